From an optimization exercise on the open Yosys and OpenROAD flow, aimed at small area, a short achievable clock period and few clock cycles per item; shortcuts taken in it are not production practice.
RTL that was checked went through simulation tests only; none was proved equivalent to the original.
Order is by start time. A run may have started before the one above it ended, and the first run may already hold edits.
Some runs may be left out. An edit can pass the tests and still lose a function that they never use.
For runs 4 and 5, only the layout was checked, not whether the RTL still works.
In runs 16 to 19 the design's own scripts or RTL, not TritonCTS, make the clock network.
No driver is modelled on the clock port, so clock power and skew are understated where the tree is cut down; a real chip needs a root buffer or a tree.

===== design/flow/run.sh =====
#!/bin/bash
# synth_recipe.tcl (not shown) runs the flow's synth.tcl, then flattens the netlist and writes it again
# the make line also repeats each setting of config.mk as NAME=value (left out here)
make -C /OpenROAD-flow-scripts/flow DESIGN_CONFIG=/design/flow/config.mk WORK_HOME=/design/flow/orfs CLKGATE_MAP_FILE= SYNTH_SCRIPT=/design/flow/synth_recipe.tcl finish

===== design/flow/config.mk =====
export PLATFORM = sky130hd
export DESIGN_NAME = bytedecode_top
export DESIGN_NICKNAME = bytedecode_top
export VERILOG_FILES = /design/flow/design.v
export SDC_FILE = /design/flow/constraint.sdc
export NUM_CORES = 4
export LEC_CHECK = 0
export CAP_MARGIN = 20
export CORE_MARGIN = 2
export CORE_UTILIZATION = 40
export PLACE_DENSITY = 0.6
export SLEW_MARGIN = 20

===== design/flow/constraint.sdc =====
create_clock -name core_clock -period 10.5 [get_ports {i_clk}]
set_input_delay 2.1000 -clock core_clock [delete_from_list [all_inputs] [get_ports {i_clk}]]
set_output_delay 2.1000 -clock core_clock [all_outputs]
set_load 0.01 [all_outputs]

===== design/flow/design.v =====
package bytedecode_pkg;
	typedef enum logic [3:0] {
		W1  = 4'd1,
		W4  = 4'd4,
		W5  = 4'd5,
		W10 = 4'd10,
		W11 = 4'd11,
		W12 = 4'd12
	} coeff_width_e;
	typedef enum logic [1:0] {
		S_IDLE = 2'd0,
		S_RUN  = 2'd1,
		S_DONE = 2'd2
	} ctrl_state_e;
	function automatic logic [6:0] coeffs_per_word(coeff_width_e w);
		case (w)
			4'd1:    coeffs_per_word = 7'd64;
			4'd4:    coeffs_per_word = 7'd16;
			4'd5:    coeffs_per_word = 7'd12;
			4'd10:   coeffs_per_word = 7'd6;
			default: coeffs_per_word = 7'd5;
		endcase
	endfunction
	function automatic logic [5:0] out_words(coeff_width_e w);
		case (w)
			4'd1:    out_words = 6'd4;
			4'd4:    out_words = 6'd16;
			4'd5:    out_words = 6'd22;
			4'd10:   out_words = 6'd43;
			default: out_words = 6'd52;
		endcase
	endfunction
	function automatic logic [6:0] last_bits(coeff_width_e w);
		int unsigned left;
		left = 256 - (out_words(w) - 1) * coeffs_per_word(w);
		last_bits = 7'(left * w);
	endfunction
endpackage
`timescale 1ns/10ps
module bytedecode_ctrl (
	input  logic							i_clk,
	input  logic							i_rstn,
	input  logic							i_ibytes_valid,
	input  logic [3:0]						i_l,
	input  logic [8-1:0]			i_fill,
	input  logic							i_last,
	output logic							o_ibytes_ready,
	output logic							o_load,
	output logic [8-1:0]			o_take,
	output logic							o_emit,
	output bytedecode_pkg::coeff_width_e	o_width,
	output logic							o_clear,
	output logic							o_done
);
	bytedecode_pkg::ctrl_state_e	state_q;
	bytedecode_pkg::coeff_width_e	width_q;
	logic [6-1:0]		in_cnt_q;
	logic [6-1:0]		in_words;
	logic [6:0]						full_bits;
	logic [8-1:0]			word_bits;
	assign in_words  = {width_q, 2'b00};
	assign full_bits = 7'(bytedecode_pkg::coeffs_per_word(width_q) * width_q);
	always_comb begin
		if (i_last) begin
			word_bits = {1'b0, bytedecode_pkg::last_bits(width_q)};
		end else begin
			word_bits = {1'b0, full_bits};
		end
	end
	always_comb begin
		o_ibytes_ready = 1'b0;
		o_emit         = 1'b0;
		case (state_q)
			bytedecode_pkg::S_IDLE: begin
				o_ibytes_ready = 1'b1;
			end
			bytedecode_pkg::S_RUN: begin
				o_ibytes_ready = (i_fill <= 8'(64)) && (in_cnt_q < in_words);
				o_emit         = (i_fill >= word_bits);
			end
			default: begin
				o_ibytes_ready = 1'b0;
			end
		endcase
	end
	assign o_load  = i_ibytes_valid & o_ibytes_ready;
	assign o_take  = o_emit ? word_bits : '0;
	assign o_width = width_q;
	assign o_clear = (state_q == bytedecode_pkg::S_DONE);
	always_ff @(posedge i_clk or negedge i_rstn) begin
		if (!i_rstn) begin
			state_q  <= bytedecode_pkg::S_IDLE;
			width_q  <= bytedecode_pkg::W1;
			in_cnt_q <= '0;
			o_done   <= 1'b0;
		end else begin
			o_done <= (state_q == bytedecode_pkg::S_DONE);
			case (state_q)
				bytedecode_pkg::S_IDLE: begin
					if (o_load) begin
						state_q  <= bytedecode_pkg::S_RUN;
						width_q  <= bytedecode_pkg::coeff_width_e'(i_l);
						in_cnt_q <= 6'(1);
					end
				end
				bytedecode_pkg::S_RUN: begin
					if (o_load) begin
						in_cnt_q <= in_cnt_q + 1'b1;
					end
					if (o_emit && i_last) begin
						state_q <= bytedecode_pkg::S_DONE;
					end
				end
				default: begin
					state_q <= bytedecode_pkg::S_IDLE;
				end
			endcase
		end
	end
endmodule
`timescale 1ns/10ps
module bit_buffer (
	input  logic					i_clk,
	input  logic					i_rstn,
	input  logic					i_load,
	input  logic [64-1:0]	i_ibytes,
	input  logic [8-1:0]	i_take,
	input  logic					i_clear,
	output logic [64-1:0]	o_window,
	output logic [8-1:0]	o_fill
);
	logic [128-1:0]	buf_q;
	logic [8-1:0]	fill_q;
	logic [128-1:0]	kept;
	logic [8-1:0]	kept_fill;
	logic [128-1:0]	incoming;
	assign kept      = buf_q >> i_take;
	assign kept_fill = fill_q - i_take;
	assign incoming = {{(128-64){1'b0}}, i_ibytes} << kept_fill;
	always_ff @(posedge i_clk or negedge i_rstn) begin
		if (!i_rstn) begin
			buf_q  <= '0;
			fill_q <= '0;
		end else if (i_clear) begin
			buf_q  <= '0;
			fill_q <= '0;
		end else if (i_load) begin
			buf_q  <= kept | incoming;
			fill_q <= kept_fill + 8'(64);
		end else begin
			buf_q  <= kept;
			fill_q <= kept_fill;
		end
	end
	assign o_window = buf_q[64-1:0];
	assign o_fill   = fill_q;
endmodule
`timescale 1ns/10ps
module coeff_emitter (
	input  logic							i_clk,
	input  logic							i_rstn,
	input  logic							i_emit,
	input  bytedecode_pkg::coeff_width_e	i_width,
	input  logic [64-1:0]			i_window,
	output logic [64-1:0]			o_coeffs,
	output logic							o_coeffs_valid,
	output logic							o_last
);
	logic [6-1:0]	out_cnt_q;
	logic [6-1:0]	last_idx;
	logic [6:0]					word_bits;
	logic [64-1:0]		mask;
	assign last_idx = bytedecode_pkg::out_words(i_width) - 1'b1;
	assign o_last   = (out_cnt_q == last_idx);
	always_comb begin
		if (o_last) begin
			word_bits = bytedecode_pkg::last_bits(i_width);
		end else begin
			word_bits = 7'(bytedecode_pkg::coeffs_per_word(i_width) * i_width);
		end
	end
	assign mask = ~({64{1'b1}} << word_bits);
	always_ff @(posedge i_clk) begin
		if (i_emit) begin
			o_coeffs <= i_window & mask;
		end
	end
	always_ff @(posedge i_clk or negedge i_rstn) begin
		if (!i_rstn) begin
			o_coeffs_valid <= 1'b0;
			out_cnt_q      <= '0;
		end else begin
			o_coeffs_valid <= i_emit;
			if (i_emit) begin
				if (o_last) begin
					out_cnt_q <= '0;
				end else begin
					out_cnt_q <= out_cnt_q + 1'b1;
				end
			end
		end
	end
endmodule
`timescale 1ns/10ps
module bytedecode_top (
	input  logic					i_clk,
	input  logic					i_rstn,
	input  logic [64-1:0]	i_ibytes,
	input  logic					i_ibytes_valid,
	output logic					o_ibytes_ready,
	input  logic [3:0]				i_l,
	output logic [64-1:0]	o_coeffs,
	output logic					o_coeffs_valid,
	output logic					o_done
);
	logic							load;
	logic [8-1:0]			take;
	logic [8-1:0]			fill;
	logic							clear;
	logic							emit;
	logic							last;
	logic [64-1:0]			window;
	bytedecode_pkg::coeff_width_e	width;
	bytedecode_ctrl u_ctrl (
		.i_clk			(i_clk),
		.i_rstn			(i_rstn),
		.i_ibytes_valid	(i_ibytes_valid),
		.i_l			(i_l),
		.i_fill			(fill),
		.i_last			(last),
		.o_ibytes_ready	(o_ibytes_ready),
		.o_load			(load),
		.o_take			(take),
		.o_emit			(emit),
		.o_width		(width),
		.o_clear		(clear),
		.o_done			(o_done)
	);
	bit_buffer u_buf (
		.i_clk			(i_clk),
		.i_rstn			(i_rstn),
		.i_load			(load),
		.i_ibytes		(i_ibytes),
		.i_take			(take),
		.i_clear		(clear),
		.o_window		(window),
		.o_fill			(fill)
	);
	coeff_emitter u_emit (
		.i_clk			(i_clk),
		.i_rstn			(i_rstn),
		.i_emit			(emit),
		.i_width		(width),
		.i_window		(window),
		.o_coeffs		(o_coeffs),
		.o_coeffs_valid	(o_coeffs_valid),
		.o_last			(last)
	);
endmodule

==> results of run 1 <==
==> logic make-up (layout without fill, tap and decap cells) <==
kind of cell             Yosys count  in the layout
AO/OA/AOI/OAI                   1251           1251
AND/OR/NAND/NOR                 1218           1218
buffers and inverters            409            489
multiplexers                     342            342
flip-flops                       220            220
adder cells (fa/ha/maj)           72             72
XOR/XNOR                          38             38
other                              2             15
==> metrics by stage <==
| step | instance area (sq um) | setup TNS, ns |
|---|---|---|
| after floorplan | 27000 | 0 |
| after global placement | 30100 | 0 |
| after detailed placement | 30100 | 0 |
| after CTS | 31100 | 0 |
| after global routing | 31300 | -0.0154 |
| final | 31300 | 0 |
==> Yosys cell counts (all sizes together), types with 49 or more instances <==
cell    number
nand2      423
nand3      163
a211oi      71
edfxtp      64
o211ai      49
a21oi      259
buf        139
o22ai       63
ha          51
nor2       324
inv         73
a22oi       63
mux4        57
dfrtp      155
mux2i      256
or3         52
a31oi       84
nor3        92
o21ai      284
clkbuf     195
==> critical path: cells and delay by family (launching register included) <==
kind	cells	cell delay, ns
xor gates and xnor gates	2	0.33
DFF	1	0.59
muxes	2	0.54
buffers and inverters	7	1.52
and+or+nand+nor	7	0.97
AOI/OAI and AO/OA	8	2.74
adders and majority gates	9	3.42
==> routing by layer <==
metal	vias to the layer above	GRT usage, %	part of all wire (%)
met5	-	0	0.048
met4	12	22.6	6.0
met3	533	17.3	16
met2	2736	62.7	40
met1	15700	60.8	39
li1	13600	-	-
==> state kept, by name, summed over array words and instances, names as in the netlist <==
| register | flops |
|---|---|
| u_buf.buf_q | 128 |
| u_buf.fill_q | 8 |
| u_ctrl.in_cnt_q | 6 |
| u_ctrl.o_done | 1 |
| u_ctrl.state_q | 2 |
| u_ctrl.width_q | 4 |
| u_emit.o_coeffs | 64 |
| u_emit.o_coeffs_valid | 1 |
| u_emit.out_cnt_q | 6 |
==> worst max-delay path by stage <==
stage / startpoint / cells past startpoint / endpoint / slack [ns]
5_1_grt: u_ctrl.width_q[0] / 40 / u_buf.buf_q[116] / -0.01
4_1_cts: u_ctrl.width_q[0] / 39 / u_buf.buf_q[77] / 0.22
2_1_floorplan: u_ctrl.width_q[0] / 47 / u_buf.buf_q[88] / 0.005
6_report: u_ctrl.width_q[0] / 35 / u_buf.buf_q[0] / 0.27
3_5_place_dp: u_ctrl.width_q[0] / 40 / u_buf.buf_q[6] / 0.25
3_3_place_gp: u_ctrl.width_q[0] / 34 / u_buf.buf_q[2] / 0.27
==> final cells by class <==
cell class	count	area, sq um	share of cell area (%)
diodes	5	12.5	0.0400
clock buffers	37	815	2.60
clock inverters	19	214	0.684
inverters	75	289	0.924
multi-input cells	2931	19800	63.4
flip-flops and latches	220	5830	18.6
well taps	873	1090	3.49
repair buffers	358	3220	10.3
==> repair_timing <==
| item | CTS | global route |
|---|---|---|
| setup endpoints to repair | 0 | 119 |
| hold buffers | 0 | 0 |
| resized for setup | 0 | 36 |
| hold endpoints to repair | 0 | 0 |
| setup buffers | 0 | 6 |
==> flow_summary.json, run 1 <==
{
  "final-max-slew-violation-count": 0,
  "maximum_number_of_pins_on_one_net_before_global_route_repair": 153,
  "count_of_flip_flops_with_a_built_in_enable_after_synthesis": 64,
  "timing.final.crit_share_pct": 97.5,
  "floorplan.initialDensity_pct": 40.2,
  "cts-root-buf": "sky130_fd_sc_hd__clkbuf_16",
  "max_stage_delay_ns": 0.99,
  "cts_tree": "built",
  "crit_path_end_kind": "flop",
  "antenna_found_initial": 8,
  "cp-start-kind": "flop",
  "timing.hold.worst_endpoint": "u_emit.out_cnt_q[5]",
  "port-buffer-count": 137,
  "final_antenna_net_count": 0,
  "synth-xor-area-share_pct": 1.29,
  "crit-reg2reg-launch": "u_ctrl.width_q[0]",
  "timing.critical_path.arrival_ns": 10.79,
  "share_of_cell_area_taken_by_muxes_after_synthesis_pct": 15.5,
  "gpl.final_weighted_congestion": 1.13,
  "yosys_warnings": 3,
  "final_cells": 4518,
  "detailedRoute.firstIterationViolations": 6023,
  "post-place-ws_ns": 0.250,
  "die_width_um": 263,
  "ys_types": 95,
  "area.growth.synth_to_final_pct": 16.3,
  "timing.critical_path.slowest_stage_cell": "sky130_fd_sc_hd__o21ai_0",
  "tightestPinTransition_ns": 1.24,
  "hold_path.startpoint": "u_emit.out_cnt_q[5]",
  "numCtsBuffers": 30,
  "drt_pre_antenna_iters": 9,
  "finalHoldViolations": 0,
  "grt_remaining_overflow": 0,
  "status": "finished clean",
  "yosys.area_share.adder_pct": 3.93,
  "global_route.usage.total_pct": 45.2,
  "achievable-frequency_ghz": 0.0977,
  "synth_top_cell_by_area": "sky130_fd_sc_hd__dfrtp_1",
  "yosys-top-cells-area": "sky130_fd_sc_hd__dfrtp_1 (14%), sky130_fd_sc_hd__mux2i_1 (9.5%), sky130_fd_sc_hd__edfxtp_1 (7.1%), sky130_fd_sc_hd__nand2_1 (5.9%), sky130_fd_sc_hd__o21ai_0 (4.9%)",
  "cts.clk_slew.worst_paths_ns": 0.06,
  "wl_um": 163000,
  "die_y_um": 263,
  "main_combinational_cell_family_by_area_after_synthesis": "compound AO/OA/AOI/OAI gates",
  "grt_pass1_wl_um": 228000,
  "placed_cells": 4451,
  "design.die.area_sq_mm": 0.0694,
  "critPathMostFrequentCell": "sky130_fd_sc_hd__ha_1",
  "route.detailed.wl_per_inst_um": 36.1,
  "synth-main-ff-cell": "sky130_fd_sc_hd__dfrtp_1",
  "timing.critical_path.fanout_max": 57,
  "r2r_slack_ns": 0.27,
  "r2r.worst_path.cells": 35,
  "layout.filler_cells": 6769,
  "cts_max_level": 1,
  "worstSkewPairLatency_ns": 0.66,
  "gate_count_after_technology_mapping": 3552,
  "post_synthesis_register_bit_count": 220,
  "crit-reg2reg-capture": "u_buf.buf_q[0]",
  "syn_avg_cell_area_sq_um": 7.58,
  "async_flop_share_pct": 70.9,
  "netlist_area_sq_mm": 0.0269,
  "least_setup_slack_across_all_paths_after_layout_ns": 0.265,
  "remaining_drc_errors": 0,
  "final_common_cell": "sky130_fd_sc_hd__nand2_1",
  "post-route-util_pct": 46.8,
  "num_rows": 95,
  "timing.hold.worst.class": "flop to flop",
  "fin_nets": 3759,
  "worst_hold_slack_ns": 0.476,
  "synthSimpleGateAreaFrac_pct": 20.5,
  "setup-violations-final": 0,
  "final.min_clock_period_ns": 10.23,
  "criticalPathCategory": "flop to flop",
  "yosysTopAreaCellShare_pct": 14.4,
  "required_time_of_the_critical_path_ns": 11.05,
  "drv.max_cap_violation_count": 0,
  "cts_sinks": 220,
  "timing.hold.worst_path_depth": 1,
  "synth-compound-area-share_pct": 30.8,
  "post_drt_via_cell_ratio": 7.21,
  "sequential_to_total_area_share_from_yosys_stat_pct": 21.6,
  "slew_headroom_pct": 16.6,
  "drive_above_1_share_pct": 13.0,
  "design.core.area_sq_mm": 0.0669,
  "clock_path_buffers": 3,
  "first_global_vias": 30000,
  "boundaryPins": 138,
  "fin_skew_ns": 0.0656,
  "layout_common_cells": "sky130_fd_sc_hd__nand2_1 (416), sky130_fd_sc_hd__nor2_1 (313), sky130_fd_sc_hd__o21ai_0 (263), sky130_fd_sc_hd__a21oi_1 (251), sky130_fd_sc_hd__mux2i_1 (250)",
  "route.vias.total": 32600,
  "dp.final_hpwl_um": 124000
}
Testbench counts, summed over its fixed seeds: cycles 20,350, frames 384.
Power of run 1 is left out: the tool's default activity adds up to more than one toggle a clock period on the data nets, which glitch-free logic cannot reach.
==> inputs of run 2 (changes only) <==
==> design/flow/design.v (replaced) <==
package bytedecode_pkg;
	function automatic logic [3:0] width_therm(logic [3:0] l);
		case (l)
			4'd11:   width_therm = 4'b1111;
			4'd12:   width_therm = 4'b1110;
			4'd5:    width_therm = 4'b1100;
			4'd10:   width_therm = 4'b1000;
			default: width_therm = 4'b0000;
		endcase
	endfunction
endpackage
`timescale 1ns/10ps
module bytedecode_top (
	input  logic					i_clk,
	input  logic					i_rstn,
	input  logic [64-1:0]	i_ibytes,
	input  logic					i_ibytes_valid,
	output logic					o_ibytes_ready,
	input  logic [3:0]				i_l,
	output logic [64-1:0]	o_coeffs,
	output logic					o_coeffs_valid,
	output logic					o_done
);
	logic [63:0]	a_q, b_q;
	logic			va_q, vb_q;
	logic [3:0]		ta_q, tb_q;		 
	logic			la_q, lb_q;		 
	logic [5:0]		p_q;
	logic [1:0]		sub_q;			 
	logic [3:0]		grp_q;			 
	logic			ready_q;
	logic [5:0]		thr;
	logic			p_ge_thr, p_gt_thr;
	logic			emit, lastbeat, pop, amove;
	logic [5:0]		p_d;
	assign thr      = ta_q[0] ? 6'd9 : (ta_q[3] ? 6'd4 : 6'd0);
	assign p_ge_thr = (p_q >= thr);
	assign p_gt_thr = (p_q > thr);
	assign emit     = va_q & (la_q | ~p_gt_thr | vb_q);
	assign lastbeat = la_q & p_ge_thr;
	assign pop      = emit & p_ge_thr;
	assign amove    = ~va_q | pop;
	assign p_d      = emit ? (lastbeat ? 6'd0 : p_q - thr) : p_q;
	logic			load, in_last;
	assign load    = i_ibytes_valid & ready_q;
	assign in_last = (sub_q == 2'd3) && (grp_q == i_l);
	logic			va_d, vb_d;
	logic [3:0]		ta_d;
	logic			ready_d;
	logic [5:0]		thr_d;
	assign va_d  = amove ? vb_q : va_q;
	assign vb_d  = ready_q ? i_ibytes_valid : (vb_q & ~amove);
	assign ta_d  = amove ? tb_q : ta_q;
	assign thr_d = ta_d[0] ? 6'd9 : (ta_d[3] ? 6'd4 : 6'd0);
	assign ready_d = ~vb_d | ~va_d | (p_d >= thr_d);
	always_ff @(posedge i_clk or negedge i_rstn) begin
		if (!i_rstn) begin
			va_q    <= 1'b0;
			vb_q    <= 1'b0;
			p_q     <= '0;
			sub_q   <= '0;
			grp_q   <= 4'd1;
			ready_q <= 1'b1;
		end else begin
			va_q    <= va_d;
			vb_q    <= vb_d;
			p_q     <= p_d;
			ready_q <= ready_d;
			if (load) begin
				if (in_last) begin
					sub_q <= '0;
					grp_q <= 4'd1;
				end else begin
					sub_q <= sub_q + 1'b1;
					if (sub_q == 2'd3) grp_q <= grp_q + 1'b1;
				end
			end
		end
	end
	always_ff @(posedge i_clk) begin
		if (amove) begin
			a_q  <= b_q;
			ta_q <= tb_q;
			la_q <= lb_q;
		end
		if (ready_q) begin
			b_q  <= i_ibytes;
			tb_q <= bytedecode_pkg::width_therm(i_l);
			lb_q <= in_last;
		end
	end
	logic [127:0]	cat;
	logic [59:0]	sh4;
	logic [54:0]	sh;
	logic [63:0]	win;
	logic			m11, m12, m20, m40, m55, m60;
	assign cat = {b_q, a_q};
	assign sh4 = 60'(cat >> {p_q[5:2], 2'b00});
	assign sh  = 55'(sh4 >> p_q[1:0]);
	assign m11 = ~(lastbeat & ta_q[0]);
	assign m12 = ~(lastbeat & ta_q[1]);
	assign m20 = ~(lastbeat & ta_q[2]);
	assign m40 = ~(lastbeat & ta_q[3]);
	assign m55 = ~ta_q[0] & m40;
	assign m60 = ~ta_q[3];
	assign win = {a_q[63:60] & {4{m60}},
	              sh4[59:55] & {5{m55}},
	              sh[54:40]  & {15{m40}},
	              sh[39:20]  & {20{m20}},
	              sh[19:12]  & {8{m12}},
	              sh[11]     & m11,
	              sh[10:0]};
	always_ff @(posedge i_clk) begin
		o_coeffs <= win;
	end
	always_ff @(posedge i_clk or negedge i_rstn) begin
		if (!i_rstn) begin
			o_coeffs_valid <= 1'b0;
			o_done         <= 1'b0;
		end else begin
			o_coeffs_valid <= emit;
			o_done         <= emit & lastbeat;
		end
	end
	assign o_ibytes_ready = ready_q;
endmodule
==> run 2 against run 1 <==
Critical endpoint is now ready_q. Routed wire length fell by 76%. Via count shrank 71%. Utilization grew 1.4 points. Worst setup slack better by 5.4 ns. Clock skew fell by 0.050 ns. Largest cell class unchanged. Critical path type unchanged. Flip-flop and latch count decreased by 1.
==> flow_summary.json, run 2 <==
{
  "wl_um": 38900,
  "post_cts_resize_count": 0,
  "crit_path_end_kind": "flop",
  "post_synthesis_register_bit_count": 219,
  "maximum_number_of_pins_on_one_net_before_global_route_repair": 73,
  "tightestPinTransition_ns": 1.09,
  "floorplan.initialDensity_pct": 40.3,
  "yosysTopAreaCellShare_pct": 33.4,
  "yosys-top-cells-area": "sky130_fd_sc_hd__edfxtp_1 (33%), sky130_fd_sc_hd__mux4_2 (12%), sky130_fd_sc_hd__dfxtp_1 (11%), sky130_fd_sc_hd__mux2i_1 (6.1%), sky130_fd_sc_hd__mux2_2 (3.7%)",
  "gpl.final_weighted_congestion": 0.981,
  "design.die.area_sq_mm": 0.0320,
  "fin_tns_setup_ns": 0,
  "design.core.area_sq_mm": 0.0303,
  "cts-root-buf": "sky130_fd_sc_hd__clkbuf_16",
  "path_cells": "clkinv_1, ha_1, nor2b_1, o22ai_1, a21oi_1, nor2_1, inv_2, buf_4, a21oi_1, ha_1, a21o_1, nor3_1, a21oi_1, or4_1",
  "grt_pass1_wl_um": 56800,
  "die_y_um": 179,
  "layout_common_cells": "sky130_fd_sc_hd__clkdlybuf4s50_1 (137), sky130_fd_sc_hd__edfxtp_1 (136), sky130_fd_sc_hd__nand2_1 (103), sky130_fd_sc_hd__mux2i_1 (75)",
  "rsz0062_at_grt": "false",
  "route.detailed.wl_per_inst_um": 25.8,
  "fin_skew_ns": 0.0159,
  "global_route.usage.total_pct": 24.1,
  "cts_sinks": 219,
  "synth-main-ff-cell": "sky130_fd_sc_hd__edfxtp_1",
  "num_rows": 64,
  "critical_path.n_buffers_inverters": 3,
  "critPathMostFrequentCell": "sky130_fd_sc_hd__a21oi_1",
  "layout.filler_cells": 2698,
  "cts.clk_slew.worst_paths_ns": 0.06,
  "timing.critical_path.arrival_ns": 5.27,
  "cpLargestDelayFamily": "buffers and inverters",
  "dp.final_hpwl_um": 29700,
  "route.vias.total": 9387,
  "cts.repair_timing.setup_buffer_count": 0,
  "count_of_flip_flops_with_a_built_in_enable_after_synthesis": 136,
  "netlist_area_sq_mm": 0.0122,
  "timing.critical_path.slowest_stage_cell": "sky130_fd_sc_hd__dfrtp_1",
  "timing.final.crit_share_pct": 45.9,
  "yosys_warnings": 1,
  "finish.instance_area_sq_mm": 0.0146,
  "cts_max_level": 1,
  "sequential_to_total_area_share_from_yosys_stat_pct": 47.7,
  "slew_headroom_pct": 27.2,
  "timing.critical_path.fanout_max": 70,
  "die_width_um": 179,
  "cp-start-kind": "flop",
  "final.min_clock_period_ns": 4.82,
  "area.growth.synth_to_final_pct": 19.4,
  "antenna_found_initial": 0,
  "drt_pre_antenna_iters": 6,
  "timing.hold.worst.class": "flop to flop",
  "drive_above_1_share_pct": 16.2,
  "synth_top_cell_by_area": "sky130_fd_sc_hd__edfxtp_1",
  "worstSkewPairLatency_ns": 0.53,
  "boundaryPins": 138,
  "post_drt_via_cell_ratio": 6.23,
  "remaining_drc_errors": 0,
  "post_synth_most_frequent_cells": "sky130_fd_sc_hd__edfxtp_1 (136), sky130_fd_sc_hd__nand2_1 (103), sky130_fd_sc_hd__mux2i_1 (75)",
  "final_antenna_net_count": 0,
  "drv.max_cap_violation_count": 0,
  "numCtsBuffers": 24,
  "dpl-instance-area_sq_mm": 0.0138,
  "diode_insertion_count_for_antenna_repair": 0,
  "gate_count_after_technology_mapping": 992,
  "port-buffer-count": 137,
  "finalHoldViolations": 0,
  "required_time_of_the_critical_path_ns": 10.94,
  "max_stage_delay_ns": 0.85,
  "grt_remaining_overflow": 0,
  "first_global_vias": 8777,
  "ys_types": 72,
  "async_flop_share_pct": 7.76,
  "criticalPathCategory": "flop to flop",
  "achievable-frequency_ghz": 0.207,
  "postCtsHoldBufs": 0,
  "detailedRoute.firstIterationViolations": 1007,
  "fin_nets": 1173,
  "largestRegisters": "a_q (64), b_q (64), o_coeffs (64)",
  "post-route-util_pct": 48.1,
  "synthMostInstantiatedCell": "sky130_fd_sc_hd__edfxtp_1",
  "syn_avg_cell_area_sq_um": 12.3,
  "status": "finished clean",
  "setup-violations-final": 0,
  "final_common_cell": "sky130_fd_sc_hd__clkdlybuf4s50_1",
  "final-max-slew-violation-count": 0,
  "clock_path_buffers": 3,
  "cts_tree": "built"
}
==> run 2: cell types whose count changed in the layout (fill, tap and decap cells not counted), sizes merged, moves of 66 or more <==
| cell | previous run | this run |
|---|---|---|
| dfxtp | 0 | 66 |
| buf | 222 | 11 |
| a21oi | 259 | 15 |
| nor3 | 92 | 9 |
| a31oi | 84 | 3 |
| nand3 | 163 | 5 |
| o21ai | 284 | 42 |
| nor2 | 324 | 40 |
| nand2 | 423 | 103 |
| edfxtp | 64 | 136 |
| dfrtp | 155 | 15 |
| mux2i | 256 | 77 |
==> run 2: final cells by class <==
type	count	area (sq um)	share of cell area, %
Clock inverter	9	76.3	0.523
Sequential cell	219	5840	40.0
Multi-Input combinational cell	685	5940	40.7
Tap cell	396	495	3.39
Clock buffer	35	737	5.05
Timing Repair Buffer	148	1450	9.95
Inverter	14	55.1	0.377
==> run 2: logic make-up after synthesis <==
family / Yosys count / synth area share (%)
AO/OA/AOI/OAI: 265 / 16.1
XOR/XNOR: 7 / 0.501
AND/OR/NAND/NOR: 213 / 7.94
flip-flops: 219 / 47.7
multiplexers: 190 / 22.9
adder cells (fa/ha/maj): 10 / 1.02
buffers and inverters: 88 / 3.86
==> run 2: routing by layer <==
metal  GRT usage, %  share of wire [%]
met5              0                  0
met4           8.33                3.6
met3           5.70                9.5
met2           34.6                 42
met1           35.6                 45
==> run 2: final timing paths <==
check | start | endpoint | slack, ns | cells past startpoint
min in group asynchronous | i_rstn | p_q[5] | 2.05 | 1
max | p_q[1] | ready_q | 5.68 | 14
max in group asynchronous | i_rstn | p_q[3] | 7.85 | 1
max reg2reg | p_q[1] | ready_q | 5.68 | 14
min | b_q[61] | a_q[61] | 0.42 | 0
min reg2reg | b_q[61] | a_q[61] | 0.42 | 0
==> run 2: per-stage QoR <==
stage / setup WS, ns / std cells / hold WS, ns
final: 5.68 / 1506 / 0.418
after global routing: 5.18 / 1506 / 0.428
after CTS: 5.67 / 1506 / 0.420
after detailed placement: 5.69 / 1462 / 0.406
after global placement: 5.80 / 1462 / 0.403
after floorplan: 5.51 / 992 / 0.400
Testbench counts for the RTL of run 2, summed over its fixed seeds: cycles 11,787, frames 384.
Power of run 2 is not shown: the default activity estimate is doubtful for this run.
==> inputs of run 3 (changes only) <==
--- a/design/flow/design.v
+++ b/design/flow/design.v
@@ -29,16 +29,14 @@
 	logic [1:0]		sub_q;			 
 	logic [3:0]		grp_q;			 
 	logic			ready_q;
+	logic			pge_q, pgt_q;
 	logic [5:0]		thr;
-	logic			p_ge_thr, p_gt_thr;
 	logic			emit, lastbeat, pop, amove;
 	logic [5:0]		p_d;
 	assign thr      = ta_q[0] ? 6'd9 : (ta_q[3] ? 6'd4 : 6'd0);
-	assign p_ge_thr = (p_q >= thr);
-	assign p_gt_thr = (p_q > thr);
-	assign emit     = va_q & (la_q | ~p_gt_thr | vb_q);
-	assign lastbeat = la_q & p_ge_thr;
-	assign pop      = emit & p_ge_thr;
+	assign emit     = va_q & (la_q | ~pgt_q | vb_q);
+	assign lastbeat = la_q & pge_q;
+	assign pop      = emit & pge_q;
 	assign amove    = ~va_q | pop;
 	assign p_d      = emit ? (lastbeat ? 6'd0 : p_q - thr) : p_q;
 	logic			load, in_last;
@@ -48,11 +46,14 @@
 	logic [3:0]		ta_d;
 	logic			ready_d;
 	logic [5:0]		thr_d;
+	logic			pge_d, pgt_d;
 	assign va_d  = amove ? vb_q : va_q;
 	assign vb_d  = ready_q ? i_ibytes_valid : (vb_q & ~amove);
 	assign ta_d  = amove ? tb_q : ta_q;
 	assign thr_d = ta_d[0] ? 6'd9 : (ta_d[3] ? 6'd4 : 6'd0);
-	assign ready_d = ~vb_d | ~va_d | (p_d >= thr_d);
+	assign pge_d   = (p_d >= thr_d);
+	assign pgt_d   = (p_d > thr_d);
+	assign ready_d = ~vb_d | ~va_d | pge_d;
 	always_ff @(posedge i_clk or negedge i_rstn) begin
 		if (!i_rstn) begin
 			va_q    <= 1'b0;
@@ -61,11 +62,15 @@
 			sub_q   <= '0;
 			grp_q   <= 4'd1;
 			ready_q <= 1'b1;
+			pge_q   <= 1'b1;
+			pgt_q   <= 1'b0;
 		end else begin
 			va_q    <= va_d;
 			vb_q    <= vb_d;
 			p_q     <= p_d;
 			ready_q <= ready_d;
+			pge_q   <= pge_d;
+			pgt_q   <= pgt_d;
 			if (load) begin
 				if (in_last) begin
 					sub_q <= '0;
==> design/flow/flow/run.sh (new file) <==
#!/bin/bash
# Standard ORFS layout, with the timing repair steps asked to reach a
# tighter setup margin than the clock period alone would ask for.
set -euo pipefail
bash standard.sh SETUP_SLACK_MARGIN=7.3 finish > flow_make.log 2>&1
==> design/flow/standard.sh (new file) <==
#!/bin/bash
# synth_recipe.tcl (not shown) runs the flow's synth.tcl, then flattens the netlist and writes it again
# the make line also repeats each setting of config.mk as NAME=value (left out here)
make -C /OpenROAD-flow-scripts/flow DESIGN_CONFIG=/design/flow/config.mk WORK_HOME=/design/flow/orfs CLKGATE_MAP_FILE= SYNTH_SCRIPT=/design/flow/synth_recipe.tcl "${@:-finish}"
removed: design/flow/run.sh
==> run 3 against run 2 <==
Still clean. Routed wire length decreased by 10%. Flip-flop and latch count increased by 2. Count of clock-buffer cells in the layout increased by 6. Via count decreased by 8.7%. Critical path depth decreased by 13. Cell count decreased by 7.3%. Register-to-register slack improved by 1.8 ns. Worst setup slack improved by 1.4 ns. Utilization increased by 0.55 points. Non-clock buffer count increased by 4. Hold slack about the same. Highest routed layer unchanged.
==> flow_summary.json, run 3 <==
{
  "achievable-frequency_ghz": 0.292,
  "synthMostInstantiatedCell": "sky130_fd_sc_hd__edfxtp_1",
  "die_y_um": 178,
  "worstSkewPairLatency_ns": 0.55,
  "timing.critical_path.fanout_max": 2,
  "cts_tree": "built",
  "yosys_warnings": 1,
  "gate_count_after_technology_mapping": 878,
  "wl_um": 34900,
  "timing.final.crit_share_pct": 32.6,
  "design.core.area_sq_mm": 0.0298,
  "area.growth.synth_to_final_pct": 19.1,
  "setup-violations-final": 0,
  "status": "finished clean",
  "layout_common_cells": "sky130_fd_sc_hd__edfxtp_1 (136), sky130_fd_sc_hd__mux4_2 (113), sky130_fd_sc_hd__nand2_1 (73), sky130_fd_sc_hd__clkdlybuf4s50_1 (70), sky130_fd_sc_hd__dfxtp_1 (61)",
  "fin_nets": 1069,
  "timing.hold.worst.class": "flop to flop",
  "cts.clk_slew.worst_paths_ns": 0.06,
  "post_synth_most_frequent_cells": "sky130_fd_sc_hd__edfxtp_1 (136), sky130_fd_sc_hd__mux4_2 (113), sky130_fd_sc_hd__nand2_1 (74)",
  "critical_path.n_buffers_inverters": 1,
  "fin_tns_setup_ns": 0,
  "largestRegisters": "a_q (64), b_q (64), o_coeffs (64)",
  "drive_above_1_share_pct": 29.1,
  "floorplan.initialDensity_pct": 40.9,
  "final.min_clock_period_ns": 3.42,
  "gpl.final_weighted_congestion": 0.955,
  "port-buffer-count": 137,
  "route.detailed.wl_per_inst_um": 25.0,
  "cts_max_level": 1,
  "crit_path_end_kind": "primary output",
  "rsz0062_at_grt": "true",
  "post_drt_via_cell_ratio": 6.14,
  "async_flop_share_pct": 8.60,
  "synth-main-ff-cell": "sky130_fd_sc_hd__edfxtp_1",
  "required_time_of_the_critical_path_ns": 8.40,
  "synth_top_cell_by_area": "sky130_fd_sc_hd__edfxtp_1",
  "clock_path_buffers": 3,
  "path_cells": "buf_6",
  "dp.final_hpwl_um": 25300,
  "netlist_area_sq_mm": 0.0122,
  "count_of_flip_flops_with_a_built_in_enable_after_synthesis": 136,
  "route.vias.total": 8569,
  "max_stage_delay_ns": 0.66,
  "first_global_vias": 8259,
  "numCtsBuffers": 24,
  "grt_pass1_wl_um": 52300,
  "cpLargestDelayFamily": "flip-flops",
  "maximum_number_of_pins_on_one_net_before_global_route_repair": 83,
  "global_route.usage.total_pct": 21.9,
  "cts_sinks": 221,
  "detailedRoute.firstIterationViolations": 901,
  "diode_insertion_count_for_antenna_repair": 0,
  "drt_pre_antenna_iters": 5,
  "final_antenna_net_count": 0,
  "cts-root-buf": "sky130_fd_sc_hd__clkbuf_16",
  "num_rows": 63,
  "boundaryPins": 138,
  "timing.critical_path.slowest_stage_cell": "sky130_fd_sc_hd__dfstp_4",
  "die_width_um": 178,
  "grt_remaining_overflow": 0,
  "remaining_drc_errors": 0,
  "tightestPinTransition_ns": 1.09,
  "finalHoldViolations": 0,
  "timing.critical_path.arrival_ns": 1.32,
  "yosys-top-cells-area": "sky130_fd_sc_hd__edfxtp_1 (34%), sky130_fd_sc_hd__mux4_2 (21%), sky130_fd_sc_hd__dfxtp_1 (11%), sky130_fd_sc_hd__mux2i_1 (4.4%), sky130_fd_sc_hd__mux2_2 (3.8%)",
  "postCtsHoldBufs": 0,
  "antenna_found_initial": 0,
  "post_synthesis_register_bit_count": 221,
  "sequential_to_total_area_share_from_yosys_stat_pct": 48.3,
  "final-max-slew-violation-count": 0,
  "syn_avg_cell_area_sq_um": 13.9,
  "cp-start-kind": "flop",
  "final_common_cell": "sky130_fd_sc_hd__edfxtp_1",
  "fin_skew_ns": 0.0253,
  "post-route-util_pct": 48.7,
  "slew_headroom_pct": 27.2,
  "criticalPathCategory": "flop to primary output",
  "design.die.area_sq_mm": 0.0318,
  "ys_types": 66,
  "drv.max_cap_violation_count": 0,
  "yosysTopAreaCellShare_pct": 33.5
}
-- run 3: worst paths after layout --
check                           startpoint  cells after the start  slack, ns              to
worst max-delay path               ready_q                      1       7.08  o_ibytes_ready
worst min-delay path               b_q[63]                      0       0.42         a_q[63]
worst max register to register      p_q[2]                      6       7.47    o_coeffs[11]
worst min register to register     b_q[63]                      0       0.42         a_q[63]
max in group asynchronous           i_rstn                      1       7.77          p_q[5]
min in group asynchronous           i_rstn                      1       2.07        grp_q[2]
-- run 3: logic make-up after synthesis --
group	after synthesis	synth area share, %
buffers and inverters	78	3.08
DFF	221	48.3
muxes	209	29.4
and+or+nand+nor	161	6.10
adders and majority gates	10	1.03
xor gates and xnor gates	8	0.575
AOI/OAI and AO/OA	191	11.5
-- run 3: final cells by class --
class / count / area [sq um]
fillers: 2665 / 15300
multi-input cells: 579 / 5940
flip-flops and latches: 221 / 5910
repair buffers: 152 / 1300
clock buffers: 41 / 810
well taps: 390 / 488
inverters: 10 / 37.5
clock inverters: 3 / 27.5
-- run 3: what timing repair did --
item / CTS / global route
gates resized for setup: 184 / 57
cloned: 0 / 1
pin swaps: 0 / 1
setup buffers: 3 / 1
setup endpoints to repair: 126 / 65
-- run 3: metrics by stage --
stage               worst slack (ns)  area (sq um)  cells  hold slack (ns)
finish                          7.08         14500   1396            0.419
global placement                6.40         13800   1347            0.403
CTS                             7.05         14600   1394            0.419
detailed placement              6.37         13800   1347            0.405
floorplan                       7.33         12200    878            0.400
global route                    7.05         14500   1396            0.423
-- run 3: routing by layer --
metal / track usage (%) / share of wire (%) / up-vias / wire [um]
li1: - / - / 3818 / -
met1: 32.7 / 45 / 4270 / 15800
met2: 32.3 / 44 / 422 / 15200
met3: 4.52 / 8.5 / 59 / 2980
met4: 6.30 / 2.7 / 0 / 956
met5: 0 / 0 / - / 0
Testbench counts for the RTL of run 3, summed over its fixed seeds: cycles 11,787, frames 384.
Power of run 3 is not shown: the default activity estimate is doubtful for this run.
==> inputs of run 4 (changes only) <==
--- a/design/flow/design.v
+++ b/design/flow/design.v
@@ -26,8 +26,7 @@
 	logic [3:0]		ta_q, tb_q;		 
 	logic			la_q, lb_q;		 
 	logic [5:0]		p_q;
-	logic [1:0]		sub_q;			 
-	logic [3:0]		grp_q;			 
+	logic [5:0]		cnt_q;			 
 	logic			ready_q;
 	logic			pge_q, pgt_q;
 	logic [5:0]		thr;
@@ -41,7 +40,7 @@
 	assign p_d      = emit ? (lastbeat ? 6'd0 : p_q - thr) : p_q;
 	logic			load, in_last;
 	assign load    = i_ibytes_valid & ready_q;
-	assign in_last = (sub_q == 2'd3) && (grp_q == i_l);
+	assign in_last = (cnt_q == 6'd1);
 	logic			va_d, vb_d;
 	logic [3:0]		ta_d;
 	logic			ready_d;
@@ -59,9 +58,8 @@
 			va_q    <= 1'b0;
 			vb_q    <= 1'b0;
 			p_q     <= '0;
-			sub_q   <= '0;
-			grp_q   <= 4'd1;
-			ready_q <= 1'b1;
+			cnt_q   <= '0;
+			ready_q <= 1'b0;
 			pge_q   <= 1'b1;
 			pgt_q   <= 1'b0;
 		end else begin
@@ -72,12 +70,10 @@
 			pge_q   <= pge_d;
 			pgt_q   <= pgt_d;
 			if (load) begin
-				if (in_last) begin
-					sub_q <= '0;
-					grp_q <= 4'd1;
+				if (cnt_q == 6'd0) begin
+					cnt_q <= {i_l - 4'd1, 2'b11};
 				end else begin
-					sub_q <= sub_q + 1'b1;
-					if (sub_q == 2'd3) grp_q <= grp_q + 1'b1;
+					cnt_q <= cnt_q - 1'b1;
 				end
 			end
 		end
==> design/flow/flow/run.sh (replaced) <==
#!/bin/bash
# Standard ORFS layout, with the timing repair steps asked to reach a
# tighter setup margin than the clock period alone would ask for, and
# the smallest buffer on the ports.
set -euo pipefail
bash standard.sh SETUP_SLACK_MARGIN=7.5 "BUFFER_PORTS_ARGS=-buffer_cell sky130_fd_sc_hd__buf_1" finish > flow_make.log 2>&1
==> run 4 against run 3 <==
Critical path depth unchanged. Area after synthesis rose by 16%. Register-to-register slack improved by 0.03 ns. Sequential share of layout area is 4.5 points lower. Largest cell class unchanged. Clock skew down 0.016 ns. Global-route usage increased by 7.6 points. Maximum frequency grew 2.6%. Cell count increased by 20%. Routed wire length increased by 57%. Still clean. Hold slack is essentially flat. Die area rose by 16%.
==> flow_summary.json, run 4 <==
{
  "sequential_to_total_area_share_from_yosys_stat_pct": 41.5,
  "final_antenna_net_count": 0,
  "cpLargestDelayFamily": "flip-flops",
  "worstSkewPairLatency_ns": 0.55,
  "final_common_cell": "sky130_fd_sc_hd__edfxtp_1",
  "tightestPinTransition_ns": 0.938,
  "timing.critical_path.arrival_ns": 1.24,
  "max_stage_delay_ns": 0.54,
  "synth-main-ff-cell": "sky130_fd_sc_hd__edfxtp_1",
  "remaining_drc_errors": 0,
  "cp-start-kind": "flop",
  "wl_um": 54800,
  "grt_pass1_wl_um": 78300,
  "crit_path_end_kind": "primary output",
  "antenna_found_initial": 1,
  "timing.hold.worst_endpoint": "a_q[56]",
  "first_global_vias": 10900,
  "syn_avg_cell_area_sq_um": 12.9,
  "design.core.area_sq_mm": 0.0347,
  "cts_max_level": 1,
  "floorplan.initialDensity_pct": 40.8,
  "synthMostInstantiatedCell": "sky130_fd_sc_hd__edfxtp_1",
  "dpl-instance-area_sq_mm": 0.0149,
  "netlist_area_sq_mm": 0.0142,
  "setup-violations-final": 0,
  "criticalPathCategory": "flop to primary output",
  "port-buffer-count": 137,
  "timing.hold.worst_path_depth": 0,
  "hold_path.startpoint": "b_q[56]",
  "detailedRoute.firstIterationViolations": 1705,
  "timing.critical_path.from": "ready_q",
  "route.detailed.wl_per_inst_um": 32.7,
  "fin_tns_setup_ns": 0,
  "placed_cells": 1616,
  "ys_types": 81,
  "numCtsBuffers": 25,
  "clock_path_buffers": 3,
  "gate_count_after_technology_mapping": 1101,
  "layout_common_cells": "sky130_fd_sc_hd__edfxtp_1 (136), sky130_fd_sc_hd__mux4_2 (123), sky130_fd_sc_hd__mux2i_1 (98), sky130_fd_sc_hd__nand2_1 (74), sky130_fd_sc_hd__buf_1 (67)",
  "status": "finished clean",
  "die_y_um": 192,
  "diode_insertion_count_for_antenna_repair": 0,
  "finalHoldViolations": 0,
  "route.vias.total": 11400,
  "count_of_flip_flops_with_a_built_in_enable_after_synthesis": 136,
  "fin_skew_ns": 0.00894,
  "slew_headroom_pct": 36.8,
  "final.min_clock_period_ns": 3.34,
  "postCtsHoldBufs": 0,
  "async_flop_share_pct": 8.60,
  "timing.hold.worst.class": "flop to flop",
  "maximum_number_of_pins_on_one_net_before_global_route_repair": 68,
  "post_drt_via_cell_ratio": 6.79,
  "dp.final_hpwl_um": 39500,
  "r2r.worst_path.cells": 6,
  "required_time_of_the_critical_path_ns": 8.40,
  "crit-reg2reg-launch": "p_q[0]",
  "yosys-top-cells-area": "sky130_fd_sc_hd__edfxtp_1 (29%), sky130_fd_sc_hd__mux4_2 (20%), sky130_fd_sc_hd__dfxtp_1 (9.3%), sky130_fd_sc_hd__mux2i_1 (7.1%), sky130_fd_sc_hd__dfrtp_1 (3.2%)",
  "layout.filler_cells": 3164,
  "timing.final.crit_share_pct": 31.8,
  "synth_top_cell_by_area": "sky130_fd_sc_hd__edfxtp_1",
  "post_synthesis_register_bit_count": 221,
  "final-max-slew-violation-count": 0,
  "path_cells": "buf_6",
  "yosysTopAreaCellShare_pct": 28.8,
  "timing.critical_path.slowest_stage_cell": "sky130_fd_sc_hd__dfrtp_4",
  "critical_path.n_buffers_inverters": 1,
  "die_width_um": 192,
  "cts.clk_slew.worst_paths_ns": 0.06,
  "area.growth.synth_to_final_pct": 16.0,
  "r2r_slack_ns": 7.50,
  "final_cells": 1675,
  "drv.max_cap_violation_count": 0,
  "timing.critical_path.fanout_max": 2,
  "cts_sinks": 221,
  "yosys_warnings": 1,
  "num_rows": 68,
  "finish.instance_area_sq_mm": 0.0164,
  "cts_tree": "built",
  "gpl.final_weighted_congestion": 1.01,
  "boundaryPins": 138,
  "cts-root-buf": "sky130_fd_sc_hd__clkbuf_16",
  "post_synth_most_frequent_cells": "sky130_fd_sc_hd__edfxtp_1 (136), sky130_fd_sc_hd__mux4_2 (123), sky130_fd_sc_hd__mux2i_1 (101)",
  "drive_above_1_share_pct": 30.2,
  "post-route-util_pct": 47.3,
  "design.die.area_sq_mm": 0.0369,
  "fin_nets": 1288,
  "rsz0062_at_grt": "true",
  "crit-reg2reg-capture": "o_coeffs[3]",
  "largestRegisters": "a_q (64), b_q (64), o_coeffs (64)",
  "global_route.usage.total_pct": 29.6,
  "drt_pre_antenna_iters": 6,
  "grt_remaining_overflow": 0,
  "achievable-frequency_ghz": 0.300
}
==> run 4: cell count changes after synthesis, moves of 9 or more <==
cell                      before  now
sky130_fd_sc_hd__nor3_1        6   19
sky130_fd_sc_hd__o22ai_1      43   63
sky130_fd_sc_hd__mux2i_1      54  101
sky130_fd_sc_hd__mux2_1        0   15
sky130_fd_sc_hd__mux2_2       41   28
sky130_fd_sc_hd__buf_2        18   35
sky130_fd_sc_hd__nor2_1       30   55
sky130_fd_sc_hd__buf_6         3   12
sky130_fd_sc_hd__a22oi_1      26   50
sky130_fd_sc_hd__o21ai_1       0   14
sky130_fd_sc_hd__mux4_2      113  123
==> run 4: logic make-up after synthesis <==
kind of cell               count (synthesis)  synth area share [%]
adders and majority gates                 14                  1.24
buffers and inverters                    114                  4.59
and+or+nand+nor                          209                  6.96
DFF                                      221                  41.5
xor gates and xnor gates                   5                 0.309
AOI/OAI and AO/OA                        261                  13.4
muxes                                    277                  32.0
==> run 4: worst max path at each step <==
stage | endpoint | depth (start not counted)
final | o_ibytes_ready | 1
after global routing | o_ibytes_ready | 1
after CTS | o_ibytes_ready | 1
after detailed placement | o_coeffs[11] | 6
after global placement | o_coeffs[2] | 5
after floorplan | tb_q[3] | 6
==> run 4: cell type report <==
class	instances	area, sq um	share of cell area, %
clock buffers	33	699	4.26
well taps	455	569	3.47
multi-input cells	766	7750	47.2
repair buffers	169	1250	7.60
inverters	20	108	0.655
flip-flops and latches	221	5940	36.2
clock inverters	11	106	0.647
==> run 4: layer usage <==
metal  track usage (%)  routed length, um
met1              41.4              21800
met2              44.8              24000
met3              7.44               6460
met4              9.98               2490
met5                 0                 11
==> run 4: through the flow <==
step	worst slack [ns]	hold slack, ns
6_report	7.16	0.419
5_1_grt	7.12	0.431
4_1_cts	7.14	0.422
3_5_place_dp	6.79	0.408
3_3_place_gp	6.76	0.402
2_1_floorplan	7.46	0.400
==> run 4: what timing repair did <==
action | CTS | global route
gates cloned | 0 | 2
setup endpoints to repair | 129 | 96
pin swaps | 1 | 2
gates resized for setup | 139 | 47
setup buffers | 5 | 8
Power of run 4 is not shown: the default activity estimate is doubtful for this run.
==> inputs of run 5 (changes only) <==
--- a/design/flow/config.mk
+++ b/design/flow/config.mk
@@ -7,6 +7,7 @@
 export LEC_CHECK = 0
 export CAP_MARGIN = 20
 export CORE_MARGIN = 2
-export CORE_UTILIZATION = 40
-export PLACE_DENSITY = 0.6
+export CORE_UTILIZATION = 55
+export CTS_BUF_LIST = sky130_fd_sc_hd__clkbuf_8
+export PLACE_DENSITY = 0.7
 export SLEW_MARGIN = 20
==> run 5 against run 4 <==
Maximum frequency rose by 0.87%. Routed wire length fell by 4.3%. Synthesized cell count did not move. Highest routed layer unchanged. Count of clock-buffer cells in the layout rose by 9. Die area fell by 27%. Hold slack improved by 0.0025 ns. Area after synthesis did not move. Utilization rose by 17 points. Clock skew rose by 0.025 ns. Global-route usage rose by 9.2 points.
==> flow_summary.json, run 5 <==
{
  "cts_max_level": 2,
  "timing.hold.worst_endpoint": "ta_q[1]",
  "first_global_vias": 10700,
  "final.min_clock_period_ns": 3.31,
  "boundaryPins": 138,
  "finalHoldViolations": 0,
  "drive_above_1_share_pct": 30.7,
  "remaining_drc_errors": 0,
  "drv.max_cap_violation_count": 0,
  "cts.clk_slew.worst_paths_ns": 0.07,
  "cts_tree": "built",
  "critical_path.n_buffers_inverters": 1,
  "timing.hold.worst_path_depth": 0,
  "ys_types": 81,
  "dp.final_hpwl_um": 37100,
  "die_width_um": 164,
  "async_flop_share_pct": 8.60,
  "crit-reg2reg-capture": "o_coeffs[52]",
  "route.vias.total": 11700,
  "cpLargestDelayFamily": "flip-flops",
  "design.core.area_sq_mm": 0.0253,
  "worst_hold_slack_ns": 0.421,
  "port-buffer-count": 137,
  "grt_util_met1_pct": 56.0,
  "post_synth_most_frequent_cells": "sky130_fd_sc_hd__edfxtp_1 (136), sky130_fd_sc_hd__mux4_2 (123), sky130_fd_sc_hd__mux2i_1 (101)",
  "layout.filler_cells": 1920,
  "count_of_flip_flops_with_a_built_in_enable_after_synthesis": 136,
  "max_stage_delay_ns": 0.53,
  "diode_insertion_count_for_antenna_repair": 0,
  "timing.critical_path.fanout_max": 2,
  "post_drt_via_cell_ratio": 7.45,
  "yosys-top-cells-area": "sky130_fd_sc_hd__edfxtp_1 (29%), sky130_fd_sc_hd__mux4_2 (20%), sky130_fd_sc_hd__dfxtp_1 (9.3%), sky130_fd_sc_hd__mux2i_1 (7.1%), sky130_fd_sc_hd__dfrtp_1 (3.2%)",
  "timing.critical_path.slowest_stage_cell": "sky130_fd_sc_hd__dfrtp_4",
  "sequential_to_total_area_share_from_yosys_stat_pct": 41.5,
  "fin_skew_ns": 0.0340,
  "slew_headroom_pct": 28.7,
  "final_antenna_net_count": 0,
  "setup-violations-final": 0,
  "numCtsBuffers": 36,
  "design.die.area_sq_mm": 0.0270,
  "final_common_cell": "sky130_fd_sc_hd__edfxtp_1",
  "grt.met3_usage_pct": 11.3,
  "timing.hold.worst.class": "flop to flop",
  "largestRegisters": "a_q (64), b_q (64), o_coeffs (64)",
  "detailedRoute.firstIterationViolations": 2037,
  "path_depth": 1,
  "layout_common_cells": "sky130_fd_sc_hd__edfxtp_1 (136), sky130_fd_sc_hd__mux4_2 (123), sky130_fd_sc_hd__mux2i_1 (94), sky130_fd_sc_hd__nand2_1 (73), sky130_fd_sc_hd__buf_1 (69)",
  "drt_pre_antenna_iters": 6,
  "path_cells": "buf_6",
  "grt_remaining_overflow": 0,
  "tightestPinTransition_ns": 1.07,
  "maximum_number_of_pins_on_one_net_before_global_route_repair": 65,
  "final-max-slew-violation-count": 0,
  "achievable-frequency_ghz": 0.302,
  "cts-root-buf": "sky130_fd_sc_hd__clkbuf_8",
  "synthMostInstantiatedCell": "sky130_fd_sc_hd__edfxtp_1",
  "gate_count_after_technology_mapping": 1101,
  "dpl-instance-area_sq_mm": 0.0147,
  "cp-start-kind": "flop",
  "fin_nets": 1300,
  "antenna_found_initial": 1,
  "worstSkewPairLatency_ns": 0.56,
  "netlist_area_sq_mm": 0.0142,
  "timing.final.crit_share_pct": 31.5,
  "cts_sinks": 221,
  "criticalPathCategory": "flop to primary output",
  "r2r.worst_path.cells": 6,
  "syn_avg_cell_area_sq_um": 12.9,
  "global_route.usage.total_pct": 38.8,
  "post-route-util_pct": 64.1,
  "yosysTopAreaCellShare_pct": 28.8,
  "fin_tns_setup_ns": 0,
  "synth-main-ff-cell": "sky130_fd_sc_hd__edfxtp_1",
  "global_routing_s_busiest_layer": "met1",
  "area.growth.synth_to_final_pct": 14.3,
  "wl_um": 52400,
  "hold_path.startpoint": "tb_q[1]",
  "post_synthesis_register_bit_count": 221,
  "crit-reg2reg-launch": "p_q[3]",
  "route.detailed.wl_per_inst_um": 33.5,
  "floorplan.initialDensity_pct": 56.1,
  "synth_top_cell_by_area": "sky130_fd_sc_hd__edfxtp_1",
  "rsz0062_at_grt": "true",
  "postCtsHoldBufs": 0,
  "die_y_um": 164,
  "status": "finished clean",
  "timing.critical_path.arrival_ns": 1.21,
  "num_rows": 58,
  "finish.instance_area_sq_mm": 0.0162,
  "gpl.final_weighted_congestion": 1.05,
  "crit_path_end_kind": "primary output",
  "clock_path_buffers": 3,
  "r2r_slack_ns": 7.57,
  "grt_pass1_wl_um": 74100,
  "timing.critical_path.from": "ready_q",
  "required_time_of_the_critical_path_ns": 8.40,
  "yosys_warnings": 1,
  "grt_use_met2_pct": 55.2
}
run 5: cell type report:
cell class / count / area (sq um) / area share, %
repair buffers: 169 / 1290 / 7.97
multi-input cells: 766 / 7750 / 47.9
repair inverters: 1 / 5.00 / 0.0309
well taps: 330 / 413 / 2.55
inverters: 20 / 116 / 0.719
clock inverters: 17 / 75.1 / 0.464
flip-flops and latches: 221 / 5940 / 36.7
clock buffers: 42 / 578 / 3.57
run 5: layer usage:
layer / vias up / share of wire, %
li1: 4747 / -
met1: 5729 / 39
met2: 981 / 41
met3: 206 / 14
met4: 2 / 5.4
met5: - / 0.076
run 5: kinds of logic (layout without fill, tap and decap cells):
family,Yosys count,in the layout,share of synthesized area (%)
buffers and inverters,114,249,4.59
AO/OA/AOI/OAI,261,261,13.4
multiplexers,277,277,32.0
AND/OR/NAND/NOR,209,209,6.96
adder cells (fa/ha/maj),14,14,1.24
XOR/XNOR,5,5,0.309
flip-flops,221,221,41.5
run 5: how the worst max path moves through the flow:
stage	end	slack (ns)
finish	o_ibytes_ready	7.19
global route	o_ibytes_ready	7.18
CTS	o_ibytes_ready	7.18
detailed placement	o_coeffs[2]	6.48
global placement	o_coeffs[0]	6.49
floorplan	tb_q[3]	7.46
run 5: metrics by stage:
| step | instances | setup WS [ns] |
|---|---|---|
| floorplan | 1101 | 7.46 |
| global placement | 1489 | 6.49 |
| detailed placement | 1490 | 6.48 |
| CTS | 1557 | 7.18 |
| global route | 1566 | 7.18 |
| finish | 1566 | 7.19 |
run 5: what timing repair did:
item	4_1_cts	5_1_grt
endpoints found under the setup margin	131	101
pin swaps	0	1
setup buffers	5	7
gates cloned	3	2
resized for setup	139	52
run 5: worst register-to-register path, stage by stage (launching register included):
cell                         delay, ns
sky130_fd_sc_hd__dfrtp_4          0.46
sky130_fd_sc_hd__buf_12           0.30
sky130_fd_sc_hd__clkinvlp_2       0.73
sky130_fd_sc_hd__mux4_2           0.63
sky130_fd_sc_hd__a22oi_1          0.27
sky130_fd_sc_hd__nand3_1          0.16
sky130_fd_sc_hd__o32ai_1          0.25
Power of run 5 is not shown: the default activity estimate is doubtful for this run.
==> inputs of run 6 (changes only) <==
--- a/design/flow/design.v
+++ b/design/flow/design.v
@@ -59,16 +59,10 @@
 			vb_q    <= 1'b0;
 			p_q     <= '0;
 			cnt_q   <= '0;
-			ready_q <= 1'b0;
-			pge_q   <= 1'b1;
-			pgt_q   <= 1'b0;
 		end else begin
 			va_q    <= va_d;
 			vb_q    <= vb_d;
 			p_q     <= p_d;
-			ready_q <= ready_d;
-			pge_q   <= pge_d;
-			pgt_q   <= pgt_d;
 			if (load) begin
 				if (cnt_q == 6'd0) begin
 					cnt_q <= {i_l - 4'd1, 2'b11};
@@ -77,6 +71,11 @@
 				end
 			end
 		end
+	end
+	always_ff @(posedge i_clk) begin
+		ready_q <= ready_d;
+		pge_q   <= pge_d;
+		pgt_q   <= pgt_d;
 	end
 	always_ff @(posedge i_clk) begin
 		if (amove) begin
@@ -95,9 +94,17 @@
 	logic [54:0]	sh;
 	logic [63:0]	win;
 	logic			m11, m12, m20, m40, m55, m60;
+	logic [87:0]	l5;
+	logic [71:0]	l4;
+	logic [63:0]	l3;
+	logic [56:0]	l1;
 	assign cat = {b_q, a_q};
-	assign sh4 = 60'(cat >> {p_q[5:2], 2'b00});
-	assign sh  = 55'(sh4 >> p_q[1:0]);
+	assign l5  = p_q[5] ? cat[119:32] : cat[87:0];
+	assign l4  = p_q[4] ? l5[87:16]   : l5[71:0];
+	assign l3  = p_q[3] ? l4[71:8]    : l4[63:0];
+	assign sh4 = p_q[2] ? l3[63:4]    : l3[59:0];
+	assign l1  = p_q[1] ? sh4[58:2]   : sh4[56:0];
+	assign sh  = p_q[0] ? l1[55:1]    : l1[54:0];
 	assign m11 = ~(lastbeat & ta_q[0]);
 	assign m12 = ~(lastbeat & ta_q[1]);
 	assign m20 = ~(lastbeat & ta_q[2]);
@@ -114,14 +121,9 @@
 	always_ff @(posedge i_clk) begin
 		o_coeffs <= win;
 	end
-	always_ff @(posedge i_clk or negedge i_rstn) begin
-		if (!i_rstn) begin
-			o_coeffs_valid <= 1'b0;
-			o_done         <= 1'b0;
-		end else begin
-			o_coeffs_valid <= emit;
-			o_done         <= emit & lastbeat;
-		end
+	always_ff @(posedge i_clk) begin
+		o_coeffs_valid <= emit;
+		o_done         <= emit & lastbeat;
 	end
 	assign o_ibytes_ready = ready_q;
 endmodule
==> design/flow/flow/run.sh (replaced) <==
#!/bin/bash
# Standard ORFS layout, with the timing repair steps asked to reach a
# tighter setup margin than the clock period alone would ask for, the
# smallest buffer on the ports, and a clock tree of large clustered buffers.
set -euo pipefail
bash standard.sh SETUP_SLACK_MARGIN=7.5 \
	"BUFFER_PORTS_ARGS=-buffer_cell sky130_fd_sc_hd__buf_1" \
	"CTS_ARGS=-sink_clustering_enable -repair_clock_nets -buf_list sky130_fd_sc_hd__clkbuf_16 -sink_clustering_size 30 -sink_clustering_max_diameter 100" \
	finish > flow_make.log 2>&1
--- a/design/flow/config.mk
+++ b/design/flow/config.mk
@@ -7,7 +7,6 @@
 export LEC_CHECK = 0
 export CAP_MARGIN = 20
 export CORE_MARGIN = 2
-export CORE_UTILIZATION = 55
-export CTS_BUF_LIST = sky130_fd_sc_hd__clkbuf_8
-export PLACE_DENSITY = 0.7
+export CORE_UTILIZATION = 40
+export PLACE_DENSITY = 0.6
 export SLEW_MARGIN = 20
==> run 6 against run 5 <==
Still clean on timing, DRC and antenna. Global-route usage fell by 20 points. Maximum frequency increased by 6.5%. Die area is 8.3% higher. Cell count decreased by 12%. Sequential share of layout area up 10 points. Synthesized cell count is 18% lower. Via count fell by 32%. Final area shrank 22%. Clock skew down 0.0069 ns. Worst setup slack improved by 0.20 ns. First-iteration DRC count shrank 56%. Critical path depth unchanged. Critical path type unchanged. Critical endpoint unchanged.
==> flow_summary.json, run 6 <==
{
  "port-buffer-count": 137,
  "design.core.area_sq_mm": 0.0276,
  "global_route.usage.total_pct": 19.1,
  "crit-reg2reg-launch": "p_q[5]",
  "maximum_number_of_pins_on_one_net_before_global_route_repair": 73,
  "timing.hold.worst_path_depth": 0,
  "grt_pass1_wl_um": 43000,
  "yosys_warnings": 1,
  "cts_tree": "built",
  "path_cells": "buf_6",
  "worstSkewPairLatency_ns": 0.49,
  "synth_top_cell_by_area": "sky130_fd_sc_hd__edfxtp_1",
  "hold_path.startpoint": "b_q[59]",
  "r2r_slack_ns": 7.69,
  "achievable-frequency_ghz": 0.322,
  "boundaryPins": 138,
  "post_synth_most_frequent_cells": "sky130_fd_sc_hd__edfxtp_1 (136), sky130_fd_sc_hd__o22ai_1 (110), sky130_fd_sc_hd__dfxtp_1 (71)",
  "cts-root-buf": "sky130_fd_sc_hd__clkbuf_16",
  "detailedRoute.firstIterationViolations": 893,
  "diode_insertion_count_for_antenna_repair": 0,
  "gpl.final_weighted_congestion": 0.921,
  "r2r.worst_path.cells": 6,
  "gate_count_after_technology_mapping": 903,
  "count_of_flip_flops_with_a_built_in_enable_after_synthesis": 136,
  "syn_avg_cell_area_sq_um": 12.4,
  "final_common_cell": "sky130_fd_sc_hd__edfxtp_1",
  "final.min_clock_period_ns": 3.11,
  "die_width_um": 171,
  "first_global_vias": 7219,
  "drv.max_cap_violation_count": 0,
  "route.detailed.wl_per_inst_um": 20.4,
  "finalHoldViolations": 0,
  "remaining_drc_errors": 0,
  "criticalPathCategory": "flop to primary output",
  "async_flop_share_pct": 6.33,
  "design.die.area_sq_mm": 0.0293,
  "num_rows": 61,
  "fin_tns_setup_ns": 0,
  "final_antenna_net_count": 0,
  "wl_um": 28200,
  "max_stage_delay_ns": 0.41,
  "sequential_to_total_area_share_from_yosys_stat_pct": 52.4,
  "setup-violations-final": 0,
  "drt_pre_antenna_iters": 6,
  "final_cells": 1381,
  "layout_common_cells": "sky130_fd_sc_hd__edfxtp_1 (136), sky130_fd_sc_hd__o22ai_1 (110), sky130_fd_sc_hd__nand2_1 (68), sky130_fd_sc_hd__buf_1 (68), sky130_fd_sc_hd__nor2_1 (65)",
  "die_y_um": 171,
  "tightestPinTransition_ns": 1.15,
  "fin_skew_ns": 0.0271,
  "netlist_area_sq_mm": 0.0112,
  "timing.final.crit_share_pct": 29.6,
  "timing.critical_path.arrival_ns": 1.01,
  "final-max-slew-violation-count": 0,
  "layout.filler_cells": 2572,
  "area.growth.synth_to_final_pct": 12.3,
  "cpLargestDelayFamily": "flip-flops",
  "timing.hold.worst_endpoint": "a_q[59]",
  "required_time_of_the_critical_path_ns": 8.40,
  "timing.critical_path.fanout_max": 2,
  "numCtsBuffers": 11,
  "critical_path.n_buffers_inverters": 1,
  "largestRegisters": "a_q (64), b_q (64), o_coeffs (64)",
  "post-place-ws_ns": 6.98,
  "grt_remaining_overflow": 0,
  "drive_above_1_share_pct": 22.9,
  "cts_max_level": 1,
  "antenna_found_initial": 0,
  "yosysTopAreaCellShare_pct": 36.6,
  "least_setup_slack_across_all_paths_after_layout_ns": 7.39,
  "crit_path_end_kind": "primary output",
  "synthMostInstantiatedCell": "sky130_fd_sc_hd__edfxtp_1",
  "slew_headroom_pct": 23.0,
  "multiInputGateArea_sq_mm": 0.00484,
  "post_synthesis_register_bit_count": 221,
  "dp.final_hpwl_um": 20400,
  "status": "finished clean",
  "cts_sinks": 221,
  "cp-start-kind": "flop",
  "post_drt_via_cell_ratio": 5.76,
  "synth-main-ff-cell": "sky130_fd_sc_hd__edfxtp_1",
  "ys_types": 69,
  "cts.clk_slew.worst_paths_ns": 0.11,
  "crit-reg2reg-capture": "o_coeffs[20]",
  "timing.critical_path.slowest_stage_cell": "sky130_fd_sc_hd__dfxtp_4",
  "regArea_sq_mm": 0.00591,
  "route.vias.total": 7948,
  "rsz0062_at_grt": "true",
  "yosys-top-cells-area": "sky130_fd_sc_hd__edfxtp_1 (37%), sky130_fd_sc_hd__dfxtp_1 (13%), sky130_fd_sc_hd__o22ai_1 (6.2%), sky130_fd_sc_hd__mux4_2 (5.8%), sky130_fd_sc_hd__mux2i_1 (4.8%)",
  "clock_path_buffers": 3,
  "floorplan.initialDensity_pct": 40.4,
  "fin_nets": 1084,
  "placed_cells": 1358,
  "timing.hold.worst.class": "flop to flop"
}
[run 6: logic make-up (layout without fill, tap and decap cells)]
kind of cell / after synthesis / count (layout) / share of synthesized area [%]
AO/OA/AOI/OAI: 250 / 250 / 15.9
XOR/XNOR: 5 / 5 / 0.392
adder cells (fa/ha/maj): 14 / 14 / 1.57
buffers and inverters: 82 / 182 / 4.59
flip-flops: 221 / 221 / 52.4
multiplexers: 129 / 129 / 16.8
AND/OR/NAND/NOR: 202 / 202 / 8.25
[run 6: through the flow]
step                cell area, sq um  utilization, %  hold WS (ns)
floorplan                      11200               -         0.400
global placement               11800            42.7         0.403
detailed placement             11800            42.7         0.405
CTS                            12300            44.6         0.432
global route                   12500            45.4         0.439
finish                         12500            45.4         0.430
[run 6: worst max-delay path by stage]
stage | start | end | slack [ns] | cells after the start
after detailed placement | i_l[1] | tb_q[3] | 6.98 | 7
after CTS | ready_q | o_ibytes_ready | 7.38 | 1
after global routing | ready_q | o_ibytes_ready | 7.37 | 1
after global placement | i_l[1] | tb_q[3] | 7.02 | 7
final | ready_q | o_ibytes_ready | 7.39 | 1
after floorplan | ready_q | o_ibytes_ready | 7.27 | 0
[run 6: final cells by class]
class	count	area share [%]
inverter	16	0.669
tap	378	3.77
sequential	221	47.1
clock buffer	11	2.20
multi-input combinational	600	38.6
clock inverter	6	0.279
timing repair buffer	149	7.33
[run 6: routing by layer]
metal | vias to the layer above | routed length, um | share of wire (%) | global-route usage [%]
li1 | 3730 | - | - | -
met1 | 3847 | 13800 | 49 | 30.5
met2 | 335 | 11800 | 42 | 27.1
met3 | 36 | 2020 | 7.2 | 2.91
met4 | 0 | 507 | 1.8 | 4.05
met5 | - | 0 | 0 | 0
[run 6: timing repair]
| action | CTS | global route |
|---|---|---|
| endpoints found under the setup margin | 120 | 114 |
| setup buffers | 1 | 5 |
| gates resized for setup | 100 | 48 |
| hold buffers | 0 | 0 |
Testbench counts for the RTL of run 6, summed over its fixed seeds: cycles 11,787, frames 384.
Power of run 6 is not shown: the default activity estimate is doubtful for this run.
==> inputs of run 7 (changes only) <==
==> design/flow/design.v (replaced) <==
package bytedecode_pkg;
	function automatic logic [3:0] width_therm(logic [3:0] l);
		case (l)
			4'd11:   width_therm = 4'b1111;
			4'd12:   width_therm = 4'b1110;
			4'd5:    width_therm = 4'b1100;
			4'd10:   width_therm = 4'b1000;
			default: width_therm = 4'b0000;
		endcase
	endfunction
endpackage
`timescale 1ns/10ps
module bytedecode_top (
	input  logic					i_clk,
	input  logic					i_rstn,
	input  logic [64-1:0]	i_ibytes,
	input  logic					i_ibytes_valid,
	output logic					o_ibytes_ready,
	input  logic [3:0]				i_l,
	output logic [64-1:0]	o_coeffs,
	output logic					o_coeffs_valid,
	output logic					o_done
);
	logic [63:0]	a_q;
	logic			va_q;
	logic [3:0]		ta_q;			 
	logic			la_q;			 
	logic [5:0]		p_q;
	logic [5:0]		cnt_q;			 
	logic			ready_q;		 
	logic			pge_q, pgt_q;
	logic [5:0]		thr;
	logic			emit, lastbeat, amove, load;
	assign thr      = ta_q[0] ? 6'd9 : (ta_q[3] ? 6'd4 : 6'd0);
	assign emit     = va_q & (la_q | ~pgt_q | i_ibytes_valid);
	assign lastbeat = la_q & pge_q;
	assign amove    = ~va_q | (emit & pge_q);
	assign load     = i_ibytes_valid & ready_q;
	logic [5:0]		p_sub, p_move, p_stay;
	logic [3:0]		t_in;
	logic			in_last;
	logic			ge_move, gt_move, ge_stay, gt_stay;
	assign p_sub  = p_q - thr;
	assign p_move = ~va_q ? p_q : (la_q ? 6'd0 : p_sub);
	assign p_stay = pge_q ? p_q : p_sub;
	assign t_in    = bytedecode_pkg::width_therm(i_l);
	assign in_last = (cnt_q == 6'd1);
	always_comb begin
		if (t_in[0]) begin
			ge_move = (p_move >= 6'd9);
			gt_move = (p_move >  6'd9);
		end else if (t_in[3]) begin
			ge_move = (p_move >= 6'd4);
			gt_move = (p_move >  6'd4);
		end else begin
			ge_move = 1'b1;
			gt_move = (p_move != 6'd0);
		end
		ge_stay = (p_stay >= thr);
		gt_stay = (p_stay >  thr);
	end
	always_ff @(posedge i_clk or negedge i_rstn) begin
		if (!i_rstn) begin
			va_q  <= 1'b0;
			p_q   <= '0;
			cnt_q <= '0;
		end else begin
			if (amove) begin
				va_q <= load;
				p_q  <= p_move;
			end else begin
				p_q  <= p_stay;
			end
			if (load) begin
				if (cnt_q == 6'd0) begin
					cnt_q <= {i_l - 4'd1, 2'b11};
				end else begin
					cnt_q <= cnt_q - 1'b1;
				end
			end
		end
	end
	always_ff @(posedge i_clk) begin
		if (amove) begin
			a_q     <= i_ibytes;
			ta_q    <= t_in;
			la_q    <= in_last;
			pge_q   <= ge_move;
			pgt_q   <= gt_move;
			ready_q <= ~load | ge_move;
		end else begin
			pge_q   <= ge_stay;
			pgt_q   <= gt_stay;
			ready_q <= ge_stay;
		end
	end
	logic [127:0]	cat;
	logic [87:0]	l5;
	logic [71:0]	l4;
	logic [63:0]	l3;
	logic [59:0]	sh4;
	logic [56:0]	l1;
	logic [54:0]	sh;
	logic [63:0]	win;
	logic			m11, m12, m20, m40, m55, m60;
	assign cat = {i_ibytes, a_q};
	assign l5  = p_q[5] ? cat[119:32] : cat[87:0];
	assign l4  = p_q[4] ? l5[87:16]   : l5[71:0];
	assign l3  = p_q[3] ? l4[71:8]    : l4[63:0];
	assign sh4 = p_q[2] ? l3[63:4]    : l3[59:0];
	assign l1  = p_q[1] ? sh4[58:2]   : sh4[56:0];
	assign sh  = p_q[0] ? l1[55:1]    : l1[54:0];
	assign m11 = ~(lastbeat & ta_q[0]);
	assign m12 = ~(lastbeat & ta_q[1]);
	assign m20 = ~(lastbeat & ta_q[2]);
	assign m40 = ~(lastbeat & ta_q[3]);
	assign m55 = ~ta_q[0] & m40;
	assign m60 = ~ta_q[3];
	assign win = {a_q[63:60] & {4{m60}},
	              sh4[59:55] & {5{m55}},
	              sh[54:40]  & {15{m40}},
	              sh[39:20]  & {20{m20}},
	              sh[19:12]  & {8{m12}},
	              sh[11]     & m11,
	              sh[10:0]};
	always_ff @(posedge i_clk) begin
		o_coeffs <= win;
	end
	always_ff @(posedge i_clk) begin
		o_coeffs_valid <= emit;
		o_done         <= va_q & lastbeat;
	end
	assign o_ibytes_ready = ready_q;
endmodule
--- a/design/flow/config.mk
+++ b/design/flow/config.mk
@@ -5,6 +5,7 @@
 export SDC_FILE = /design/flow/constraint.sdc
 export NUM_CORES = 4
 export LEC_CHECK = 0
+export ABC_AREA = 0
 export CAP_MARGIN = 20
 export CORE_MARGIN = 2
 export CORE_UTILIZATION = 40
==> run 7 against run 6 <==
Largest cell class is now multi-input combinational cells. Non-clock buffer count grew 77. Highest routed layer unchanged. Flip-flop and latch count decreased by 70. Maximum frequency shrank 4.9%. Via count up 30%. Register-to-register slack got worse by 0.35 ns. Final area grew 13%. Count of clock-buffer cells in the layout grew 6. Worst setup slack got worse by 0.16 ns. Clock skew shrank 0.017 ns. Global-route usage rose by 11 points. Die area fell by 8.3%.
==> flow_summary.json, run 7 <==
{
  "clock_path_buffers": 2,
  "cts_sinks": 151,
  "post_synthesis_register_bit_count": 151,
  "async_flop_share_pct": 8.61,
  "wl_um": 41100,
  "area.growth.synth_to_final_pct": 38.8,
  "boundaryPins": 138,
  "setup-violations-final": 0,
  "post_drt_via_cell_ratio": 6.55,
  "die_y_um": 164,
  "cts_tree": "built",
  "die_width_um": 164,
  "fin_skew_ns": 0.0105,
  "sequential_to_total_area_share_from_yosys_stat_pct": 37.0,
  "final.min_clock_period_ns": 3.27,
  "cts.clk_slew.worst_paths_ns": 0.07,
  "crit-reg2reg-launch": "p_q[4]",
  "synthMostInstantiatedCell": "sky130_fd_sc_hd__o22ai_1",
  "gate_count_after_technology_mapping": 1067,
  "port-buffer-count": 137,
  "timing.critical_path.from": "i_ibytes[9]",
  "layout_common_cells": "sky130_fd_sc_hd__nand2_1 (85), sky130_fd_sc_hd__nor2_1 (76), sky130_fd_sc_hd__o22ai_1 (74), sky130_fd_sc_hd__edfxtp_1 (69), sky130_fd_sc_hd__buf_6 (61)",
  "final_common_cell": "sky130_fd_sc_hd__nand2_1",
  "drv.max_cap_violation_count": 0,
  "finalHoldViolations": 0,
  "ys_types": 81,
  "grt_pass1_wl_um": 60400,
  "criticalPathCategory": "input port to flop",
  "netlist_area_sq_mm": 0.0102,
  "dpl-instance-area_sq_mm": 0.0111,
  "setup.worst_path.end": "o_coeffs[50]",
  "largestRegisters": "a_q (64), o_coeffs (64)",
  "post_synth_most_frequent_cells": "sky130_fd_sc_hd__o22ai_1 (108), sky130_fd_sc_hd__nor2_1 (101), sky130_fd_sc_hd__nand2_1 (94)",
  "diode_insertion_count_for_antenna_repair": 0,
  "antenna_found_initial": 0,
  "final-max-slew-violation-count": 0,
  "count_of_flip_flops_with_a_built_in_enable_after_synthesis": 69,
  "drive_above_1_share_pct": 43.1,
  "fin_nets": 1317,
  "cts-root-buf": "sky130_fd_sc_hd__clkbuf_16",
  "detailedRoute.firstIterationViolations": 1459,
  "post-route-util_pct": 56.5,
  "status": "finished clean",
  "achievable-frequency_ghz": 0.306,
  "crit_path_end_kind": "flop",
  "yosys-top-cells-area": "sky130_fd_sc_hd__edfxtp_1 (20%), sky130_fd_sc_hd__dfxtp_1 (14%), sky130_fd_sc_hd__mux2i_1 (7.7%), sky130_fd_sc_hd__o22ai_1 (6.6%), sky130_fd_sc_hd__mux2_2 (5.5%)",
  "worstSkewPairLatency_ns": 0.45,
  "final_antenna_net_count": 0,
  "gpl.final_weighted_congestion": 1.04,
  "route.detailed.wl_per_inst_um": 26.1,
  "placed_cells": 1467,
  "first_global_vias": 9730,
  "design.core.area_sq_mm": 0.0251,
  "synth-main-ff-cell": "sky130_fd_sc_hd__edfxtp_1",
  "tightestPinTransition_ns": 1.14,
  "timing.final.crit_share_pct": 31.1,
  "yosys_warnings": 1,
  "cts_max_level": 4,
  "design.die.area_sq_mm": 0.0268,
  "num_rows": 58,
  "timing.critical_path.fanout_max": 2,
  "crit-reg2reg-capture": "o_coeffs[13]",
  "multiInputGateArea_sq_mm": 0.00745,
  "r2r_slack_ns": 7.34,
  "dp.final_hpwl_um": 29000,
  "numCtsBuffers": 17,
  "yosysTopAreaCellShare_pct": 20.3,
  "cp-start-kind": "input port",
  "r2r.worst_path.cells": 7,
  "route.vias.total": 10300,
  "remaining_drc_errors": 0,
  "rsz0062_at_grt": "true",
  "timing.hold.worst_path_depth": 1,
  "fin_tns_setup_ns": 0,
  "floorplan.initialDensity_pct": 40.7,
  "final_cells": 1575,
  "required_time_of_the_critical_path_ns": 10.81,
  "postCtsHoldBufs": 0,
  "timing.hold.worst.class": "flop to flop",
  "syn_avg_cell_area_sq_um": 9.58,
  "regArea_sq_mm": 0.00382,
  "slew_headroom_pct": 24.2,
  "drt_pre_antenna_iters": 6,
  "grt_remaining_overflow": 0,
  "global_route.usage.total_pct": 30.2,
  "layout.filler_cells": 2206,
  "maximum_number_of_pins_on_one_net_before_global_route_repair": 60,
  "finish.instance_area_sq_mm": 0.0142,
  "synth_top_cell_by_area": "sky130_fd_sc_hd__edfxtp_1",
  "timing.critical_path.arrival_ns": 3.58
}
==> run 7: changes by cell type after synthesis, moves of 17 or more <==
| cell | previous run | this run |
|---|---|---|
| sky130_fd_sc_hd__nand2_1 | 70 | 94 |
| sky130_fd_sc_hd__mux2_2 | 32 | 50 |
| sky130_fd_sc_hd__mux4_2 | 29 | 10 |
| sky130_fd_sc_hd__mux2i_1 | 54 | 79 |
| sky130_fd_sc_hd__a22oi_1 | 31 | 50 |
| sky130_fd_sc_hd__nor2_1 | 65 | 101 |
| sky130_fd_sc_hd__a21oi_1 | 16 | 33 |
| sky130_fd_sc_hd__edfxtp_1 | 136 | 69 |
==> run 7: layout make-up <==
type | count | area share, %
flip-flops and latches | 151 | 26.9
clock buffers | 17 | 3.00
well taps | 330 | 2.91
repair buffers | 226 | 13.1
multi-input cells | 821 | 52.6
clock inverters | 15 | 1.08
inverters | 15 | 0.432
==> run 7: metal layers <==
| metal | vias to the layer above | GRT usage, % | wire length [um] |
|---|---|---|---|
| met5 | - | 0 | 0 |
| li1 | 4540 | - | - |
| met1 | 4924 | 39.4 | 16700 |
| met4 | 0 | 14.7 | 2050 |
| met3 | 149 | 10.3 | 4510 |
| met2 | 710 | 44.5 | 17900 |
==> run 7: stage by stage <==
step | hold slack (ns) | worst slack [ns]
3_3_place_gp | 0.502 | 6.43
6_report | 0.512 | 7.23
3_5_place_dp | 0.505 | 6.39
4_1_cts | 0.514 | 7.23
5_1_grt | 0.554 | 7.19
2_1_floorplan | 0.470 | 7.16
==> run 7: cell families after synthesis <==
| logic type | after synthesis | share of synthesized area (%) |
|---|---|---|
| AO/OA/AOI/OAI | 376 | 26.4 |
| AND/OR/NAND/NOR | 277 | 12.1 |
| flip-flops | 151 | 37.0 |
| multiplexers | 150 | 17.0 |
| buffers and inverters | 95 | 5.50 |
| adder cells (fa/ha/maj) | 14 | 1.71 |
| XOR/XNOR | 4 | 0.343 |
==> run 7: worst max-delay path, stage by stage <==
cell and delay (ns):
sky130_fd_sc_hd__buf_8 0.10, sky130_fd_sc_hd__mux2_4 0.28, sky130_fd_sc_hd__mux2i_4 0.20, sky130_fd_sc_hd__a222oi_1 0.14
sky130_fd_sc_hd__buf_4 0.20, sky130_fd_sc_hd__buf_6 0.11, sky130_fd_sc_hd__a22o_1 0.21, sky130_fd_sc_hd__nor2_2 0.14
sky130_fd_sc_hd__o22ai_1 0.09
==> run 7: worst min-delay path by stage <==
| stage | to | slack (ns) | startpoint |
|---|---|---|---|
| floorplan | o_coeffs[60] | 0.47 | a_q[60] |
| global placement | cnt_q[5] | 0.50 | cnt_q[5] |
| detailed placement | cnt_q[5] | 0.50 | cnt_q[5] |
| CTS | cnt_q[5] | 0.51 | cnt_q[5] |
| global route | cnt_q[5] | 0.55 | cnt_q[5] |
| finish | cnt_q[5] | 0.51 | cnt_q[5] |
==> run 7: repair_timing <==
action                                  4_1_cts  5_1_grt
cloned                                        2        0
pin swaps                                    71       56
setup buffers                                50       24
gates resized for setup                     303      185
endpoints found under the setup margin      172      114
Testbench counts for the RTL of run 7, summed over its fixed seeds: cycles 11,779, frames 384.
Power of run 7 is not shown: the default activity estimate is doubtful for this run.
==> inputs of run 8 (changes only) <==
--- a/design/flow/config.mk
+++ b/design/flow/config.mk
@@ -5,7 +5,7 @@
 export SDC_FILE = /design/flow/constraint.sdc
 export NUM_CORES = 4
 export LEC_CHECK = 0
-export ABC_AREA = 0
+export ABC_AREA = 1
 export CAP_MARGIN = 20
 export CORE_MARGIN = 2
 export CORE_UTILIZATION = 40
==> run 8 against run 7 <==
Critical path depth is 8 lower. Die area is 6.1% lower. Routed wire length is 24% lower. Utilization is 6.8 points lower. Non-clock buffer count is 67 lower. Sequential share of layout area is 5.7 points higher. Flip-flop and latch count stayed put. Clock skew is 0.011 ns higher. Final area is 18% lower. Critical endpoint is now o_coeffs[11]. Highest routed layer unchanged.
==> flow_summary.json, run 8 <==
{
  "layout.filler_cells": 2423,
  "placed_cells": 1775,
  "slew_headroom_pct": 33.9,
  "met2RoutedLength_um": 14600,
  "post_synth_most_frequent_cells": "sky130_fd_sc_hd__nand2_1 (452), sky130_fd_sc_hd__nand3_1 (268), sky130_fd_sc_hd__nor2_1 (130)",
  "cpLargestDelayFamily": "flip-flops",
  "required_time_of_the_critical_path_ns": 8.40,
  "antenna_found_initial": 0,
  "die_width_um": 159,
  "drt_pre_antenna_iters": 5,
  "die_y_um": 159,
  "criticalPathCategory": "flop to primary output",
  "first_global_vias": 9100,
  "status": "finished clean",
  "met3_length_um": 1800,
  "top_signal_layer_used": "met4",
  "drive_above_1_share_pct": 22.2,
  "path_depth": 1,
  "yosysTopAreaCellShare_pct": 21.6,
  "cts_sinks": 151,
  "gate_count_after_technology_mapping": 1399,
  "gpl.final_weighted_congestion": 0.948,
  "remaining_drc_errors": 0,
  "route.detailed.wl_per_inst_um": 17.1,
  "yosys-top-cells-area": "sky130_fd_sc_hd__edfxtp_1 (22%), sky130_fd_sc_hd__nand2_1 (18%), sky130_fd_sc_hd__dfxtp_1 (14%), sky130_fd_sc_hd__nand3_1 (14%), sky130_fd_sc_hd__nor2_1 (5.1%)",
  "crit_path_end_kind": "primary output",
  "area.growth.synth_to_final_pct": 21.8,
  "sequential_to_total_area_share_from_yosys_stat_pct": 39.4,
  "worst_hold_slack_ns": 0.512,
  "timing.critical_path.arrival_ns": 0.92,
  "floorplan.initialDensity_pct": 40.8,
  "final.min_clock_period_ns": 3.02,
  "tightestPinTransition_ns": 0.992,
  "boundaryPins": 138,
  "design.die.area_sq_mm": 0.0252,
  "cts_max_level": 4,
  "rsz0062_at_grt": "true",
  "largestRegisters": "a_q (64), o_coeffs (64)",
  "count_of_flip_flops_with_a_built_in_enable_after_synthesis": 69,
  "diode_insertion_count_for_antenna_repair": 0,
  "synth_top_cell_by_area": "sky130_fd_sc_hd__edfxtp_1",
  "fin_nets": 1569,
  "final_common_cell": "sky130_fd_sc_hd__nand2_1",
  "timing.hold.worst_path_depth": 2,
  "wl_um": 31100,
  "max_stage_delay_ns": 0.37,
  "path_cells": "buf_6",
  "post_drt_via_cell_ratio": 5.34,
  "yosys_warnings": 1,
  "worstSkewPairLatency_ns": 0.44,
  "timing.hold.worst.class": "flop to flop",
  "dp.final_hpwl_um": 21700,
  "critical_path.n_buffers_inverters": 1,
  "final-max-slew-violation-count": 0,
  "global_route.usage.total_pct": 24.6,
  "achievable-frequency_ghz": 0.331,
  "grt_pass1_wl_um": 49300,
  "cts.clk_slew.worst_paths_ns": 0.07,
  "post-route-util_pct": 49.7,
  "r2r.worst_path.cells": 10,
  "num_rows": 56,
  "design.core.area_sq_mm": 0.0235,
  "timing.final.crit_share_pct": 28.8,
  "layout_common_cells": "sky130_fd_sc_hd__nand2_1 (413), sky130_fd_sc_hd__nand3_1 (228), sky130_fd_sc_hd__nor2_1 (127), sky130_fd_sc_hd__edfxtp_1 (69), sky130_fd_sc_hd__o21ai_0 (62)",
  "netlist_area_sq_mm": 0.00958,
  "fin_tns_setup_ns": 0,
  "cts-root-buf": "sky130_fd_sc_hd__clkbuf_16",
  "timing.critical_path.slowest_stage_cell": "sky130_fd_sc_hd__dfxtp_4",
  "m1WireLength_um": 13600,
  "finalHoldViolations": 0,
  "final_cells": 1816,
  "final_antenna_net_count": 0,
  "detailedRoute.firstIterationViolations": 817,
  "fin_skew_ns": 0.0211,
  "cp-start-kind": "flop",
  "route.vias.total": 9697,
  "drv.max_cap_violation_count": 0,
  "async_flop_share_pct": 8.61,
  "numCtsBuffers": 17,
  "postCtsHoldBufs": 0,
  "cts_tree": "built",
  "timing.critical_path.fanout_max": 1,
  "synth-main-ff-cell": "sky130_fd_sc_hd__edfxtp_1",
  "clock_path_buffers": 2,
  "syn_avg_cell_area_sq_um": 6.85,
  "ys_types": 37,
  "synthMostInstantiatedCell": "sky130_fd_sc_hd__nand2_1",
  "setup-violations-final": 0,
  "post_synthesis_register_bit_count": 151,
  "port-buffer-count": 137,
  "grt_remaining_overflow": 0,
  "maximum_number_of_pins_on_one_net_before_global_route_repair": 86
}
run 8: kinds of logic after synthesis:
kind of cell / Yosys count / synth area share, %
mux: 10 / 1.04
compound gates: 185 / 10.9
simple gates: 891 / 39.5
buf+inv: 145 / 6.93
fa+ha+maj: 14 / 1.83
flops: 151 / 39.4
xor+xnor: 3 / 0.274
run 8: layout make-up:
cell class | instances | area [sq um] | share of cell area, %
multi-input combinational | 1103 | 5800 | 49.7
tap | 319 | 399 | 3.42
inverter | 52 | 199 | 1.70
clock inverter | 15 | 134 | 1.15
clock buffer | 17 | 425 | 3.64
sequential | 151 | 3800 | 32.6
timing repair buffer | 159 | 911 | 7.80
run 8: path summary, 6_finish.rpt:
check                             startpoint           end  slack, ns
worst max-delay path            o_coeffs[11]  o_coeffs[11]       7.48
worst min-delay path                cnt_q[1]      cnt_q[1]       0.51
worst max register to register        p_q[5]   o_coeffs[1]       7.67
worst min register to register      cnt_q[1]      cnt_q[1]       0.51
max in group asynchronous             i_rstn        p_q[4]       8.21
min in group asynchronous             i_rstn        p_q[5]       1.72
run 8: what timing repair did:
| item | CTS | global route |
|---|---|---|
| cloned | 0 | 0 |
| setup buffers | 4 | 5 |
| pin swaps | 22 | 64 |
| endpoints found under the setup margin | 175 | 163 |
| gates resized for setup | 151 | 165 |
run 8: per-layer routing:
layer,global-route usage [%],up-vias
li1,-,4861
met1,32.5,4463
met2,39.6,314
met3,4.41,59
met4,10.5,0
met5,0,-
run 8: stage by stage:
stage / setup slack (ns) / area (sq um)
final: 7.48 / 11700
after global routing: 7.35 / 11700
after CTS: 7.46 / 11100
after detailed placement: 6.60 / 10100
after global placement: 6.65 / 10100
after floorplan: 6.51 / 9590
Power of run 8 is not shown: the default activity estimate is doubtful for this run.
==> inputs of run 9 (changes only) <==
--- a/design/flow/config.mk
+++ b/design/flow/config.mk
@@ -8,6 +8,6 @@
 export ABC_AREA = 1
 export CAP_MARGIN = 20
 export CORE_MARGIN = 2
-export CORE_UTILIZATION = 40
-export PLACE_DENSITY = 0.6
+export CORE_UTILIZATION = 55
+export PLACE_DENSITY = 0.7
 export SLEW_MARGIN = 20
==> run 9 against run 8 <==
Final area up 0.90%. Still clean. Synthesized cell count did not move. First-iteration DRC count grew 73%. Die area fell by 27%. Maximum frequency is 0.32% lower. Highest routed layer unchanged. Worst setup slack got worse by 0.0096 ns. Cell count is 4.7% lower. Non-clock buffer count increased by 7.
==> flow_summary.json, run 9 <==
{
  "area.growth.synth_to_final_pct": 22.9,
  "path_cells": "buf_4, nand2_1, and2_4, mux2i_4, nand2_2, nand3_4, nand3_2, nand2_2, o21ai_1, nor2_1",
  "timing.hold.worst.class": "flop to flop",
  "cts_tree": "built",
  "cts.clk_slew.worst_paths_ns": 0.06,
  "critPathMostFrequentCell": "sky130_fd_sc_hd__nand2_2",
  "num_rows": 48,
  "floorplan.initialDensity_pct": 55.8,
  "fin_nets": 1577,
  "async_flop_share_pct": 8.61,
  "r2r_slack_ns": 7.68,
  "post_drt_via_cell_ratio": 5.83,
  "count_of_flip_flops_with_a_built_in_enable_after_synthesis": 69,
  "route.detailed.wl_per_inst_um": 17.2,
  "syn_avg_cell_area_sq_um": 6.85,
  "fin_skew_ns": 0.00854,
  "setup-violations-final": 0,
  "gate_count_after_technology_mapping": 1399,
  "numCtsBuffers": 17,
  "largestRegisters": "a_q (64), o_coeffs (64)",
  "gpl.final_weighted_congestion": 0.996,
  "final_common_cell": "sky130_fd_sc_hd__nand2_1",
  "final.min_clock_period_ns": 3.03,
  "detailedRoute.firstIterationViolations": 1416,
  "cp-start-kind": "input port",
  "design.core.area_sq_mm": 0.0172,
  "clock_path_buffers": 2,
  "critical_path.n_buffers_inverters": 1,
  "post_synthesis_register_bit_count": 151,
  "max_stage_delay_ns": 0.29,
  "multiInputGateArea_sq_mm": 0.00597,
  "wl_um": 29800,
  "cts_sinks": 151,
  "cts_max_level": 4,
  "synth-main-ff-cell": "sky130_fd_sc_hd__edfxtp_1",
  "required_time_of_the_critical_path_ns": 10.86,
  "yosys-top-cells-area": "sky130_fd_sc_hd__edfxtp_1 (22%), sky130_fd_sc_hd__nand2_1 (18%), sky130_fd_sc_hd__dfxtp_1 (14%), sky130_fd_sc_hd__nand3_1 (14%), sky130_fd_sc_hd__nor2_1 (5.1%)",
  "achievable-frequency_ghz": 0.330,
  "yosysTopAreaCellShare_pct": 21.6,
  "crit_path_end_kind": "flop",
  "yosys_warnings": 1,
  "final-max-slew-violation-count": 0,
  "drt_pre_antenna_iters": 5,
  "rsz0062_at_grt": "true",
  "cts-root-buf": "sky130_fd_sc_hd__clkbuf_16",
  "sequential_to_total_area_share_from_yosys_stat_pct": 39.4,
  "timing.critical_path.arrival_ns": 3.39,
  "worstSkewPairLatency_ns": 0.43,
  "regArea_sq_mm": 0.00379,
  "drv.max_cap_violation_count": 0,
  "synth_top_cell_by_area": "sky130_fd_sc_hd__edfxtp_1",
  "grt_remaining_overflow": 0,
  "finalHoldViolations": 0,
  "cpLargestDelayFamily": "simple AND/OR/NAND/NOR gates",
  "fin_tns_setup_ns": 0,
  "layout_common_cells": "sky130_fd_sc_hd__nand2_1 (391), sky130_fd_sc_hd__nand3_1 (210), sky130_fd_sc_hd__nor2_1 (125), sky130_fd_sc_hd__edfxtp_1 (69), sky130_fd_sc_hd__nand2_2 (63)",
  "status": "finished clean",
  "route.vias.total": 10100,
  "design.die.area_sq_mm": 0.0185,
  "first_global_vias": 8680,
  "netlist_area_sq_mm": 0.00958,
  "tightestPinTransition_ns": 1.01,
  "timing.final.crit_share_pct": 28.9,
  "post_synth_most_frequent_cells": "sky130_fd_sc_hd__nand2_1 (452), sky130_fd_sc_hd__nand3_1 (268), sky130_fd_sc_hd__nor2_1 (130)",
  "diode_insertion_count_for_antenna_repair": 0,
  "final_antenna_net_count": 0,
  "dp.final_hpwl_um": 20400,
  "slew_headroom_pct": 32.4,
  "synthMostInstantiatedCell": "sky130_fd_sc_hd__nand2_1",
  "drive_above_1_share_pct": 24.9,
  "criticalPathCategory": "input port to flop",
  "port-buffer-count": 137,
  "layout.filler_cells": 1553,
  "antenna_found_initial": 0,
  "timing.critical_path.slowest_stage_cell": "sky130_fd_sc_hd__mux2i_4",
  "timing.critical_path.fanout_max": 3,
  "die_width_um": 136,
  "global_route.usage.total_pct": 32.1,
  "remaining_drc_errors": 0,
  "boundaryPins": 138,
  "ys_types": 37,
  "grt_pass1_wl_um": 45800,
  "maximum_number_of_pins_on_one_net_before_global_route_repair": 82,
  "die_y_um": 136
}
## run 9: cell types whose count changed in the layout (fill, tap and decap cells not counted), moves of 4 or more
cell | previous run | this run
sky130_fd_sc_hd__nand2_1 | 413 | 391
sky130_fd_sc_hd__buf_2 | 47 | 20
sky130_fd_sc_hd__clkbuf_2 | 23 | 62
sky130_fd_sc_hd__nand3_2 | 42 | 59
sky130_fd_sc_hd__dfxtp_2 | 15 | 7
sky130_fd_sc_hd__nand2_2 | 41 | 63
sky130_fd_sc_hd__buf_6 | 18 | 14
sky130_fd_sc_hd__o21ai_1 | 19 | 27
sky130_fd_sc_hd__buf_1 | 50 | 46
sky130_fd_sc_hd__dfxtp_1 | 53 | 62
sky130_fd_sc_hd__inv_8 | 4 | 0
sky130_fd_sc_hd__nand3_1 | 228 | 210
sky130_fd_sc_hd__o21ai_0 | 62 | 55
sky130_fd_sc_hd__buf_4 | 20 | 24
## run 9: area by class of cell
cell class	count	area share, %
flip-flops and latches	151	32.2
multi-input cells	1103	50.7
repair inverters	1	0.0637
repair buffers	166	7.82
inverters	52	1.73
well taps	225	2.39
clock inverters	15	1.47
clock buffers	17	3.61
## run 9: routing by layer
layer | share of wire (%) | wire length [um] | GRT usage (%) | vias to the layer above
li1 | - | - | - | 4883
met1 | 43 | 12700 | 45.2 | 4642
met2 | 45 | 13300 | 49.0 | 490
met3 | 8.8 | 2630 | 6.49 | 69
met4 | 3.9 | 1180 | 11.7 | 0
met5 | 0 | 0 | 0 | -
## run 9: logic make-up (layout without fill, tap and decap cells)
group | Yosys count | count (layout) | synth area share, %
adders and majority gates | 14 | 14 | 1.83
muxes | 10 | 10 | 1.04
buffers and inverters | 145 | 251 | 6.93
xor gates and xnor gates | 3 | 3 | 0.274
and+or+nand+nor | 891 | 891 | 39.5
AOI/OAI and AO/OA | 185 | 185 | 10.9
DFF | 151 | 151 | 39.4
## run 9: what timing repair did
action,in CTS,in global routing
cloned,1,0
endpoints found under the setup margin,134,119
setup buffers,8,8
resized for setup,98,265
pin swaps,15,82
hold buffers,0,0
## run 9: final timing paths
kind	startpoint	to	depth (start not counted)
max	i_ibytes[23]	o_coeffs[33]	10
min	cnt_q[1]	cnt_q[1]	2
max reg2reg	p_q[1]	ready_q	15
min reg2reg	cnt_q[1]	cnt_q[1]	2
max in group asynchronous	i_rstn	p_q[4]	1
min in group asynchronous	i_rstn	p_q[0]	1
## run 9: through the flow
| stage | util, % | instance area [sq um] | hold slack, ns | setup slack [ns] | instances |
|---|---|---|---|---|---|
| after floorplan | - | 9590 | 0.460 | 6.51 | 1399 |
| after detailed placement | 58.3 | 10000 | 0.483 | 5.96 | 1681 |
| after global routing | 68.6 | 11800 | 0.543 | 7.38 | 1730 |
| final | 68.6 | 11800 | 0.520 | 7.47 | 1730 |
| after global placement | 58.3 | 10000 | 0.477 | 6.00 | 1681 |
| after CTS | 63.9 | 11000 | 0.512 | 7.47 | 1722 |
## run 9: worst min-delay path, stage by stage, from the launching register on
cell	delay, ns
sky130_fd_sc_hd__dfrtp_1	0.37
sky130_fd_sc_hd__nand2_1	0.05
sky130_fd_sc_hd__o21ai_0	0.06
Power of run 9 is not shown: the default activity estimate is doubtful for this run.
==> inputs of run 10 (changes only) <==
==> design/flow/flow/run.sh (replaced) <==
#!/bin/bash
# Standard ORFS layout, with the timing repair steps asked to reach a
# tighter setup margin than the clock period alone would ask for, the
# smallest buffer on the ports, and a clock tree of large clustered buffers.
set -euo pipefail
bash standard.sh SETUP_SLACK_MARGIN=7.4 \
	"BUFFER_PORTS_ARGS=-buffer_cell sky130_fd_sc_hd__buf_1" \
	"CTS_ARGS=-sink_clustering_enable -repair_clock_nets -buf_list sky130_fd_sc_hd__clkbuf_16 -sink_clustering_size 30 -sink_clustering_max_diameter 100" \
	finish > flow_make.log 2>&1
--- a/design/flow/config.mk
+++ b/design/flow/config.mk
@@ -8,6 +8,6 @@
 export ABC_AREA = 1
 export CAP_MARGIN = 20
 export CORE_MARGIN = 2
-export CORE_UTILIZATION = 55
-export PLACE_DENSITY = 0.7
+export CORE_UTILIZATION = 40
+export PLACE_DENSITY = 0.6
 export SLEW_MARGIN = 20
==> run 10 against run 9 <==
Still clean. Critical path depth up 1. Sequential share of layout area rose by 1.6 points. Final area is 4.9% lower. Via count fell by 3.3%. Global-route usage is 7.9 points lower. Cell count grew 4.7%. Die area increased by 36%. Critical endpoint is now o_coeffs[10]. Highest routed layer unchanged.
==> flow_summary.json, run 10 <==
{
  "crit-reg2reg-capture": "ready_q",
  "final.min_clock_period_ns": 3.10,
  "hold_path.startpoint": "a_q[62]",
  "cts-root-buf": "sky130_fd_sc_hd__clkbuf_16",
  "async_flop_share_pct": 8.61,
  "count_of_flip_flops_with_a_built_in_enable_after_synthesis": 69,
  "rsz0062_at_grt": "true",
  "r2r.worst_path.cells": 14,
  "floorplan.initialDensity_pct": 40.8,
  "slew_headroom_pct": 39.4,
  "detailedRoute.firstIterationViolations": 968,
  "netlist_area_sq_mm": 0.00958,
  "synthMostInstantiatedCell": "sky130_fd_sc_hd__nand2_1",
  "wl_um": 30500,
  "design.core.area_sq_mm": 0.0235,
  "critPathMostFrequentCell": "sky130_fd_sc_hd__nand2_1",
  "die_width_um": 159,
  "timing.final.crit_share_pct": 29.5,
  "status": "finished clean",
  "gate_count_after_technology_mapping": 1399,
  "final_antenna_net_count": 0,
  "final_common_cell": "sky130_fd_sc_hd__nand2_1",
  "timing.critical_path.slowest_stage_cell": "sky130_fd_sc_hd__mux2i_2",
  "yosys-top-cells-area": "sky130_fd_sc_hd__edfxtp_1 (22%), sky130_fd_sc_hd__nand2_1 (18%), sky130_fd_sc_hd__dfxtp_1 (14%), sky130_fd_sc_hd__nand3_1 (14%), sky130_fd_sc_hd__nor2_1 (5.1%)",
  "diode_insertion_count_for_antenna_repair": 0,
  "layout.filler_cells": 2422,
  "path_cells": "clkbuf_2, nand2_1, inv_2, a21oi_4, mux2i_2, nand2_1, nand3_2, nand3_1, nand2_1, nand2_1, nand2_1",
  "grt_remaining_overflow": 0,
  "design.die.area_sq_mm": 0.0252,
  "crit-reg2reg-launch": "p_q[3]",
  "gpl.final_weighted_congestion": 0.903,
  "clock_path_buffers": 2,
  "yosys_warnings": 1,
  "ys_types": 37,
  "timing.hold.worst.class": "flop to flop",
  "fin_tns_setup_ns": 0,
  "achievable-frequency_ghz": 0.323,
  "route.detailed.wl_per_inst_um": 16.9,
  "maximum_number_of_pins_on_one_net_before_global_route_repair": 87,
  "first_global_vias": 8966,
  "post_synth_most_frequent_cells": "sky130_fd_sc_hd__nand2_1 (452), sky130_fd_sc_hd__nand3_1 (268), sky130_fd_sc_hd__nor2_1 (130)",
  "timing.hold.worst_path_depth": 2,
  "route.vias.total": 9752,
  "worstSkewPairLatency_ns": 0.44,
  "synth-main-ff-cell": "sky130_fd_sc_hd__edfxtp_1",
  "final-max-slew-violation-count": 0,
  "cts_tree": "built",
  "max_stage_delay_ns": 0.29,
  "num_rows": 56,
  "yosysTopAreaCellShare_pct": 21.6,
  "post_drt_via_cell_ratio": 5.38,
  "numCtsBuffers": 17,
  "r2r_slack_ns": 7.61,
  "global_route.usage.total_pct": 24.2,
  "fin_skew_ns": 0.0135,
  "cts_max_level": 4,
  "synth_top_cell_by_area": "sky130_fd_sc_hd__edfxtp_1",
  "critical_path.n_buffers_inverters": 2,
  "tightestPinTransition_ns": 0.909,
  "timing.critical_path.from": "i_ibytes[7]",
  "criticalPathCategory": "input port to flop",
  "largestRegisters": "a_q (64), o_coeffs (64)",
  "die_y_um": 159,
  "grt_pass1_wl_um": 48500,
  "boundaryPins": 138,
  "drt_pre_antenna_iters": 7,
  "crit_path_end_kind": "flop",
  "post_synthesis_register_bit_count": 151,
  "drv.max_cap_violation_count": 0,
  "timing.critical_path.fanout_max": 3,
  "cp-start-kind": "input port",
  "antenna_found_initial": 0,
  "layout_common_cells": "sky130_fd_sc_hd__nand2_1 (424), sky130_fd_sc_hd__nand3_1 (252), sky130_fd_sc_hd__nor2_1 (128), sky130_fd_sc_hd__buf_1 (120)",
  "port-buffer-count": 137,
  "sequential_to_total_area_share_from_yosys_stat_pct": 39.4,
  "dp.final_hpwl_um": 21400,
  "setup-violations-final": 0,
  "timing.critical_path.arrival_ns": 3.48,
  "cts.clk_slew.worst_paths_ns": 0.07,
  "path_depth": 11,
  "drive_above_1_share_pct": 12.4,
  "setup.worst_path.end": "o_coeffs[10]",
  "cpLargestDelayFamily": "simple AND/OR/NAND/NOR gates",
  "required_time_of_the_critical_path_ns": 10.88,
  "finalHoldViolations": 0,
  "area.growth.synth_to_final_pct": 16.9,
  "fin_nets": 1564,
  "cts_sinks": 151,
  "syn_avg_cell_area_sq_um": 6.85,
  "remaining_drc_errors": 0
}
==> run 10: cell counts after synthesis <==
No cell type changed its count.
==> run 10: layout make-up <==
type	count	area, sq um	share of cell area, %
clock buffer	19	475	4.24
clock inverter	13	128	1.14
inverter	52	201	1.80
multi-input combinational	1103	5540	49.4
sequential	151	3780	33.8
tap	319	399	3.56
timing repair buffer	154	681	6.08
==> run 10: timing repair <==
| action | CTS | global route |
|---|---|---|
| endpoints found under the setup margin | 121 | 58 |
| pin swaps | 3 | 28 |
| resized for setup | 26 | 120 |
| hold buffers | 0 | 0 |
| setup buffers | 2 | 3 |
==> run 10: tightest hold or removal path, delay by kind of cell, from the launching register on <==
kind / cells / cell delay [ns]
DFF: 1 / 0.35
and+or+nand+nor: 1 / 0.07
buffers and inverters: 1 / 0.07
==> run 10: metrics by stage <==
stage               instances  worst slack (ns)  utilization, %  cell area (sq um)  hold slack [ns]
floorplan                1399              6.51               -               9590            0.460
global route             1811              7.33            47.7              11200            0.559
global placement         1774              6.41            43.1              10100            0.494
detailed placement       1774              6.32            43.1              10100            0.503
CTS                      1808              7.37            46.1              10800            0.519
finish                   1811              7.40            47.7              11200            0.517
==> run 10: worst min path at each step <==
| stage | endpoint | slack (ns) |
|---|---|---|
| 6_report | o_coeffs[62] | 0.52 |
| 3_5_place_dp | cnt_q[1] | 0.50 |
| 2_1_floorplan | o_coeffs[61] | 0.46 |
| 3_3_place_gp | o_coeffs[63] | 0.49 |
| 5_1_grt | o_coeffs[62] | 0.56 |
| 4_1_cts | o_coeffs[62] | 0.52 |
==> run 10: routing by layer <==
metal,track usage (%),routed length [um]
met3,4.26,1960
met5,0,0
met1,32.1,13300
met2,39.8,14300
met4,8.63,981
==> run 10: cells by family (layout without fill, tap and decap cells) <==
logic type	count (synthesis)	in the layout	synth area share (%)
simple gates	891	891	39.5
fa+ha+maj	14	14	1.83
mux	10	10	1.04
compound gates	185	185	10.9
buf+inv	145	238	6.93
xor+xnor	3	3	0.274
flops	151	151	39.4
Power of run 10 is not shown: the default activity estimate is doubtful for this run.
==> inputs of run 11 (changes only) <==
==> design/flow/flow/run.sh (replaced) <==
#!/bin/bash
# Standard ORFS layout, with the timing repair steps asked to reach a
# tighter setup margin than the clock period alone would ask for, the
# smallest buffer on the ports, and a clock tree of large clustered buffers.
set -euo pipefail
bash standard.sh SETUP_SLACK_MARGIN=7.5 \
	"BUFFER_PORTS_ARGS=-buffer_cell sky130_fd_sc_hd__buf_1" \
	"CTS_ARGS=-sink_clustering_enable -repair_clock_nets -buf_list sky130_fd_sc_hd__clkbuf_8 -root_buf sky130_fd_sc_hd__clkbuf_16" \
	finish > flow_make.log 2>&1
==> run 11 against run 10 <==
Final area up 4.3%. Hold slack better by 0.0040 ns. Maximum frequency rose by 1.5%. Register-to-register slack improved by 0.07 ns. Count of clock-buffer cells in the layout down 2. Area after synthesis unchanged. Critical path type unchanged.
==> flow_summary.json, run 11 <==
{
  "tightestPinTransition_ns": 1.02,
  "dp.final_hpwl_um": 21700,
  "cts_max_level": 4,
  "cts_sinks": 151,
  "fin_nets": 1578,
  "crit_path_end_kind": "flop",
  "area.growth.synth_to_final_pct": 22.0,
  "timing.critical_path.slowest_stage_cell": "sky130_fd_sc_hd__or2_1",
  "drive_above_1_share_pct": 23.6,
  "criticalPathCategory": "input port to flop",
  "timing.hold.worst.class": "flop to flop",
  "timing.final.crit_share_pct": 29.1,
  "finalHoldViolations": 0,
  "clock_path_buffers": 2,
  "post_synthesis_register_bit_count": 151,
  "final_cells": 1825,
  "first_global_vias": 9152,
  "path_cells": "buf_6, inv_2, nand2_2, o21ai_2, nand2_2, o21ai_4, or2_1, o211ai_1, nand3_1, nand2_2, nor2_2, nor2_1",
  "diode_insertion_count_for_antenna_repair": 0,
  "timing.critical_path.fanout_max": 3,
  "worstSkewPairLatency_ns": 0.40,
  "yosys_warnings": 1,
  "die_width_um": 159,
  "detailedRoute.firstIterationViolations": 809,
  "max_stage_delay_ns": 0.29,
  "largestRegisters": "a_q (64), o_coeffs (64)",
  "count_of_flip_flops_with_a_built_in_enable_after_synthesis": 69,
  "ys_types": 37,
  "r2r.worst_path.cells": 10,
  "final.min_clock_period_ns": 3.05,
  "fin_tns_setup_ns": 0,
  "timing.critical_path.arrival_ns": 3.39,
  "design.die.area_sq_mm": 0.0252,
  "netlist_area_sq_mm": 0.00958,
  "setup-violations-final": 0,
  "critPathMostFrequentCell": "sky130_fd_sc_hd__nand2_2",
  "cts-root-buf": "sky130_fd_sc_hd__clkbuf_16",
  "rsz0062_at_grt": "true",
  "slew_headroom_pct": 31.7,
  "final-max-slew-violation-count": 0,
  "design.core.area_sq_mm": 0.0235,
  "floorplan.initialDensity_pct": 40.8,
  "boundaryPins": 138,
  "numCtsBuffers": 17,
  "grt_remaining_overflow": 0,
  "grt_pass1_wl_um": 49500,
  "post_synth_most_frequent_cells": "sky130_fd_sc_hd__nand2_1 (452), sky130_fd_sc_hd__nand3_1 (268), sky130_fd_sc_hd__nor2_1 (130)",
  "async_flop_share_pct": 8.61,
  "antenna_found_initial": 0,
  "route.vias.total": 9744,
  "syn_avg_cell_area_sq_um": 6.85,
  "timing.hold.worst_path_depth": 2,
  "remaining_drc_errors": 0,
  "yosysTopAreaCellShare_pct": 21.6,
  "required_time_of_the_critical_path_ns": 10.84,
  "fin_skew_ns": 0.0194,
  "placed_cells": 1775,
  "layout_common_cells": "sky130_fd_sc_hd__nand2_1 (389), sky130_fd_sc_hd__nand3_1 (206), sky130_fd_sc_hd__nor2_1 (127), sky130_fd_sc_hd__buf_1 (72), sky130_fd_sc_hd__edfxtp_1 (69)",
  "cts_tree": "built",
  "final_antenna_net_count": 0,
  "least_setup_slack_across_all_paths_after_layout_ns": 7.45,
  "route.detailed.wl_per_inst_um": 17.2,
  "synth_top_cell_by_area": "sky130_fd_sc_hd__edfxtp_1",
  "yosys-top-cells-area": "sky130_fd_sc_hd__edfxtp_1 (22%), sky130_fd_sc_hd__nand2_1 (18%), sky130_fd_sc_hd__dfxtp_1 (14%), sky130_fd_sc_hd__nand3_1 (14%), sky130_fd_sc_hd__nor2_1 (5.1%)",
  "drv.max_cap_violation_count": 0,
  "maximum_number_of_pins_on_one_net_before_global_route_repair": 86,
  "post_drt_via_cell_ratio": 5.34,
  "global_route.usage.total_pct": 24.7,
  "cts.clk_slew.worst_paths_ns": 0.10,
  "achievable-frequency_ghz": 0.328,
  "critical_path.n_buffers_inverters": 2,
  "port-buffer-count": 137,
  "status": "finished clean",
  "sequential_to_total_area_share_from_yosys_stat_pct": 39.4,
  "wl_um": 31300,
  "die_y_um": 159,
  "gate_count_after_technology_mapping": 1399,
  "synthMostInstantiatedCell": "sky130_fd_sc_hd__nand2_1",
  "gpl.final_weighted_congestion": 0.948,
  "cpLargestDelayFamily": "simple AND/OR/NAND/NOR gates",
  "final_common_cell": "sky130_fd_sc_hd__nand2_1",
  "num_rows": 56,
  "path_depth": 12,
  "post-place-ws_ns": 6.60,
  "synth-main-ff-cell": "sky130_fd_sc_hd__edfxtp_1",
  "drt_pre_antenna_iters": 5,
  "dpl-instance-area_sq_mm": 0.0101,
  "finish.instance_area_sq_mm": 0.0117,
  "cp-start-kind": "input port"
}
[run 11: cell types whose count changed in the layout (fill, tap and decap cells not counted), sizes merged]
cell	before	now
bufinv	2	0
clkbuf	34	63
buf	139	122
clkinvlp	1	4
clkinv	4	3
inv	58	60
[run 11: final cells by class]
cell class	instances	area (sq um)
tap	319	399
multi-input combinational	1103	6010
timing repair buffer	168	901
clock inverter	15	134
clock buffer	17	245
fill	2424	11800
sequential	151	3790
inverter	52	204
[run 11: metrics by stage]
step	utilization (%)	hold WS [ns]
after floorplan	-	0.460
after global placement	43.2	0.488
after detailed placement	43.2	0.491
after CTS	47.0	0.528
after global routing	49.8	0.574
final	49.8	0.521
[run 11: per-layer routing]
metal | part of all wire (%) | vias up | GRT usage [%]
li1 | - | 4878 | -
met4 | 3.7 | 0 | 11.4
met5 | 0 | - | 0
met1 | 43 | 4484 | 32.6
met2 | 47 | 330 | 39.5
met3 | 6.6 | 52 | 4.26
[run 11: cells by family (layout without fill, tap and decap cells)]
kind of cell / Yosys count / after routing / share of synthesized area (%)
AOI/OAI and AO/OA: 185 / 185 / 10.9
xor gates and xnor gates: 3 / 3 / 0.274
adders and majority gates: 14 / 14 / 1.83
buffers and inverters: 145 / 252 / 6.93
DFF: 151 / 151 / 39.4
muxes: 10 / 10 / 1.04
and+or+nand+nor: 891 / 891 / 39.5
[run 11: timing repair]
item | CTS | global route
pin swaps | 40 | 65
setup buffers | 13 | 5
cloned | 0 | 0
endpoints found under the setup margin | 137 | 167
hold buffers | 0 | 0
resized for setup | 144 | 196
[run 11: path summary, 6_finish.rpt]
check                             start      endpoint  slack (ns)
min reg2reg                    cnt_q[1]      cnt_q[1]        0.52
max                        i_ibytes[35]  o_coeffs[45]        7.45
min                            cnt_q[1]      cnt_q[1]        0.52
max in group asynchronous        i_rstn        p_q[4]        8.20
max reg2reg                      p_q[5]   o_coeffs[1]        7.68
min in group asynchronous        i_rstn        p_q[5]        1.75
[run 11: worst register-to-register path: stages, from the launching register on]
cell	delay, ns
sky130_fd_sc_hd__dfrtp_2	0.55
sky130_fd_sc_hd__inv_2	0.08
sky130_fd_sc_hd__buf_4	0.65
sky130_fd_sc_hd__o21ai_0	0.35
sky130_fd_sc_hd__nand2_1	0.11
sky130_fd_sc_hd__nand3_1	0.14
sky130_fd_sc_hd__o21ai_0	0.19
sky130_fd_sc_hd__o21ai_0	0.11
sky130_fd_sc_hd__o21ai_1	0.38
sky130_fd_sc_hd__nand2_1	0.10
sky130_fd_sc_hd__nand2_1	0.08
Power of run 11 is not shown: the default activity estimate is doubtful for this run.
==> inputs of run 12 (changes only) <==
==> design/flow/flow/run.sh (replaced) <==
#!/bin/bash
# Standard ORFS layout, with the timing repair steps asked to reach a
# tighter setup margin than the clock period alone would ask for, the
# smallest buffer on the ports, and a clock tree of large clustered buffers.
set -euo pipefail
bash standard.sh SETUP_SLACK_MARGIN=7.2 \
	"BUFFER_PORTS_ARGS=-buffer_cell sky130_fd_sc_hd__buf_1" \
	"CTS_ARGS=-sink_clustering_enable -repair_clock_nets -buf_list sky130_fd_sc_hd__clkbuf_16 -sink_clustering_size 30 -sink_clustering_max_diameter 100" \
	finish > flow_make.log 2>&1
==> run 12 against run 11 <==
Critical path type unchanged. Die area unchanged. Hold slack got worse by 0.0073 ns. Still clean. Flip-flop and latch count unchanged.
==> flow_summary.json, run 12 <==
{
  "required_time_of_the_critical_path_ns": 10.89,
  "worstSkewPairLatency_ns": 0.44,
  "fin_tns_setup_ns": 0,
  "largestRegisters": "a_q (64), o_coeffs (64)",
  "antenna_found_initial": 0,
  "rsz0062_at_grt": "true",
  "count_of_flip_flops_with_a_built_in_enable_after_synthesis": 69,
  "wl_um": 30300,
  "area.growth.synth_to_final_pct": 12.5,
  "sequential_to_total_area_share_from_yosys_stat_pct": 39.4,
  "diode_insertion_count_for_antenna_repair": 0,
  "design.die.area_sq_mm": 0.0252,
  "timing.hold.worst.class": "flop to flop",
  "timing.critical_path.arrival_ns": 3.62,
  "post_synth_most_frequent_cells": "sky130_fd_sc_hd__nand2_1 (452), sky130_fd_sc_hd__nand3_1 (268), sky130_fd_sc_hd__nor2_1 (130)",
  "cts_max_level": 4,
  "timing.final.crit_share_pct": 30.8,
  "ys_types": 37,
  "cpLargestDelayFamily": "compound AO/OA/AOI/OAI gates",
  "synth-main-ff-cell": "sky130_fd_sc_hd__edfxtp_1",
  "final_antenna_net_count": 0,
  "first_global_vias": 8929,
  "postCtsHoldBufs": 0,
  "boundaryPins": 138,
  "drive_above_1_share_pct": 5.17,
  "yosys.area_share.adder_pct": 1.83,
  "die_y_um": 159,
  "gpl.final_weighted_congestion": 0.903,
  "grt_remaining_overflow": 0,
  "critPathMostFrequentCell": "sky130_fd_sc_hd__nand2_1",
  "netlist_area_sq_mm": 0.00958,
  "cts_sinks": 151,
  "global_route.usage.total_pct": 24.2,
  "final-max-slew-violation-count": 0,
  "criticalPathCategory": "input port to flop",
  "post_synthesis_register_bit_count": 151,
  "timing.critical_path.slowest_stage_cell": "sky130_fd_sc_hd__mux2i_1",
  "share_of_cell_area_taken_by_muxes_after_synthesis_pct": 1.04,
  "route.detailed.wl_per_inst_um": 16.8,
  "async_flop_share_pct": 8.61,
  "synth-compound-area-share_pct": 10.9,
  "synth-xor-area-share_pct": 0.274,
  "post_drt_via_cell_ratio": 5.33,
  "yosys-top-cells-area": "sky130_fd_sc_hd__edfxtp_1 (22%), sky130_fd_sc_hd__nand2_1 (18%), sky130_fd_sc_hd__dfxtp_1 (14%), sky130_fd_sc_hd__nand3_1 (14%), sky130_fd_sc_hd__nor2_1 (5.1%)",
  "remaining_drc_errors": 0,
  "syn_avg_cell_area_sq_um": 6.85,
  "drv.max_cap_violation_count": 0,
  "yosys_warnings": 1,
  "crit_path_end_kind": "flop",
  "final.min_clock_period_ns": 3.23,
  "clock_path_buffers": 2,
  "numCtsBuffers": 17,
  "route.vias.total": 9632,
  "fin_skew_ns": 0.0116,
  "cts_tree": "built",
  "drt_pre_antenna_iters": 6,
  "design.core.area_sq_mm": 0.0235,
  "synthSimpleGateAreaFrac_pct": 39.5,
  "finalHoldViolations": 0,
  "layout_common_cells": "sky130_fd_sc_hd__nand2_1 (450), sky130_fd_sc_hd__nand3_1 (268), sky130_fd_sc_hd__buf_1 (137), sky130_fd_sc_hd__nor2_1 (130), sky130_fd_sc_hd__o21ai_0 (79)",
  "achievable-frequency_ghz": 0.309,
  "main_combinational_cell_family_by_area_after_synthesis": "simple AND/OR/NAND/NOR gates",
  "yosysTopAreaCellShare_pct": 21.6,
  "cts-root-buf": "sky130_fd_sc_hd__clkbuf_16",
  "setup-violations-final": 0,
  "critical_path.n_buffers_inverters": 1,
  "num_rows": 56,
  "gate_count_after_technology_mapping": 1399,
  "final_common_cell": "sky130_fd_sc_hd__nand2_1",
  "synth_top_cell_by_area": "sky130_fd_sc_hd__edfxtp_1",
  "path_cells": "buf_1, o21ai_0, mux2i_1, nand2_1, nand3_1, o21ai_1, o21ai_1, nand2_1, nand2_1",
  "dp.final_hpwl_um": 21400,
  "slew_headroom_pct": 42.6,
  "cts.clk_slew.worst_paths_ns": 0.07,
  "detailedRoute.firstIterationViolations": 954,
  "port-buffer-count": 137,
  "grt_pass1_wl_um": 48200,
  "status": "finished clean",
  "cp-start-kind": "input port",
  "die_width_um": 159,
  "max_stage_delay_ns": 0.42,
  "synthMostInstantiatedCell": "sky130_fd_sc_hd__nand2_1",
  "timing.critical_path.fanout_max": 3,
  "floorplan.initialDensity_pct": 40.8,
  "layout.filler_cells": 2483,
  "maximum_number_of_pins_on_one_net_before_global_route_repair": 87,
  "tightestPinTransition_ns": 0.861,
  "fin_nets": 1560
}
[run 12: cell counts after synthesis]
Identical to the previous run, type by type.
[run 12: through the flow]
step,cell area [sq um],hold WS [ns],std cells,setup slack [ns],utilization (%)
after floorplan,9590,0.460,1399,6.51,-
after global placement,10100,0.494,1774,6.41,43.1
after detailed placement,10100,0.503,1774,6.32,43.1
after CTS,10800,0.519,1807,7.21,45.8
after global routing,10800,0.558,1807,7.17,45.9
final,10800,0.514,1807,7.27,45.9
[run 12: cell families after synthesis]
logic type | Yosys count
muxes | 10
and+or+nand+nor | 891
DFF | 151
buffers and inverters | 145
adders and majority gates | 14
AOI/OAI and AO/OA | 185
xor gates and xnor gates | 3
[run 12: worst paths after layout]
kind	depth (start not counted)	slack (ns)	end	start
worst max-delay path	9	7.27	o_coeffs[7]	i_ibytes[5]
worst min-delay path	2	0.51	o_coeffs[61]	a_q[61]
worst max register to register	10	7.51	o_coeffs[7]	p_q[5]
worst min register to register	2	0.51	o_coeffs[61]	a_q[61]
max in group asynchronous	1	8.20	p_q[2]	i_rstn
min in group asynchronous	1	1.73	cnt_q[2]	i_rstn
[run 12: layout make-up]
type                       instances  area (sq um)  share of cell area [%]
clock buffer                      19           475                    4.41
multi-input combinational       1103          5180                    48.0
clock inverter                    13           128                    1.18
tap                              319           399                    3.70
sequential                       151          3780                    35.1
timing repair buffer             150           619                    5.74
inverter                          52           201                    1.87
[run 12: per-layer routing]
| metal | wire length [um] | vias to the layer above | GRT usage [%] | share of wire [%] |
|---|---|---|---|---|
| met1 | 13600 | 4418 | 32.1 | 45 |
| met2 | 14100 | 331 | 39.2 | 47 |
| met4 | 873 | 0 | 8.92 | 2.9 |
| met3 | 1690 | 45 | 4.41 | 5.6 |
| met5 | 0 | - | 0 | 0 |
| li1 | - | 4838 | - | - |
[run 12: worst min-delay path: stages (launching register included)]
cell	delay [ns]
sky130_fd_sc_hd__edfxtp_1	0.34
sky130_fd_sc_hd__inv_1	0.05
sky130_fd_sc_hd__nor2_1	0.08
[run 12: repair_timing]
action | in CTS | in global routing
pin swaps | 0 | 1
resized for setup | 3 | 13
endpoints found under the setup margin | 65 | 46
setup buffers | 1 | 0
Power of run 12 is not shown: the default activity estimate is doubtful for this run.
==> inputs of run 13 (changes only) <==
==> design/flow/flow/run.sh (replaced) <==
#!/bin/bash
# Standard ORFS layout with these changes:
#  - synthesis maps logic with ABC's area mapper (flow/abc_area.script, used
#    as ABC_AREA=1 script); registers are mapped as in the standard synthesis
#  - timing repair aims at a tighter setup margin than the clock period asks
#  - the smallest buffer on the ports, and a clock tree of clustered
#    clkbuf_16 buffers
set -euo pipefail
rm -rf scripts_copy
cp -r "$FLOW_HOME/scripts" scripts_copy
cp flow/abc_area.script scripts_copy/abc_area.script
bash standard.sh SCRIPTS_DIR="$PWD/scripts_copy" SETUP_SLACK_MARGIN=7.4 \
	"BUFFER_PORTS_ARGS=-buffer_cell sky130_fd_sc_hd__buf_1" \
	"CTS_ARGS=-sink_clustering_enable -repair_clock_nets -buf_list sky130_fd_sc_hd__clkbuf_16 -sink_clustering_size 30 -sink_clustering_max_diameter 100" \
	finish > flow_make.log 2>&1
==> design/flow/flow/abc_area.script (new file) <==
strash
dch
amap
topo
stime -c
buffer -c
upsize -c
dnsize -c
==> run 13 against run 12 <==
Still clean. Non-clock buffer count up 13. Routed wire length down 15%. Die area fell by 14%. Maximum frequency rose by 1.4%. Via count fell by 21%.
==> flow_summary.json, run 13 <==
{
  "status": "finished clean",
  "cts.clk_slew.worst_paths_ns": 0.07,
  "criticalPathCategory": "input port to flop",
  "cts_max_level": 4,
  "drt_pre_antenna_iters": 5,
  "setup-violations-final": 0,
  "dp.final_hpwl_um": 17800,
  "yosys-top-cells-area": "sky130_fd_sc_hd__edfxtp_1 (25%), sky130_fd_sc_hd__o22a_1 (17%), sky130_fd_sc_hd__dfxtp_1 (17%), sky130_fd_sc_hd__o22ai_1 (12%), sky130_fd_sc_hd__a22oi_1 (4.9%)",
  "numCtsBuffers": 17,
  "clock_path_buffers": 2,
  "synth_top_cell_by_area": "sky130_fd_sc_hd__edfxtp_1",
  "yosysTopAreaCellShare_pct": 25.1,
  "diode_insertion_count_for_antenna_repair": 0,
  "floorplan.initialDensity_pct": 40.8,
  "required_time_of_the_critical_path_ns": 10.80,
  "worstSkewPairLatency_ns": 0.43,
  "layout_common_cells": "sky130_fd_sc_hd__o22a_1 (158), sky130_fd_sc_hd__buf_1 (90), sky130_fd_sc_hd__nor2_1 (83), sky130_fd_sc_hd__o22ai_1 (72)",
  "least_setup_slack_across_all_paths_after_layout_ns": 7.31,
  "die_width_um": 148,
  "layout.filler_cells": 1840,
  "drv.max_cap_violation_count": 0,
  "synthMostInstantiatedCell": "sky130_fd_sc_hd__o22a_1",
  "timing.critical_path.arrival_ns": 3.49,
  "worst_hold_slack_ns": 0.509,
  "final.min_clock_period_ns": 3.19,
  "postCtsHoldBufs": 0,
  "rsz0062_at_grt": "true",
  "grt_pass1_wl_um": 38400,
  "largestRegisters": "a_q (64), o_coeffs (64)",
  "grt_remaining_overflow": 0,
  "crit_path_end_kind": "flop",
  "drive_above_1_share_pct": 26.1,
  "sequential_to_total_area_share_from_yosys_stat_pct": 45.8,
  "route.vias.total": 7600,
  "gate_count_after_technology_mapping": 864,
  "die_y_um": 148,
  "post-place-ws_ns": 6.54,
  "maximum_number_of_pins_on_one_net_before_global_route_repair": 85,
  "ys_types": 41,
  "cts_tree": "built",
  "antenna_found_initial": 0,
  "wl_um": 25900,
  "num_rows": 52,
  "design.core.area_sq_mm": 0.0202,
  "multiInputGateArea_sq_mm": 0.00491,
  "cts-root-buf": "sky130_fd_sc_hd__clkbuf_16",
  "fin_skew_ns": 0.0114,
  "fin_nets": 1039,
  "area.growth.synth_to_final_pct": 32.7,
  "port-buffer-count": 137,
  "final-max-slew-violation-count": 0,
  "timing.critical_path.fanout_max": 3,
  "final_antenna_net_count": 0,
  "yosys_warnings": 1,
  "first_global_vias": 6848,
  "gpl.final_weighted_congestion": 0.891,
  "synth-main-ff-cell": "sky130_fd_sc_hd__edfxtp_1",
  "final_common_cell": "sky130_fd_sc_hd__o22a_1",
  "finalHoldViolations": 0,
  "tightestPinTransition_ns": 0.964,
  "cts_sinks": 151,
  "cp-start-kind": "input port",
  "async_flop_share_pct": 8.61,
  "post_synthesis_register_bit_count": 151,
  "timing.hold.worst.class": "flop to flop",
  "fin_tns_setup_ns": 0,
  "slew_headroom_pct": 35.8,
  "count_of_flip_flops_with_a_built_in_enable_after_synthesis": 69,
  "detailedRoute.firstIterationViolations": 798,
  "remaining_drc_errors": 0,
  "post_synth_most_frequent_cells": "sky130_fd_sc_hd__o22a_1 (159), sky130_fd_sc_hd__o22ai_1 (158), sky130_fd_sc_hd__nor2_1 (85)",
  "achievable-frequency_ghz": 0.313,
  "design.die.area_sq_mm": 0.0218,
  "post_drt_via_cell_ratio": 6.14,
  "regArea_sq_mm": 0.00379,
  "timing.final.crit_share_pct": 30.4,
  "global_route.usage.total_pct": 22.6,
  "boundaryPins": 138,
  "route.detailed.wl_per_inst_um": 20.9,
  "netlist_area_sq_mm": 0.00825,
  "syn_avg_cell_area_sq_um": 9.55
}
-- run 13: logic make-up after synthesis --
family	Yosys count	share of synthesized area, %
DFF	151	45.8
buffers and inverters	128	6.04
AOI/OAI and AO/OA	445	39.7
and+or+nand+nor	126	6.32
adders and majority gates	14	2.12
-- run 13: timing repair --
item	in CTS	in global routing
setup endpoints to repair	126	126
setup buffers	10	1
pin swaps	59	46
cloned	0	4
resized for setup	211	58
-- run 13: layer usage --
layer / GRT usage (%) / part of all wire (%) / up-vias
met3: 4.81 / 7.0 / 24
li1: - / - / 3652
met4: 6.20 / 2.1 / 0
met5: 0 / 0 / -
met1: 32.0 / 45 / 3666
met2: 35.0 / 46 / 258
-- run 13: cell type report --
class                           count  area share [%]
Clock inverter                     12            1.13
Timing Repair inverter              1          0.0457
Sequential cell                   151            34.6
Timing Repair Buffer              163            10.0
Clock buffer                       20            4.57
Multi-Input combinational cell    585            44.8
Tap cell                          270            3.09
Inverter                           35            1.75
-- run 13: final timing paths --
| kind | start | to | slack [ns] | depth (start not counted) |
|---|---|---|---|---|
| max | i_ibytes[1] | o_coeffs[49] | 7.31 | 9 |
| min | pgt_q | o_coeffs_valid | 0.51 | 1 |
| max reg2reg | p_q[5] | o_coeffs[8] | 7.45 | 8 |
| min reg2reg | pgt_q | o_coeffs_valid | 0.51 | 1 |
| max in group asynchronous | i_rstn | p_q[5] | 8.22 | 1 |
| min in group asynchronous | i_rstn | p_q[5] | 1.72 | 1 |
-- run 13: worst max-delay path, stage by stage --
cell and delay, ns:
sky130_fd_sc_hd__buf_4 0.13, sky130_fd_sc_hd__o22ai_4 0.16, sky130_fd_sc_hd__o22a_1 0.18, sky130_fd_sc_hd__nor2_1 0.06, sky130_fd_sc_hd__a21oi_2 0.26, sky130_fd_sc_hd__o22a_1 0.23
sky130_fd_sc_hd__o22ai_1 0.11, sky130_fd_sc_hd__a22oi_1 0.20, sky130_fd_sc_hd__nor2_1 0.05
-- run 13: metrics by stage --
step | util (%) | std cells | area, sq um
2_1_floorplan | - | 864 | 8510
5_1_grt | 54.1 | 1237 | 11000
3_5_place_dp | 44.8 | 1189 | 9070
6_report | 54.1 | 1237 | 11000
4_1_cts | 52.7 | 1231 | 10700
3_3_place_gp | 44.8 | 1189 | 9070
Power of run 13 is not shown: the default activity estimate is doubtful for this run.
==> inputs of run 14 (changes only) <==
==> design/flow/flow/abc_area.script (replaced) <==
strash
dch
amap
topo
==> run 14 against run 13 <==
Worst setup slack lost 0.032 ns. Critical path depth unchanged. Flip-flop and latch count unchanged. Clock skew is 0.0055 ns higher. Maximum frequency is 1.0% lower. Via count increased by 0.84%. Synthesized cell count fell by 11%. Routed wire length is 1.9% lower. Non-clock buffer count is 2 higher. Count of clock-buffer cells in the layout down 2. Critical endpoint is now o_coeffs[51]. Largest cell class unchanged. Highest routed layer unchanged.
==> flow_summary.json, run 14 <==
{
  "status": "finished clean",
  "post_synth_most_frequent_cells": "sky130_fd_sc_hd__o22a_1 (159), sky130_fd_sc_hd__o22ai_1 (158), sky130_fd_sc_hd__nor2_1 (85)",
  "async_flop_share_pct": 8.61,
  "sequential_to_total_area_share_from_yosys_stat_pct": 48.1,
  "count_of_flip_flops_with_a_built_in_enable_after_synthesis": 69,
  "design.core.area_sq_mm": 0.0194,
  "tightestPinTransition_ns": 1.03,
  "global_route.usage.total_pct": 24.2,
  "antenna_found_initial": 0,
  "route.detailed.wl_per_inst_um": 20.6,
  "drt_pre_antenna_iters": 5,
  "design.die.area_sq_mm": 0.0208,
  "hold_path.startpoint": "pgt_q",
  "timing.critical_path.fanout_max": 3,
  "final_antenna_net_count": 0,
  "layout_common_cells": "sky130_fd_sc_hd__o22a_1 (158), sky130_fd_sc_hd__buf_1 (97), sky130_fd_sc_hd__nor2_1 (80), sky130_fd_sc_hd__o22ai_1 (79)",
  "fin_tns_setup_ns": 0,
  "port-buffer-count": 137,
  "maximum_number_of_pins_on_one_net_before_global_route_repair": 91,
  "grt_remaining_overflow": 0,
  "yosys_warnings": 1,
  "die_width_um": 144,
  "post_drt_via_cell_ratio": 6.21,
  "final.min_clock_period_ns": 3.22,
  "die_y_um": 144,
  "grt_pass1_wl_um": 38700,
  "final_common_cell": "sky130_fd_sc_hd__o22a_1",
  "timing.critical_path.arrival_ns": 3.46,
  "drv.max_cap_violation_count": 0,
  "finalHoldViolations": 0,
  "slew_headroom_pct": 30.9,
  "floorplan.initialDensity_pct": 40.5,
  "syn_avg_cell_area_sq_um": 10.2,
  "crit_path_end_kind": "flop",
  "criticalPathCategory": "input port to flop",
  "cts_tree": "built",
  "drive_above_1_share_pct": 24.9,
  "final-max-slew-violation-count": 0,
  "post_synthesis_register_bit_count": 151,
  "num_rows": 51,
  "cp-start-kind": "input port",
  "setup-violations-final": 0,
  "ys_types": 32,
  "dp.final_hpwl_um": 16400,
  "placed_cells": 1178,
  "clock_path_buffers": 2,
  "fin_nets": 1041,
  "detailedRoute.firstIterationViolations": 789,
  "first_global_vias": 7182,
  "r2r.worst_path.cells": 15,
  "largestRegisters": "a_q (64), o_coeffs (64)",
  "synth_top_cell_by_area": "sky130_fd_sc_hd__edfxtp_1",
  "synth-main-ff-cell": "sky130_fd_sc_hd__edfxtp_1",
  "area.growth.synth_to_final_pct": 36.6,
  "yosysTopAreaCellShare_pct": 26.4,
  "required_time_of_the_critical_path_ns": 10.74,
  "boundaryPins": 138,
  "worstSkewPairLatency_ns": 0.44,
  "timing.hold.worst_endpoint": "o_coeffs_valid",
  "timing.final.crit_share_pct": 30.7,
  "gate_count_after_technology_mapping": 771,
  "netlist_area_sq_mm": 0.00786,
  "final_cells": 1234,
  "wl_um": 25400,
  "yosys-top-cells-area": "sky130_fd_sc_hd__edfxtp_1 (26%), sky130_fd_sc_hd__o22a_1 (18%), sky130_fd_sc_hd__dfxtp_1 (18%), sky130_fd_sc_hd__o22ai_1 (13%), sky130_fd_sc_hd__a22oi_1 (5.2%)",
  "crit-reg2reg-capture": "ready_q",
  "post-route-util_pct": 55.4,
  "fin_skew_ns": 0.0169,
  "cts.clk_slew.worst_paths_ns": 0.06,
  "cts_sinks": 151,
  "cts_max_level": 4,
  "achievable-frequency_ghz": 0.310,
  "numCtsBuffers": 17,
  "rsz0062_at_grt": "true",
  "timing.hold.worst.class": "flop to flop",
  "diode_insertion_count_for_antenna_repair": 0,
  "crit-reg2reg-launch": "p_q[0]",
  "r2r_slack_ns": 7.48,
  "synthMostInstantiatedCell": "sky130_fd_sc_hd__o22a_1",
  "timing.hold.worst_path_depth": 1,
  "gpl.final_weighted_congestion": 0.928,
  "cts-root-buf": "sky130_fd_sc_hd__clkbuf_16",
  "remaining_drc_errors": 0,
  "route.vias.total": 7664
}
==> run 14: changes by cell type after synthesis, sizes merged <==
cell	delta
clkbuf	-66
clkinv	+35
buf	-27
inv	-35
==> run 14: worst max path at each step <==
| stage | slack, ns | end | depth (start not counted) | start |
|---|---|---|---|---|
| 5_1_grt | 7.23 | o_coeffs[45] | 9 | i_ibytes[3] |
| 6_report | 7.28 | o_coeffs[51] | 9 | i_ibytes[3] |
| 3_5_place_dp | 6.64 | ready_q | 12 | i_l[0] |
| 2_1_floorplan | 7.18 | ready_q | 7 | i_ibytes_valid |
| 4_1_cts | 7.33 | o_coeffs[43] | 8 | i_ibytes[9] |
| 3_3_place_gp | 6.68 | pgt_q | 7 | i_ibytes_valid |
==> run 14: metal layers <==
metal | vias up | GRT usage, % | share of wire, %
met1 | 3696 | 32.8 | 45
met4 | 0 | 9.04 | 2.6
met2 | 269 | 38.4 | 46
li1 | 3657 | - | -
met5 | - | 0 | 0
met3 | 42 | 4.80 | 5.8
==> run 14: worst max-delay path: stages <==
cell and delay, ns:
sky130_fd_sc_hd__buf_8 0.10, sky130_fd_sc_hd__o22ai_4 0.15, sky130_fd_sc_hd__o22a_1 0.23, sky130_fd_sc_hd__nor2_1 0.07, sky130_fd_sc_hd__a21oi_2 0.18, sky130_fd_sc_hd__o22a_1 0.21, sky130_fd_sc_hd__o22ai_2 0.10, sky130_fd_sc_hd__a22oi_1 0.22
sky130_fd_sc_hd__nor2_1 0.10
==> run 14: cell families (layout without fill, tap and decap cells) <==
group	after synthesis	count (layout)	synth area share [%]
AO/OA/AOI/OAI	445	445	41.5
adder cells (fa/ha/maj)	14	14	2.23
buffers and inverters	35	233	1.67
AND/OR/NAND/NOR	126	126	6.57
flip-flops	151	151	48.1
==> run 14: layout make-up <==
| class | count | area, sq um |
|---|---|---|
| Clock buffer | 18 | 450 |
| Clock inverter | 14 | 133 |
| Fill cell | 1773 | 8660 |
| Inverter | 35 | 244 |
| Multi-Input combinational cell | 585 | 4780 |
| Sequential cell | 151 | 3790 |
| Tap cell | 265 | 332 |
| Timing Repair Buffer | 165 | 1000 |
| Timing Repair inverter | 1 | 11.3 |
==> run 14: repair_timing <==
item / 4_1_cts / 5_1_grt
pin swaps: 52 / 55
resized for setup: 124 / 96
setup endpoints to repair: 109 / 98
setup buffers: 15 / 8
hold buffers: 0 / 0
cloned: 1 / 0
==> run 14: per-stage QoR <==
stage	area, sq um	worst slack (ns)	hold slack, ns
finish	10700	7.28	0.512
global route	10700	7.23	0.525
CTS	10300	7.33	0.518
detailed placement	9060	6.64	0.505
global placement	9060	6.68	0.503
floorplan	8180	7.18	0.481
Power of run 14 is not shown: the default activity estimate is doubtful for this run.
==> inputs of run 15 (changes only) <==
==> design/flow/flow/run.sh (replaced) <==
#!/bin/bash
# Standard ORFS layout, with the timing repair steps asked to reach a
# tighter setup margin than the clock period alone would ask for, the
# smallest buffer on the ports, and a clock tree of large clustered buffers.
set -euo pipefail
bash standard.sh SETUP_SLACK_MARGIN=7.4 \
	"BUFFER_PORTS_ARGS=-buffer_cell sky130_fd_sc_hd__buf_1" \
	"CTS_ARGS=-sink_clustering_enable -repair_clock_nets -buf_list sky130_fd_sc_hd__clkbuf_16 -sink_clustering_size 30 -sink_clustering_max_diameter 100 -dont_use_dummy_load" \
	finish > flow_make.log 2>&1
removed: design/flow/flow/abc_area.script
==> run 15 against run 14 <==
Still clean on timing, DRC and antenna. Non-clock buffer count decreased by 11. Worst setup slack improved by 0.11 ns. Clock skew increased by 0.0068 ns. Count of clock-buffer cells in the layout decreased by 1. Final area increased by 3.3%. Area after synthesis increased by 22%.
==> flow_summary.json, run 15 <==
{
  "timing.hold.worst_path_depth": 2,
  "sequential_to_total_area_share_from_yosys_stat_pct": 39.4,
  "synthMostInstantiatedCell": "sky130_fd_sc_hd__nand2_1",
  "drt_pre_antenna_iters": 6,
  "async_flop_share_pct": 8.61,
  "route.detailed.wl_per_inst_um": 16.8,
  "cts-root-buf": "sky130_fd_sc_hd__clkbuf_16",
  "final_antenna_net_count": 0,
  "post-route-util_pct": 47.3,
  "timing.final.crit_share_pct": 29.6,
  "fin_skew_ns": 0.0237,
  "post_synthesis_register_bit_count": 151,
  "slew_headroom_pct": 40.7,
  "diode_insertion_count_for_antenna_repair": 0,
  "grt_remaining_overflow": 0,
  "cp-start-kind": "input port",
  "syn_avg_cell_area_sq_um": 6.85,
  "crit-reg2reg-launch": "p_q[5]",
  "design.die.area_sq_mm": 0.0252,
  "r2r.worst_path.cells": 10,
  "worstSkewPairLatency_ns": 0.43,
  "required_time_of_the_critical_path_ns": 10.80,
  "boundaryPins": 138,
  "tightestPinTransition_ns": 0.890,
  "design.core.area_sq_mm": 0.0235,
  "layout_common_cells": "sky130_fd_sc_hd__nand2_1 (419), sky130_fd_sc_hd__nand3_1 (246), sky130_fd_sc_hd__nor2_1 (129), sky130_fd_sc_hd__buf_1 (121)",
  "timing.critical_path.fanout_max": 3,
  "final_common_cell": "sky130_fd_sc_hd__nand2_1",
  "synth_top_cell_by_area": "sky130_fd_sc_hd__edfxtp_1",
  "floorplan.initialDensity_pct": 40.8,
  "rsz0062_at_grt": "true",
  "setup-violations-final": 0,
  "num_rows": 56,
  "area.growth.synth_to_final_pct": 15.8,
  "largestRegisters": "a_q (64), o_coeffs (64)",
  "yosys_warnings": 1,
  "cts_tree": "built",
  "yosysTopAreaCellShare_pct": 21.6,
  "grt_pass1_wl_um": 48300,
  "antenna_found_initial": 0,
  "finalHoldViolations": 0,
  "post_drt_via_cell_ratio": 5.39,
  "die_y_um": 159,
  "final.min_clock_period_ns": 3.11,
  "yosys-top-cells-area": "sky130_fd_sc_hd__edfxtp_1 (22%), sky130_fd_sc_hd__nand2_1 (18%), sky130_fd_sc_hd__dfxtp_1 (14%), sky130_fd_sc_hd__nand3_1 (14%), sky130_fd_sc_hd__nor2_1 (5.1%)",
  "criticalPathCategory": "input port to flop",
  "drive_above_1_share_pct": 12.4,
  "drv.max_cap_violation_count": 0,
  "detailedRoute.firstIterationViolations": 886,
  "timing.hold.worst.class": "flop to flop",
  "fin_tns_setup_ns": 0,
  "die_width_um": 159,
  "port-buffer-count": 137,
  "numCtsBuffers": 17,
  "remaining_drc_errors": 0,
  "cts_sinks": 151,
  "timing.hold.worst_endpoint": "o_coeffs[62]",
  "cts_max_level": 4,
  "status": "finished clean",
  "route.vias.total": 9674,
  "dp.final_hpwl_um": 21400,
  "crit-reg2reg-capture": "o_coeffs[7]",
  "count_of_flip_flops_with_a_built_in_enable_after_synthesis": 69,
  "r2r_slack_ns": 7.62,
  "final-max-slew-violation-count": 0,
  "clock_path_buffers": 2,
  "achievable-frequency_ghz": 0.321,
  "post_synth_most_frequent_cells": "sky130_fd_sc_hd__nand2_1 (452), sky130_fd_sc_hd__nand3_1 (268), sky130_fd_sc_hd__nor2_1 (130)",
  "hold_path.startpoint": "a_q[62]",
  "placed_cells": 1774,
  "netlist_area_sq_mm": 0.00958,
  "maximum_number_of_pins_on_one_net_before_global_route_repair": 87,
  "synth-main-ff-cell": "sky130_fd_sc_hd__edfxtp_1",
  "crit_path_end_kind": "flop",
  "fin_nets": 1564,
  "gate_count_after_technology_mapping": 1399,
  "final_cells": 1796,
  "wl_um": 30200,
  "cts.clk_slew.worst_paths_ns": 0.06,
  "gpl.final_weighted_congestion": 0.903,
  "first_global_vias": 8968,
  "timing.critical_path.arrival_ns": 3.41,
  "ys_types": 37,
  "global_route.usage.total_pct": 24.0
}
run 15: cell types whose count changed in the layout (fill, tap and decap cells not counted), sizes merged, moves of 27 or more:
cell / delta
nand2: +435
nand3: +267
o22a: -159
o22ai: -155
o21ai: +97
a22oi: -54
nor2: +45
inv: +42
clkinv: -38
o211ai: +27
run 15: worst max path at each step:
stage | from | to | cells after the start
5_1_grt | i_ibytes[11] | o_coeffs[52] | 11
3_5_place_dp | i_ibytes_valid | p_q[4] | 7
2_1_floorplan | i_ibytes_valid | a_q[0] | 3
3_3_place_gp | i_ibytes_valid | p_q[4] | 7
6_report | i_ibytes[0] | o_coeffs[51] | 11
4_1_cts | i_ibytes[23] | o_coeffs[42] | 10
run 15: worst max-delay path, cell delays in order:
cell and delay [ns]:
sky130_fd_sc_hd__clkbuf_2 0.10, sky130_fd_sc_hd__nand2_1 0.06, sky130_fd_sc_hd__nand2_1 0.13, sky130_fd_sc_hd__nand2_1 0.08, sky130_fd_sc_hd__o21ai_0 0.08, sky130_fd_sc_hd__o21ai_1 0.30
sky130_fd_sc_hd__nand2_1 0.14, sky130_fd_sc_hd__nand3_1 0.14, sky130_fd_sc_hd__nand3_1 0.12, sky130_fd_sc_hd__nand2_1 0.10, sky130_fd_sc_hd__nor2_1 0.06
run 15: cell families (layout without fill, tap and decap cells):
family          count (synthesis)  count (layout)  synth area share (%)
flops                         151             151                  39.4
xor+xnor                        3               3                 0.274
compound gates                185             185                  10.9
buf+inv                       145             223                  6.93
fa+ha+maj                      14              14                  1.83
simple gates                  891             891                  39.5
mux                            10              10                  1.04
run 15: repair_timing:
item                       in CTS  in global routing
setup buffers                   2                  3
pin swaps                       2                 39
setup endpoints to repair     122                 60
hold buffers                    0                  0
resized for setup              25                137
run 15: cell type report:
cell class / instances / area (sq um)
sequential: 151 / 3780
tap: 319 / 399
inverter: 52 / 201
clock buffer: 17 / 425
multi-input combinational: 1103 / 5600
fill: 2433 / 12400
timing repair buffer: 154 / 683
run 15: metrics by stage:
| stage | cell area [sq um] | hold slack, ns | setup WS [ns] |
|---|---|---|---|
| finish | 11100 | 0.509 | 7.39 |
| floorplan | 9590 | 0.460 | 6.51 |
| detailed placement | 10100 | 0.503 | 6.32 |
| CTS | 10600 | 0.512 | 7.37 |
| global route | 11100 | 0.554 | 7.30 |
| global placement | 10100 | 0.494 | 6.41 |
run 15: layer usage:
layer  global-route usage [%]  share of wire [%]
met4                     7.88                2.6
met1                     31.8                 44
met5                        0                  0
met3                     3.84                6.5
met2                     40.0                 47
Power of run 15 is not shown: the default activity estimate is doubtful for this run.
==> inputs of run 16 (changes only) <==
==> design/flow/flow/run.sh (replaced) <==
#!/bin/bash
# Standard ORFS layout with these changes:
#  - timing repair aims at a tighter setup margin than the clock period asks
#  - the smallest buffer on the ports
#  - the clock tree is built by flow/manual_cts.tcl (the clock port drives
#    one clkbuf_16, which drives 8 clkbuf_16 leaves, each clocking an equal
#    share of the registers) in place of TritonCTS; the rest of the CTS step
#    (legalization, setup and hold repair) runs as usual
set -euo pipefail
rm -rf scripts_copy
cp -r "$FLOW_HOME/scripts" scripts_copy
python3 - "$PWD/flow/manual_cts.tcl" <<'PY'
import sys
p = 'scripts_copy/cts.tcl'
s = open(p).read()
old = 'log_cmd clock_tree_synthesis {*}$cts_args'
assert old in s
s = s.replace(old, 'source %s\nmanual_cts i_clk 8 sky130_fd_sc_hd__clkbuf_16\nset_propagated_clock [all_clocks]' % sys.argv[1])
open(p, 'w').write(s)
PY
bash standard.sh SCRIPTS_DIR="$PWD/scripts_copy" SETUP_SLACK_MARGIN=7.4 \
	"BUFFER_PORTS_ARGS=-buffer_cell sky130_fd_sc_hd__buf_1" \
	finish > flow_make.log 2>&1
==> design/flow/flow/manual_cts.tcl (new file) <==
# Two-level clock tree built by hand: the clock port drives one root
# clkbuf_16, which drives NLEAF clkbuf_16 leaf buffers; the register clock
# pins are split into NLEAF groups of equal size by recursive bisection of
# their locations (x first, then y), and each leaf buffer sits at its
# group's centroid. Placement is legalized afterwards by the caller.
proc mcts_split { items n axis } {
  # items: list of {iterm x y}; returns n lists of near-equal size
  if { $n <= 1 } { return [list $items] }
  set idx [expr { $axis == 0 ? 1 : 2 }]
  set sorted [lsort -real -index $idx $items]
  set n1 [expr { $n / 2 }]
  set n2 [expr { $n - $n1 }]
  set k [expr { int(round([llength $sorted] * double($n1) / $n)) }]
  set a [lrange $sorted 0 [expr { $k - 1 }]]
  set b [lrange $sorted $k end]
  set nax [expr { 1 - $axis }]
  return [concat [mcts_split $a $n1 $nax] [mcts_split $b $n2 $nax]]
}

proc manual_cts { clk_port nleaf bufname } {
  set db [ord::get_db]
  set block [ord::get_db_block]
  set master [$db findMaster $bufname]
  set clk_net [$block findNet $clk_port]
  set items {}
  foreach it [$clk_net getITerms] {
    set inst [$it getInst]
    set bb [$inst getBBox]
    set x [expr { ([$bb xMin] + [$bb xMax]) / 2 }]
    set y [expr { ([$bb yMin] + [$bb yMax]) / 2 }]
    lappend items [list $it $x $y]
  }
  puts "manual_cts: [llength $items] sinks into $nleaf groups"
  set groups [mcts_split $items $nleaf 0]

  set root [odb::dbInst_create $block $master clkbuf_root]
  set root_net [odb::dbNet_create $block clknet_root]
  $root_net setSigType CLOCK
  [$root findITerm A] connect $clk_net
  [$root findITerm X] connect $root_net

  set k 0
  set sx 0; set sy 0
  foreach g $groups {
    set leaf [odb::dbInst_create $block $master clkbuf_leaf_$k]
    set net [odb::dbNet_create $block clknet_leaf_$k]
    $net setSigType CLOCK
    [$leaf findITerm A] connect $root_net
    [$leaf findITerm X] connect $net
    set gx 0; set gy 0
    foreach item $g {
      lassign $item it x y
      $it disconnect
      $it connect $net
      set gx [expr { $gx + $x }]
      set gy [expr { $gy + $y }]
    }
    set n [llength $g]
    set cx [expr { $gx / $n }]
    set cy [expr { $gy / $n }]
    $leaf setLocation $cx $cy
    $leaf setPlacementStatus PLACED
    puts "manual_cts: leaf $k has $n sinks at ($cx, $cy)"
    set sx [expr { $sx + $cx }]
    set sy [expr { $sy + $cy }]
    incr k
  }
  $root setLocation [expr { $sx / $k }] [expr { $sy / $k }]
  $root setPlacementStatus PLACED
  global_connect
}
==> run 16 against run 15 <==
Routed wire length shrank 0.84%. Worst setup slack lost 0.032 ns. Flip-flop and latch count is the same.
==> flow_summary.json, run 16 <==
{
  "status": "finished clean",
  "crit-reg2reg-launch": "p_q[5]",
  "timing.critical_path.arrival_ns": 3.41,
  "synth-xor-area-share_pct": 0.274,
  "yosys_warnings": 1,
  "design.core.area_sq_mm": 0.0235,
  "maximum_number_of_pins_on_one_net_before_global_route_repair": 87,
  "share_of_cell_area_taken_by_muxes_after_synthesis_pct": 1.04,
  "drt_pre_antenna_iters": 8,
  "floorplan.initialDensity_pct": 40.8,
  "area.growth.synth_to_final_pct": 14.0,
  "post_drt_via_cell_ratio": 5.38,
  "num_rows": 56,
  "finalHoldViolations": 0,
  "least_setup_slack_across_all_paths_after_layout_ns": 7.36,
  "syn_avg_cell_area_sq_um": 6.85,
  "yosys-top-cells-area": "sky130_fd_sc_hd__edfxtp_1 (22%), sky130_fd_sc_hd__nand2_1 (18%), sky130_fd_sc_hd__dfxtp_1 (14%), sky130_fd_sc_hd__nand3_1 (14%), sky130_fd_sc_hd__nor2_1 (5.1%)",
  "worstSkewPairLatency_ns": 0.39,
  "ys_types": 37,
  "required_time_of_the_critical_path_ns": 10.77,
  "synth-compound-area-share_pct": 10.9,
  "postCtsHoldBufs": 0,
  "synth_top_cell_by_area": "sky130_fd_sc_hd__edfxtp_1",
  "die_y_um": 159,
  "gpl.final_weighted_congestion": 0.903,
  "crit_path_end_kind": "flop",
  "grt_remaining_overflow": 0,
  "route.vias.total": 9627,
  "diode_insertion_count_for_antenna_repair": 0,
  "layout_common_cells": "sky130_fd_sc_hd__nand2_1 (422), sky130_fd_sc_hd__nand3_1 (244), sky130_fd_sc_hd__nor2_1 (127), sky130_fd_sc_hd__buf_1 (119)",
  "remaining_drc_errors": 0,
  "cp-start-kind": "input port",
  "timing.critical_path.from": "i_ibytes[0]",
  "wl_um": 30000,
  "cts.clk_slew.worst_paths_ns": 0.09,
  "post_synthesis_register_bit_count": 151,
  "timing.hold.worst.class": "flop to flop",
  "die_width_um": 159,
  "final-max-slew-violation-count": 0,
  "largestRegisters": "a_q (64), o_coeffs (64)",
  "fin_tns_setup_ns": 0,
  "tightestPinTransition_ns": 0.911,
  "hold_path.startpoint": "a_q[61]",
  "criticalPathCategory": "input port to flop",
  "r2r_slack_ns": 7.67,
  "final.min_clock_period_ns": 3.14,
  "layout.filler_cells": 2458,
  "setup-violations-final": 0,
  "achievable-frequency_ghz": 0.318,
  "route.detailed.wl_per_inst_um": 16.8,
  "main_combinational_cell_family_by_area_after_synthesis": "simple AND/OR/NAND/NOR gates",
  "final_antenna_net_count": 0,
  "port-buffer-count": 137,
  "gate_count_after_technology_mapping": 1399,
  "post_synth_most_frequent_cells": "sky130_fd_sc_hd__nand2_1 (452), sky130_fd_sc_hd__nand3_1 (268), sky130_fd_sc_hd__nor2_1 (130)",
  "final_common_cell": "sky130_fd_sc_hd__nand2_1",
  "fin_nets": 1557,
  "post-route-util_pct": 46.5,
  "drive_above_1_share_pct": 12.2,
  "first_global_vias": 8805,
  "slew_headroom_pct": 39.3,
  "antenna_found_initial": 0,
  "async_flop_share_pct": 8.61,
  "global_route.usage.total_pct": 23.1,
  "synthMostInstantiatedCell": "sky130_fd_sc_hd__nand2_1",
  "post-place-ws_ns": 6.32,
  "sequential_to_total_area_share_from_yosys_stat_pct": 39.4,
  "detailedRoute.firstIterationViolations": 892,
  "design.die.area_sq_mm": 0.0252,
  "synth-main-ff-cell": "sky130_fd_sc_hd__edfxtp_1",
  "dp.final_hpwl_um": 21400,
  "timing.critical_path.fanout_max": 3,
  "drv.max_cap_violation_count": 0,
  "yosys.area_share.adder_pct": 1.83,
  "grt_pass1_wl_um": 48000,
  "netlist_area_sq_mm": 0.00958,
  "synthSimpleGateAreaFrac_pct": 39.5,
  "boundaryPins": 138,
  "fin_skew_ns": 0.0177,
  "yosysTopAreaCellShare_pct": 21.6,
  "timing.final.crit_share_pct": 29.9,
  "count_of_flip_flops_with_a_built_in_enable_after_synthesis": 69,
  "rsz0062_at_grt": "true"
}
==> run 16: routing by layer <==
metal | track usage [%] | vias to the layer above | wire (um)
li1 | - | 4825 | -
met1 | 31.7 | 4432 | 13100
met2 | 40.0 | 320 | 14200
met3 | 2.09 | 50 | 1900
met4 | 4.46 | 0 | 824
met5 | 0 | - | 0
==> run 16: what timing repair did <==
item / 4_1_cts / 5_1_grt
cloned: 0 / 0
resized for setup: 43 / 127
hold endpoints to repair: 0 / 0
setup buffers: 2 / 4
pin swaps: 5 / 43
setup endpoints to repair: 122 / 61
==> run 16: cell type report <==
class | instances | area, sq um | area share [%]
sequential | 151 | 3780 | 34.6
inverter | 52 | 201 | 1.84
multi-input combinational | 1103 | 5620 | 51.4
tap | 319 | 399 | 3.65
timing repair buffer | 155 | 696 | 6.37
buffer | 9 | 225 | 2.06
==> run 16: critical path, cell delays in order <==
cell                       delay (ns)
sky130_fd_sc_hd__clkbuf_2        0.10
sky130_fd_sc_hd__nand2_1         0.06
sky130_fd_sc_hd__nand2_1         0.13
sky130_fd_sc_hd__nand2_1         0.08
sky130_fd_sc_hd__o21ai_0         0.09
sky130_fd_sc_hd__o21ai_1         0.30
sky130_fd_sc_hd__nand2_1         0.15
sky130_fd_sc_hd__nand3_1         0.14
sky130_fd_sc_hd__nand3_1         0.11
sky130_fd_sc_hd__nand2_1         0.10
sky130_fd_sc_hd__nor2_1          0.06
==> run 16: worst paths after layout <==
path / endpoint / cells after the start
max: o_coeffs[51] / 11
min: o_coeffs[61] / 2
max reg2reg: o_coeffs[7] / 10
min reg2reg: o_coeffs[61] / 2
max in group asynchronous: p_q[5] / 1
min in group asynchronous: cnt_q[5] / 1
==> run 16: per-stage QoR <==
step / cells / cell area [sq um] / hold slack [ns]
after detailed placement: 1774 / 10100 / 0.503
after global placement: 1774 / 10100 / 0.494
final: 1789 / 10900 / 0.518
after floorplan: 1399 / 9590 / 0.460
after global routing: 1789 / 10900 / 0.568
after CTS: 1785 / 10500 / 0.517
==> run 16: cells by family after synthesis <==
family                     count (synthesis)
AOI/OAI and AO/OA                        185
buffers and inverters                    145
xor gates and xnor gates                   3
DFF                                      151
adders and majority gates                 14
and+or+nand+nor                          891
muxes                                     10
Power of run 16 is not shown: the default activity estimate is doubtful for this run.
==> inputs of run 17 (changes only) <==
--- a/design/flow/config.mk
+++ b/design/flow/config.mk
@@ -9,5 +9,6 @@
 export CAP_MARGIN = 20
 export CORE_MARGIN = 2
 export CORE_UTILIZATION = 40
+export GPL_TIMING_DRIVEN = 1
 export PLACE_DENSITY = 0.6
 export SLEW_MARGIN = 20
==> run 17 against run 16 <==
Still clean on timing, DRC and antenna. First-iteration DRC count stayed put. Via count stayed put. Clock skew stayed put. Die area stayed put. Critical path type unchanged.
==> flow_summary.json, run 17 <==
{
  "largestRegisters": "a_q (64), o_coeffs (64)",
  "slew_headroom_pct": 39.3,
  "required_time_of_the_critical_path_ns": 10.77,
  "setup-violations-final": 0,
  "synth-main-ff-cell": "sky130_fd_sc_hd__edfxtp_1",
  "port-buffer-count": 137,
  "cp-start-kind": "input port",
  "global_route.usage.total_pct": 23.1,
  "timing.critical_path.slowest_stage_cell": "sky130_fd_sc_hd__o21ai_1",
  "yosys_warnings": 1,
  "post_synthesis_register_bit_count": 151,
  "maximum_number_of_pins_on_one_net_before_global_route_repair": 87,
  "design.core.area_sq_mm": 0.0235,
  "final_common_cell": "sky130_fd_sc_hd__nand2_1",
  "post_synth_most_frequent_cells": "sky130_fd_sc_hd__nand2_1 (452), sky130_fd_sc_hd__nand3_1 (268), sky130_fd_sc_hd__nor2_1 (130)",
  "async_flop_share_pct": 8.61,
  "finalHoldViolations": 0,
  "route.vias.total": 9627,
  "status": "finished clean",
  "antenna_found_initial": 0,
  "gpl.final_weighted_congestion": 0.903,
  "area.growth.synth_to_final_pct": 14.0,
  "ys_types": 37,
  "critical_path.n_buffers_inverters": 1,
  "gate_count_after_technology_mapping": 1399,
  "timing.critical_path.arrival_ns": 3.41,
  "timing.critical_path.fanout_max": 3,
  "grt_remaining_overflow": 0,
  "post-place-ws_ns": 6.32,
  "layout_common_cells": "sky130_fd_sc_hd__nand2_1 (422), sky130_fd_sc_hd__nand3_1 (244), sky130_fd_sc_hd__nor2_1 (127), sky130_fd_sc_hd__buf_1 (119)",
  "first_global_vias": 8805,
  "drt_pre_antenna_iters": 8,
  "drv.max_cap_violation_count": 0,
  "regArea_sq_mm": 0.00378,
  "final.min_clock_period_ns": 3.14,
  "num_rows": 56,
  "synth_top_cell_by_area": "sky130_fd_sc_hd__edfxtp_1",
  "drive_above_1_share_pct": 12.2,
  "route.detailed.wl_per_inst_um": 16.8,
  "sequential_to_total_area_share_from_yosys_stat_pct": 39.4,
  "crit_path_end_kind": "flop",
  "netlist_area_sq_mm": 0.00958,
  "rsz0062_at_grt": "true",
  "synthMostInstantiatedCell": "sky130_fd_sc_hd__nand2_1",
  "path_cells": "clkbuf_2, nand2_1, nand2_1, nand2_1, o21ai_0, o21ai_1, nand2_1, nand3_1, nand3_1, nand2_1, nor2_1",
  "multiInputGateArea_sq_mm": 0.00562,
  "worst_hold_slack_ns": 0.518,
  "wl_um": 30000,
  "design.die.area_sq_mm": 0.0252,
  "die_width_um": 159,
  "achievable-frequency_ghz": 0.318,
  "fin_nets": 1557,
  "fin_skew_ns": 0.0177,
  "die_y_um": 159,
  "cpLargestDelayFamily": "simple AND/OR/NAND/NOR gates",
  "boundaryPins": 138,
  "layout.filler_cells": 2458,
  "timing.hold.worst.class": "flop to flop",
  "syn_avg_cell_area_sq_um": 6.85,
  "final-max-slew-violation-count": 0,
  "count_of_flip_flops_with_a_built_in_enable_after_synthesis": 69,
  "criticalPathCategory": "input port to flop",
  "dp.final_hpwl_um": 21400,
  "timing.final.crit_share_pct": 29.9,
  "critPathMostFrequentCell": "sky130_fd_sc_hd__nand2_1",
  "yosysTopAreaCellShare_pct": 21.6,
  "remaining_drc_errors": 0,
  "final_antenna_net_count": 0,
  "tightestPinTransition_ns": 0.911,
  "post_drt_via_cell_ratio": 5.38,
  "detailedRoute.firstIterationViolations": 892,
  "floorplan.initialDensity_pct": 40.8,
  "diode_insertion_count_for_antenna_repair": 0,
  "yosys-top-cells-area": "sky130_fd_sc_hd__edfxtp_1 (22%), sky130_fd_sc_hd__nand2_1 (18%), sky130_fd_sc_hd__dfxtp_1 (14%), sky130_fd_sc_hd__nand3_1 (14%), sky130_fd_sc_hd__nor2_1 (5.1%)",
  "cts.clk_slew.worst_paths_ns": 0.09,
  "grt_pass1_wl_um": 48000,
  "fin_tns_setup_ns": 0,
  "max_stage_delay_ns": 0.30,
  "r2r_slack_ns": 7.67,
  "worstSkewPairLatency_ns": 0.39,
  "least_setup_slack_across_all_paths_after_layout_ns": 7.36
}
run 17: cell counts in the layout (fill, tap and decap cells not counted):
No cell type changed its count.
run 17: path summary, 6_finish.rpt:
| check | from | endpoint | cells past startpoint |
|---|---|---|---|
| max | i_ibytes[0] | o_coeffs[51] | 11 |
| min | a_q[61] | o_coeffs[61] | 2 |
| max reg2reg | p_q[5] | o_coeffs[7] | 10 |
| min reg2reg | a_q[61] | o_coeffs[61] | 2 |
| max in group asynchronous | i_rstn | p_q[5] | 1 |
| min in group asynchronous | i_rstn | cnt_q[5] | 1 |
run 17: final cells by class:
| class | instances | share of cell area [%] |
|---|---|---|
| Buffer | 9 | 2.06 |
| Inverter | 52 | 1.84 |
| Multi-Input combinational cell | 1103 | 51.4 |
| Sequential cell | 151 | 34.6 |
| Tap cell | 319 | 3.65 |
| Timing Repair Buffer | 155 | 6.37 |
run 17: what timing repair did:
item                       4_1_cts  5_1_grt
pin swaps                        5       43
cloned                           0        0
hold buffers                     0        0
setup buffers                    2        4
setup endpoints to repair      122       61
hold endpoints to repair         0        0
gates resized for setup         43      127
run 17: worst reg2reg max path, cell delays in order, from the launching register on:
cell,delay [ns]
sky130_fd_sc_hd__dfrtp_2,0.54
sky130_fd_sc_hd__buf_4,0.73
sky130_fd_sc_hd__or2_2,0.29
sky130_fd_sc_hd__o21ai_0,0.17
sky130_fd_sc_hd__mux2i_4,0.31
sky130_fd_sc_hd__nand2_1,0.11
sky130_fd_sc_hd__nand3_1,0.08
sky130_fd_sc_hd__o21ai_1,0.11
sky130_fd_sc_hd__o21ai_2,0.26
sky130_fd_sc_hd__nand2_1,0.08
sky130_fd_sc_hd__nand2_1,0.08
run 17: cell families after synthesis:
group / share of synthesized area [%]
and+or+nand+nor: 39.5
muxes: 1.04
buffers and inverters: 6.93
DFF: 39.4
AOI/OAI and AO/OA: 10.9
adders and majority gates: 1.83
xor gates and xnor gates: 0.274
run 17: metal layers:
metal / GRT usage, % / part of all wire (%)
met1: 31.7 / 44
met2: 40.0 / 47
met4: 4.46 / 2.7
met3: 2.09 / 6.3
met5: 0 / 0
run 17: metrics by stage:
step	std cells	cell area (sq um)	utilization, %
2_1_floorplan	1399	9590	-
4_1_cts	1785	10500	44.7
3_5_place_dp	1774	10100	43.1
5_1_grt	1789	10900	46.5
6_report	1789	10900	46.5
3_3_place_gp	1774	10100	43.1
Power of run 17 is not shown: the default activity estimate is doubtful for this run.
==> inputs of run 18 (changes only) <==
--- a/design/flow/config.mk
+++ b/design/flow/config.mk
@@ -9,6 +9,5 @@
 export CAP_MARGIN = 20
 export CORE_MARGIN = 2
 export CORE_UTILIZATION = 40
-export GPL_TIMING_DRIVEN = 1
-export PLACE_DENSITY = 0.6
+export PLACE_DENSITY = 0.8
 export SLEW_MARGIN = 20
==> run 18 against run 17 <==
Clock skew fell by 0.0032 ns. Die area unchanged. Global-route usage decreased by 0.64 points. Critical path depth down 2. Still clean on timing, DRC and antenna. Worst setup slack better by 0.032 ns.
==> flow_summary.json, run 18 <==
{
  "final_antenna_net_count": 0,
  "top_signal_layer_used": "met4",
  "route.detailed.wl_per_inst_um": 16.7,
  "timing.critical_path.arrival_ns": 3.39,
  "layout_common_cells": "sky130_fd_sc_hd__nand2_1 (413), sky130_fd_sc_hd__nand3_1 (223), sky130_fd_sc_hd__nor2_1 (125), sky130_fd_sc_hd__buf_1 (119)",
  "m1WireLength_um": 11600,
  "finalHoldViolations": 0,
  "floorplan.initialDensity_pct": 40.8,
  "synthMostInstantiatedCell": "sky130_fd_sc_hd__nand2_1",
  "detailedRoute.firstIterationViolations": 1188,
  "async_flop_share_pct": 8.61,
  "post_drt_via_cell_ratio": 5.55,
  "cp-start-kind": "input port",
  "maximum_number_of_pins_on_one_net_before_global_route_repair": 91,
  "timing.critical_path.fanout_max": 3,
  "layout.filler_cells": 2316,
  "diode_insertion_count_for_antenna_repair": 0,
  "grt_remaining_overflow": 0,
  "slew_headroom_pct": 31.7,
  "worstSkewPairLatency_ns": 0.40,
  "design.core.area_sq_mm": 0.0235,
  "largestRegisters": "a_q (64), o_coeffs (64)",
  "sequential_to_total_area_share_from_yosys_stat_pct": 39.4,
  "achievable-frequency_ghz": 0.321,
  "met3_length_um": 2690,
  "gate_count_after_technology_mapping": 1399,
  "yosys-top-cells-area": "sky130_fd_sc_hd__edfxtp_1 (22%), sky130_fd_sc_hd__nand2_1 (18%), sky130_fd_sc_hd__dfxtp_1 (14%), sky130_fd_sc_hd__nand3_1 (14%), sky130_fd_sc_hd__nor2_1 (5.1%)",
  "timing.hold.worst.class": "flop to flop",
  "setup-violations-final": 0,
  "required_time_of_the_critical_path_ns": 10.78,
  "least_setup_slack_across_all_paths_after_layout_ns": 7.39,
  "timing.critical_path.from": "i_ibytes[30]",
  "final.min_clock_period_ns": 3.11,
  "postCtsHoldBufs": 0,
  "crit_path_end_kind": "flop",
  "fin_skew_ns": 0.0145,
  "yosys_warnings": 1,
  "design.die.area_sq_mm": 0.0252,
  "netlist_area_sq_mm": 0.00958,
  "post_synthesis_register_bit_count": 151,
  "route.vias.total": 9954,
  "first_global_vias": 8887,
  "status": "finished clean",
  "boundaryPins": 138,
  "remaining_drc_errors": 0,
  "final-max-slew-violation-count": 0,
  "area.growth.synth_to_final_pct": 16.0,
  "grt_pass1_wl_um": 46900,
  "hold_path.startpoint": "cnt_q[1]",
  "ys_types": 37,
  "met2RoutedLength_um": 14100,
  "timing.final.crit_share_pct": 29.6,
  "path_cells": "buf_1, nand2_1, o21ai_4, o211ai_1, o211ai_1, nand3_1, nand3_1, nand2_1, nor2_2",
  "die_y_um": 159,
  "wl_um": 30000,
  "drt_pre_antenna_iters": 5,
  "post-place-ws_ns": 6.38,
  "dp.final_hpwl_um": 21200,
  "port-buffer-count": 137,
  "criticalPathCategory": "input port to flop",
  "yosysTopAreaCellShare_pct": 21.6,
  "gpl.final_weighted_congestion": 0.982,
  "syn_avg_cell_area_sq_um": 6.85,
  "rsz0062_at_grt": "true",
  "die_width_um": 159,
  "synth-main-ff-cell": "sky130_fd_sc_hd__edfxtp_1",
  "post_synth_most_frequent_cells": "sky130_fd_sc_hd__nand2_1 (452), sky130_fd_sc_hd__nand3_1 (268), sky130_fd_sc_hd__nor2_1 (130)",
  "cpLargestDelayFamily": "compound AO/OA/AOI/OAI gates",
  "cts.clk_slew.worst_paths_ns": 0.08,
  "num_rows": 56,
  "tightestPinTransition_ns": 1.02,
  "global_route.usage.total_pct": 22.5,
  "synth_top_cell_by_area": "sky130_fd_sc_hd__edfxtp_1",
  "drive_above_1_share_pct": 15.1,
  "crit-reg2reg-launch": "p_q[4]",
  "finish.instance_area_sq_mm": 0.0111,
  "drv.max_cap_violation_count": 0,
  "timing.critical_path.slowest_stage_cell": "sky130_fd_sc_hd__o211ai_1",
  "critical_path.n_buffers_inverters": 1,
  "dpl-instance-area_sq_mm": 0.0101,
  "fin_tns_setup_ns": 0,
  "count_of_flip_flops_with_a_built_in_enable_after_synthesis": 69,
  "fin_nets": 1561,
  "final_common_cell": "sky130_fd_sc_hd__nand2_1",
  "antenna_found_initial": 0,
  "max_stage_delay_ns": 0.37
}
==> run 18: cell counts after synthesis <==
Identical to the previous run, type by type.
==> run 18: logic make-up (layout without fill, tap and decap cells) <==
group	count (synthesis)	in the layout	share of synthesized area, %
fa+ha+maj	14	14	1.83
simple gates	891	891	39.5
xor+xnor	3	3	0.274
mux	10	10	1.04
buf+inv	145	220	6.93
flops	151	151	39.4
compound gates	185	185	10.9
==> run 18: metal layers <==
metal	vias to the layer above	global-route usage [%]
met1	4602	28.9
li1	4822	-
met5	-	0
met4	0	8.38
met3	78	3.45
met2	452	38.1
==> run 18: path summary, 6_finish.rpt <==
check | end | slack (ns) | depth (start not counted)
setup / recovery | o_coeffs[42] | 7.39 | 9
hold / removal | cnt_q[1] | 0.53 | 2
setup reg to reg | o_coeffs[6] | 7.59 | 11
hold reg to reg | cnt_q[1] | 0.53 | 2
max in group asynchronous | p_q[4] | 8.22 | 1
min in group asynchronous | cnt_q[4] | 1.74 | 1
==> run 18: tightest hold or removal path, delay by kind of cell (launching register included) <==
family	cells	cell delay (ns)
AO/OA/AOI/OAI	1	0.07
AND/OR/NAND/NOR	1	0.06
flip-flops	1	0.37
==> run 18: through the flow <==
| stage | util, % | hold slack [ns] | instances |
|---|---|---|---|
| 6_report | 47.4 | 0.531 | 1793 |
| 5_1_grt | 47.4 | 0.559 | 1793 |
| 4_1_cts | 44.6 | 0.501 | 1787 |
| 3_5_place_dp | 43.1 | 0.482 | 1774 |
| 3_3_place_gp | 43.1 | 0.480 | 1774 |
| 2_1_floorplan | - | 0.460 | 1399 |
==> run 18: layout make-up <==
type,count,area (sq um),area share [%]
timing repair buffer,159,737,6.63
inverter,52,201,1.81
tap,319,399,3.59
sequential,151,3780,34.0
multi-input combinational,1103,5770,51.9
buffer,9,225,2.03
==> run 18: timing repair <==
item	4_1_cts	5_1_grt
setup endpoints to repair	122	122
pin swaps	2	73
setup buffers	4	6
resized for setup	32	187
Power of run 18 is not shown: the default activity estimate is doubtful for this run.
==> inputs of run 19 (changes only) <==
--- a/design/flow/flow/run.sh
+++ b/design/flow/flow/run.sh
@@ -18,6 +18,6 @@
 s = s.replace(old, 'source %s\nmanual_cts i_clk 8 sky130_fd_sc_hd__clkbuf_16\nset_propagated_clock [all_clocks]' % sys.argv[1])
 open(p, 'w').write(s)
 PY
-bash standard.sh SCRIPTS_DIR="$PWD/scripts_copy" SETUP_SLACK_MARGIN=7.4 \
+bash standard.sh SCRIPTS_DIR="$PWD/scripts_copy" SETUP_SLACK_MARGIN=7.3 \
 	"BUFFER_PORTS_ARGS=-buffer_cell sky130_fd_sc_hd__buf_1" \
 	finish > flow_make.log 2>&1
--- a/design/flow/config.mk
+++ b/design/flow/config.mk
@@ -9,5 +9,5 @@
 export CAP_MARGIN = 20
 export CORE_MARGIN = 2
 export CORE_UTILIZATION = 40
-export PLACE_DENSITY = 0.8
+export PLACE_DENSITY = 0.6
 export SLEW_MARGIN = 20
==> run 19 against run 18 <==
Still clean on timing, DRC and antenna. Die area unchanged. Critical path depth increased by 2. Worst setup slack got worse by 0.047 ns. Maximum frequency decreased by 1.5%. Hold slack got worse by 0.023 ns. Sequential share of layout area increased by 1.1 points. Synthesized cell count unchanged. Register-to-register slack about the same. Flip-flop and latch count unchanged. Final area decreased by 3.1%. Utilization decreased by 1.4 points. Highest routed layer unchanged.
==> flow_summary.json, run 19 <==
{
  "status": "finished clean",
  "diode_insertion_count_for_antenna_repair": 0,
  "worst_hold_slack_ns": 0.508,
  "drt_pre_antenna_iters": 6,
  "path_cells": "clkbuf_2, nand2_1, inv_2, a21oi_2, mux2i_2, nand2_1, nand3_2, nand3_1, nand2_1, nand2_1, nand2_1",
  "crit-reg2reg-capture": "ready_q",
  "timing.final.crit_share_pct": 30.1,
  "post_synth_most_frequent_cells": "sky130_fd_sc_hd__nand2_1 (452), sky130_fd_sc_hd__nand3_1 (268), sky130_fd_sc_hd__nor2_1 (130)",
  "worstSkewPairLatency_ns": 0.38,
  "timing.critical_path.arrival_ns": 3.47,
  "cts.clk_slew.worst_paths_ns": 0.09,
  "synth-main-ff-cell": "sky130_fd_sc_hd__edfxtp_1",
  "grt_remaining_overflow": 0,
  "dp.final_hpwl_um": 21400,
  "global_route.usage.total_pct": 23.0,
  "critPathMostFrequentCell": "sky130_fd_sc_hd__nand2_1",
  "finalHoldViolations": 0,
  "criticalPathCategory": "input port to flop",
  "yosys_warnings": 1,
  "post_drt_via_cell_ratio": 5.38,
  "timing.hold.worst.class": "flop to flop",
  "fin_nets": 1561,
  "post_synthesis_register_bit_count": 151,
  "async_flop_share_pct": 8.61,
  "cpLargestDelayFamily": "simple AND/OR/NAND/NOR gates",
  "wl_um": 30100,
  "netlist_area_sq_mm": 0.00958,
  "tightestPinTransition_ns": 0.883,
  "placed_cells": 1774,
  "timing.critical_path.slowest_stage_cell": "sky130_fd_sc_hd__mux2i_2",
  "die_width_um": 159,
  "count_of_flip_flops_with_a_built_in_enable_after_synthesis": 69,
  "rsz0062_at_grt": "true",
  "timing.critical_path.fanout_max": 3,
  "design.die.area_sq_mm": 0.0252,
  "gate_count_after_technology_mapping": 1399,
  "final.min_clock_period_ns": 3.16,
  "area.growth.synth_to_final_pct": 12.5,
  "cp-start-kind": "input port",
  "remaining_drc_errors": 0,
  "crit_path_end_kind": "flop",
  "least_setup_slack_across_all_paths_after_layout_ns": 7.34,
  "yosysTopAreaCellShare_pct": 21.6,
  "sequential_to_total_area_share_from_yosys_stat_pct": 39.4,
  "layout_common_cells": "sky130_fd_sc_hd__nand2_1 (427), sky130_fd_sc_hd__nand3_1 (254), sky130_fd_sc_hd__nor2_1 (129), sky130_fd_sc_hd__buf_1 (125), sky130_fd_sc_hd__o21ai_0 (71)",
  "final-max-slew-violation-count": 0,
  "final_common_cell": "sky130_fd_sc_hd__nand2_1",
  "floorplan.initialDensity_pct": 40.8,
  "die_y_um": 159,
  "final_antenna_net_count": 0,
  "final_cells": 1793,
  "synth_top_cell_by_area": "sky130_fd_sc_hd__edfxtp_1",
  "fin_tns_setup_ns": 0,
  "max_stage_delay_ns": 0.30,
  "crit-reg2reg-launch": "p_q[3]",
  "route.detailed.wl_per_inst_um": 16.8,
  "port-buffer-count": 137,
  "first_global_vias": 8755,
  "synthMostInstantiatedCell": "sky130_fd_sc_hd__nand2_1",
  "critical_path.n_buffers_inverters": 2,
  "slew_headroom_pct": 41.2,
  "gpl.final_weighted_congestion": 0.903,
  "hold_path.startpoint": "a_q[61]",
  "post-place-ws_ns": 6.32,
  "drive_above_1_share_pct": 10.3,
  "r2r_slack_ns": 7.58,
  "grt_pass1_wl_um": 47700,
  "syn_avg_cell_area_sq_um": 6.85,
  "timing.hold.worst_endpoint": "o_coeffs[61]",
  "largestRegisters": "a_q (64), o_coeffs (64)",
  "detailedRoute.firstIterationViolations": 1019,
  "required_time_of_the_critical_path_ns": 10.81,
  "r2r.worst_path.cells": 14,
  "maximum_number_of_pins_on_one_net_before_global_route_repair": 87,
  "yosys-top-cells-area": "sky130_fd_sc_hd__edfxtp_1 (22%), sky130_fd_sc_hd__nand2_1 (18%), sky130_fd_sc_hd__dfxtp_1 (14%), sky130_fd_sc_hd__nand3_1 (14%), sky130_fd_sc_hd__nor2_1 (5.1%)",
  "fin_skew_ns": 0.0148,
  "antenna_found_initial": 0,
  "ys_types": 37,
  "timing.hold.worst_path_depth": 2,
  "achievable-frequency_ghz": 0.317,
  "design.core.area_sq_mm": 0.0235,
  "boundaryPins": 138,
  "num_rows": 56,
  "drv.max_cap_violation_count": 0,
  "route.vias.total": 9653,
  "setup-violations-final": 0
}
[run 19: cell families after synthesis]
group | synth area share [%]
compound gates | 10.9
xor+xnor | 0.274
fa+ha+maj | 1.83
buf+inv | 6.93
flops | 39.4
mux | 1.04
simple gates | 39.5
[run 19: final cells by class]
cell class / count / area (sq um)
fillers: 2474 / 12700
well taps: 319 / 399
inverters: 52 / 201
plain buffers: 9 / 225
flip-flops and latches: 151 / 3780
multi-input cells: 1103 / 5460
repair buffers: 159 / 706
[run 19: how the worst max path moves through the flow]
stage                               from            to  slack, ns  depth (start not counted)
after CTS                 i_ibytes_valid        p_q[4]       7.29                          7
after floorplan           i_ibytes_valid        a_q[0]       6.51                          3
after global routing              i_l[0]         pgt_q       7.23                         14
after global placement    i_ibytes_valid        p_q[4]       6.41                          7
final                        i_ibytes[7]  o_coeffs[10]       7.34                         11
after detailed placement  i_ibytes_valid        p_q[4]       6.32                          7
[run 19: what timing repair did]
item,CTS,global route
resized for setup,11,106
pin swaps,0,17
endpoints found under the hold margin,0,0
hold buffers,0,0
setup endpoints to repair,107,120
setup buffers,1,9
[run 19: metrics by stage]
| stage | util [%] | area [sq um] |
|---|---|---|
| finish | 45.9 | 10800 |
| floorplan | - | 9590 |
| global route | 45.9 | 10800 |
| global placement | 43.1 | 10100 |
| CTS | 44.3 | 10400 |
| detailed placement | 43.1 | 10100 |
[run 19: layer usage]
metal	GRT usage [%]	vias up	share of wire (%)
met1	31.4	4461	44
li1	-	4830	-
met3	2.38	30	6.1
met5	0	-	0
met4	5.17	0	2.6
met2	39.4	332	47
[run 19: tightest hold or removal path: stages, from the launching register on]
cell and delay (ns):
sky130_fd_sc_hd__edfxtp_1 0.35, sky130_fd_sc_hd__inv_1 0.05, sky130_fd_sc_hd__nor2_1 0.08
Power of run 19 is not shown: the default activity estimate is doubtful for this run.

## re-timing with driven ports
How much do the figures lean on ideal ports? The routed layouts below were timed once more, with nothing changed but the port constraints.
Step 1 assumes that a clkbuf_16 drives the clock port and a buf_2 every other input.
Step 2 adds t to the input delays and takes it off the output delays; t is the mean of the earliest and latest rising clock arrival at the registers after step 1. Input paths then give back, and output paths get back, about the clock's delay inside the block.
Slacks: ideal / step 1 / step 2; pairs: ideal / step 1.
run | shift t [ns] | setup WS [ns] | latest minus earliest clock arrival (ns) | worst data-port slew with drivers (ns)
run 1 | 0.692 | 0.265 / 0.265 / 0.265 | 0.065 / 0.065 | 0.04
run 2 | 0.573 | 5.678 / 5.678 / 5.678 | 0.016 / 0.016 | 0.04
run 3 | 0.585 | 7.076 / 7.026 / 6.780 | 0.026 / 0.026 | 0.04
run 4 | 0.595 | 7.162 / 7.107 / 7.094 | 0.009 / 0.009 | 0.05
run 5 | 0.588 | 7.190 / 7.145 / 6.994 | 0.034 / 0.034 | 0.05
run 6 | 0.521 | 7.391 / 7.343 / 7.153 | 0.028 / 0.028 | 0.04
run 7 | 0.490 | 7.232 / 7.242 / 6.752 | 0.011 / 0.012 | 0.06
run 8 | 0.481 | 7.478 / 7.428 / 6.998 | 0.021 / 0.021 | 0.05
run 9 | 0.473 | 7.468 / 7.466 / 7.010 | 0.009 / 0.009 | 0.04
run 10 | 0.486 | 7.400 / 7.387 / 6.936 | 0.014 / 0.013 | 0.05
run 11 | 0.442 | 7.447 / 7.446 / 7.004 | 0.020 / 0.019 | 0.05
run 12 | 0.483 | 7.266 / 7.283 / 6.800 | 0.011 / 0.012 | 0.05
run 13 | 0.475 | 7.310 / 7.334 / 6.858 | 0.012 / 0.011 | 0.06
run 14 | 0.479 | 7.277 / 7.283 / 6.804 | 0.017 / 0.017 | 0.06
run 15 | 0.468 | 7.388 / 7.377 / 6.948 | 0.023 / 0.024 | 0.05
run 16 | 0.425 | 7.356 / 7.380 / 6.955 | 0.018 / 0.018 | 0.05
run 17 | 0.425 | 7.356 / 7.380 / 6.955 | 0.018 / 0.018 | 0.05
run 18 | 0.437 | 7.389 / 7.400 / 6.963 | 0.014 / 0.014 | 0.06
run 19 | 0.422 | 7.342 / 7.362 / 6.939 | 0.016 / 0.015 | 0.05
After both steps every run listed still meets setup and hold.
